This design comes from an exercise in tuning for small area on the open sky130 flow, not from production work.
At most, simulation tests tie the RTL to the original design; equivalence was not proved.
The runs stand in the order in which they began. Some may have run side by side, so a run need not build on the results above it, and the first need not be the original design.
Not every run is shown, and edits may drop behaviour that the tests do not exercise.
For runs 1, 2 and 5 to 7, only the layout was checked, not whether the RTL still works.
Power is estimated from default activity; no workload was simulated.

$ cat config.mk
export PLATFORM = sky130hd
export DESIGN_NAME = ctrl_regs_top
export DESIGN_NICKNAME = ctrl_regs_top
export VERILOG_FILES = /design/flow/design.v
export SDC_FILE = /design/flow/constraint.sdc
export NUM_CORES = 4
export LEC_CHECK = 0
export ABC_AREA = 1
export CAP_MARGIN = 20
export CORE_MARGIN = 2
export CORE_UTILIZATION = 70
export CTS_BUF_LIST = sky130_fd_sc_hd__clkbuf_8
export CTS_CLUSTER_SIZE = 40
export SLEW_MARGIN = 20
$ cat constraint.sdc
create_clock -name core_clock -period 10.0 [get_ports {clk}]
set_input_delay 2.0000 -clock core_clock [delete_from_list [all_inputs] [get_ports {clk}]]
set_output_delay 2.0000 -clock core_clock [all_outputs]
set_load 0.01 [all_outputs]
$ cat design.v
`default_nettype none
package ctrl_pkg;
  typedef logic [8-1:0] addr_t;
  typedef logic [32-1:0] data_t;
  typedef logic [32/8-1:0] strb_t;
endpackage
`default_nettype wire
`default_nettype none
module ctrl_regs_top (
  input  wire                                             clk,
  input  wire                                             rst_n,
  input  wire ctrl_pkg::addr_t                            awaddr_i,
  input  wire                                             awvalid_i,
  output wire                                             awready_o,
  input  wire ctrl_pkg::data_t                            wdata_i,
  input  wire ctrl_pkg::strb_t                            wstrb_i,
  input  wire                                             wvalid_i,
  output wire                                             wready_o,
  output wire                                             bvalid_o,
  input  wire                                             bready_i,
  input  wire ctrl_pkg::addr_t                            araddr_i,
  input  wire                                             arvalid_i,
  output wire                                             arready_o,
  output wire ctrl_pkg::data_t                            rdata_o,
  output wire                                             rvalid_o,
  input  wire                                             rready_i,
  output wire                                             ap_start_o,
  input  wire                                             ap_done_i,
  input  wire                                             ap_ready_i,
  input  wire                                             ap_idle_i,
  output wire                                             irq_o,
  output wire [2*6*32-1:0]          port_regs_o
);
  logic [1:0] wst_q;
  logic [3:0] widx_q;
  logic       aw_hit;
  logic       w_hs;
  assign awready_o = ~wst_q[1] & ~wst_q[0];
  assign wready_o  = wst_q[0];
  assign bvalid_o  = wst_q[1] & ~wst_q[0];
  assign aw_hit = (awaddr_i[7:6] == 2'b00) && (awaddr_i[1:0] == 2'b00);
  assign w_hs   = wvalid_i & wst_q[0] & ~wst_q[1];
  always_ff @(posedge clk) begin
    if (!rst_n) begin
      wst_q <= 2'b00;
    end else begin
      case (wst_q)
        2'b00:   if (awvalid_i) wst_q <= {~aw_hit, 1'b1};
        2'b10:   if (bready_i)  wst_q <= 2'b00;
        default: if (wvalid_i)  wst_q <= 2'b10;
      endcase
    end
  end
  always_ff @(posedge clk) begin
    if (awready_o) begin
      widx_q <= awaddr_i[5:2];
    end
  end
  logic [15:0] wsel;
  logic [31:0] wd;
  logic [3:0]  lane;
  always_comb begin
    wsel = '0;
    wsel[widx_q] = w_hs;
  end
  assign lane = wstrb_i;
  assign wd   = wdata_i & {32{rst_n}};
  logic [31:0] preg_q [12];
  for (genvar k = 0; k < 12; k++) begin : g_word
    for (genvar b = 0; b < 4; b++) begin : g_lane
      logic en;
      assign en = (wsel[k+4] & lane[b]) | ~rst_n;
      always_ff @(posedge clk) begin
        if (en) begin
          preg_q[k][8*b +: 8] <= wd[8*b +: 8];
        end
      end
    end
  end
  for (genvar p = 0; p < 2; p++) begin : g_port
    assign port_regs_o[192*p +: 192] = {preg_q[6*p+1], preg_q[6*p+0],
                                        preg_q[6*p+3], preg_q[6*p+2],
                                        preg_q[6*p+4], preg_q[6*p+5]};
  end
  logic       start_q;
  logic       done_q;
  logic       auto_restart_q;
  logic       gie_q;
  logic [1:0] ier_q;
  logic [1:0] isr_q;
  logic       wr_ctrl;
  logic       wr_gie;
  logic       wr_ier;
  logic       wr_isr;
  logic       rd_ctrl;
  assign wr_ctrl = wsel[0] & lane[0];
  assign wr_gie  = wsel[1] & lane[0];
  assign wr_ier  = wsel[2] & lane[0];
  assign wr_isr  = wsel[3] & lane[0];
  assign rd_ctrl = arvalid_i & arready_o & (araddr_i == 8'h00);
  assign ap_start_o = start_q;
  assign irq_o      = gie_q & (isr_q[0] | isr_q[1]);
  always_ff @(posedge clk) begin
    if (wr_ctrl | ~rst_n) auto_restart_q <= wd[7];
    if (wr_gie  | ~rst_n) gie_q          <= wd[0];
    if (wr_ier  | ~rst_n) ier_q          <= wd[1:0];
  end
  always_ff @(posedge clk) begin
    if (!rst_n) begin
      start_q <= 1'b0;
      done_q  <= 1'b0;
      isr_q   <= 2'b00;
    end else begin
      if (wr_ctrl && wdata_i[0]) begin
        start_q <= 1'b1;
      end else if (ap_ready_i) begin
        start_q <= auto_restart_q;
      end
      if (ap_done_i) begin
        done_q <= 1'b1;
      end else if (rd_ctrl) begin
        done_q <= 1'b0;
      end
      isr_q <= {ier_q[1] & ap_ready_i, ier_q[0] & ap_done_i} |
               (isr_q ^ (wdata_i[1:0] & {2{wr_isr}}));
    end
  end
  logic        rd_q;
  logic [31:0] rword;
  logic [31:0] rdata_q;
  logic        ar_hit;
  assign arready_o = ~rd_q;
  assign rvalid_o  = rd_q;
  assign rdata_o   = rdata_q;
  always_ff @(posedge clk) begin
    if (!rst_n) begin
      rd_q <= 1'b0;
    end else if (rd_q) begin
      rd_q <= ~rready_i;
    end else begin
      rd_q <= arvalid_i;
    end
  end
  assign ar_hit = (araddr_i[7:6] == 2'b00) && (araddr_i[1:0] == 2'b00);
  always_comb begin
    rword = '0;
    case (araddr_i[5:2])
      4'd0:    rword = {24'b0, auto_restart_q, 3'b000, ap_ready_i, ap_idle_i, done_q, start_q};
      4'd1:    rword = {31'b0, gie_q};
      4'd2:    rword = {30'b0, ier_q};
      4'd3:    rword = {30'b0, isr_q};
      4'd4:    rword = preg_q[0];
      4'd5:    rword = preg_q[1];
      4'd6:    rword = preg_q[2];
      4'd7:    rword = preg_q[3];
      4'd8:    rword = preg_q[4];
      4'd9:    rword = preg_q[5];
      4'd10:   rword = preg_q[6];
      4'd11:   rword = preg_q[7];
      4'd12:   rword = preg_q[8];
      4'd13:   rword = preg_q[9];
      4'd14:   rword = preg_q[10];
      default: rword = preg_q[11];
    endcase
    if (!ar_hit) rword = '0;
  end
  always_ff @(posedge clk) begin
    if (arvalid_i & arready_o) begin
      rdata_q <= rword;
    end
  end
endmodule
`default_nettype wire
$ cat run.sh
#!/bin/bash
# synth_recipe.tcl (not shown) runs the flow's synth.tcl, then flattens the netlist and writes it again
# the make line also repeats each setting of config.mk as NAME=value (left out here)
make -C /OpenROAD-flow-scripts/flow DESIGN_CONFIG=/design/flow/config.mk WORK_HOME=/design/flow/orfs CLKGATE_MAP_FILE= SYNTH_SCRIPT=/design/flow/synth_recipe.tcl finish
==> flow_results.xml, run 1 <==
<?xml version="1.0" encoding="UTF-8"?>
<metrics>
  <group name="clock_tree">
    <metric name="postCtsHoldBufs" unit="">0</metric>
    <metric name="cts_sinks" unit="">431</metric>
    <metric name="cts.htree.levels" unit="">3</metric>
    <metric name="cts.root.buffer_cell" unit="">sky130_fd_sc_hd__clkbuf_8</metric>
    <metric name="cts_resized" unit="">0</metric>
    <metric name="buffer_levels_on_the_longest_clock_path" unit="">3</metric>
    <metric name="num_cts_buffers" unit="">66</metric>
    <metric name="postCtsSetupBuffers" unit="">0</metric>
  </group>
  <group name="floorplan">
    <metric name="die_w" unit="um">160</metric>
    <metric name="die_height" unit="um">160</metric>
    <metric name="design.portCount" unit="">485</metric>
    <metric name="start_util" unit="">0.708</metric>
    <metric name="floorplan.rows" unit="">57</metric>
  </group>
  <group name="placed_design">
    <metric name="hpwlAfterDp" unit="mm">44.7</metric>
    <metric name="place_area" unit="sq um">22500</metric>
    <metric name="buffer_ports.inserted" unit="">484</metric>
    <metric name="globalplace.congestion" unit="">0.937</metric>
    <metric name="place_inst" unit="">2190</metric>
  </group>
  <group name="synthesis">
    <metric name="synthesized_cell_area" unit="sq um">17100</metric>
    <metric name="synth_common_cells" unit="">sky130_fd_sc_hd__edfxtp_1 (424), sky130_fd_sc_hd__nand2_1 (385), sky130_fd_sc_hd__nor2_1 (137)</metric>
    <metric name="yosysTopAreaCell" unit="">sky130_fd_sc_hd__edfxtp_1</metric>
    <metric name="synth_nets" unit="">1460</metric>
    <metric name="synth_top_area_share" unit="">0.744</metric>
    <metric name="dominantRegCellSynth" unit="">sky130_fd_sc_hd__edfxtp_1</metric>
    <metric name="post_synth_edffs" unit="">424</metric>
    <metric name="synthMostInstantiatedCell" unit="">sky130_fd_sc_hd__edfxtp_1</metric>
    <metric name="synth.top_cells.by_area" unit="">sky130_fd_sc_hd__edfxtp_1 (74%), sky130_fd_sc_hd__nand2_1 (8.4%), sky130_fd_sc_hd__nor2_1 (3.0%)</metric>
    <metric name="syn_inst" unit="">1397</metric>
    <metric name="avgSynthCellArea" unit="sq um">12.3</metric>
    <metric name="synth-warning-count" unit="">2</metric>
    <metric name="yosys_register_bits" unit="">431</metric>
    <metric name="synth-async-reset-ratio" unit="">0</metric>
    <metric name="post_synth_num_cell_types" unit="">34</metric>
    <metric name="seq_area_frac_synth" unit="">0.752</metric>
  </group>
  <group name="outcome">
    <metric name="flow.stopped_at" unit="">clock tree synthesis</metric>
    <metric name="error_message" unit="">[ERROR DPL-0033] detailed placement checks failed during check placement.</metric>
    <metric name="run_status" unit="">did not finish</metric>
  </group>
</metrics>
[cells by family after synthesis]
logic type / after synthesis / share of synthesized area
simple gates: 632 / 0.150
flops: 431 / 0.752
buf+inv: 190 / 0.0438
compound gates: 142 / 0.0534
xor+xnor: 1 / 0.000512
fa+ha+maj: 1 / 0.000731
[power groups by stage]
| stage | Sequential, mW | Clock, mW | Combinational, mW |
|---|---|---|---|
| floorplan | 2.26 | 0 | 0.152 |
| global placement | 2.23 | 0 | 0.520 |
| detailed placement | 2.24 | 0 | 0.547 |
[metrics by stage]
step | power [mW] | setup slack, ps
3_5_place_dp | 2.78 | 4920
2_1_floorplan | 2.41 | 6280
3_3_place_gp | 2.75 | 5110
[worst min-delay path by stage]
stage,from,slack (ps),cells after the start,end
floorplan,done_q,440,2,done_q
global placement,done_q,460,2,done_q
detailed placement,done_q,510,2,done_q
==> run 2, diff against run 1 <==
==> flow/run.sh (new file) <==
#!/bin/bash
set -euo pipefail
export BUFFER_PORTS_ARGS="-buffer_cell sky130_fd_sc_hd__buf_1"
bash standard.sh > standard_make.log 2>&1
==> standard.sh (new file) <==
#!/bin/bash
# synth_recipe.tcl (not shown) runs the flow's synth.tcl, then flattens the netlist and writes it again
# the make line also repeats each setting of config.mk as NAME=value (left out here)
make -C /OpenROAD-flow-scripts/flow DESIGN_CONFIG=/design/flow/config.mk WORK_HOME=/design/flow/orfs CLKGATE_MAP_FILE= SYNTH_SCRIPT=/design/flow/synth_recipe.tcl "${@:-finish}"
removed: run.sh
==> run 2 against run 1 <==
Now clean on timing, DRC and antenna. Synthesized area unchanged. Synthesized cell count unchanged.
==> flow_results.xml, run 2 <==
<?xml version="1.0" encoding="UTF-8"?>
<metrics>
  <group name="final_layout">
    <metric name="final_layout_size_suffix_gt1_frac" unit="">0.0696</metric>
    <metric name="area_delta_synth_final" unit="%">20.4</metric>
    <metric name="highest_count_cells_in_the_layout_ignoring_fill_and_taps" unit="">sky130_fd_sc_hd__buf_1 (483), sky130_fd_sc_hd__edfxtp_1 (424), sky130_fd_sc_hd__nand2_1 (384)</metric>
    <metric name="fin_nets" unit="">1997</metric>
    <metric name="layout_commonest_cell" unit="">sky130_fd_sc_hd__buf_1</metric>
    <metric name="max_flop_register" unit="">preg_q</metric>
    <metric name="number_of_flip_flops_in_the_largest_register" unit="">384</metric>
    <metric name="fillCellCount" unit="">1300</metric>
    <metric name="largest_registers" unit="">preg_q (384), rdata_q (32), widx_q (4)</metric>
  </group>
  <group name="setup_path">
    <metric name="critPathKind" unit="">in -&gt; reg</metric>
    <metric name="r2r_cells" unit="">7</metric>
    <metric name="crit_path_max_fanout" unit="">34</metric>
    <metric name="critPathCaptureType" unit="">flop</metric>
    <metric name="worst_setup_path_start_kind" unit="">input port</metric>
    <metric name="timing.critical_path.required" unit="ps">10370</metric>
    <metric name="critical_path_arrival" unit="ps">4610</metric>
  </group>
  <group name="placed_design">
    <metric name="globalplace.congestion" unit="">0.981</metric>
    <metric name="hpwlAfterDp" unit="mm">38.6</metric>
    <metric name="buffer_ports.inserted" unit="">484</metric>
  </group>
  <group name="clock_tree">
    <metric name="cts_resized" unit="">0</metric>
    <metric name="cts.root.buffer_cell" unit="">sky130_fd_sc_hd__clkbuf_8</metric>
    <metric name="cts.clk_slew.worst_paths" unit="ps">60</metric>
    <metric name="postCtsSetupBuffers" unit="">0</metric>
    <metric name="buffer_levels_on_the_longest_clock_path" unit="">3</metric>
    <metric name="num_cts_buffers" unit="">61</metric>
    <metric name="postCtsHoldBufs" unit="">0</metric>
    <metric name="cts_sinks" unit="">431</metric>
    <metric name="cts.htree.levels" unit="">2</metric>
    <metric name="clkLatencyLatePin" unit="ps">620</metric>
    <metric name="cts_tree" unit="">done</metric>
  </group>
  <group name="routing">
    <metric name="drtAntennaViolNets" unit="">0</metric>
    <metric name="detailroute.wirelength.met3" unit="mm">9.13</metric>
    <metric name="wirelength" unit="mm">58.8</metric>
    <metric name="via_count" unit="">14200</metric>
    <metric name="route.detailed.vias_per_inst" unit="">6.17</metric>
    <metric name="drt_drc_violations_left" unit="">0</metric>
    <metric name="met2_wl_post_dr" unit="mm">27.6</metric>
    <metric name="routed_met1_length" unit="mm">18.3</metric>
    <metric name="topRoutingLayerUsed" unit="">met4</metric>
    <metric name="drt-pass1-iter-count" unit="">7</metric>
    <metric name="iteration_0_drc_count_of_the_detailed_router" unit="">2335</metric>
    <metric name="routedWlPerCell" unit="um">25.4</metric>
  </group>
  <group name="synthesis">
    <metric name="seq_area_frac_synth" unit="">0.752</metric>
    <metric name="post_synth_edffs" unit="">424</metric>
    <metric name="dominantRegCellSynth" unit="">sky130_fd_sc_hd__edfxtp_1</metric>
    <metric name="yosys_register_bits" unit="">431</metric>
    <metric name="synth-async-reset-ratio" unit="">0</metric>
    <metric name="yosysTopAreaCell" unit="">sky130_fd_sc_hd__edfxtp_1</metric>
    <metric name="synth.top_cells.by_area" unit="">sky130_fd_sc_hd__edfxtp_1 (74%), sky130_fd_sc_hd__nand2_1 (8.4%), sky130_fd_sc_hd__nor2_1 (3.0%)</metric>
    <metric name="synth-warning-count" unit="">2</metric>
    <metric name="syn_inst" unit="">1397</metric>
    <metric name="synthMostInstantiatedCell" unit="">sky130_fd_sc_hd__edfxtp_1</metric>
    <metric name="synthesized_cell_area" unit="sq um">17100</metric>
    <metric name="post_synth_num_cell_types" unit="">34</metric>
    <metric name="synth_common_cells" unit="">sky130_fd_sc_hd__edfxtp_1 (424), sky130_fd_sc_hd__nand2_1 (385), sky130_fd_sc_hd__nor2_1 (137)</metric>
    <metric name="synth_top_area_share" unit="">0.744</metric>
    <metric name="avgSynthCellArea" unit="sq um">12.3</metric>
    <metric name="synth_nets" unit="">1460</metric>
  </group>
  <group name="power_and_ir_drop">
    <metric name="power.density" unit="nW/um^2">186</metric>
    <metric name="ir_worst_vdd" unit="V">0.000162</metric>
    <metric name="total_leakage_power" unit="nW">8.25</metric>
    <metric name="finalPower" unit="mW">3.84</metric>
  </group>
  <group name="floorplan">
    <metric name="fp.coreArea" unit="sq um">24200</metric>
    <metric name="die_area" unit="sq um">25700</metric>
    <metric name="die_height" unit="um">160</metric>
    <metric name="start_util" unit="">0.708</metric>
    <metric name="design.portCount" unit="">485</metric>
    <metric name="floorplan.rows" unit="">57</metric>
    <metric name="die_w" unit="um">160</metric>
  </group>
  <group name="grt">
    <metric name="global_route.usage.total" unit="">0.446</metric>
    <metric name="grt_start_max_net_pins" unit="">88</metric>
    <metric name="grt_overflow_total" unit="">0</metric>
    <metric name="number_of_antenna_violations_at_the_first_check_in_global_routing" unit="">2</metric>
    <metric name="grt_pass1_wl" unit="mm">82.1</metric>
    <metric name="grt_pass1_vias" unit="">13500</metric>
  </group>
  <group name="worst_hold_path">
    <metric name="min_path_cells" unit="">2</metric>
    <metric name="hp-class" unit="">reg -&gt; reg</metric>
  </group>
  <group name="timing">
    <metric name="total_neg_setup_slack" unit="ps">0</metric>
    <metric name="min_period_over_period" unit="">0.424</metric>
    <metric name="skew" unit="ps">33.7</metric>
    <metric name="timing.slew.headroom" unit="">0.178</metric>
    <metric name="hold_violations" unit="">0</metric>
    <metric name="rsz0062_at_grt" unit="">false</metric>
    <metric name="fin_crit" unit="ps">4240</metric>
    <metric name="slew_violations" unit="">0</metric>
    <metric name="finalSetupViolations" unit="">0</metric>
    <metric name="fmax" unit="MHz">236</metric>
    <metric name="timing_worst_slew_pin_value" unit="ps">1230</metric>
  </group>
  <group name="run">
    <metric name="timing.max_cap.violations" unit="">0</metric>
  </group>
  <group name="outcome">
    <metric name="run_status" unit="">finished clean</metric>
  </group>
</metrics>
-- run 2: cell counts after synthesis --
No cell type changed its count.
-- run 2: worst paths after layout --
| check | slack [ps] | startpoint | end |
|---|---|---|---|
| max | 5760 | araddr_i[4] | rdata_q[29] |
| min | 480 | done_q | done_q |
| max reg2reg | 6940 | widx_q[0] | preg_q[2][29] |
| min reg2reg | 480 | done_q | done_q |
-- run 2: power by group --
group          total, mW  internal (mW)  switching (mW)
combinational      0.401          0.100           0.301
clock               1.23          0.592           0.641
sequential          2.20           2.12          0.0804
total               3.84           2.81            1.02
-- run 2: per-layer routing --
layer / up-vias / GRT usage
li1: 5934 / -
met5: - / 0
met2: 1448 / 0.699
met1: 6591 / 0.566
met3: 276 / 0.134
met4: 0 / 0.247
-- run 2: final cells by class --
cell class                 instances  area, sq um  share of cell area
multi-input combinational        776         3580               0.173
clock inverter                    52          234              0.0113
timing repair buffer             530         2180               0.106
antenna                            3         7.51            0.000364
clock buffer                      61          840              0.0407
tap                              324          405              0.0197
sequential                       431        12900               0.624
inverter                         134          503              0.0244
-- run 2: per-stage QoR --
step / instances / cell area [sq um] / setup WS, ps / hold WS (ps) / utilization
after CTS: 2307 / 20600 / 5870 / 480 / 0.852
after floorplan: 1397 / 17100 / 6280 / 444 / -
after global placement: 2193 / 19500 / 5420 / 459 / 0.806
after global routing: 2310 / 20600 / 5700 / 522 / 0.853
final: 2311 / 20600 / 5760 / 485 / 0.853
after detailed placement: 2194 / 19500 / 5270 / 471 / 0.808
-- run 2: worst max-delay path, stage by stage --
cell                      delay, ps
sky130_fd_sc_hd__buf_1          230
sky130_fd_sc_hd__nand2_1        230
sky130_fd_sc_hd__nor2_4         900
sky130_fd_sc_hd__inv_2          700
sky130_fd_sc_hd__nor2_1         290
sky130_fd_sc_hd__nor2_1          60
sky130_fd_sc_hd__nand2_1        130
sky130_fd_sc_hd__inv_1           50
-- run 2: kinds of logic after synthesis --
family          after synthesis  share of synthesized area
compound gates              142                     0.0534
xor+xnor                      1                   0.000512
fa+ha+maj                     1                   0.000731
buf+inv                     190                     0.0438
flops                       431                      0.752
simple gates                632                      0.150
==> run 3, diff against run 2 <==
--- a/design.v
+++ b/design.v
@@ -142,27 +142,32 @@
     end
   end
   assign ar_hit = (araddr_i[7:6] == 2'b00) && (araddr_i[1:0] == 2'b00);
+  logic [15:0] rsel;
+  logic [31:0] ctrl_word;
   always_comb begin
-    rword = '0;
-    case (araddr_i[5:2])
-      4'd0:    rword = {24'b0, auto_restart_q, 3'b000, ap_ready_i, ap_idle_i, done_q, start_q};
-      4'd1:    rword = {31'b0, gie_q};
-      4'd2:    rword = {30'b0, ier_q};
-      4'd3:    rword = {30'b0, isr_q};
-      4'd4:    rword = preg_q[0];
-      4'd5:    rword = preg_q[1];
-      4'd6:    rword = preg_q[2];
-      4'd7:    rword = preg_q[3];
-      4'd8:    rword = preg_q[4];
-      4'd9:    rword = preg_q[5];
-      4'd10:   rword = preg_q[6];
-      4'd11:   rword = preg_q[7];
-      4'd12:   rword = preg_q[8];
-      4'd13:   rword = preg_q[9];
-      4'd14:   rword = preg_q[10];
-      default: rword = preg_q[11];
-    endcase
-    if (!ar_hit) rword = '0;
+    rsel = '0;
+    rsel[araddr_i[5:2]] = ar_hit;
+  end
+  always_comb begin
+    ctrl_word = '0;
+    ctrl_word[7] = auto_restart_q & rsel[0];
+    ctrl_word[3] = ap_ready_i & rsel[0];
+    ctrl_word[2] = ap_idle_i & rsel[0];
+    ctrl_word[1] = (done_q & rsel[0]) | (ier_q[1] & rsel[2]) | (isr_q[1] & rsel[3]);
+    ctrl_word[0] = (start_q & rsel[0]) | (gie_q & rsel[1]) | (ier_q[0] & rsel[2]) |
+                   (isr_q[0] & rsel[3]);
+  end
+  for (genvar i = 0; i < 32; i++) begin : g_rbit
+    logic [3:0] grp_n;
+    for (genvar g = 0; g < 4; g++) begin : g_grp
+      rd_aoi222 u_aoi (
+        .a0 (preg_q[3*g+0][i]), .s0 (rsel[3*g+4]),
+        .a1 (preg_q[3*g+1][i]), .s1 (rsel[3*g+5]),
+        .a2 (preg_q[3*g+2][i]), .s2 (rsel[3*g+6]),
+        .y  (grp_n[g])
+      );
+    end
+    assign rword[i] = ~(&grp_n) | ctrl_word[i];
   end
   always_ff @(posedge clk) begin
     if (arvalid_i & arready_o) begin
@@ -171,3 +176,14 @@
   end
 endmodule
 `default_nettype wire
+module rd_aoi222 (
+  input  wire a0,
+  input  wire s0,
+  input  wire a1,
+  input  wire s1,
+  input  wire a2,
+  input  wire s2,
+  output wire y
+);
+  assign y = ~((a0 & s0) | (a1 & s1) | (a2 & s2));
+endmodule
==> flow/run.sh (replaced) <==
#!/bin/bash
# The standard layout, with three changes:
#  - synthesis maps the logic with an area-oriented ABC script (flow/abc_area.script);
#    registers, their names and cells are those of the standard synthesis
#  - the port buffers use the smallest buffer cell
#  - clock tree: fewer, smaller clock buffers and no dummy loads
set -euo pipefail
rm -rf myscripts
cp -r "$FLOW_HOME/scripts" myscripts
cp flow/abc_area.script myscripts/abc_area.script
bash standard.sh SCRIPTS_DIR="$PWD/myscripts" synth > synth_make.log 2>&1
export BUFFER_PORTS_ARGS="-buffer_cell sky130_fd_sc_hd__buf_1"
export CTS_ARGS="-sink_clustering_enable -repair_clock_nets -dont_use_dummy_load -sink_clustering_size 20 -sink_clustering_max_diameter 100 -buf_list sky130_fd_sc_hd__clkbuf_8"
bash standard.sh > layout_make.log 2>&1
==> flow/abc_area.script (new file) <==
strash
&get -n
&dch -f
&nf -R 1000
&put
topo
--- a/config.mk
+++ b/config.mk
@@ -8,7 +8,7 @@
 export ABC_AREA = 1
 export CAP_MARGIN = 20
 export CORE_MARGIN = 2
-export CORE_UTILIZATION = 70
-export CTS_BUF_LIST = sky130_fd_sc_hd__clkbuf_8
-export CTS_CLUSTER_SIZE = 40
+export CORE_UTILIZATION = 60
 export SLEW_MARGIN = 20
+export SYNTH_HIERARCHICAL = 1
+export SYNTH_MINIMUM_KEEP_SIZE = 0
==> run 3 against run 2 <==
Still clean. Combinational power shrank 15%. Synthesized area is 9.7% lower. Die area grew 5.2%. Clock-buffer cell count shrank 36. Cell count decreased by 28%. Critical path type unchanged. Critical endpoint is now rdata_q[0]. Largest power group unchanged.
==> flow_results.xml, run 3 <==
<?xml version="1.0" encoding="UTF-8"?>
<metrics>
  <group name="placed_design">
    <metric name="place_inst" unit="">1627</metric>
    <metric name="hpwlAfterDp" unit="mm">35.0</metric>
    <metric name="globalplace.congestion" unit="">0.919</metric>
    <metric name="buffer_ports.inserted" unit="">484</metric>
  </group>
  <group name="timing">
    <metric name="total_neg_setup_slack" unit="ps">0</metric>
    <metric name="hold_violations" unit="">0</metric>
    <metric name="skew" unit="ps">75.5</metric>
    <metric name="min_period_over_period" unit="">0.482</metric>
    <metric name="slew_violations" unit="">0</metric>
    <metric name="fin_crit" unit="ps">4820</metric>
    <metric name="timing.slew.headroom" unit="">0.192</metric>
    <metric name="finalSetupViolations" unit="">0</metric>
    <metric name="fmax" unit="MHz">208</metric>
    <metric name="rsz0062_at_grt" unit="">false</metric>
    <metric name="timing_worst_slew_pin_value" unit="ps">1200</metric>
  </group>
  <group name="synthesis">
    <metric name="synth_common_cells" unit="">sky130_fd_sc_hd__edfxtp_1 (424), sky130_fd_sc_hd__a222oi_1 (129), sky130_fd_sc_hd__o21ai_0 (51)</metric>
    <metric name="avgSynthCellArea" unit="sq um">19.6</metric>
    <metric name="synth.top_cells.by_area" unit="">sky130_fd_sc_hd__edfxtp_1 (82%), sky130_fd_sc_hd__a222oi_1 (8.4%), sky130_fd_sc_hd__o21ai_0 (1.7%)</metric>
    <metric name="syn_inst" unit="">790</metric>
    <metric name="yosys.area_share.adder" unit="">0.00162</metric>
    <metric name="yosys_register_bits" unit="">431</metric>
    <metric name="synth_top_area_share" unit="">0.824</metric>
    <metric name="synthMostInstantiatedCell" unit="">sky130_fd_sc_hd__edfxtp_1</metric>
    <metric name="synth-async-reset-ratio" unit="">0</metric>
    <metric name="post_synth_num_cell_types" unit="">35</metric>
    <metric name="synth-warning-count" unit="">9</metric>
    <metric name="synthSimpleGateAreaFrac" unit="">0.0503</metric>
    <metric name="yosysTopAreaCell" unit="">sky130_fd_sc_hd__edfxtp_1</metric>
    <metric name="synth.area.mux_share" unit="">0.000648</metric>
    <metric name="synth_comb_area_leader" unit="">compound AO/OA/AOI/OAI gates</metric>
    <metric name="dominantRegCellSynth" unit="">sky130_fd_sc_hd__edfxtp_1</metric>
    <metric name="synth_nets" unit="">854</metric>
    <metric name="synth_xor_area_frac" unit="">0.00397</metric>
    <metric name="compound_gate_fraction_of_synth_area" unit="">0.108</metric>
    <metric name="post_synth_edffs" unit="">424</metric>
    <metric name="synthesized_cell_area" unit="sq um">15500</metric>
    <metric name="seq_area_frac_synth" unit="">0.833</metric>
  </group>
  <group name="clock_tree">
    <metric name="cts.clk_slew.worst_paths" unit="ps">120</metric>
    <metric name="cts.root.buffer_cell" unit="">sky130_fd_sc_hd__clkbuf_8</metric>
    <metric name="postCtsHoldBufs" unit="">0</metric>
    <metric name="buffer_levels_on_the_longest_clock_path" unit="">3</metric>
    <metric name="clkLatencyLatePin" unit="ps">600</metric>
    <metric name="cts.htree.levels" unit="">1</metric>
    <metric name="cts_tree" unit="">done</metric>
    <metric name="postCtsSetupBuffers" unit="">0</metric>
    <metric name="cts_sinks" unit="">431</metric>
    <metric name="cts_resized" unit="">0</metric>
    <metric name="num_cts_buffers" unit="">25</metric>
  </group>
  <group name="setup_path">
    <metric name="worst_setup_path_start_kind" unit="">input port</metric>
    <metric name="worstReg2RegStart" unit="">widx_q[0]</metric>
    <metric name="crit_path_max_fanout" unit="">32</metric>
    <metric name="critPathKind" unit="">in -&gt; reg</metric>
    <metric name="timing.critical_path.required" unit="ps">10440</metric>
    <metric name="critPathCaptureType" unit="">flop</metric>
    <metric name="critical_path_arrival" unit="ps">5260</metric>
    <metric name="crit_start" unit="">araddr_i[7]</metric>
  </group>
  <group name="floorplan">
    <metric name="die_area" unit="sq um">27100</metric>
    <metric name="die_w" unit="um">165</metric>
    <metric name="start_util" unit="">0.612</metric>
    <metric name="floorplan.rows" unit="">58</metric>
    <metric name="fp.coreArea" unit="sq um">25300</metric>
    <metric name="die_height" unit="um">165</metric>
    <metric name="design.portCount" unit="">485</metric>
  </group>
  <group name="final_layout">
    <metric name="instances_no_fill" unit="">1660</metric>
    <metric name="largest_registers" unit="">preg_q (384), rdata_q (32), widx_q (4)</metric>
    <metric name="max_flop_register" unit="">preg_q</metric>
    <metric name="highest_count_cells_in_the_layout_ignoring_fill_and_taps" unit="">sky130_fd_sc_hd__buf_1 (483), sky130_fd_sc_hd__edfxtp_1 (424), sky130_fd_sc_hd__a222oi_1 (129)</metric>
    <metric name="final_layout_size_suffix_gt1_frac" unit="">0.0543</metric>
    <metric name="fin_nets" unit="">1392</metric>
    <metric name="layout_commonest_cell" unit="">sky130_fd_sc_hd__buf_1</metric>
    <metric name="area_delta_synth_final" unit="%">18.9</metric>
    <metric name="number_of_flip_flops_in_the_largest_register" unit="">384</metric>
  </group>
  <group name="worst_hold_path">
    <metric name="worstHoldStart" unit="">isr_q[1]</metric>
    <metric name="hp-class" unit="">reg -&gt; reg</metric>
  </group>
  <group name="power_and_ir_drop">
    <metric name="ir_worst_vdd" unit="V">0.000128</metric>
    <metric name="netSwitchingFraction" unit="">0.255</metric>
    <metric name="power.share.clock" unit="">0.219</metric>
    <metric name="share_comb_of_total_power" unit="">0.104</metric>
    <metric name="power.internal" unit="mW">2.44</metric>
    <metric name="total_leakage_power" unit="nW">5.98</metric>
    <metric name="switchingPower" unit="mW">0.837</metric>
    <metric name="power.density" unit="nW/um^2">178</metric>
    <metric name="seq_power_share" unit="">0.677</metric>
  </group>
  <group name="grt">
    <metric name="number_of_antenna_violations_at_the_first_check_in_global_routing" unit="">5</metric>
    <metric name="grt_start_max_net_pins" unit="">80</metric>
    <metric name="global_route.usage.total" unit="">0.367</metric>
    <metric name="grt_pass1_vias" unit="">10500</metric>
    <metric name="gr-usage-met2" unit="">0.624</metric>
    <metric name="grtUsageMet3" unit="">0.0904</metric>
    <metric name="grt.busiest_layer" unit="">met2</metric>
    <metric name="grt_overflow_total" unit="">0</metric>
    <metric name="groute.layer.met1.usage" unit="">0.451</metric>
    <metric name="grt_pass1_wl" unit="mm">69.7</metric>
  </group>
  <group name="routing">
    <metric name="drtAntennaViolNets" unit="">0</metric>
    <metric name="via_count" unit="">11300</metric>
    <metric name="routedWlPerCell" unit="um">31.2</metric>
    <metric name="wirelength" unit="mm">51.8</metric>
    <metric name="iteration_0_drc_count_of_the_detailed_router" unit="">2258</metric>
    <metric name="route.detailed.vias_per_inst" unit="">6.80</metric>
    <metric name="drt-pass1-iter-count" unit="">9</metric>
    <metric name="drt_drc_violations_left" unit="">0</metric>
  </group>
  <group name="run">
    <metric name="timing.max_cap.violations" unit="">0</metric>
  </group>
  <group name="outcome">
    <metric name="run_status" unit="">finished clean</metric>
  </group>
</metrics>
[run 3: through the flow]
step	total power [mW]	cell area (sq um)	setup WS, ps	utilization	hold WS, ps
5_1_grt	3.37	18400	5120	0.728	549
6_report	3.28	18400	5180	0.728	519
3_5_place_dp	2.59	18000	4680	0.711	502
4_1_cts	3.27	18300	5280	0.725	520
2_1_floorplan	2.40	15500	4040	-	467
3_3_place_gp	2.59	17900	4870	0.711	485
[run 3: final cells by class]
class / instances / area, sq um
inverter: 11 / 41.3
clock buffer: 25 / 344
fill: 1693 / 6870
multi-input combinational: 348 / 2660
antenna: 4 / 10.0
tap: 330 / 413
timing repair buffer: 511 / 2040
sequential: 431 / 12900
[run 3: modules after synthesis, one instance, submodules excluded]
module,times used,cells
ctrl_regs_top,1,662
rd_aoi222,128,1
[run 3: routing by layer]
metal	vias to the layer above	wire length, um
li1	4594	-
met4	0	2360
met2	1040	25900
met1	5508	16600
met5	-	0
met3	152	6900
[run 3: worst paths after layout]
| check | to | slack [ps] | depth (start not counted) |
|---|---|---|---|
| max | rdata_q[0] | 5180 | 10 |
| min | isr_q[1] | 520 | 2 |
| max reg2reg | preg_q[0][15] | 6690 | 7 |
| min reg2reg | isr_q[1] | 520 | 2 |
[run 3: logic make-up after synthesis]
group / after synthesis
simple gates: 141
buf+inv: 11
xor+xnor: 7
fa+ha+maj: 2
flops: 431
compound gates: 197
mux: 1
[run 3: power by group through the flow]
| stage | combinational (mW) | clock (mW) | sequential, mW |
|---|---|---|---|
| final | 0.341 | 0.719 | 2.22 |
| after global routing | 0.365 | 0.778 | 2.23 |
| after global placement | 0.332 | 0 | 2.26 |
| after detailed placement | 0.337 | 0 | 2.26 |
| after floorplan | 0.111 | 0 | 2.29 |
| after CTS | 0.338 | 0.720 | 2.22 |
[run 3: critical path, stage by stage]
cell,delay [ps]
sky130_fd_sc_hd__buf_1,70
sky130_fd_sc_hd__nor4_1,550
sky130_fd_sc_hd__a21boi_0,490
sky130_fd_sc_hd__nand3b_1,310
sky130_fd_sc_hd__or2_0,350
sky130_fd_sc_hd__nor2_4,910
sky130_fd_sc_hd__a222oi_1,220
sky130_fd_sc_hd__nand4_1,200
sky130_fd_sc_hd__a221oi_1,70
sky130_fd_sc_hd__nand2_1,80
==> run 4, diff against run 3 <==
--- a/flow/run.sh
+++ b/flow/run.sh
@@ -10,5 +10,5 @@
 cp flow/abc_area.script myscripts/abc_area.script
 bash standard.sh SCRIPTS_DIR="$PWD/myscripts" synth > synth_make.log 2>&1
 export BUFFER_PORTS_ARGS="-buffer_cell sky130_fd_sc_hd__buf_1"
-export CTS_ARGS="-sink_clustering_enable -repair_clock_nets -dont_use_dummy_load -sink_clustering_size 20 -sink_clustering_max_diameter 100 -buf_list sky130_fd_sc_hd__clkbuf_8"
+export CTS_ARGS="-sink_clustering_enable -repair_clock_nets -dont_use_dummy_load -sink_clustering_size 16 -sink_clustering_max_diameter 80 -buf_list sky130_fd_sc_hd__clkbuf_8"
 bash standard.sh > layout_make.log 2>&1
==> run 4 against run 3 <==
Via count is 0.31% lower. Global-route usage grew 0.17 points. Still clean on timing, DRC and antenna. Synthesized cell count unchanged. Combinational power barely moved. Sequential cell count is the same. Fmax grew 1.1%. Critical endpoint unchanged. Largest cell class unchanged. Total power grew 1.7%.
==> flow_results.xml, run 4 <==
<?xml version="1.0" encoding="UTF-8"?>
<metrics>
  <group name="placed_design">
    <metric name="pre_cts_ws" unit="ps">4680</metric>
    <metric name="place_inst" unit="">1627</metric>
    <metric name="hpwlAfterDp" unit="mm">35.0</metric>
    <metric name="globalplace.congestion" unit="">0.919</metric>
    <metric name="buffer_ports.inserted" unit="">484</metric>
    <metric name="place_area" unit="sq um">18000</metric>
  </group>
  <group name="timing">
    <metric name="hold_violations" unit="">0</metric>
    <metric name="total_neg_setup_slack" unit="ps">0</metric>
    <metric name="finalSetupViolations" unit="">0</metric>
    <metric name="timing_worst_slew_pin_value" unit="ps">1210</metric>
    <metric name="fin_crit" unit="ps">4760</metric>
    <metric name="fmax" unit="MHz">210</metric>
    <metric name="min_period_over_period" unit="">0.476</metric>
    <metric name="timing.slew.headroom" unit="">0.189</metric>
    <metric name="setup_slack" unit="ps">5240</metric>
    <metric name="slew_violations" unit="">0</metric>
    <metric name="skew" unit="ps">41.2</metric>
    <metric name="rsz0062_at_grt" unit="">false</metric>
  </group>
  <group name="clock_tree">
    <metric name="cts_tree" unit="">done</metric>
    <metric name="postCtsHoldBufs" unit="">0</metric>
    <metric name="cts.htree.levels" unit="">1</metric>
    <metric name="cts.clk_slew.worst_paths" unit="ps">100</metric>
    <metric name="buffer_levels_on_the_longest_clock_path" unit="">3</metric>
    <metric name="cts.root.buffer_cell" unit="">sky130_fd_sc_hd__clkbuf_8</metric>
    <metric name="cts_sinks" unit="">431</metric>
    <metric name="num_cts_buffers" unit="">30</metric>
    <metric name="postCtsSetupBuffers" unit="">0</metric>
    <metric name="cts_resized" unit="">0</metric>
    <metric name="clkLatencyLatePin" unit="ps">620</metric>
  </group>
  <group name="routing">
    <metric name="wirelength" unit="mm">52.0</metric>
    <metric name="drt_drc_violations_left" unit="">0</metric>
    <metric name="route.detailed.vias_per_inst" unit="">6.75</metric>
    <metric name="iteration_0_drc_count_of_the_detailed_router" unit="">2349</metric>
    <metric name="drt-pass1-iter-count" unit="">12</metric>
    <metric name="drtAntennaViolNets" unit="">0</metric>
    <metric name="via_count" unit="">11300</metric>
    <metric name="routedWlPerCell" unit="um">31.2</metric>
  </group>
  <group name="synthesis">
    <metric name="seq_area_frac_synth" unit="">0.833</metric>
    <metric name="syn_inst" unit="">790</metric>
    <metric name="synth_top_area_share" unit="">0.824</metric>
    <metric name="post_synth_edffs" unit="">424</metric>
    <metric name="dominantRegCellSynth" unit="">sky130_fd_sc_hd__edfxtp_1</metric>
    <metric name="avgSynthCellArea" unit="sq um">19.6</metric>
    <metric name="post_synth_num_cell_types" unit="">35</metric>
    <metric name="yosysTopAreaCell" unit="">sky130_fd_sc_hd__edfxtp_1</metric>
    <metric name="synthMostInstantiatedCell" unit="">sky130_fd_sc_hd__edfxtp_1</metric>
    <metric name="synth-warning-count" unit="">9</metric>
    <metric name="synth-async-reset-ratio" unit="">0</metric>
    <metric name="synth.top_cells.by_area" unit="">sky130_fd_sc_hd__edfxtp_1 (82%), sky130_fd_sc_hd__a222oi_1 (8.4%), sky130_fd_sc_hd__o21ai_0 (1.7%)</metric>
    <metric name="synthesized_cell_area" unit="sq um">15500</metric>
    <metric name="synth_common_cells" unit="">sky130_fd_sc_hd__edfxtp_1 (424), sky130_fd_sc_hd__a222oi_1 (129), sky130_fd_sc_hd__o21ai_0 (51)</metric>
    <metric name="synth_nets" unit="">854</metric>
    <metric name="yosys_register_bits" unit="">431</metric>
  </group>
  <group name="floorplan">
    <metric name="floorplan.rows" unit="">58</metric>
    <metric name="start_util" unit="">0.612</metric>
    <metric name="design.portCount" unit="">485</metric>
    <metric name="die_area" unit="sq um">27100</metric>
    <metric name="fp.coreArea" unit="sq um">25300</metric>
    <metric name="die_height" unit="um">165</metric>
    <metric name="die_w" unit="um">165</metric>
  </group>
  <group name="grt">
    <metric name="grt_pass1_vias" unit="">10600</metric>
    <metric name="number_of_antenna_violations_at_the_first_check_in_global_routing" unit="">6</metric>
    <metric name="grt_start_max_net_pins" unit="">80</metric>
    <metric name="grt_overflow_total" unit="">0</metric>
    <metric name="grt_pass1_wl" unit="mm">70.0</metric>
    <metric name="global_route.usage.total" unit="">0.368</metric>
  </group>
  <group name="run">
    <metric name="timing.max_cap.violations" unit="">0</metric>
  </group>
  <group name="final_layout">
    <metric name="instances_no_fill" unit="">1668</metric>
    <metric name="fin_area" unit="sq um">18500</metric>
    <metric name="fin_nets" unit="">1398</metric>
    <metric name="layout_commonest_cell" unit="">sky130_fd_sc_hd__buf_1</metric>
    <metric name="area_delta_synth_final" unit="%">19.6</metric>
    <metric name="number_of_flip_flops_in_the_largest_register" unit="">384</metric>
    <metric name="final_layout_size_suffix_gt1_frac" unit="">0.0586</metric>
    <metric name="highest_count_cells_in_the_layout_ignoring_fill_and_taps" unit="">sky130_fd_sc_hd__buf_1 (483), sky130_fd_sc_hd__edfxtp_1 (424), sky130_fd_sc_hd__a222oi_1 (129)</metric>
    <metric name="largest_registers" unit="">preg_q (384), rdata_q (32), widx_q (4)</metric>
    <metric name="fillCellCount" unit="">1674</metric>
    <metric name="max_flop_register" unit="">preg_q</metric>
  </group>
  <group name="setup_path">
    <metric name="timing.critical_path.required" unit="ps">10490</metric>
    <metric name="worst_path_max_delay_cell" unit="">sky130_fd_sc_hd__nor2_4</metric>
    <metric name="critical_path.cell_chain" unit="">buf_1 &gt; nor4_1 &gt; a21boi_0 &gt; nand3b_1 &gt; or2_0 &gt; nor2_4 &gt; a222oi_1 &gt; nand4_1 &gt; a221oi_1 &gt; nand2_1</metric>
    <metric name="critical_path.max_stage_delay" unit="ps">910</metric>
    <metric name="worst_setup_path_start_kind" unit="">input port</metric>
    <metric name="critPathKind" unit="">in -&gt; reg</metric>
    <metric name="crit_path_max_fanout" unit="">32</metric>
    <metric name="critPathCaptureType" unit="">flop</metric>
    <metric name="critical_path_arrival" unit="ps">5260</metric>
  </group>
  <group name="power_and_ir_drop">
    <metric name="total_leakage_power" unit="nW">6.03</metric>
    <metric name="ir_worst_vdd" unit="V">0.000152</metric>
    <metric name="power.density" unit="nW/um^2">180</metric>
    <metric name="finalPower" unit="mW">3.33</metric>
  </group>
  <group name="worst_hold_path">
    <metric name="hp-class" unit="">reg -&gt; reg</metric>
  </group>
  <group name="outcome">
    <metric name="run_status" unit="">finished clean</metric>
  </group>
</metrics>
-- run 4: cells by family after synthesis --
logic type      Yosys count  synth area share
flops                   431             0.833
compound gates          197             0.108
simple gates            141            0.0503
buf+inv                  11           0.00267
xor+xnor                  7           0.00397
fa+ha+maj                 2           0.00162
mux                       1          0.000648
-- run 4: worst paths after layout --
check | slack (ps) | cells after the start | startpoint | to
worst max-delay path | 5240 | 10 | araddr_i[7] | rdata_q[0]
worst min register to register | 520 | 2 | isr_q[1] | isr_q[1]
worst min-delay path | 520 | 2 | isr_q[1] | isr_q[1]
worst max register to register | 6670 | 7 | widx_q[0] | preg_q[0][15]
-- run 4: stage by stage --
stage / utilization / hold WS [ps]
final: 0.732 / 521
after detailed placement: 0.711 / 502
after CTS: 0.728 / 516
after floorplan: - / 467
after global routing: 0.732 / 546
after global placement: 0.711 / 485
-- run 4: final cells by class --
| cell class | count | area, sq um | area share |
|---|---|---|---|
| antenna | 6 | 15.0 | 0.000812 |
| clock buffer | 30 | 413 | 0.0223 |
| inverter | 11 | 41.3 | 0.00223 |
| multi-input combinational | 348 | 2660 | 0.144 |
| sequential | 431 | 12900 | 0.696 |
| tap | 330 | 413 | 0.0223 |
| timing repair buffer | 512 | 2070 | 0.112 |
-- run 4: Yosys stat by module, one instance, submodules excluded --
module / times used / area [sq um] / flip-flops and latches / cells
ctrl_regs_top: 1 / 14200 / 431 / 662
rd_aoi222: 128 / 10.0 / 0 / 1
-- run 4: per-layer routing --
layer | global-route usage | vias up | share of wire | routed length, um
met5 | 0 | - | 0 | 0
met4 | 0.160 | 0 | 0.044 | 2310
met3 | 0.0894 | 147 | 0.13 | 6900
met2 | 0.627 | 985 | 0.50 | 26100
met1 | 0.454 | 5522 | 0.32 | 16700
li1 | - | 4605 | - | -
-- run 4: critical path: cells and delay by family --
kind / cells / cell delay [ps]
AOI/OAI and AO/OA: 3 / 780
and+or+nand+nor: 6 / 2390
buffers and inverters: 1 / 70
-- run 4: power breakdown --
group	leakage, nW	internal, mW	switching (mW)
combinational	1.44	0.0855	0.256
sequential	4.37	2.13	0.0886
clock	0.216	0.268	0.506
total	6.03	2.48	0.850
==> run 5, diff against run 4 <==
--- a/design.v
+++ b/design.v
@@ -59,9 +59,8 @@
   logic [15:0] wsel;
   logic [31:0] wd;
   logic [3:0]  lane;
-  always_comb begin
-    wsel = '0;
-    wsel[widx_q] = w_hs;
+  for (genvar k = 0; k < 16; k++) begin : g_wsel
+    assign wsel[k] = w_hs & (widx_q == k);
   end
   assign lane = wstrb_i;
   assign wd   = wdata_i & {32{rst_n}};
@@ -144,9 +143,8 @@
   assign ar_hit = (araddr_i[7:6] == 2'b00) && (araddr_i[1:0] == 2'b00);
   logic [15:0] rsel;
   logic [31:0] ctrl_word;
-  always_comb begin
-    rsel = '0;
-    rsel[araddr_i[5:2]] = ar_hit;
+  for (genvar k = 0; k < 16; k++) begin : g_rsel
+    assign rsel[k] = ar_hit & (araddr_i[5:2] == k);
   end
   always_comb begin
     ctrl_word = '0;
==> run 5 against run 4 <==
Clock skew is 2.5 ps higher. Core utilization shrank 0.59 points. Worst hold slack improved by 35 ps. Synthesized cell count is 1.3% higher. Cell area decreased by 1.1%. Register-to-register slack improved by 580 ps. Sequential cell count is the same. Critical path depth shrank 2. Largest cell class unchanged.
==> flow_results.xml, run 5 <==
<?xml version="1.0" encoding="UTF-8"?>
<metrics>
  <group name="synthesis">
    <metric name="synthMostInstantiatedCell" unit="">sky130_fd_sc_hd__edfxtp_1</metric>
    <metric name="synth_top_area_share" unit="">0.827</metric>
    <metric name="avgSynthCellArea" unit="sq um">19.2</metric>
    <metric name="synth-async-reset-ratio" unit="">0</metric>
    <metric name="synth_common_cells" unit="">sky130_fd_sc_hd__edfxtp_1 (424), sky130_fd_sc_hd__a222oi_1 (128), sky130_fd_sc_hd__nand2_1 (61)</metric>
    <metric name="synth_nets" unit="">862</metric>
    <metric name="seq_area_frac_synth" unit="">0.836</metric>
    <metric name="synth-warning-count" unit="">9</metric>
    <metric name="syn_inst" unit="">800</metric>
    <metric name="post_synth_edffs" unit="">424</metric>
    <metric name="synthesized_cell_area" unit="sq um">15400</metric>
    <metric name="dominantRegCellSynth" unit="">sky130_fd_sc_hd__edfxtp_1</metric>
    <metric name="synth.top_cells.by_area" unit="">sky130_fd_sc_hd__edfxtp_1 (83%), sky130_fd_sc_hd__a222oi_1 (8.3%), sky130_fd_sc_hd__nand2_1 (1.5%)</metric>
    <metric name="yosysTopAreaCell" unit="">sky130_fd_sc_hd__edfxtp_1</metric>
    <metric name="post_synth_num_cell_types" unit="">25</metric>
    <metric name="yosys_register_bits" unit="">431</metric>
  </group>
  <group name="clock_tree">
    <metric name="cts.root.buffer_cell" unit="">sky130_fd_sc_hd__clkbuf_8</metric>
    <metric name="postCtsSetupBuffers" unit="">0</metric>
    <metric name="clkLatencyLatePin" unit="ps">640</metric>
    <metric name="postCtsHoldBufs" unit="">0</metric>
    <metric name="num_cts_buffers" unit="">30</metric>
    <metric name="cts.htree.levels" unit="">1</metric>
    <metric name="cts_tree" unit="">done</metric>
    <metric name="cts.clk_slew.worst_paths" unit="ps">90</metric>
    <metric name="buffer_levels_on_the_longest_clock_path" unit="">3</metric>
    <metric name="cts_sinks" unit="">431</metric>
    <metric name="cts_resized" unit="">0</metric>
  </group>
  <group name="setup_path">
    <metric name="r2r_cells" unit="">6</metric>
    <metric name="critPathCaptureType" unit="">flop</metric>
    <metric name="worstReg2RegStart" unit="">wst_q[0]</metric>
    <metric name="r2r_setup_slack" unit="ps">7250</metric>
    <metric name="timing.critical_path.required" unit="ps">10460</metric>
    <metric name="critPathKind" unit="">in -&gt; reg</metric>
    <metric name="worst_setup_path_start_kind" unit="">input port</metric>
    <metric name="crit_path_max_fanout" unit="">32</metric>
    <metric name="critical_path_arrival" unit="ps">4850</metric>
    <metric name="timing.rr.end" unit="">preg_q[1][1]</metric>
  </group>
  <group name="timing">
    <metric name="fmax" unit="MHz">228</metric>
    <metric name="timing.slew.headroom" unit="">0.147</metric>
    <metric name="total_neg_setup_slack" unit="ps">0</metric>
    <metric name="skew" unit="ps">43.7</metric>
    <metric name="setup_slack" unit="ps">5610</metric>
    <metric name="hold_violations" unit="">0</metric>
    <metric name="slew_violations" unit="">0</metric>
    <metric name="timing_worst_slew_pin_value" unit="ps">1280</metric>
    <metric name="whs" unit="ps">556</metric>
    <metric name="rsz0062_at_grt" unit="">false</metric>
    <metric name="finalSetupViolations" unit="">0</metric>
    <metric name="min_period_over_period" unit="">0.439</metric>
    <metric name="fin_crit" unit="ps">4390</metric>
  </group>
  <group name="final_layout">
    <metric name="area_delta_synth_final" unit="%">18.8</metric>
    <metric name="final_layout_size_suffix_gt1_frac" unit="">0.0474</metric>
    <metric name="max_flop_register" unit="">preg_q</metric>
    <metric name="fillCellCount" unit="">1711</metric>
    <metric name="instances_no_fill" unit="">1663</metric>
    <metric name="largest_registers" unit="">preg_q (384), rdata_q (32), widx_q (4)</metric>
    <metric name="highest_count_cells_in_the_layout_ignoring_fill_and_taps" unit="">sky130_fd_sc_hd__buf_1 (483), sky130_fd_sc_hd__edfxtp_1 (424), sky130_fd_sc_hd__a222oi_1 (128)</metric>
    <metric name="layout_commonest_cell" unit="">sky130_fd_sc_hd__buf_1</metric>
    <metric name="fin_nets" unit="">1392</metric>
    <metric name="number_of_flip_flops_in_the_largest_register" unit="">384</metric>
  </group>
  <group name="floorplan">
    <metric name="design.portCount" unit="">485</metric>
    <metric name="die_w" unit="um">164</metric>
    <metric name="die_height" unit="um">164</metric>
    <metric name="floorplan.rows" unit="">58</metric>
    <metric name="start_util" unit="">0.611</metric>
    <metric name="fp.coreArea" unit="sq um">25200</metric>
    <metric name="die_area" unit="sq um">26900</metric>
  </group>
  <group name="routing">
    <metric name="drt-pass1-iter-count" unit="">14</metric>
    <metric name="routedWlPerCell" unit="um">31.2</metric>
    <metric name="via_count" unit="">11500</metric>
    <metric name="drtAntennaViolNets" unit="">0</metric>
    <metric name="drt_drc_violations_left" unit="">0</metric>
    <metric name="route.detailed.vias_per_inst" unit="">6.90</metric>
    <metric name="iteration_0_drc_count_of_the_detailed_router" unit="">2551</metric>
    <metric name="wirelength" unit="mm">51.9</metric>
  </group>
  <group name="grt">
    <metric name="grt_overflow_total" unit="">0</metric>
    <metric name="global_route.usage.total" unit="">0.369</metric>
    <metric name="grt_pass1_wl" unit="mm">69.9</metric>
    <metric name="grt_pass1_vias" unit="">10500</metric>
    <metric name="grt_start_max_net_pins" unit="">52</metric>
    <metric name="number_of_antenna_violations_at_the_first_check_in_global_routing" unit="">7</metric>
  </group>
  <group name="placed_design">
    <metric name="pre_cts_ws" unit="ps">5240</metric>
    <metric name="place_inst" unit="">1627</metric>
    <metric name="buffer_ports.inserted" unit="">484</metric>
    <metric name="hpwlAfterDp" unit="mm">34.2</metric>
    <metric name="globalplace.congestion" unit="">0.885</metric>
  </group>
  <group name="power_and_ir_drop">
    <metric name="finalPower" unit="mW">3.32</metric>
    <metric name="total_leakage_power" unit="nW">5.97</metric>
    <metric name="ir_worst_vdd" unit="V">0.000137</metric>
    <metric name="power.density" unit="nW/um^2">182</metric>
  </group>
  <group name="outcome">
    <metric name="run_status" unit="">finished clean</metric>
  </group>
  <group name="run">
    <metric name="timing.max_cap.violations" unit="">0</metric>
  </group>
  <group name="worst_hold_path">
    <metric name="worstHoldStart" unit="">done_q</metric>
    <metric name="min_path_cells" unit="">2</metric>
    <metric name="hold_path_end" unit="">done_q</metric>
    <metric name="hp-class" unit="">reg -&gt; reg</metric>
  </group>
</metrics>
==> run 5: cell count changes in the layout (fill, tap and decap cells not counted), sizes merged, moves of 4 or more <==
cell   delta
nand2    +42
o21ai    -16
buf      -15
nor2b     +4
xor2      -4
==> run 5: worst max-delay path: stages <==
cell and delay [ps]:
sky130_fd_sc_hd__buf_1 70, sky130_fd_sc_hd__nor4_1 610, sky130_fd_sc_hd__nand3b_1 450, sky130_fd_sc_hd__nor2_4 1070, sky130_fd_sc_hd__a222oi_1 280, sky130_fd_sc_hd__nand4_1 190, sky130_fd_sc_hd__a31oi_1 50, sky130_fd_sc_hd__nand3_1 120
==> run 5: Yosys stat by module (local to each module, per instance) <==
module | cells | cell area (sq um)
rd_aoi222 | 1 | 10.0
ctrl_regs_top | 672 | 14100
==> run 5: final cells by class <==
cell class / instances / area [sq um] / share of cell area
antenna: 5 / 12.5 / 0.000684
clock buffer: 30 / 413 / 0.0226
inverter: 8 / 30.0 / 0.00164
multi-input combinational: 361 / 2600 / 0.142
sequential: 431 / 12900 / 0.704
tap: 330 / 413 / 0.0226
timing repair buffer: 498 / 1950 / 0.106
==> run 5: stage by stage <==
step           utilization  area, sq um
3_5_place_dp         0.707        17800
6_report             0.726        18300
3_3_place_gp         0.707        17800
2_1_floorplan            -        15400
5_1_grt              0.726        18300
4_1_cts              0.724        18200
==> run 5: layer usage <==
metal  GRT usage  part of all wire  vias to the layer above
li1            -                 -                     4564
met1       0.512              0.33                     5503
met2       0.575              0.47                     1247
met3      0.0932              0.15                      160
met4       0.141             0.042                        2
met5           0           0.00025                        -
==> run 5: cell families after synthesis <==
logic type | after synthesis | share of synthesized area
flip-flops | 431 | 0.836
buffers and inverters | 8 | 0.00195
multiplexers | 1 | 0.000650
AND/OR/NAND/NOR | 184 | 0.0606
AO/OA/AOI/OAI | 176 | 0.100
==> run 5: how the worst max path moves through the flow <==
stage                start         end  slack (ps)
6_report       araddr_i[7]  rdata_q[1]        5610
5_1_grt        araddr_i[7]  rdata_q[0]        5590
4_1_cts        araddr_i[7]  rdata_q[1]        5850
3_5_place_dp   araddr_i[7]  rdata_q[0]        5240
3_3_place_gp   araddr_i[7]  rdata_q[1]        5320
2_1_floorplan  araddr_i[7]  rdata_q[0]        5100
==> run 5: power by group <==
part           internal [mW]  leakage [nW]  switching [mW]
logic                 0.0766          1.38           0.240
clock network          0.268         0.216           0.510
registers               2.13          4.37          0.0998
total                   2.47          5.97           0.850
==> run 6, diff against run 5 <==
--- a/config.mk
+++ b/config.mk
@@ -6,9 +6,10 @@
 export NUM_CORES = 4
 export LEC_CHECK = 0
 export ABC_AREA = 1
-export CAP_MARGIN = 20
+export CAP_MARGIN = 5
 export CORE_MARGIN = 2
 export CORE_UTILIZATION = 60
-export SLEW_MARGIN = 20
+export GPL_TIMING_DRIVEN = 0
+export SLEW_MARGIN = 5
 export SYNTH_HIERARCHICAL = 1
 export SYNTH_MINIMUM_KEEP_SIZE = 0
==> run 6 against run 5 <==
Sequential cell count unchanged. Synthesized cell count is the same. Fmax rose by 7.1%. Sequential power barely moved. First-iteration DRC count shrank 5.3%. Critical endpoint is now rdata_q[0]. Highest routed layer unchanged.
==> flow_results.xml, run 6 <==
<?xml version="1.0" encoding="UTF-8"?>
<metrics>
  <group name="final_layout">
    <metric name="fillCellCount" unit="">1677</metric>
    <metric name="max_flop_register" unit="">preg_q</metric>
    <metric name="fin_nets" unit="">1424</metric>
    <metric name="layout_commonest_cell" unit="">sky130_fd_sc_hd__buf_1</metric>
    <metric name="highest_count_cells_in_the_layout_ignoring_fill_and_taps" unit="">sky130_fd_sc_hd__buf_1 (483), sky130_fd_sc_hd__edfxtp_1 (424), sky130_fd_sc_hd__a222oi_1 (128)</metric>
    <metric name="area_delta_synth_final" unit="%">21.6</metric>
    <metric name="final_layout_size_suffix_gt1_frac" unit="">0.0662</metric>
    <metric name="number_of_flip_flops_in_the_largest_register" unit="">384</metric>
    <metric name="largest_registers" unit="">preg_q (384), rdata_q (32), widx_q (4)</metric>
  </group>
  <group name="clock_tree">
    <metric name="cts_sinks" unit="">431</metric>
    <metric name="cts.htree.levels" unit="">1</metric>
    <metric name="cts.clk_slew.worst_paths" unit="ps">100</metric>
    <metric name="postCtsSetupBuffers" unit="">0</metric>
    <metric name="cts_resized" unit="">0</metric>
    <metric name="postCtsHoldBufs" unit="">0</metric>
    <metric name="cts.root.buffer_cell" unit="">sky130_fd_sc_hd__clkbuf_8</metric>
    <metric name="cts_tree" unit="">done</metric>
    <metric name="clkLatencyLatePin" unit="ps">600</metric>
    <metric name="buffer_levels_on_the_longest_clock_path" unit="">3</metric>
    <metric name="num_cts_buffers" unit="">30</metric>
  </group>
  <group name="power_and_ir_drop">
    <metric name="ir_worst_vdd" unit="V">0.000130</metric>
    <metric name="power.density" unit="nW/um^2">177</metric>
    <metric name="total_leakage_power" unit="nW">6.18</metric>
  </group>
  <group name="synthesis">
    <metric name="synth-warning-count" unit="">9</metric>
    <metric name="synthMostInstantiatedCell" unit="">sky130_fd_sc_hd__edfxtp_1</metric>
    <metric name="synth_common_cells" unit="">sky130_fd_sc_hd__edfxtp_1 (424), sky130_fd_sc_hd__a222oi_1 (128), sky130_fd_sc_hd__nand2_1 (61)</metric>
    <metric name="post_synth_edffs" unit="">424</metric>
    <metric name="yosys_register_bits" unit="">431</metric>
    <metric name="seq_area_frac_synth" unit="">0.836</metric>
    <metric name="synth_top_area_share" unit="">0.827</metric>
    <metric name="post_synth_num_cell_types" unit="">25</metric>
    <metric name="synth.top_cells.by_area" unit="">sky130_fd_sc_hd__edfxtp_1 (83%), sky130_fd_sc_hd__a222oi_1 (8.3%), sky130_fd_sc_hd__nand2_1 (1.5%)</metric>
    <metric name="syn_inst" unit="">800</metric>
    <metric name="synth_nets" unit="">862</metric>
    <metric name="synthesized_cell_area" unit="sq um">15400</metric>
    <metric name="avgSynthCellArea" unit="sq um">19.2</metric>
    <metric name="synth-async-reset-ratio" unit="">0</metric>
    <metric name="dominantRegCellSynth" unit="">sky130_fd_sc_hd__edfxtp_1</metric>
    <metric name="yosysTopAreaCell" unit="">sky130_fd_sc_hd__edfxtp_1</metric>
  </group>
  <group name="setup_path">
    <metric name="crit_path_max_fanout" unit="">11</metric>
    <metric name="critical_path_arrival" unit="ps">4560</metric>
    <metric name="timing.critical_path.required" unit="ps">10460</metric>
    <metric name="critPathCaptureType" unit="">flop</metric>
    <metric name="critical_path.max_stage_delay" unit="ps">740</metric>
    <metric name="r2r_cells" unit="">5</metric>
    <metric name="crit_path_max_delay_family" unit="">simple AND/OR/NAND/NOR gates</metric>
    <metric name="worst_setup_path_start_kind" unit="">input port</metric>
    <metric name="worst-path-buf-inv" unit="">2</metric>
    <metric name="worst_path_max_delay_cell" unit="">sky130_fd_sc_hd__nor3_2</metric>
    <metric name="crit_start" unit="">araddr_i[7]</metric>
    <metric name="worstReg2RegStart" unit="">wst_q[0]</metric>
    <metric name="critPathKind" unit="">in -&gt; reg</metric>
    <metric name="cp_num_cells" unit="">9</metric>
    <metric name="critical_path.cell_chain" unit="">buf_1 &gt; nor4_1 &gt; nand3b_1 &gt; nor3_2 &gt; buf_4 &gt; a222oi_1 &gt; nand4_1 &gt; a21oi_1 &gt; nand3_1</metric>
  </group>
  <group name="routing">
    <metric name="drt_drc_violations_left" unit="">0</metric>
    <metric name="routedWlPerCell" unit="um">31.1</metric>
    <metric name="wirelength" unit="mm">52.7</metric>
    <metric name="iteration_0_drc_count_of_the_detailed_router" unit="">2416</metric>
    <metric name="via_count" unit="">11400</metric>
    <metric name="drtAntennaViolNets" unit="">0</metric>
    <metric name="route.detailed.vias_per_inst" unit="">6.73</metric>
    <metric name="drt-pass1-iter-count" unit="">8</metric>
  </group>
  <group name="timing">
    <metric name="rsz0062_at_grt" unit="">false</metric>
    <metric name="fin_crit" unit="ps">4100</metric>
    <metric name="setup_slack" unit="ps">5900</metric>
    <metric name="hold_violations" unit="">0</metric>
    <metric name="slew_violations" unit="">0</metric>
    <metric name="total_neg_setup_slack" unit="ps">0</metric>
    <metric name="fmax" unit="MHz">244</metric>
    <metric name="skew" unit="ps">17.4</metric>
    <metric name="timing_worst_slew_pin_value" unit="ps">1020</metric>
    <metric name="min_period_over_period" unit="">0.410</metric>
    <metric name="finalSetupViolations" unit="">0</metric>
    <metric name="timing.slew.headroom" unit="">0.316</metric>
  </group>
  <group name="grt">
    <metric name="grt_pass1_wl" unit="mm">71.8</metric>
    <metric name="grt_overflow_total" unit="">0</metric>
    <metric name="grt_pass1_vias" unit="">10500</metric>
    <metric name="number_of_antenna_violations_at_the_first_check_in_global_routing" unit="">8</metric>
    <metric name="global_route.usage.total" unit="">0.379</metric>
    <metric name="grt_start_max_net_pins" unit="">50</metric>
  </group>
  <group name="placed_design">
    <metric name="pre_cts_ws" unit="ps">5360</metric>
    <metric name="buffer_ports.inserted" unit="">484</metric>
    <metric name="globalplace.congestion" unit="">0.865</metric>
    <metric name="hpwlAfterDp" unit="mm">37.3</metric>
  </group>
  <group name="floorplan">
    <metric name="design.portCount" unit="">485</metric>
    <metric name="fp.coreArea" unit="sq um">25200</metric>
    <metric name="die_w" unit="um">164</metric>
    <metric name="floorplan.rows" unit="">58</metric>
    <metric name="die_area" unit="sq um">26900</metric>
    <metric name="die_height" unit="um">164</metric>
    <metric name="start_util" unit="">0.611</metric>
  </group>
  <group name="worst_hold_path">
    <metric name="worstHoldStart" unit="">done_q</metric>
    <metric name="min_path_cells" unit="">2</metric>
    <metric name="hp-class" unit="">reg -&gt; reg</metric>
  </group>
  <group name="run">
    <metric name="timing.max_cap.violations" unit="">0</metric>
  </group>
  <group name="outcome">
    <metric name="run_status" unit="">finished clean</metric>
  </group>
</metrics>
run 6: cell count changes in the layout (fill, tap and decap cells not counted), moves of 3 or more:
cell | previous run | this run
sky130_fd_sc_hd__buf_6 | 0 | 7
sky130_fd_sc_hd__o21ai_0 | 13 | 7
sky130_fd_sc_hd__buf_12 | 0 | 3
sky130_fd_sc_hd__buf_16 | 1 | 8
sky130_fd_sc_hd__o21ai_1 | 17 | 28
sky130_fd_sc_hd__o21ai_2 | 5 | 0
sky130_fd_sc_hd__buf_4 | 13 | 27
run 6: cell type report:
| cell class | instances | area, sq um | share of cell area |
|---|---|---|---|
| diodes | 6 | 15.0 | 0.000802 |
| flip-flops and latches | 431 | 12900 | 0.688 |
| repair buffers | 530 | 2390 | 0.128 |
| well taps | 330 | 413 | 0.0221 |
| multi-input cells | 361 | 2580 | 0.138 |
| clock buffers | 30 | 413 | 0.0221 |
| inverters | 8 | 30.0 | 0.00160 |
run 6: worst register-to-register path, delay by kind of cell, from the launching register on:
kind,cells,cell delay [ps]
flip-flops,1,490
AND/OR/NAND/NOR,4,1110
AO/OA/AOI/OAI,1,840
run 6: modules after synthesis (local to each module, per instance):
module         cells  flops+latches
rd_aoi222          1              0
ctrl_regs_top    672            431
run 6: metal layers:
metal  wire length (um)  share of wire  GRT usage  up-vias
li1                   -              -          -     4643
met1              17500           0.33      0.512     5572
met2              25200           0.48      0.593     1074
met3               8170           0.16      0.109      127
met4               1870          0.036      0.144        6
met5                 47        0.00089          0        -
run 6: kinds of logic (layout without fill, tap and decap cells):
family,Yosys count,count (layout),synth area share
other cells,0,6,0
mux,1,1,0.000650
simple gates,184,184,0.0606
flops,431,431,0.836
buf+inv,8,568,0.00195
compound gates,176,176,0.100
run 6: power breakdown:
group	internal, mW	switching, mW
logic	0.0839	0.253
registers	2.13	0.0837
clock network	0.268	0.499
run 6: metrics by stage:
| step | cells | area [sq um] | hold slack [ps] | power, mW | util |
|---|---|---|---|---|---|
| after detailed placement | 1660 | 18300 | 510 | 2.58 | 0.726 |
| after global routing | 1694 | 18700 | 553 | 3.41 | 0.743 |
| after floorplan | 800 | 15400 | 472 | 2.38 | - |
| final | 1696 | 18700 | 532 | 3.32 | 0.743 |
| after CTS | 1690 | 18700 | 532 | 3.31 | 0.743 |
| after global placement | 1614 | 17600 | 497 | 2.56 | 0.700 |
run 6: worst paths after layout:
kind                                     end  slack (ps)
worst max-delay path              rdata_q[0]        5900
worst min-delay path                  done_q         530
worst max register to register  preg_q[0][0]        7190
worst min register to register        done_q         530
==> run 7, diff against run 6 <==
--- a/config.mk
+++ b/config.mk
@@ -9,7 +9,6 @@
 export CAP_MARGIN = 5
 export CORE_MARGIN = 2
 export CORE_UTILIZATION = 60
-export GPL_TIMING_DRIVEN = 0
 export SLEW_MARGIN = 5
 export SYNTH_HIERARCHICAL = 1
 export SYNTH_MINIMUM_KEEP_SIZE = 0
==> run 7 against run 6 <==
Still clean on timing, DRC and antenna. Register-to-register slack worse by 60 ps. Critical path depth shrank 1. Clock power grew 1%. Synthesized area stayed put. Clock skew up 11 ps.
==> flow_results.xml, run 7 <==
<?xml version="1.0" encoding="UTF-8"?>
<metrics>
  <group name="synthesis">
    <metric name="post_synth_num_cell_types" unit="">25</metric>
    <metric name="synth-async-reset-ratio" unit="">0</metric>
    <metric name="synth_common_cells" unit="">sky130_fd_sc_hd__edfxtp_1 (424), sky130_fd_sc_hd__a222oi_1 (128), sky130_fd_sc_hd__nand2_1 (61)</metric>
    <metric name="avgSynthCellArea" unit="sq um">19.2</metric>
    <metric name="synthesized_cell_area" unit="sq um">15400</metric>
    <metric name="post_synth_edffs" unit="">424</metric>
    <metric name="seq_area_frac_synth" unit="">0.836</metric>
    <metric name="synthMostInstantiatedCell" unit="">sky130_fd_sc_hd__edfxtp_1</metric>
    <metric name="synth_top_area_share" unit="">0.827</metric>
    <metric name="yosys_register_bits" unit="">431</metric>
    <metric name="synth.top_cells.by_area" unit="">sky130_fd_sc_hd__edfxtp_1 (83%), sky130_fd_sc_hd__a222oi_1 (8.3%), sky130_fd_sc_hd__nand2_1 (1.5%)</metric>
    <metric name="dominantRegCellSynth" unit="">sky130_fd_sc_hd__edfxtp_1</metric>
    <metric name="yosysTopAreaCell" unit="">sky130_fd_sc_hd__edfxtp_1</metric>
    <metric name="syn_inst" unit="">800</metric>
    <metric name="synth-warning-count" unit="">9</metric>
    <metric name="synth_nets" unit="">862</metric>
  </group>
  <group name="placed_design">
    <metric name="globalplace.congestion" unit="">0.885</metric>
    <metric name="place_inst" unit="">1627</metric>
    <metric name="buffer_ports.inserted" unit="">484</metric>
    <metric name="hpwlAfterDp" unit="mm">34.3</metric>
    <metric name="pre_cts_ws" unit="ps">5200</metric>
  </group>
  <group name="clock_tree">
    <metric name="clkLatencyLatePin" unit="ps">620</metric>
    <metric name="buffer_levels_on_the_longest_clock_path" unit="">3</metric>
    <metric name="num_cts_buffers" unit="">30</metric>
    <metric name="cts_tree" unit="">done</metric>
    <metric name="cts_resized" unit="">0</metric>
    <metric name="cts.root.buffer_cell" unit="">sky130_fd_sc_hd__clkbuf_8</metric>
    <metric name="cts.clk_slew.worst_paths" unit="ps">90</metric>
    <metric name="postCtsSetupBuffers" unit="">0</metric>
    <metric name="postCtsHoldBufs" unit="">0</metric>
    <metric name="cts_sinks" unit="">431</metric>
    <metric name="cts.htree.levels" unit="">1</metric>
  </group>
  <group name="setup_path">
    <metric name="crit_path_max_fanout" unit="">32</metric>
    <metric name="critical_path.max_stage_delay" unit="ps">1120</metric>
    <metric name="crit_path_max_delay_family" unit="">simple AND/OR/NAND/NOR gates</metric>
    <metric name="critical_path_arrival" unit="ps">4840</metric>
    <metric name="critPathCaptureType" unit="">flop</metric>
    <metric name="worst_path_max_delay_cell" unit="">sky130_fd_sc_hd__nor2_4</metric>
    <metric name="critical_path.cell_chain" unit="">buf_1 &gt; nor4_1 &gt; nand3b_1 &gt; nor2_4 &gt; a222oi_1 &gt; nand4_1 &gt; a31oi_1 &gt; nand3_1</metric>
    <metric name="worst-path-buf-inv" unit="">1</metric>
    <metric name="timing.critical_path.required" unit="ps">10480</metric>
    <metric name="worst_setup_path_start_kind" unit="">input port</metric>
    <metric name="cp_num_cells" unit="">8</metric>
    <metric name="r2r_cells" unit="">6</metric>
    <metric name="critPathKind" unit="">in -&gt; reg</metric>
  </group>
  <group name="power_and_ir_drop">
    <metric name="power.density" unit="nW/um^2">182</metric>
    <metric name="total_leakage_power" unit="nW">5.95</metric>
    <metric name="ir_worst_vdd" unit="V">0.000143</metric>
    <metric name="finalPower" unit="mW">3.32</metric>
  </group>
  <group name="floorplan">
    <metric name="die_area" unit="sq um">26900</metric>
    <metric name="floorplan.rows" unit="">58</metric>
    <metric name="fp.coreArea" unit="sq um">25200</metric>
    <metric name="start_util" unit="">0.611</metric>
    <metric name="design.portCount" unit="">485</metric>
    <metric name="die_height" unit="um">164</metric>
    <metric name="die_w" unit="um">164</metric>
  </group>
  <group name="final_layout">
    <metric name="area_delta_synth_final" unit="%">18.5</metric>
    <metric name="instances_no_fill" unit="">1660</metric>
    <metric name="seqCellArea" unit="sq um">12900</metric>
    <metric name="fillCellCount" unit="">1668</metric>
    <metric name="number_of_flip_flops_in_the_largest_register" unit="">384</metric>
    <metric name="area_of_the_multi_input_gates" unit="sq um">2580</metric>
    <metric name="layout_commonest_cell" unit="">sky130_fd_sc_hd__buf_1</metric>
    <metric name="fin_nets" unit="">1391</metric>
    <metric name="highest_count_cells_in_the_layout_ignoring_fill_and_taps" unit="">sky130_fd_sc_hd__buf_1 (483), sky130_fd_sc_hd__edfxtp_1 (424), sky130_fd_sc_hd__a222oi_1 (128)</metric>
    <metric name="final_layout_size_suffix_gt1_frac" unit="">0.0430</metric>
    <metric name="largest_registers" unit="">preg_q (384), rdata_q (32), widx_q (4)</metric>
    <metric name="max_flop_register" unit="">preg_q</metric>
  </group>
  <group name="grt">
    <metric name="grt_overflow_total" unit="">0</metric>
    <metric name="global_route.usage.total" unit="">0.369</metric>
    <metric name="grt_start_max_net_pins" unit="">52</metric>
    <metric name="grt_pass1_vias" unit="">10400</metric>
    <metric name="number_of_antenna_violations_at_the_first_check_in_global_routing" unit="">4</metric>
    <metric name="grt_pass1_wl" unit="mm">69.8</metric>
  </group>
  <group name="worst_hold_path">
    <metric name="hp-class" unit="">reg -&gt; reg</metric>
    <metric name="min_path_cells" unit="">2</metric>
  </group>
  <group name="timing">
    <metric name="total_neg_setup_slack" unit="ps">0</metric>
    <metric name="finalSetupViolations" unit="">0</metric>
    <metric name="timing.slew.headroom" unit="">0.113</metric>
    <metric name="hold_violations" unit="">0</metric>
    <metric name="rsz0062_at_grt" unit="">false</metric>
    <metric name="slew_violations" unit="">0</metric>
    <metric name="timing_worst_slew_pin_value" unit="ps">1330</metric>
    <metric name="setup_slack" unit="ps">5640</metric>
    <metric name="fin_crit" unit="ps">4360</metric>
    <metric name="fmax" unit="MHz">230</metric>
    <metric name="skew" unit="ps">28.4</metric>
    <metric name="min_period_over_period" unit="">0.436</metric>
  </group>
  <group name="run">
    <metric name="timing.max_cap.violations" unit="">0</metric>
  </group>
  <group name="routing">
    <metric name="wirelength" unit="mm">51.7</metric>
    <metric name="routedWlPerCell" unit="um">31.1</metric>
    <metric name="drtAntennaViolNets" unit="">0</metric>
    <metric name="via_count" unit="">11400</metric>
    <metric name="iteration_0_drc_count_of_the_detailed_router" unit="">2816</metric>
    <metric name="route.detailed.vias_per_inst" unit="">6.86</metric>
    <metric name="drt-pass1-iter-count" unit="">10</metric>
    <metric name="drt_drc_violations_left" unit="">0</metric>
  </group>
  <group name="outcome">
    <metric name="run_status" unit="">finished clean</metric>
  </group>
</metrics>
-- run 7: cell counts after synthesis --
No cell type changed its count.
-- run 7: cells by family (layout without fill, tap and decap cells) --
logic type,Yosys count,count (layout),share of synthesized area
AO/OA/AOI/OAI,176,176,0.100
other,0,3,0
buffers and inverters,8,535,0.00195
flip-flops,431,431,0.836
AND/OR/NAND/NOR,184,184,0.0606
multiplexers,1,1,0.000650
-- run 7: Yosys stat by module, one instance, submodules excluded --
module | flops+latches | times used | cells
rd_aoi222 | 0 | 128 | 1
ctrl_regs_top | 431 | 1 | 672
-- run 7: cell type report --
cell class                 count  share of cell area
antenna                        3            0.000412
clock buffer                  30              0.0226
tap                          330              0.0226
inverter                       8             0.00165
timing repair buffer         497               0.105
sequential                   431               0.706
multi-input combinational    361               0.141
-- run 7: per-stage QoR --
step                      hold WS, ps   util  instance area, sq um
final                             550  0.724                 18200
after global routing              564  0.724                 18200
after CTS                         538  0.724                 18200
after detailed placement          521  0.707                 17800
after global placement            505  0.707                 17800
after floorplan                   472      -                 15400
-- run 7: power breakdown --
part	total [mW]	switching, mW	internal, mW	leakage, nW
clock network	0.775	0.508	0.268	0.216
registers	2.23	0.0992	2.13	4.37
logic	0.314	0.238	0.0763	1.36
total	3.32	0.845	2.47	5.95
-- run 7: per-layer routing --
layer / global-route usage / share of wire / vias to the layer above
met5: 0 / 0.00031 / -
met4: 0.120 / 0.033 / 2
met3: 0.0869 / 0.16 / 137
met2: 0.582 / 0.48 / 1196
met1: 0.517 / 0.33 / 5494
li1: - / - / 4554
-- run 7: worst paths after layout --
| kind | from | endpoint | slack (ps) |
|---|---|---|---|
| max | araddr_i[7] | rdata_q[1] | 5640 |
| min | done_q | done_q | 550 |
| max reg2reg | wst_q[0] | preg_q[1][22] | 7130 |
| min reg2reg | done_q | done_q | 550 |
-- run 7: worst reg2reg max path, stage by stage, from the launching register on --
cell and delay (ps):
sky130_fd_sc_hd__dfxtp_1 500, sky130_fd_sc_hd__nand2_1 170, sky130_fd_sc_hd__or2_0 330, sky130_fd_sc_hd__nor2_1 160
sky130_fd_sc_hd__and2_0 170, sky130_fd_sc_hd__nand2_1 130, sky130_fd_sc_hd__o21ai_1 1010
==> run 8, diff against run 7 <==
--- a/design.v
+++ b/design.v
@@ -64,11 +64,15 @@
   end
   assign lane = wstrb_i;
   assign wd   = wdata_i & {32{rst_n}};
+  logic [15:0] wsel_n;
+  logic [3:0]  lane_n;
+  assign wsel_n = ~wsel & {16{rst_n}};
+  assign lane_n = ~lane & {4{rst_n}};
   logic [31:0] preg_q [12];
   for (genvar k = 0; k < 12; k++) begin : g_word
     for (genvar b = 0; b < 4; b++) begin : g_lane
       logic en;
-      assign en = (wsel[k+4] & lane[b]) | ~rst_n;
+      rd_nor2 u_en (.a(wsel_n[k+4]), .b(lane_n[b]), .y(en));
       always_ff @(posedge clk) begin
         if (en) begin
           preg_q[k][8*b +: 8] <= wd[8*b +: 8];
@@ -128,6 +132,8 @@
   logic [31:0] rword;
   logic [31:0] rdata_q;
   logic        ar_hit;
+  logic        ar_hs;
+  logic        rd_hold;
   assign arready_o = ~rd_q;
   assign rvalid_o  = rd_q;
   assign rdata_o   = rdata_q;
@@ -140,7 +146,9 @@
       rd_q <= arvalid_i;
     end
   end
-  assign ar_hit = (araddr_i[7:6] == 2'b00) && (araddr_i[1:0] == 2'b00);
+  assign ar_hs   = arvalid_i & arready_o;
+  assign rd_hold = ~ar_hs;
+  assign ar_hit  = ar_hs && (araddr_i[7:6] == 2'b00) && (araddr_i[1:0] == 2'b00);
   logic [15:0] rsel;
   logic [31:0] ctrl_word;
   for (genvar k = 0; k < 16; k++) begin : g_rsel
@@ -165,12 +173,10 @@
         .y  (grp_n[g])
       );
     end
-    assign rword[i] = ~(&grp_n) | ctrl_word[i];
-  end
-  always_ff @(posedge clk) begin
-    if (arvalid_i & arready_o) begin
-      rdata_q <= rword;
-    end
+    assign rword[i] = ~(&grp_n) | ctrl_word[i] | (rd_hold & rdata_q[i]);
+  end
+  always_ff @(posedge clk) begin
+    rdata_q <= rword;
   end
 endmodule
 `default_nettype wire
@@ -185,3 +191,10 @@
 );
   assign y = ~((a0 & s0) | (a1 & s1) | (a2 & s2));
 endmodule
+module rd_nor2 (
+  input  wire a,
+  input  wire b,
+  output wire y
+);
+  assign y = ~(a | b);
+endmodule
==> run 8 against run 7 <==
Clock power rose by 0.9%. Clock skew fell by 8.7 ps. Via count rose by 0.53%. Sequential share of layout area fell by 0.74 points. Clock-buffer cell count did not move. Combinational power rose by 5%. Setup slack got worse by 380 ps.
==> flow_results.xml, run 8 <==
<?xml version="1.0" encoding="UTF-8"?>
<metrics>
  <group name="outcome">
    <metric name="run_status" unit="">finished clean</metric>
  </group>
  <group name="timing">
    <metric name="timing.slew.headroom" unit="">0.172</metric>
    <metric name="timing_worst_slew_pin_value" unit="ps">1240</metric>
    <metric name="hold_violations" unit="">0</metric>
    <metric name="rsz0062_at_grt" unit="">false</metric>
    <metric name="whs" unit="ps">471</metric>
    <metric name="total_neg_setup_slack" unit="ps">0</metric>
    <metric name="skew" unit="ps">19.7</metric>
    <metric name="min_period_over_period" unit="">0.474</metric>
    <metric name="setup_slack" unit="ps">5260</metric>
    <metric name="slew_violations" unit="">0</metric>
    <metric name="finalSetupViolations" unit="">0</metric>
    <metric name="fin_crit" unit="ps">4740</metric>
    <metric name="fmax" unit="MHz">211</metric>
  </group>
  <group name="synthesis">
    <metric name="synth-warning-count" unit="">9</metric>
    <metric name="synthMostInstantiatedCell" unit="">sky130_fd_sc_hd__edfxtp_1</metric>
    <metric name="post_synth_edffs" unit="">392</metric>
    <metric name="yosys_register_bits" unit="">431</metric>
    <metric name="synth.top_cells.by_area" unit="">sky130_fd_sc_hd__edfxtp_1 (78%), sky130_fd_sc_hd__a222oi_1 (8.4%), sky130_fd_sc_hd__dfxtp_1 (5.1%)</metric>
    <metric name="avgSynthCellArea" unit="sq um">18.1</metric>
    <metric name="synth_top_area_share" unit="">0.776</metric>
    <metric name="synth-async-reset-ratio" unit="">0</metric>
    <metric name="yosysTopAreaCell" unit="">sky130_fd_sc_hd__edfxtp_1</metric>
    <metric name="synth_nets" unit="">901</metric>
    <metric name="post_synth_num_cell_types" unit="">25</metric>
    <metric name="synthesized_cell_area" unit="sq um">15200</metric>
    <metric name="dominantRegCellSynth" unit="">sky130_fd_sc_hd__edfxtp_1</metric>
    <metric name="syn_inst" unit="">839</metric>
    <metric name="seq_area_frac_synth" unit="">0.827</metric>
    <metric name="synth_common_cells" unit="">sky130_fd_sc_hd__edfxtp_1 (392), sky130_fd_sc_hd__a222oi_1 (128), sky130_fd_sc_hd__nor2_1 (80)</metric>
  </group>
  <group name="final_layout">
    <metric name="instances_no_fill" unit="">1692</metric>
    <metric name="fin_nets" unit="">1424</metric>
    <metric name="fillCellCount" unit="">1735</metric>
    <metric name="number_of_flip_flops_in_the_largest_register" unit="">384</metric>
    <metric name="layout_commonest_cell" unit="">sky130_fd_sc_hd__buf_1</metric>
    <metric name="highest_count_cells_in_the_layout_ignoring_fill_and_taps" unit="">sky130_fd_sc_hd__buf_1 (483), sky130_fd_sc_hd__edfxtp_1 (392), sky130_fd_sc_hd__a222oi_1 (128)</metric>
    <metric name="max_flop_register" unit="">preg_q</metric>
    <metric name="area_delta_synth_final" unit="%">18.4</metric>
    <metric name="final_layout_size_suffix_gt1_frac" unit="">0.0375</metric>
    <metric name="largest_registers" unit="">preg_q (384), rdata_q (32), widx_q (4)</metric>
  </group>
  <group name="setup_path">
    <metric name="critPathKind" unit="">in -&gt; reg</metric>
    <metric name="r2r_setup_slack" unit="ps">6300</metric>
    <metric name="crit_start" unit="">araddr_i[7]</metric>
    <metric name="crit_path_max_fanout" unit="">22</metric>
    <metric name="critical_path.cell_chain" unit="">buf_1 &gt; or4_1 &gt; nor2_1 &gt; nand3b_1 &gt; nor3_2 &gt; buf_4 &gt; a222oi_1 &gt; nand2_1 &gt; a21oi_1 &gt; nand3_1</metric>
    <metric name="critical_path.max_stage_delay" unit="ps">1020</metric>
    <metric name="critPathCaptureType" unit="">flop</metric>
    <metric name="worst_path_max_delay_cell" unit="">sky130_fd_sc_hd__nor3_2</metric>
    <metric name="r2r_cells" unit="">11</metric>
    <metric name="worstReg2RegStart" unit="">rd_q</metric>
    <metric name="critical_path_arrival" unit="ps">5290</metric>
    <metric name="timing.rr.end" unit="">rdata_q[16]</metric>
    <metric name="timing.critical_path.required" unit="ps">10550</metric>
    <metric name="worst_setup_path_start_kind" unit="">input port</metric>
  </group>
  <group name="placed_design">
    <metric name="globalplace.congestion" unit="">0.883</metric>
    <metric name="buffer_ports.inserted" unit="">484</metric>
    <metric name="hpwlAfterDp" unit="mm">34.6</metric>
    <metric name="place_inst" unit="">1660</metric>
    <metric name="pre_cts_ws" unit="ps">4900</metric>
  </group>
  <group name="grt">
    <metric name="grt_pass1_vias" unit="">10500</metric>
    <metric name="global_route.usage.total" unit="">0.377</metric>
    <metric name="grt_start_max_net_pins" unit="">39</metric>
    <metric name="grt_overflow_total" unit="">0</metric>
    <metric name="number_of_antenna_violations_at_the_first_check_in_global_routing" unit="">3</metric>
    <metric name="grt_pass1_wl" unit="mm">70.6</metric>
  </group>
  <group name="worst_hold_path">
    <metric name="hp-class" unit="">reg -&gt; reg</metric>
    <metric name="hold_path_end" unit="">rdata_q[1]</metric>
    <metric name="min_path_cells" unit="">2</metric>
    <metric name="worstHoldStart" unit="">done_q</metric>
  </group>
  <group name="routing">
    <metric name="route.detailed.vias_per_inst" unit="">6.76</metric>
    <metric name="via_count" unit="">11400</metric>
    <metric name="drt-pass1-iter-count" unit="">12</metric>
    <metric name="drt_drc_violations_left" unit="">0</metric>
    <metric name="iteration_0_drc_count_of_the_detailed_router" unit="">2180</metric>
    <metric name="routedWlPerCell" unit="um">30.6</metric>
    <metric name="drtAntennaViolNets" unit="">0</metric>
    <metric name="wirelength" unit="mm">51.7</metric>
  </group>
  <group name="clock_tree">
    <metric name="postCtsSetupBuffers" unit="">0</metric>
    <metric name="cts.root.buffer_cell" unit="">sky130_fd_sc_hd__clkbuf_8</metric>
    <metric name="cts.clk_slew.worst_paths" unit="ps">100</metric>
    <metric name="cts_tree" unit="">done</metric>
    <metric name="clkLatencyLatePin" unit="ps">620</metric>
    <metric name="buffer_levels_on_the_longest_clock_path" unit="">3</metric>
    <metric name="num_cts_buffers" unit="">30</metric>
    <metric name="cts_resized" unit="">0</metric>
    <metric name="cts_sinks" unit="">431</metric>
    <metric name="cts.htree.levels" unit="">1</metric>
    <metric name="postCtsHoldBufs" unit="">0</metric>
  </group>
  <group name="floorplan">
    <metric name="die_height" unit="um">163</metric>
    <metric name="die_area" unit="sq um">26600</metric>
    <metric name="start_util" unit="">0.606</metric>
    <metric name="floorplan.rows" unit="">58</metric>
    <metric name="design.portCount" unit="">485</metric>
    <metric name="fp.coreArea" unit="sq um">25000</metric>
    <metric name="die_w" unit="um">163</metric>
  </group>
  <group name="power_and_ir_drop">
    <metric name="ir_worst_vdd" unit="V">0.000124</metric>
    <metric name="total_leakage_power" unit="nW">6.00</metric>
    <metric name="power.density" unit="nW/um^2">185</metric>
    <metric name="finalPower" unit="mW">3.32</metric>
  </group>
  <group name="run">
    <metric name="timing.max_cap.violations" unit="">0</metric>
  </group>
</metrics>
[run 8: per-module statistics from Yosys, one instance, submodules excluded]
| module | cells inside | cell area [sq um] | flip-flops and latches | times used |
|---|---|---|---|---|
| ctrl_regs_top | 663 | 13700 | 431 | 1 |
| rd_aoi222 | 1 | 10.0 | 0 | 128 |
| rd_nor2 | 1 | 3.75 | 0 | 48 |
[run 8: worst max-delay path, delay by kind of cell]
family	cells	cell delay (ps)
buffers and inverters	2	590
AO/OA/AOI/OAI	2	260
AND/OR/NAND/NOR	6	2420
[run 8: routing by layer]
metal  wire, um  track usage  vias up
li1           -            -     4618
met1      17300        0.506     5556
met2      24900        0.618     1125
met3       7320       0.0810      142
met4       2140        0.134        2
met5         13            0        -
[run 8: stage by stage]
step	utilization	cell area (sq um)
after floorplan	-	15200
after global placement	0.701	17500
after detailed placement	0.701	17500
after CTS	0.717	18000
after global routing	0.718	18000
final	0.718	18000
[run 8: worst max path at each step]
stage,depth (start not counted),end,slack [ps]
finish,10,rdata_q[16],5260
global route,10,rdata_q[27],5190
CTS,10,rdata_q[16],5530
detailed placement,10,rdata_q[16],4900
global placement,10,rdata_q[11],5090
floorplan,8,rdata_q[1],4830
[run 8: cells by family (layout without fill, tap and decap cells)]
kind of cell	count (synthesis)	after routing	share of synthesized area
DFF	431	431	0.827
and+or+nand+nor	214	214	0.0646
AOI/OAI and AO/OA	187	187	0.106
buffers and inverters	5	526	0.00124
muxes	2	2	0.00132
other	0	2	0
[run 8: layout make-up]
class	count	area, sq um	share of cell area
Antenna cell	2	5.00	0.000279
Clock buffer	30	413	0.0230
Inverter	5	18.8	0.00104
Multi-Input combinational cell	403	2690	0.150
Sequential cell	431	12600	0.699
Tap cell	330	413	0.0230
Timing Repair Buffer	491	1870	0.104
[run 8: power by group]
| group | switching, mW | total (mW) | leakage (nW) | internal, mW |
|---|---|---|---|---|
| Sequential | 0.0920 | 2.21 | 4.20 | 2.11 |
| Clock | 0.515 | 0.782 | 0.216 | 0.268 |
| Combinational | 0.255 | 0.329 | 1.59 | 0.0746 |
==> run 9, diff against run 8 <==
--- a/config.mk
+++ b/config.mk
@@ -6,9 +6,9 @@
 export NUM_CORES = 4
 export LEC_CHECK = 0
 export ABC_AREA = 1
-export CAP_MARGIN = 5
+export CAP_MARGIN = 0
 export CORE_MARGIN = 2
 export CORE_UTILIZATION = 60
-export SLEW_MARGIN = 5
+export SLEW_MARGIN = 0
 export SYNTH_HIERARCHICAL = 1
 export SYNTH_MINIMUM_KEEP_SIZE = 0
==> run 9 against run 8 <==
Global-route usage did not move. Sequential power barely moved. Highest routed layer unchanged. Combinational power barely moved. Cell count did not move. Routed wire length did not move. Synthesized cell count did not move. Worst hold slack did not move. Critical path depth did not move. Register-to-register slack barely moved. Total power did not move. Clock skew did not move. Die area did not move.
==> flow_results.xml, run 9 <==
<?xml version="1.0" encoding="UTF-8"?>
<metrics>
  <group name="timing">
    <metric name="timing_worst_slew_pin_value" unit="ps">1240</metric>
    <metric name="hold_violations" unit="">0</metric>
    <metric name="skew" unit="ps">19.7</metric>
    <metric name="fin_crit" unit="ps">4740</metric>
    <metric name="slew_violations" unit="">0</metric>
    <metric name="whs" unit="ps">471</metric>
    <metric name="total_neg_setup_slack" unit="ps">0</metric>
    <metric name="min_period_over_period" unit="">0.474</metric>
    <metric name="timing.slew.headroom" unit="">0.172</metric>
    <metric name="finalSetupViolations" unit="">0</metric>
    <metric name="rsz0062_at_grt" unit="">false</metric>
    <metric name="fmax" unit="MHz">211</metric>
  </group>
  <group name="final_layout">
    <metric name="layout_commonest_cell" unit="">sky130_fd_sc_hd__buf_1</metric>
    <metric name="fin_nets" unit="">1424</metric>
    <metric name="highest_count_cells_in_the_layout_ignoring_fill_and_taps" unit="">sky130_fd_sc_hd__buf_1 (483), sky130_fd_sc_hd__edfxtp_1 (392), sky130_fd_sc_hd__a222oi_1 (128)</metric>
    <metric name="utilization" unit="">0.718</metric>
    <metric name="largest_registers" unit="">preg_q (384), rdata_q (32), widx_q (4)</metric>
    <metric name="max_flop_register" unit="">preg_q</metric>
    <metric name="instances_no_fill" unit="">1692</metric>
    <metric name="fin_area" unit="sq um">18000</metric>
    <metric name="final_layout_size_suffix_gt1_frac" unit="">0.0375</metric>
    <metric name="number_of_flip_flops_in_the_largest_register" unit="">384</metric>
    <metric name="area_delta_synth_final" unit="%">18.4</metric>
  </group>
  <group name="setup_path">
    <metric name="critPathCaptureType" unit="">flop</metric>
    <metric name="worstReg2RegStart" unit="">rd_q</metric>
    <metric name="r2r_setup_slack" unit="ps">6300</metric>
    <metric name="critPathKind" unit="">in -&gt; reg</metric>
    <metric name="worst_setup_path_start_kind" unit="">input port</metric>
    <metric name="crit_path_max_fanout" unit="">22</metric>
    <metric name="timing.critical_path.required" unit="ps">10550</metric>
    <metric name="critical_path_arrival" unit="ps">5290</metric>
    <metric name="crit_start" unit="">araddr_i[7]</metric>
  </group>
  <group name="worst_hold_path">
    <metric name="hp-class" unit="">reg -&gt; reg</metric>
    <metric name="worstHoldStart" unit="">done_q</metric>
  </group>
  <group name="floorplan">
    <metric name="die_w" unit="um">163</metric>
    <metric name="start_util" unit="">0.606</metric>
    <metric name="die_area" unit="sq um">26600</metric>
    <metric name="die_height" unit="um">163</metric>
    <metric name="floorplan.rows" unit="">58</metric>
    <metric name="fp.coreArea" unit="sq um">25000</metric>
    <metric name="design.portCount" unit="">485</metric>
  </group>
  <group name="routing">
    <metric name="drtAntennaViolNets" unit="">0</metric>
    <metric name="drt-pass1-iter-count" unit="">12</metric>
    <metric name="drt_drc_violations_left" unit="">0</metric>
    <metric name="iteration_0_drc_count_of_the_detailed_router" unit="">2180</metric>
    <metric name="via_count" unit="">11400</metric>
    <metric name="wirelength" unit="mm">51.7</metric>
    <metric name="route.detailed.vias_per_inst" unit="">6.76</metric>
    <metric name="routedWlPerCell" unit="um">30.6</metric>
  </group>
  <group name="synthesis">
    <metric name="avgSynthCellArea" unit="sq um">18.1</metric>
    <metric name="synth.top_cells.by_area" unit="">sky130_fd_sc_hd__edfxtp_1 (78%), sky130_fd_sc_hd__a222oi_1 (8.4%), sky130_fd_sc_hd__dfxtp_1 (5.1%)</metric>
    <metric name="synthMostInstantiatedCell" unit="">sky130_fd_sc_hd__edfxtp_1</metric>
    <metric name="synth_top_area_share" unit="">0.776</metric>
    <metric name="post_synth_edffs" unit="">392</metric>
    <metric name="seq_area_frac_synth" unit="">0.827</metric>
    <metric name="synth-async-reset-ratio" unit="">0</metric>
    <metric name="dominantRegCellSynth" unit="">sky130_fd_sc_hd__edfxtp_1</metric>
    <metric name="synth_nets" unit="">901</metric>
    <metric name="synth_common_cells" unit="">sky130_fd_sc_hd__edfxtp_1 (392), sky130_fd_sc_hd__a222oi_1 (128), sky130_fd_sc_hd__nor2_1 (80)</metric>
    <metric name="post_synth_num_cell_types" unit="">25</metric>
    <metric name="synth-warning-count" unit="">9</metric>
    <metric name="yosysTopAreaCell" unit="">sky130_fd_sc_hd__edfxtp_1</metric>
    <metric name="yosys_register_bits" unit="">431</metric>
    <metric name="synthesized_cell_area" unit="sq um">15200</metric>
    <metric name="syn_inst" unit="">839</metric>
  </group>
  <group name="grt">
    <metric name="number_of_antenna_violations_at_the_first_check_in_global_routing" unit="">3</metric>
    <metric name="grt_pass1_vias" unit="">10500</metric>
    <metric name="grt_overflow_total" unit="">0</metric>
    <metric name="global_route.usage.total" unit="">0.377</metric>
    <metric name="grt_pass1_wl" unit="mm">70.6</metric>
    <metric name="grt_start_max_net_pins" unit="">39</metric>
  </group>
  <group name="clock_tree">
    <metric name="num_cts_buffers" unit="">30</metric>
    <metric name="clkLatencyLatePin" unit="ps">620</metric>
    <metric name="cts_tree" unit="">done</metric>
    <metric name="cts.htree.levels" unit="">1</metric>
    <metric name="cts.clk_slew.worst_paths" unit="ps">100</metric>
    <metric name="buffer_levels_on_the_longest_clock_path" unit="">3</metric>
    <metric name="postCtsHoldBufs" unit="">0</metric>
    <metric name="postCtsSetupBuffers" unit="">0</metric>
    <metric name="cts_sinks" unit="">431</metric>
    <metric name="cts_resized" unit="">0</metric>
    <metric name="cts.root.buffer_cell" unit="">sky130_fd_sc_hd__clkbuf_8</metric>
  </group>
  <group name="placed_design">
    <metric name="place_inst" unit="">1660</metric>
    <metric name="hpwlAfterDp" unit="mm">34.6</metric>
    <metric name="place_area" unit="sq um">17500</metric>
    <metric name="buffer_ports.inserted" unit="">484</metric>
    <metric name="globalplace.congestion" unit="">0.883</metric>
  </group>
  <group name="power_and_ir_drop">
    <metric name="total_leakage_power" unit="nW">6.00</metric>
    <metric name="ir_worst_vdd" unit="V">0.000124</metric>
    <metric name="power.density" unit="nW/um^2">185</metric>
  </group>
  <group name="run">
    <metric name="timing.max_cap.violations" unit="">0</metric>
  </group>
  <group name="outcome">
    <metric name="run_status" unit="">finished clean</metric>
  </group>
</metrics>
[run 9: critical path, stage by stage]
cell and delay [ps]:
sky130_fd_sc_hd__buf_1 70, sky130_fd_sc_hd__or4_1 560, sky130_fd_sc_hd__nor2_1 250, sky130_fd_sc_hd__nand3b_1 330
sky130_fd_sc_hd__nor3_2 1020, sky130_fd_sc_hd__buf_4 520, sky130_fd_sc_hd__a222oi_1 210, sky130_fd_sc_hd__nand2_1 160
sky130_fd_sc_hd__a21oi_1 50, sky130_fd_sc_hd__nand3_1 100
[run 9: final cells by class]
type                            instances  area (sq um)
Sequential cell                       431         12600
Fill cell                            1735          7070
Multi-Input combinational cell        403          2690
Timing Repair Buffer                  491          1870
Clock buffer                           30           413
Tap cell                              330           413
Inverter                                5          18.8
Antenna cell                            2          5.00
[run 9: metrics by stage]
step                setup slack, ps  power, mW
floorplan                      4830       2.37
detailed placement             4900       2.56
CTS                            5530       3.30
global placement               5090       2.56
finish                         5260       3.32
global route                   5190       3.40
[run 9: layer usage]
layer	share of wire	wire, um	vias to the layer above	global-route usage
met5	0.00025	13	-	0
met4	0.041	2140	2	0.134
met3	0.14	7320	142	0.0810
met2	0.48	24900	1125	0.618
met1	0.33	17300	5556	0.506
li1	-	-	4618	-
[run 9: worst paths after layout]
path	to	cells after the start
worst max-delay path	rdata_q[16]	10
worst min-delay path	rdata_q[1]	2
worst max register to register	rdata_q[16]	11
worst min register to register	rdata_q[1]	2
[run 9: modules after synthesis (local to each module, per instance)]
module / copies in the design / cells / cell area [sq um]
rd_nor2: 48 / 1 / 3.75
ctrl_regs_top: 1 / 663 / 13700
rd_aoi222: 128 / 1 / 10.0
[run 9: cells by family (layout without fill, tap and decap cells)]
group | count (synthesis) | after routing | share of synthesized area
AOI/OAI and AO/OA | 187 | 187 | 0.106
buffers and inverters | 5 | 526 | 0.00124
DFF | 431 | 431 | 0.827
muxes | 2 | 2 | 0.00132
other | 0 | 2 | 0
and+or+nand+nor | 214 | 214 | 0.0646
[run 9: power breakdown]
group / leakage, nW / switching [mW] / internal, mW
Clock: 0.216 / 0.515 / 0.268
Sequential: 4.20 / 0.0920 / 2.11
Combinational: 1.59 / 0.255 / 0.0746
==> run 10, diff against run 9 <==
--- a/config.mk
+++ b/config.mk
@@ -6,9 +6,10 @@
 export NUM_CORES = 4
 export LEC_CHECK = 0
 export ABC_AREA = 1
-export CAP_MARGIN = 0
+export CAP_MARGIN = 5
 export CORE_MARGIN = 2
 export CORE_UTILIZATION = 60
-export SLEW_MARGIN = 0
+export PLACE_DENSITY = 0.8
+export SLEW_MARGIN = 5
 export SYNTH_HIERARCHICAL = 1
 export SYNTH_MINIMUM_KEEP_SIZE = 0
==> run 10 against run 9 <==
Critical endpoint is now rdata_q[21]. Via count grew 3.4%. Critical path type unchanged. Sequential power is essentially flat. Largest power group unchanged. Largest cell class unchanged. Highest routed layer unchanged. First-iteration DRC count grew 6.1%.
==> flow_results.xml, run 10 <==
<?xml version="1.0" encoding="UTF-8"?>
<metrics>
  <group name="outcome">
    <metric name="run_status" unit="">finished clean</metric>
  </group>
  <group name="floorplan">
    <metric name="die_area" unit="sq um">26600</metric>
    <metric name="die_w" unit="um">163</metric>
    <metric name="floorplan.rows" unit="">58</metric>
    <metric name="fp.coreArea" unit="sq um">25000</metric>
    <metric name="die_height" unit="um">163</metric>
    <metric name="start_util" unit="">0.606</metric>
    <metric name="design.portCount" unit="">485</metric>
  </group>
  <group name="placed_design">
    <metric name="globalplace.congestion" unit="">0.957</metric>
    <metric name="place_inst" unit="">1659</metric>
    <metric name="pre_cts_ws" unit="ps">4820</metric>
    <metric name="hpwlAfterDp" unit="mm">37.0</metric>
    <metric name="buffer_ports.inserted" unit="">484</metric>
    <metric name="place_area" unit="sq um">17500</metric>
  </group>
  <group name="power_and_ir_drop">
    <metric name="power.density" unit="nW/um^2">184</metric>
    <metric name="power.share.clock" unit="">0.233</metric>
    <metric name="netSwitchingFraction" unit="">0.256</metric>
    <metric name="power.internal" unit="mW">2.46</metric>
    <metric name="share_comb_of_total_power" unit="">0.094</metric>
    <metric name="seq_power_share" unit="">0.673</metric>
    <metric name="total_leakage_power" unit="nW">6.00</metric>
    <metric name="ir_worst_vdd" unit="V">0.000125</metric>
    <metric name="switchingPower" unit="mW">0.846</metric>
  </group>
  <group name="worst_hold_path">
    <metric name="worstHoldStart" unit="">done_q</metric>
    <metric name="hp-class" unit="">reg -&gt; reg</metric>
    <metric name="hold_path_end" unit="">rdata_q[1]</metric>
    <metric name="min_path_cells" unit="">2</metric>
  </group>
  <group name="routing">
    <metric name="drt_drc_violations_left" unit="">0</metric>
    <metric name="drt-pass1-iter-count" unit="">12</metric>
    <metric name="iteration_0_drc_count_of_the_detailed_router" unit="">2312</metric>
    <metric name="detailroute.wirelength.met3" unit="mm">7.87</metric>
    <metric name="routedWlPerCell" unit="um">31.5</metric>
    <metric name="wirelength" unit="mm">53.3</metric>
    <metric name="via_count" unit="">11800</metric>
    <metric name="drtAntennaViolNets" unit="">0</metric>
    <metric name="routed_met1_length" unit="mm">18.0</metric>
    <metric name="topRoutingLayerUsed" unit="">met5</metric>
    <metric name="route.detailed.vias_per_inst" unit="">6.99</metric>
    <metric name="met2_wl_post_dr" unit="mm">24.7</metric>
  </group>
  <group name="grt">
    <metric name="grt_pass1_wl" unit="mm">72.6</metric>
    <metric name="grt_overflow_total" unit="">0</metric>
    <metric name="global_route.usage.total" unit="">0.383</metric>
    <metric name="grt_pass1_vias" unit="">11000</metric>
    <metric name="number_of_antenna_violations_at_the_first_check_in_global_routing" unit="">6</metric>
    <metric name="grt_start_max_net_pins" unit="">39</metric>
  </group>
  <group name="clock_tree">
    <metric name="cts.htree.levels" unit="">1</metric>
    <metric name="cts.clk_slew.worst_paths" unit="ps">100</metric>
    <metric name="postCtsHoldBufs" unit="">0</metric>
    <metric name="cts_resized" unit="">0</metric>
    <metric name="cts_tree" unit="">done</metric>
    <metric name="num_cts_buffers" unit="">30</metric>
    <metric name="cts_sinks" unit="">431</metric>
    <metric name="postCtsSetupBuffers" unit="">0</metric>
    <metric name="clkLatencyLatePin" unit="ps">590</metric>
    <metric name="cts.root.buffer_cell" unit="">sky130_fd_sc_hd__clkbuf_8</metric>
    <metric name="buffer_levels_on_the_longest_clock_path" unit="">3</metric>
  </group>
  <group name="setup_path">
    <metric name="r2r_cells" unit="">11</metric>
    <metric name="critPathKind" unit="">in -&gt; reg</metric>
    <metric name="timing.rr.end" unit="">rdata_q[21]</metric>
    <metric name="r2r_setup_slack" unit="ps">6610</metric>
    <metric name="critical_path_arrival" unit="ps">5220</metric>
    <metric name="crit_path_max_fanout" unit="">23</metric>
    <metric name="worstReg2RegStart" unit="">rd_q</metric>
    <metric name="timing.critical_path.required" unit="ps">10520</metric>
    <metric name="worst_setup_path_start_kind" unit="">input port</metric>
    <metric name="crit_start" unit="">araddr_i[7]</metric>
    <metric name="critPathCaptureType" unit="">flop</metric>
  </group>
  <group name="synthesis">
    <metric name="synth.area.mux_share" unit="">0.00132</metric>
    <metric name="synthesized_cell_area" unit="sq um">15200</metric>
    <metric name="synth_nets" unit="">901</metric>
    <metric name="synth_xor_area_frac" unit="">0</metric>
    <metric name="synth_top_area_share" unit="">0.776</metric>
    <metric name="yosys.area_share.adder" unit="">0</metric>
    <metric name="yosys_register_bits" unit="">431</metric>
    <metric name="syn_inst" unit="">839</metric>
    <metric name="synth-warning-count" unit="">9</metric>
    <metric name="synth-async-reset-ratio" unit="">0</metric>
    <metric name="compound_gate_fraction_of_synth_area" unit="">0.106</metric>
    <metric name="synth_comb_area_leader" unit="">compound AO/OA/AOI/OAI gates</metric>
    <metric name="yosysTopAreaCell" unit="">sky130_fd_sc_hd__edfxtp_1</metric>
    <metric name="avgSynthCellArea" unit="sq um">18.1</metric>
    <metric name="synth_common_cells" unit="">sky130_fd_sc_hd__edfxtp_1 (392), sky130_fd_sc_hd__a222oi_1 (128), sky130_fd_sc_hd__nor2_1 (80)</metric>
    <metric name="seq_area_frac_synth" unit="">0.827</metric>
    <metric name="post_synth_num_cell_types" unit="">25</metric>
    <metric name="synth.top_cells.by_area" unit="">sky130_fd_sc_hd__edfxtp_1 (78%), sky130_fd_sc_hd__a222oi_1 (8.4%), sky130_fd_sc_hd__dfxtp_1 (5.1%)</metric>
    <metric name="synthMostInstantiatedCell" unit="">sky130_fd_sc_hd__edfxtp_1</metric>
    <metric name="dominantRegCellSynth" unit="">sky130_fd_sc_hd__edfxtp_1</metric>
    <metric name="post_synth_edffs" unit="">392</metric>
    <metric name="synthSimpleGateAreaFrac" unit="">0.0646</metric>
  </group>
  <group name="final_layout">
    <metric name="number_of_flip_flops_in_the_largest_register" unit="">384</metric>
    <metric name="seqCellArea" unit="sq um">12600</metric>
    <metric name="fin_nets" unit="">1423</metric>
    <metric name="largest_registers" unit="">preg_q (384), rdata_q (32), widx_q (4)</metric>
    <metric name="highest_count_cells_in_the_layout_ignoring_fill_and_taps" unit="">sky130_fd_sc_hd__buf_1 (483), sky130_fd_sc_hd__edfxtp_1 (392), sky130_fd_sc_hd__a222oi_1 (128)</metric>
    <metric name="area_delta_synth_final" unit="%">18.3</metric>
    <metric name="instances_no_fill" unit="">1693</metric>
    <metric name="final_layout_size_suffix_gt1_frac" unit="">0.0368</metric>
    <metric name="max_flop_register" unit="">preg_q</metric>
    <metric name="layout_commonest_cell" unit="">sky130_fd_sc_hd__buf_1</metric>
    <metric name="area_of_the_multi_input_gates" unit="sq um">2690</metric>
    <metric name="fin_area" unit="sq um">18000</metric>
    <metric name="fillCellCount" unit="">1708</metric>
  </group>
  <group name="timing">
    <metric name="skew" unit="ps">13.7</metric>
    <metric name="finalSetupViolations" unit="">0</metric>
    <metric name="timing_worst_slew_pin_value" unit="ps">1270</metric>
    <metric name="slew_violations" unit="">0</metric>
    <metric name="timing.slew.headroom" unit="">0.150</metric>
    <metric name="total_neg_setup_slack" unit="ps">0</metric>
    <metric name="setup_slack" unit="ps">5310</metric>
    <metric name="fin_crit" unit="ps">4690</metric>
    <metric name="hold_violations" unit="">0</metric>
    <metric name="fmax" unit="MHz">213</metric>
    <metric name="rsz0062_at_grt" unit="">false</metric>
    <metric name="min_period_over_period" unit="">0.469</metric>
  </group>
  <group name="run">
    <metric name="timing.max_cap.violations" unit="">0</metric>
  </group>
</metrics>
-- run 10: cell counts after synthesis --
Identical to the previous run, type by type.
-- run 10: cells by family (layout without fill, tap and decap cells) --
family                 Yosys count  in the layout
AOI/OAI and AO/OA              187            187
buffers and inverters            5            525
DFF                            431            431
muxes                            2              2
other                            0              4
and+or+nand+nor                214            214
-- run 10: final cells by class --
class	count	area share
flip-flops and latches	431	0.699
repair buffers	490	0.104
clock buffers	30	0.0230
inverters	5	0.00104
multi-input cells	403	0.150
diodes	4	0.000557
well taps	330	0.0230
-- run 10: worst max-delay path by stage --
stage | to | slack (ps) | cells after the start
2_1_floorplan | rdata_q[1] | 4830 | 8
3_3_place_gp | rdata_q[1] | 4960 | 10
3_5_place_dp | rdata_q[21] | 4820 | 10
4_1_cts | rdata_q[12] | 5430 | 10
5_1_grt | rdata_q[21] | 5300 | 10
6_report | rdata_q[21] | 5310 | 10
-- run 10: worst max-delay path, stage by stage --
cell and delay [ps]:
sky130_fd_sc_hd__buf_1 120, sky130_fd_sc_hd__or4_1 620, sky130_fd_sc_hd__nor2_1 270, sky130_fd_sc_hd__nand3b_1 330, sky130_fd_sc_hd__nor3_2 810, sky130_fd_sc_hd__buf_4 510
sky130_fd_sc_hd__a222oi_1 200, sky130_fd_sc_hd__nand2_1 170, sky130_fd_sc_hd__a21oi_1 60, sky130_fd_sc_hd__nand3_1 110
-- run 10: routing by layer --
| metal | GRT usage | up-vias |
|---|---|---|
| met3 | 0.108 | 244 |
| met4 | 0.182 | 4 |
| li1 | - | 4615 |
| met1 | 0.514 | 5675 |
| met2 | 0.589 | 1296 |
| met5 | 0 | - |
-- run 10: power groups by stage --
stage | clock [mW] | sequential (mW) | combinational, mW
finish | 0.769 | 2.22 | 0.310
floorplan | 0 | 2.26 | 0.101
CTS | 0.767 | 2.22 | 0.307
global route | 0.830 | 2.23 | 0.330
detailed placement | 0 | 2.26 | 0.305
global placement | 0 | 2.26 | 0.299
-- run 10: modules after synthesis, one instance, submodules excluded --
module | flip-flops and latches | times used | cells | area [sq um]
rd_nor2 | 0 | 48 | 1 | 3.75
ctrl_regs_top | 431 | 1 | 663 | 13700
rd_aoi222 | 0 | 128 | 1 | 10.0
-- run 10: per-stage QoR --
stage | utilization | hold WS [ps] | power [mW]
6_report | 0.717 | 486 | 3.30
5_1_grt | 0.717 | 513 | 3.39
4_1_cts | 0.717 | 486 | 3.29
3_5_place_dp | 0.701 | 457 | 2.56
3_3_place_gp | 0.701 | 451 | 2.56
2_1_floorplan | - | 431 | 2.37
==> run 11, diff against run 10 <==
--- a/config.mk
+++ b/config.mk
@@ -8,8 +8,8 @@
 export ABC_AREA = 1
 export CAP_MARGIN = 5
 export CORE_MARGIN = 2
-export CORE_UTILIZATION = 60
-export PLACE_DENSITY = 0.8
+export CORE_UTILIZATION = 50
+export PLACE_DENSITY = 0.75
 export SLEW_MARGIN = 5
 export SYNTH_HIERARCHICAL = 1
 export SYNTH_MINIMUM_KEEP_SIZE = 0
==> run 11 against run 10 <==
Still clean. Setup slack better by 410 ps. Die area grew 19%. Non-clock buffer count shrank 1. Total power grew 0.13%. Register-to-register slack gained 180 ps. Largest cell class unchanged.
==> flow_results.xml, run 11 <==
<?xml version="1.0" encoding="UTF-8"?>
<metrics>
  <group name="outcome">
    <metric name="run_status" unit="">finished clean</metric>
  </group>
  <group name="final_layout">
    <metric name="largest_registers" unit="">preg_q (384), rdata_q (32), widx_q (4)</metric>
    <metric name="fillCellCount" unit="">2314</metric>
    <metric name="max_flop_register" unit="">preg_q</metric>
    <metric name="fin_nets" unit="">1422</metric>
    <metric name="layout_commonest_cell" unit="">sky130_fd_sc_hd__buf_1</metric>
    <metric name="final_layout_size_suffix_gt1_frac" unit="">0.0361</metric>
    <metric name="area_delta_synth_final" unit="%">18.8</metric>
    <metric name="number_of_flip_flops_in_the_largest_register" unit="">384</metric>
    <metric name="highest_count_cells_in_the_layout_ignoring_fill_and_taps" unit="">sky130_fd_sc_hd__buf_1 (483), sky130_fd_sc_hd__edfxtp_1 (392), sky130_fd_sc_hd__a222oi_1 (128)</metric>
  </group>
  <group name="floorplan">
    <metric name="start_util" unit="">0.509</metric>
    <metric name="die_height" unit="um">178</metric>
    <metric name="fp.coreArea" unit="sq um">29800</metric>
    <metric name="design.portCount" unit="">485</metric>
    <metric name="die_w" unit="um">178</metric>
    <metric name="die_area" unit="sq um">31800</metric>
    <metric name="floorplan.rows" unit="">63</metric>
  </group>
  <group name="synthesis">
    <metric name="seq_area_frac_synth" unit="">0.827</metric>
    <metric name="yosysTopAreaCell" unit="">sky130_fd_sc_hd__edfxtp_1</metric>
    <metric name="avgSynthCellArea" unit="sq um">18.1</metric>
    <metric name="syn_inst" unit="">839</metric>
    <metric name="synth.top_cells.by_area" unit="">sky130_fd_sc_hd__edfxtp_1 (78%), sky130_fd_sc_hd__a222oi_1 (8.4%), sky130_fd_sc_hd__dfxtp_1 (5.1%)</metric>
    <metric name="synthMostInstantiatedCell" unit="">sky130_fd_sc_hd__edfxtp_1</metric>
    <metric name="post_synth_edffs" unit="">392</metric>
    <metric name="synth_top_area_share" unit="">0.776</metric>
    <metric name="dominantRegCellSynth" unit="">sky130_fd_sc_hd__edfxtp_1</metric>
    <metric name="synth_common_cells" unit="">sky130_fd_sc_hd__edfxtp_1 (392), sky130_fd_sc_hd__a222oi_1 (128), sky130_fd_sc_hd__nor2_1 (80)</metric>
    <metric name="synthesized_cell_area" unit="sq um">15200</metric>
    <metric name="yosys_register_bits" unit="">431</metric>
    <metric name="post_synth_num_cell_types" unit="">25</metric>
    <metric name="synth-warning-count" unit="">9</metric>
    <metric name="synth-async-reset-ratio" unit="">0</metric>
    <metric name="synth_nets" unit="">901</metric>
  </group>
  <group name="power_and_ir_drop">
    <metric name="ir_worst_vdd" unit="V">0.000106</metric>
    <metric name="total_leakage_power" unit="nW">5.99</metric>
    <metric name="power.density" unit="nW/um^2">183</metric>
    <metric name="finalPower" unit="mW">3.31</metric>
  </group>
  <group name="timing">
    <metric name="skew" unit="ps">31.5</metric>
    <metric name="rsz0062_at_grt" unit="">false</metric>
    <metric name="whs" unit="ps">488</metric>
    <metric name="hold_violations" unit="">0</metric>
    <metric name="finalSetupViolations" unit="">0</metric>
    <metric name="timing_worst_slew_pin_value" unit="ps">1310</metric>
    <metric name="fin_crit" unit="ps">4280</metric>
    <metric name="timing.slew.headroom" unit="">0.124</metric>
    <metric name="slew_violations" unit="">0</metric>
    <metric name="fmax" unit="MHz">233</metric>
    <metric name="min_period_over_period" unit="">0.428</metric>
    <metric name="total_neg_setup_slack" unit="ps">0</metric>
    <metric name="setup_slack" unit="ps">5720</metric>
  </group>
  <group name="worst_hold_path">
    <metric name="hp-class" unit="">reg -&gt; reg</metric>
    <metric name="min_path_cells" unit="">2</metric>
  </group>
  <group name="grt">
    <metric name="number_of_antenna_violations_at_the_first_check_in_global_routing" unit="">5</metric>
    <metric name="grt_pass1_wl" unit="mm">71.2</metric>
    <metric name="gr-usage-met2" unit="">0.532</metric>
    <metric name="grt.busiest_layer" unit="">met2</metric>
    <metric name="grt_start_max_net_pins" unit="">38</metric>
    <metric name="groute.layer.met1.usage" unit="">0.416</metric>
    <metric name="grt_overflow_total" unit="">0</metric>
    <metric name="global_route.usage.total" unit="">0.315</metric>
    <metric name="grt_pass1_vias" unit="">10700</metric>
    <metric name="grtUsageMet3" unit="">0.0569</metric>
  </group>
  <group name="placed_design">
    <metric name="globalplace.congestion" unit="">0.871</metric>
    <metric name="buffer_ports.inserted" unit="">484</metric>
    <metric name="pre_cts_ws" unit="ps">5210</metric>
    <metric name="hpwlAfterDp" unit="mm">35.0</metric>
  </group>
  <group name="routing">
    <metric name="via_count" unit="">11300</metric>
    <metric name="drt-pass1-iter-count" unit="">9</metric>
    <metric name="routedWlPerCell" unit="um">29.9</metric>
    <metric name="wirelength" unit="mm">52.4</metric>
    <metric name="iteration_0_drc_count_of_the_detailed_router" unit="">1883</metric>
    <metric name="route.detailed.vias_per_inst" unit="">6.45</metric>
    <metric name="drtAntennaViolNets" unit="">0</metric>
    <metric name="drt_drc_violations_left" unit="">0</metric>
  </group>
  <group name="setup_path">
    <metric name="critPathCaptureType" unit="">flop</metric>
    <metric name="critPathKind" unit="">in -&gt; reg</metric>
    <metric name="crit_path_max_fanout" unit="">32</metric>
    <metric name="timing.critical_path.required" unit="ps">10550</metric>
    <metric name="r2r_cells" unit="">10</metric>
    <metric name="worst_setup_path_start_kind" unit="">input port</metric>
    <metric name="critical_path_arrival" unit="ps">4840</metric>
  </group>
  <group name="clock_tree">
    <metric name="postCtsHoldBufs" unit="">0</metric>
    <metric name="cts.htree.levels" unit="">1</metric>
    <metric name="clkLatencyLatePin" unit="ps">620</metric>
    <metric name="buffer_levels_on_the_longest_clock_path" unit="">3</metric>
    <metric name="postCtsSetupBuffers" unit="">0</metric>
    <metric name="cts.root.buffer_cell" unit="">sky130_fd_sc_hd__clkbuf_8</metric>
    <metric name="cts_sinks" unit="">431</metric>
    <metric name="cts.clk_slew.worst_paths" unit="ps">90</metric>
    <metric name="cts_resized" unit="">0</metric>
    <metric name="cts_tree" unit="">done</metric>
    <metric name="num_cts_buffers" unit="">30</metric>
  </group>
  <group name="run">
    <metric name="timing.max_cap.violations" unit="">0</metric>
  </group>
</metrics>
run 11: cell types whose count changed in the layout (fill, tap and decap cells not counted):
cell	change
sky130_fd_sc_hd__buf_4	-1
run 11: where the power goes:
part / internal, mW / leakage (nW) / switching (mW)
logic: 0.0738 / 1.58 / 0.257
registers: 2.11 / 4.20 / 0.0879
clock network: 0.268 / 0.216 / 0.507
run 11: cell type report:
| class | count | area [sq um] | share of cell area |
|---|---|---|---|
| inverter | 5 | 18.8 | 0.00104 |
| clock buffer | 30 | 413 | 0.0229 |
| tap | 390 | 488 | 0.0271 |
| timing repair buffer | 489 | 1860 | 0.103 |
| sequential | 431 | 12600 | 0.696 |
| antenna | 4 | 10.0 | 0.000555 |
| multi-input combinational | 403 | 2690 | 0.149 |
run 11: logic make-up after synthesis:
group	after synthesis	share of synthesized area
AND/OR/NAND/NOR	214	0.0646
multiplexers	2	0.00132
flip-flops	431	0.827
AO/OA/AOI/OAI	187	0.106
buffers and inverters	5	0.00124
run 11: stage by stage:
| stage | utilization | area, sq um | instances |
|---|---|---|---|
| 2_1_floorplan | - | 15200 | 839 |
| 5_1_grt | 0.605 | 18000 | 1751 |
| 4_1_cts | 0.605 | 18000 | 1748 |
| 6_report | 0.605 | 18000 | 1752 |
| 3_5_place_dp | 0.591 | 17600 | 1718 |
| 3_3_place_gp | 0.591 | 17600 | 1718 |
run 11: final timing paths:
kind	start	to	slack, ps
hold reg to reg	done_q	rdata_q[1]	490
setup reg to reg	rd_q	rdata_q[1]	6790
hold / removal	done_q	rdata_q[1]	490
setup / recovery	araddr_i[7]	rdata_q[1]	5720
run 11: metal layers:
layer | vias to the layer above | share of wire
li1 | 4619 | -
met1 | 5555 | 0.36
met2 | 1023 | 0.49
met3 | 104 | 0.12
met4 | 2 | 0.031
met5 | - | 0.00025
run 11: Yosys stat by module, one instance, submodules excluded:
| module | copies in the design | flops+latches | cells inside |
|---|---|---|---|
| rd_nor2 | 48 | 0 | 1 |
| ctrl_regs_top | 1 | 431 | 663 |
| rd_aoi222 | 128 | 0 | 1 |
run 11: worst max-delay path, stage by stage:
cell	delay, ps
sky130_fd_sc_hd__buf_1	60
sky130_fd_sc_hd__or4_1	540
sky130_fd_sc_hd__nor2_1	250
sky130_fd_sc_hd__nand3b_1	330
sky130_fd_sc_hd__nor2_4	1020
sky130_fd_sc_hd__a222oi_1	310
sky130_fd_sc_hd__nand4_1	150
sky130_fd_sc_hd__a221oi_1	60
sky130_fd_sc_hd__nand3_1	110
==> run 12, diff against run 11 <==
--- a/design.v
+++ b/design.v
@@ -64,20 +64,32 @@
   end
   assign lane = wstrb_i;
   assign wd   = wdata_i & {32{rst_n}};
+  logic [15:0] wsel_r;
   logic [15:0] wsel_n;
+  logic [3:0]  lane_r;
   logic [3:0]  lane_n;
-  assign wsel_n = ~wsel & {16{rst_n}};
-  assign lane_n = ~lane & {4{rst_n}};
+  assign wsel_r = wsel | {16{~rst_n}};
+  assign wsel_n = ~wsel_r;
+  assign lane_r = lane | {4{~rst_n}};
+  assign lane_n = ~lane_r;
   logic [31:0] preg_q [12];
   for (genvar k = 0; k < 12; k++) begin : g_word
+    logic [31:0] d;
     for (genvar b = 0; b < 4; b++) begin : g_lane
       logic en;
-      rd_nor2 u_en (.a(wsel_n[k+4]), .b(lane_n[b]), .y(en));
-      always_ff @(posedge clk) begin
-        if (en) begin
-          preg_q[k][8*b +: 8] <= wd[8*b +: 8];
-        end
+      logic en_n;
+      rd_nor2  u_en  (.a(wsel_n[k+4]), .b(lane_n[b]), .y(en));
+      rd_nand2 u_enn (.a(wsel_r[k+4]), .b(lane_r[b]), .y(en_n));
+      for (genvar j = 0; j < 8; j++) begin : g_bit
+        rd_a22o u_d (
+          .a1 (en),   .a2 (wd[8*b+j]),
+          .b1 (en_n), .b2 (preg_q[k][8*b+j]),
+          .x  (d[8*b+j])
+        );
       end
+    end
+    always_ff @(posedge clk) begin
+      preg_q[k] <= d;
     end
   end
   for (genvar p = 0; p < 2; p++) begin : g_port
@@ -198,3 +210,19 @@
 );
   assign y = ~(a | b);
 endmodule
+module rd_nand2 (
+  input  wire a,
+  input  wire b,
+  output wire y
+);
+  assign y = ~(a & b);
+endmodule
+module rd_a22o (
+  input  wire a1,
+  input  wire a2,
+  input  wire b1,
+  input  wire b2,
+  output wire x
+);
+  assign x = (a1 & a2) | (b1 & b2);
+endmodule
--- a/config.mk
+++ b/config.mk
@@ -8,8 +8,7 @@
 export ABC_AREA = 1
 export CAP_MARGIN = 5
 export CORE_MARGIN = 2
-export CORE_UTILIZATION = 50
-export PLACE_DENSITY = 0.75
+export CORE_UTILIZATION = 60
 export SLEW_MARGIN = 5
 export SYNTH_HIERARCHICAL = 1
 export SYNTH_MINIMUM_KEEP_SIZE = 0
==> run 12 against run 11 <==
Sequential share of layout area decreased by 21 points. Still clean on timing, DRC and antenna. Largest power group unchanged. Cell area down 1.4%. Total power grew 3.7%. Critical path type unchanged. Non-clock buffer count up 13. Synthesized cell count grew 53%. Clock power up 2%. Clock skew shrank 12 ps. Via count grew 36%. Clock-buffer cell count unchanged.
==> flow_results.xml, run 12 <==
<?xml version="1.0" encoding="UTF-8"?>
<metrics>
  <group name="clock_tree">
    <metric name="num_cts_buffers" unit="">30</metric>
    <metric name="buffer_levels_on_the_longest_clock_path" unit="">3</metric>
    <metric name="cts.root.buffer_cell" unit="">sky130_fd_sc_hd__clkbuf_8</metric>
    <metric name="postCtsSetupBuffers" unit="">0</metric>
    <metric name="cts_tree" unit="">done</metric>
    <metric name="postCtsHoldBufs" unit="">0</metric>
    <metric name="cts_resized" unit="">0</metric>
    <metric name="clkLatencyLatePin" unit="ps">610</metric>
    <metric name="cts_sinks" unit="">431</metric>
    <metric name="cts.htree.levels" unit="">1</metric>
    <metric name="cts.clk_slew.worst_paths" unit="ps">100</metric>
  </group>
  <group name="power_and_ir_drop">
    <metric name="ir_worst_vdd" unit="V">0.000128</metric>
    <metric name="switchingPower" unit="mW">1.06</metric>
    <metric name="power.internal" unit="mW">2.37</metric>
    <metric name="netSwitchingFraction" unit="">0.310</metric>
    <metric name="power.density" unit="nW/um^2">193</metric>
    <metric name="finalPower" unit="mW">3.43</metric>
    <metric name="total_leakage_power" unit="nW">7.03</metric>
    <metric name="power.share.clock" unit="">0.230</metric>
    <metric name="seq_power_share" unit="">0.605</metric>
    <metric name="share_comb_of_total_power" unit="">0.165</metric>
  </group>
  <group name="timing">
    <metric name="skew" unit="ps">20.0</metric>
    <metric name="timing.slew.headroom" unit="">0.268</metric>
    <metric name="hold_violations" unit="">0</metric>
    <metric name="min_period_over_period" unit="">0.448</metric>
    <metric name="rsz0062_at_grt" unit="">false</metric>
    <metric name="timing_worst_slew_pin_value" unit="ps">1090</metric>
    <metric name="fmax" unit="MHz">223</metric>
    <metric name="finalSetupViolations" unit="">0</metric>
    <metric name="total_neg_setup_slack" unit="ps">0</metric>
    <metric name="slew_violations" unit="">0</metric>
    <metric name="fin_crit" unit="ps">4480</metric>
  </group>
  <group name="setup_path">
    <metric name="worst_path_max_delay_cell" unit="">sky130_fd_sc_hd__o21ai_0</metric>
    <metric name="critical_path.max_stage_delay" unit="ps">880</metric>
    <metric name="critPathCaptureType" unit="">flop</metric>
    <metric name="critPathKind" unit="">in -&gt; reg</metric>
    <metric name="timing.critical_path.required" unit="ps">10540</metric>
    <metric name="critical_path.cell_chain" unit="">buf_1 &gt; nand2_1 &gt; nor2_1 &gt; nand3_1 &gt; o21ai_0 &gt; clkinv_1 &gt; nor2_1 &gt; a22o_1</metric>
    <metric name="critical_path_arrival" unit="ps">5020</metric>
    <metric name="crit_path_max_fanout" unit="">8</metric>
    <metric name="path_common_cell" unit="">sky130_fd_sc_hd__nor2_1</metric>
    <metric name="worst_setup_path_start_kind" unit="">input port</metric>
    <metric name="r2r_setup_slack" unit="ps">6490</metric>
  </group>
  <group name="final_layout">
    <metric name="layout_commonest_cell" unit="">sky130_fd_sc_hd__buf_1</metric>
    <metric name="fin_nets" unit="">1883</metric>
    <metric name="final_layout_size_suffix_gt1_frac" unit="">0.0335</metric>
    <metric name="largest_registers" unit="">preg_q (384), rdata_q (32), widx_q (4)</metric>
    <metric name="number_of_flip_flops_in_the_largest_register" unit="">384</metric>
    <metric name="utilization" unit="">0.729</metric>
    <metric name="area_delta_synth_final" unit="%">18.9</metric>
    <metric name="max_flop_register" unit="">preg_q</metric>
    <metric name="highest_count_cells_in_the_layout_ignoring_fill_and_taps" unit="">sky130_fd_sc_hd__buf_1 (483), sky130_fd_sc_hd__dfxtp_1 (423), sky130_fd_sc_hd__a22o_1 (384)</metric>
  </group>
  <group name="placed_design">
    <metric name="buffer_ports.inserted" unit="">484</metric>
    <metric name="hpwlAfterDp" unit="mm">42.2</metric>
    <metric name="globalplace.congestion" unit="">0.971</metric>
  </group>
  <group name="run">
    <metric name="timing.max_cap.violations" unit="">0</metric>
  </group>
  <group name="grt">
    <metric name="number_of_antenna_violations_at_the_first_check_in_global_routing" unit="">1</metric>
    <metric name="global_route.usage.total" unit="">0.433</metric>
    <metric name="grt_pass1_wl" unit="mm">86.3</metric>
    <metric name="grt_overflow_total" unit="">0</metric>
    <metric name="grt_start_max_net_pins" unit="">59</metric>
    <metric name="grt_pass1_vias" unit="">13700</metric>
  </group>
  <group name="synthesis">
    <metric name="synthMostInstantiatedCell" unit="">sky130_fd_sc_hd__dfxtp_1</metric>
    <metric name="syn_inst" unit="">1287</metric>
    <metric name="synth-warning-count" unit="">9</metric>
    <metric name="synth_common_cells" unit="">sky130_fd_sc_hd__dfxtp_1 (423), sky130_fd_sc_hd__a22o_1 (384), sky130_fd_sc_hd__a222oi_1 (128)</metric>
    <metric name="dominantRegCellSynth" unit="">sky130_fd_sc_hd__dfxtp_1</metric>
    <metric name="synth_nets" unit="">1349</metric>
    <metric name="synth-async-reset-ratio" unit="">0</metric>
    <metric name="seq_area_frac_synth" unit="">0.582</metric>
    <metric name="synthesized_cell_area" unit="sq um">15000</metric>
    <metric name="yosysTopAreaCell" unit="">sky130_fd_sc_hd__dfxtp_1</metric>
    <metric name="yosys_register_bits" unit="">431</metric>
    <metric name="avgSynthCellArea" unit="sq um">11.6</metric>
    <metric name="post_synth_num_cell_types" unit="">26</metric>
    <metric name="synth.top_cells.by_area" unit="">sky130_fd_sc_hd__dfxtp_1 (57%), sky130_fd_sc_hd__a22o_1 (22%), sky130_fd_sc_hd__a222oi_1 (8.6%)</metric>
    <metric name="synth_top_area_share" unit="">0.566</metric>
    <metric name="post_synth_edffs" unit="">8</metric>
  </group>
  <group name="routing">
    <metric name="drtAntennaViolNets" unit="">0</metric>
    <metric name="via_count" unit="">15300</metric>
    <metric name="drt-pass1-iter-count" unit="">11</metric>
    <metric name="iteration_0_drc_count_of_the_detailed_router" unit="">3456</metric>
    <metric name="drt_drc_violations_left" unit="">0</metric>
    <metric name="route.detailed.vias_per_inst" unit="">7.15</metric>
    <metric name="routedWlPerCell" unit="um">28.2</metric>
    <metric name="wirelength" unit="mm">60.5</metric>
  </group>
  <group name="floorplan">
    <metric name="fp.coreArea" unit="sq um">24400</metric>
    <metric name="floorplan.rows" unit="">57</metric>
    <metric name="die_w" unit="um">162</metric>
    <metric name="start_util" unit="">0.613</metric>
    <metric name="die_height" unit="um">162</metric>
    <metric name="design.portCount" unit="">485</metric>
    <metric name="die_area" unit="sq um">26200</metric>
  </group>
  <group name="outcome">
    <metric name="run_status" unit="">finished clean</metric>
  </group>
  <group name="worst_hold_path">
    <metric name="hp-class" unit="">reg -&gt; reg</metric>
  </group>
</metrics>
-- run 12: changes by cell type after synthesis, sizes merged, moves of 4 or more --
cell    change
nor2       -11
edfxtp    -384
o21ai      +12
nand2b      +7
clkinv     +15
a31oi       -5
a21oi       -7
a22o      +384
nand2      +50
dfxtp     +384
and2        +4
-- run 12: cell type report --
cell class | instances | area (sq um)
sequential | 431 | 8710
fill | 1912 | 6620
multi-input combinational | 836 | 6210
timing repair buffer | 502 | 1950
clock buffer | 30 | 413
tap | 324 | 405
inverter | 20 | 75.1
antenna | 2 | 5.00
-- run 12: final timing paths --
kind                   start           end  depth (start not counted)
setup / recovery    wvalid_i  preg_q[3][3]                          8
hold / removal    rdata_q[2]    rdata_q[2]                          2
setup reg to reg    wst_q[0]  preg_q[3][3]                          7
hold reg to reg   rdata_q[2]    rdata_q[2]                          2
-- run 12: metal layers --
| layer | track usage | vias to the layer above | wire [um] |
|---|---|---|---|
| li1 | - | 6378 | - |
| met1 | 0.587 | 7305 | 21700 |
| met2 | 0.665 | 1432 | 26700 |
| met3 | 0.0930 | 226 | 8750 |
| met4 | 0.201 | 0 | 3400 |
| met5 | 0 | - | 0 |
-- run 12: critical path: cells and delay by family --
family                 cells  cell delay (ps)
and+or+nand+nor            4             1230
AOI/OAI and AO/OA          2             1140
buffers and inverters      2              630
-- run 12: Yosys stat by module (local to each module, per instance) --
module	cells	cell area, sq um	flops+latches
rd_aoi222	1	10.0	0
rd_nand2	1	3.75	0
ctrl_regs_top	679	9950	431
rd_nor2	1	3.75	0
rd_a22o	1	8.76	0
-- run 12: kinds of logic after synthesis --
family | count (synthesis) | synth area share
AO/OA/AOI/OAI | 572 | 0.332
buffers and inverters | 20 | 0.00502
flip-flops | 431 | 0.582
multiplexers | 1 | 0.000669
AND/OR/NAND/NOR | 263 | 0.0796
-- run 12: through the flow --
stage          std cells  hold WS [ps]  area, sq um  worst slack (ps)
2_1_floorplan       1287           431        15000              4730
3_3_place_gp        2113           445        17400              5120
3_5_place_dp        2113           452        17400              5080
4_1_cts             2143           475        17800              5680
5_1_grt             2144           495        17800              5420
6_report            2145           476        17800              5520
-- run 12: power groups by stage --
stage          sequential, mW  combinational [mW]  clock, mW
6_report                 2.07               0.568      0.789
5_1_grt                  2.09               0.599      0.846
4_1_cts                  2.06               0.556      0.780
3_5_place_dp             2.10               0.555          0
3_3_place_gp             2.10               0.544          0
2_1_floorplan            2.13               0.235          0
==> run 13, diff against run 12 <==
--- a/design.v
+++ b/design.v
@@ -69,9 +69,9 @@
   logic [3:0]  lane_r;
   logic [3:0]  lane_n;
   assign wsel_r = wsel | {16{~rst_n}};
-  assign wsel_n = ~wsel_r;
+  assign wsel_n = ~(wsel & {16{rst_n}});
   assign lane_r = lane | {4{~rst_n}};
-  assign lane_n = ~lane_r;
+  assign lane_n = ~lane;
   logic [31:0] preg_q [12];
   for (genvar k = 0; k < 12; k++) begin : g_word
     logic [31:0] d;
@@ -82,7 +82,7 @@
       rd_nand2 u_enn (.a(wsel_r[k+4]), .b(lane_r[b]), .y(en_n));
       for (genvar j = 0; j < 8; j++) begin : g_bit
         rd_a22o u_d (
-          .a1 (en),   .a2 (wd[8*b+j]),
+          .a1 (en),   .a2 (wdata_i[8*b+j]),
           .b1 (en_n), .b2 (preg_q[k][8*b+j]),
           .x  (d[8*b+j])
         );
==> run 13 against run 12 <==
Cell area fell by 1.0%. Global-route usage up 0.73 points. Via count about the same. Die area is 0.98% lower. First-iteration DRC count fell by 8.5%. Largest power group unchanged. Fmax grew 3.5%. Critical path depth is 4 higher. Core utilization decreased by 0.32 points. Synthesized area down 1.0%. Still clean. Non-clock buffer count shrank 2. Clock skew rose by 4.6 ps.
==> flow_results.xml, run 13 <==
<?xml version="1.0" encoding="UTF-8"?>
<metrics>
  <group name="outcome">
    <metric name="run_status" unit="">finished clean</metric>
  </group>
  <group name="routing">
    <metric name="met2_wl_post_dr" unit="mm">27.1</metric>
    <metric name="drtAntennaViolNets" unit="">0</metric>
    <metric name="detailroute.wirelength.met3" unit="mm">8.82</metric>
    <metric name="drt-pass1-iter-count" unit="">10</metric>
    <metric name="routed_met1_length" unit="mm">21.8</metric>
    <metric name="routedWlPerCell" unit="um">28.8</metric>
    <metric name="route.detailed.vias_per_inst" unit="">7.26</metric>
    <metric name="iteration_0_drc_count_of_the_detailed_router" unit="">3163</metric>
    <metric name="drt_drc_violations_left" unit="">0</metric>
    <metric name="via_count" unit="">15400</metric>
    <metric name="wirelength" unit="mm">60.9</metric>
    <metric name="topRoutingLayerUsed" unit="">met4</metric>
  </group>
  <group name="floorplan">
    <metric name="fp.coreArea" unit="sq um">24200</metric>
    <metric name="floorplan.rows" unit="">57</metric>
    <metric name="start_util" unit="">0.610</metric>
    <metric name="die_height" unit="um">161</metric>
    <metric name="design.portCount" unit="">485</metric>
    <metric name="die_area" unit="sq um">25900</metric>
    <metric name="die_w" unit="um">161</metric>
  </group>
  <group name="setup_path">
    <metric name="worstReg2RegStart" unit="">wst_q[0]</metric>
    <metric name="critical_path.cell_chain" unit="">buf_1 &gt; or4_1 &gt; nor2_1 &gt; nand3_1 &gt; nor2_2 &gt; buf_4 &gt; a222oi_1 &gt; nand4_1 &gt; a21oi_1 &gt; o311ai_0 &gt; a21oi_1 &gt; nand2_1</metric>
    <metric name="critical_path_arrival" unit="ps">4880</metric>
    <metric name="critPathCaptureType" unit="">flop</metric>
    <metric name="crit_path_max_delay_family" unit="">simple AND/OR/NAND/NOR gates</metric>
    <metric name="crit_start" unit="">araddr_i[7]</metric>
    <metric name="critical_path.max_stage_delay" unit="ps">740</metric>
    <metric name="worst-path-buf-inv" unit="">2</metric>
    <metric name="critPathKind" unit="">in -&gt; reg</metric>
    <metric name="path_common_cell" unit="">sky130_fd_sc_hd__a21oi_1</metric>
    <metric name="worst_path_max_delay_cell" unit="">sky130_fd_sc_hd__nor2_2</metric>
    <metric name="crit_path_max_fanout" unit="">17</metric>
    <metric name="worst_setup_path_start_kind" unit="">input port</metric>
    <metric name="timing.critical_path.required" unit="ps">10560</metric>
  </group>
  <group name="final_layout">
    <metric name="fin_nets" unit="">1852</metric>
    <metric name="area_delta_synth_final" unit="%">18.8</metric>
    <metric name="final_layout_size_suffix_gt1_frac" unit="">0.0324</metric>
    <metric name="max_flop_register" unit="">preg_q</metric>
    <metric name="instances_no_fill" unit="">2113</metric>
    <metric name="largest_registers" unit="">preg_q (384), rdata_q (32), widx_q (4)</metric>
    <metric name="fillCellCount" unit="">1955</metric>
    <metric name="number_of_flip_flops_in_the_largest_register" unit="">384</metric>
    <metric name="layout_commonest_cell" unit="">sky130_fd_sc_hd__buf_1</metric>
    <metric name="utilization" unit="">0.725</metric>
    <metric name="fin_area" unit="sq um">17600</metric>
    <metric name="highest_count_cells_in_the_layout_ignoring_fill_and_taps" unit="">sky130_fd_sc_hd__buf_1 (484), sky130_fd_sc_hd__dfxtp_1 (423), sky130_fd_sc_hd__a22o_1 (385)</metric>
  </group>
  <group name="timing">
    <metric name="min_period_over_period" unit="">0.432</metric>
    <metric name="setup_slack" unit="ps">5680</metric>
    <metric name="slew_violations" unit="">0</metric>
    <metric name="skew" unit="ps">24.5</metric>
    <metric name="fin_crit" unit="ps">4320</metric>
    <metric name="timing.slew.headroom" unit="">0.0749</metric>
    <metric name="timing_worst_slew_pin_value" unit="ps">1370</metric>
    <metric name="whs" unit="ps">490</metric>
    <metric name="hold_violations" unit="">0</metric>
    <metric name="rsz0062_at_grt" unit="">false</metric>
    <metric name="finalSetupViolations" unit="">0</metric>
    <metric name="fmax" unit="MHz">231</metric>
    <metric name="total_neg_setup_slack" unit="ps">0</metric>
  </group>
  <group name="synthesis">
    <metric name="syn_inst" unit="">1258</metric>
    <metric name="seq_area_frac_synth" unit="">0.588</metric>
    <metric name="synth-async-reset-ratio" unit="">0</metric>
    <metric name="synth_nets" unit="">1320</metric>
    <metric name="synth-warning-count" unit="">9</metric>
    <metric name="post_synth_num_cell_types" unit="">27</metric>
    <metric name="synth.top_cells.by_area" unit="">sky130_fd_sc_hd__dfxtp_1 (57%), sky130_fd_sc_hd__a22o_1 (23%), sky130_fd_sc_hd__a222oi_1 (8.7%)</metric>
    <metric name="dominantRegCellSynth" unit="">sky130_fd_sc_hd__dfxtp_1</metric>
    <metric name="avgSynthCellArea" unit="sq um">11.8</metric>
    <metric name="synth_common_cells" unit="">sky130_fd_sc_hd__dfxtp_1 (423), sky130_fd_sc_hd__a22o_1 (385), sky130_fd_sc_hd__a222oi_1 (128)</metric>
    <metric name="synth_top_area_share" unit="">0.572</metric>
    <metric name="synthesized_cell_area" unit="sq um">14800</metric>
    <metric name="yosysTopAreaCell" unit="">sky130_fd_sc_hd__dfxtp_1</metric>
    <metric name="post_synth_edffs" unit="">8</metric>
    <metric name="synthMostInstantiatedCell" unit="">sky130_fd_sc_hd__dfxtp_1</metric>
    <metric name="yosys_register_bits" unit="">431</metric>
  </group>
  <group name="worst_hold_path">
    <metric name="worstHoldStart" unit="">rdata_q[6]</metric>
    <metric name="hp-class" unit="">reg -&gt; reg</metric>
  </group>
  <group name="power_and_ir_drop">
    <metric name="ir_worst_vdd" unit="V">0.000156</metric>
    <metric name="total_leakage_power" unit="nW">6.57</metric>
    <metric name="power.density" unit="nW/um^2">159</metric>
    <metric name="finalPower" unit="mW">2.80</metric>
  </group>
  <group name="clock_tree">
    <metric name="buffer_levels_on_the_longest_clock_path" unit="">3</metric>
    <metric name="cts_tree" unit="">done</metric>
    <metric name="cts.clk_slew.worst_paths" unit="ps">100</metric>
    <metric name="postCtsHoldBufs" unit="">0</metric>
    <metric name="cts.htree.levels" unit="">1</metric>
    <metric name="cts.root.buffer_cell" unit="">sky130_fd_sc_hd__clkbuf_8</metric>
    <metric name="num_cts_buffers" unit="">30</metric>
    <metric name="clkLatencyLatePin" unit="ps">630</metric>
    <metric name="cts_resized" unit="">0</metric>
    <metric name="postCtsSetupBuffers" unit="">0</metric>
    <metric name="cts_sinks" unit="">431</metric>
  </group>
  <group name="grt">
    <metric name="grt_start_max_net_pins" unit="">42</metric>
    <metric name="number_of_antenna_violations_at_the_first_check_in_global_routing" unit="">1</metric>
    <metric name="global_route.usage.total" unit="">0.440</metric>
    <metric name="grt_pass1_wl" unit="mm">87.2</metric>
    <metric name="grt_overflow_total" unit="">0</metric>
    <metric name="grt_pass1_vias" unit="">13800</metric>
  </group>
  <group name="placed_design">
    <metric name="hpwlAfterDp" unit="mm">42.1</metric>
    <metric name="globalplace.congestion" unit="">0.913</metric>
    <metric name="pre_cts_ws" unit="ps">5170</metric>
    <metric name="place_inst" unit="">2082</metric>
    <metric name="buffer_ports.inserted" unit="">484</metric>
    <metric name="place_area" unit="sq um">17200</metric>
  </group>
  <group name="run">
    <metric name="timing.max_cap.violations" unit="">0</metric>
  </group>
</metrics>
## run 13: cells by family (layout without fill, tap and decap cells)
kind of cell / after synthesis / after routing / synth area share
other cells: 0 / 1 / 0
buf+inv: 6 / 536 / 0.00152
compound gates: 572 / 572 / 0.336
flops: 431 / 431 / 0.588
mux: 3 / 3 / 0.00211
simple gates: 246 / 246 / 0.0724
## run 13: worst reg2reg max path, delay by kind of cell, from the launching register on
| family | cells | cell delay [ps] |
|---|---|---|
| simple gates | 5 | 1300 |
| flops | 1 | 470 |
| compound gates | 2 | 1350 |
## run 13: final cells by class
class,count,area (sq um),share of cell area
Sequential cell,431,8710,0.495
Multi-Input combinational cell,821,6100,0.347
Timing Repair Buffer,500,1940,0.110
Clock buffer,30,413,0.0235
Tap cell,324,405,0.0230
Inverter,6,22.5,0.00128
Antenna cell,1,2.50,0.000142
## run 13: modules after synthesis, one instance, submodules excluded
module / copies in the design / flip-flops and latches / cell area, sq um
ctrl_regs_top: 1 / 431 / 9800
rd_a22o: 384 / 0 / 8.76
rd_aoi222: 128 / 0 / 10.0
rd_nand2: 48 / 0 / 3.75
rd_nor2: 48 / 0 / 3.75
## run 13: worst paths after layout
check | end | slack [ps] | cells after the start
max | rdata_q[0] | 5680 | 12
min | rdata_q[6] | 490 | 2
max reg2reg | preg_q[5][2] | 6740 | 7
min reg2reg | rdata_q[6] | 490 | 2
## run 13: where the power goes
group	total (mW)	switching (mW)	internal [mW]	leakage [nW]
clock network	0.795	0.527	0.268	0.216
logic	0.221	0.169	0.0514	2.87
registers	1.79	0.0358	1.75	3.49
total	2.80	0.732	2.07	6.57
## run 13: layer usage
metal / vias up / track usage
met3: 215 / 0.0999
li1: 6311 / -
met4: 0 / 0.182
met1: 7369 / 0.599
met5: - / 0
met2: 1455 / 0.681
==> run 14, diff against run 13 <==
--- a/config.mk
+++ b/config.mk
@@ -8,7 +8,8 @@
 export ABC_AREA = 1
 export CAP_MARGIN = 5
 export CORE_MARGIN = 2
-export CORE_UTILIZATION = 60
+export CORE_UTILIZATION = 50
+export PLACE_DENSITY = 0.75
 export SLEW_MARGIN = 5
 export SYNTH_HIERARCHICAL = 1
 export SYNTH_MINIMUM_KEEP_SIZE = 0
==> run 14 against run 13 <==
Clock power grew 1%. Combinational power about the same. Via count is 1.7% lower. First-iteration DRC count decreased by 19%. Worst hold slack lost 18 ps. Core utilization decreased by 11 points. Clock-buffer cell count did not move. Sequential power hardly changed. Die area grew 19%. Total power increased by 0.55%. Critical endpoint unchanged. Highest routed layer is now met5.
==> flow_results.xml, run 14 <==
<?xml version="1.0" encoding="UTF-8"?>
<metrics>
  <group name="outcome">
    <metric name="run_status" unit="">finished clean</metric>
  </group>
  <group name="synthesis">
    <metric name="synth_nets" unit="">1320</metric>
    <metric name="synthesized_cell_area" unit="sq um">14800</metric>
    <metric name="syn_inst" unit="">1258</metric>
    <metric name="synth-async-reset-ratio" unit="">0</metric>
    <metric name="synth_common_cells" unit="">sky130_fd_sc_hd__dfxtp_1 (423), sky130_fd_sc_hd__a22o_1 (385), sky130_fd_sc_hd__a222oi_1 (128)</metric>
    <metric name="avgSynthCellArea" unit="sq um">11.8</metric>
    <metric name="synth.top_cells.by_area" unit="">sky130_fd_sc_hd__dfxtp_1 (57%), sky130_fd_sc_hd__a22o_1 (23%), sky130_fd_sc_hd__a222oi_1 (8.7%)</metric>
    <metric name="synth_top_area_share" unit="">0.572</metric>
    <metric name="dominantRegCellSynth" unit="">sky130_fd_sc_hd__dfxtp_1</metric>
    <metric name="synth-warning-count" unit="">9</metric>
    <metric name="yosysTopAreaCell" unit="">sky130_fd_sc_hd__dfxtp_1</metric>
    <metric name="post_synth_num_cell_types" unit="">27</metric>
    <metric name="yosys_register_bits" unit="">431</metric>
    <metric name="synthMostInstantiatedCell" unit="">sky130_fd_sc_hd__dfxtp_1</metric>
    <metric name="seq_area_frac_synth" unit="">0.588</metric>
    <metric name="post_synth_edffs" unit="">8</metric>
  </group>
  <group name="setup_path">
    <metric name="critical_path_arrival" unit="ps">4860</metric>
    <metric name="path_common_cell" unit="">sky130_fd_sc_hd__a21oi_1</metric>
    <metric name="worst_path_max_delay_cell" unit="">sky130_fd_sc_hd__nor2_2</metric>
    <metric name="r2r_setup_slack" unit="ps">6940</metric>
    <metric name="timing.critical_path.required" unit="ps">10560</metric>
    <metric name="critPathCaptureType" unit="">flop</metric>
    <metric name="worst_setup_path_start_kind" unit="">input port</metric>
    <metric name="crit_path_max_delay_family" unit="">simple AND/OR/NAND/NOR gates</metric>
    <metric name="critical_path.cell_chain" unit="">buf_1 &gt; or4_1 &gt; nor2_1 &gt; nand3b_1 &gt; nor2_2 &gt; buf_4 &gt; a222oi_1 &gt; nand4_1 &gt; a21oi_1 &gt; o311ai_0 &gt; a21oi_1 &gt; nand2_1</metric>
    <metric name="critPathKind" unit="">in -&gt; reg</metric>
    <metric name="worstReg2RegStart" unit="">rd_q</metric>
    <metric name="timing.rr.end" unit="">rdata_q[0]</metric>
    <metric name="worst-path-buf-inv" unit="">2</metric>
    <metric name="crit_path_max_fanout" unit="">17</metric>
    <metric name="critical_path.max_stage_delay" unit="ps">740</metric>
    <metric name="r2r_cells" unit="">13</metric>
  </group>
  <group name="worst_hold_path">
    <metric name="min_path_cells" unit="">2</metric>
    <metric name="worstHoldStart" unit="">done_q</metric>
    <metric name="hp-class" unit="">reg -&gt; reg</metric>
    <metric name="hold_path_end" unit="">rdata_q[1]</metric>
  </group>
  <group name="final_layout">
    <metric name="fin_nets" unit="">1864</metric>
    <metric name="area_delta_synth_final" unit="%">19.9</metric>
    <metric name="number_of_flip_flops_in_the_largest_register" unit="">384</metric>
    <metric name="largest_registers" unit="">preg_q (384), rdata_q (32), widx_q (4)</metric>
    <metric name="max_flop_register" unit="">preg_q</metric>
    <metric name="layout_commonest_cell" unit="">sky130_fd_sc_hd__buf_1</metric>
    <metric name="final_layout_size_suffix_gt1_frac" unit="">0.0389</metric>
    <metric name="highest_count_cells_in_the_layout_ignoring_fill_and_taps" unit="">sky130_fd_sc_hd__buf_1 (484), sky130_fd_sc_hd__dfxtp_1 (423), sky130_fd_sc_hd__a22o_1 (385)</metric>
    <metric name="fin_area" unit="sq um">17800</metric>
  </group>
  <group name="timing">
    <metric name="finalSetupViolations" unit="">0</metric>
    <metric name="fin_crit" unit="ps">4300</metric>
    <metric name="fmax" unit="MHz">232</metric>
    <metric name="total_neg_setup_slack" unit="ps">0</metric>
    <metric name="timing_worst_slew_pin_value" unit="ps">876</metric>
    <metric name="rsz0062_at_grt" unit="">false</metric>
    <metric name="min_period_over_period" unit="">0.430</metric>
    <metric name="slew_violations" unit="">0</metric>
    <metric name="timing.slew.headroom" unit="">0.415</metric>
    <metric name="skew" unit="ps">26.7</metric>
    <metric name="hold_violations" unit="">0</metric>
  </group>
  <group name="routing">
    <metric name="drt-pass1-iter-count" unit="">12</metric>
    <metric name="iteration_0_drc_count_of_the_detailed_router" unit="">2571</metric>
    <metric name="drt_drc_violations_left" unit="">0</metric>
    <metric name="via_count" unit="">15100</metric>
    <metric name="drtAntennaViolNets" unit="">0</metric>
    <metric name="route.detailed.vias_per_inst" unit="">6.90</metric>
    <metric name="wirelength" unit="mm">62.3</metric>
    <metric name="routedWlPerCell" unit="um">28.5</metric>
  </group>
  <group name="power_and_ir_drop">
    <metric name="ir_worst_vdd" unit="V">0.0000929</metric>
    <metric name="power.density" unit="nW/um^2">159</metric>
    <metric name="finalPower" unit="mW">2.82</metric>
    <metric name="total_leakage_power" unit="nW">6.63</metric>
  </group>
  <group name="grt">
    <metric name="grt_pass1_vias" unit="">13600</metric>
    <metric name="grt_start_max_net_pins" unit="">42</metric>
    <metric name="number_of_antenna_violations_at_the_first_check_in_global_routing" unit="">2</metric>
    <metric name="global_route.usage.total" unit="">0.377</metric>
    <metric name="grt_overflow_total" unit="">0</metric>
    <metric name="grt_pass1_wl" unit="mm">88.6</metric>
  </group>
  <group name="placed_design">
    <metric name="hpwlAfterDp" unit="mm">43.9</metric>
    <metric name="place_area" unit="sq um">17300</metric>
    <metric name="globalplace.congestion" unit="">0.893</metric>
    <metric name="buffer_ports.inserted" unit="">484</metric>
  </group>
  <group name="clock_tree">
    <metric name="cts_tree" unit="">done</metric>
    <metric name="postCtsHoldBufs" unit="">0</metric>
    <metric name="buffer_levels_on_the_longest_clock_path" unit="">3</metric>
    <metric name="cts_sinks" unit="">431</metric>
    <metric name="num_cts_buffers" unit="">30</metric>
    <metric name="clkLatencyLatePin" unit="ps">630</metric>
    <metric name="cts.htree.levels" unit="">1</metric>
    <metric name="postCtsSetupBuffers" unit="">0</metric>
    <metric name="cts_resized" unit="">0</metric>
    <metric name="cts.clk_slew.worst_paths" unit="ps">100</metric>
    <metric name="cts.root.buffer_cell" unit="">sky130_fd_sc_hd__clkbuf_8</metric>
  </group>
  <group name="floorplan">
    <metric name="die_w" unit="um">176</metric>
    <metric name="fp.coreArea" unit="sq um">28900</metric>
    <metric name="die_height" unit="um">176</metric>
    <metric name="design.portCount" unit="">485</metric>
    <metric name="die_area" unit="sq um">31000</metric>
    <metric name="start_util" unit="">0.512</metric>
    <metric name="floorplan.rows" unit="">62</metric>
  </group>
  <group name="run">
    <metric name="timing.max_cap.violations" unit="">0</metric>
  </group>
</metrics>
==> run 14: cell counts after synthesis <==
No cell type changed its count.
==> run 14: cell families (layout without fill, tap and decap cells) <==
logic type / count (synthesis) / in the layout / synth area share
compound gates: 572 / 572 / 0.336
flops: 431 / 431 / 0.588
simple gates: 246 / 246 / 0.0724
buf+inv: 6 / 548 / 0.00152
mux: 3 / 3 / 0.00211
other cells: 0 / 1 / 0
==> run 14: power by group <==
group / leakage (nW) / internal (mW) / switching (mW)
registers: 3.49 / 1.75 / 0.0379
clock network: 0.216 / 0.268 / 0.537
logic: 2.92 / 0.0553 / 0.168
==> run 14: worst max-delay path by stage <==
stage | slack [ps] | cells after the start | startpoint | endpoint
5_1_grt | 5550 | 12 | araddr_i[7] | rdata_q[0]
4_1_cts | 5800 | 12 | araddr_i[1] | rdata_q[0]
3_3_place_gp | 5290 | 12 | araddr_i[1] | rdata_q[0]
3_5_place_dp | 5170 | 12 | araddr_i[1] | rdata_q[0]
6_report | 5700 | 12 | araddr_i[7] | rdata_q[0]
2_1_floorplan | 5350 | 10 | arvalid_i | rdata_q[0]
==> run 14: routing by layer <==
| metal | up-vias | wire [um] | part of all wire | track usage |
|---|---|---|---|---|
| li1 | 6332 | - | - | - |
| met1 | 7327 | 23900 | 0.38 | 0.525 |
| met2 | 1243 | 27100 | 0.44 | 0.569 |
| met3 | 181 | 8300 | 0.13 | 0.0904 |
| met4 | 2 | 2990 | 0.048 | 0.137 |
| met5 | - | 13 | 0.00021 | 0 |
==> run 14: Yosys stat by module (local to each module, per instance) <==
module | times used | flip-flops and latches | cells
rd_nand2 | 48 | 0 | 1
rd_aoi222 | 128 | 0 | 1
ctrl_regs_top | 1 | 431 | 650
rd_nor2 | 48 | 0 | 1
rd_a22o | 384 | 0 | 1
==> run 14: stage by stage <==
| step | utilization | worst slack, ps | cells | hold WS, ps |
|---|---|---|---|---|
| 2_1_floorplan | - | 5350 | 1258 | 431 |
| 3_3_place_gp | 0.599 | 5290 | 2154 | 457 |
| 3_5_place_dp | 0.599 | 5170 | 2154 | 453 |
| 4_1_cts | 0.614 | 5800 | 2184 | 475 |
| 5_1_grt | 0.614 | 5550 | 2185 | 511 |
| 6_report | 0.614 | 5700 | 2185 | 472 |
==> run 14: worst reg2reg max path, stage by stage, from the launching register on <==
cell and delay, ps:
sky130_fd_sc_hd__dfxtp_1 340, sky130_fd_sc_hd__clkinv_1 90, sky130_fd_sc_hd__nand2_1 70, sky130_fd_sc_hd__buf_4 420, sky130_fd_sc_hd__nor2_1 190, sky130_fd_sc_hd__nand3_1 250, sky130_fd_sc_hd__nor2_2 220, sky130_fd_sc_hd__buf_4 270
sky130_fd_sc_hd__a222oi_1 480, sky130_fd_sc_hd__nand4_1 140, sky130_fd_sc_hd__a21oi_1 140, sky130_fd_sc_hd__o311ai_0 140, sky130_fd_sc_hd__a21oi_1 140, sky130_fd_sc_hd__nand2_1 60
==> run 14: cell type report <==
type / count / area [sq um]
tap: 384 / 480
timing repair buffer: 512 / 2030
antenna: 1 / 2.50
fill: 2551 / 11200
multi-input combinational: 821 / 6100
sequential: 431 / 8710
inverter: 6 / 22.5
clock buffer: 30 / 413

-- afterwards: timing with drivers on the ports --
How much do the figures lean on ideal ports? The routed layouts below were timed once more, with nothing changed but the port constraints. Step 1 sets driving cells, clkbuf_16 on the clock port and buf_2 on the other inputs (assumed; they add their load-dependent delay and slew). Step 2 adds t to the input delays and takes it off the output delays; t is the mean of the earliest and latest rising clock arrival at the registers after step 1. Input paths then give back, and output paths get back, about the clock's delay inside the block. Slacks: ideal ports / drivers / drivers and shift; pairs: ideal ports / drivers.
| run | shift t [ns] | setup slack, ns | worst data-port slew with drivers (ns) |
|---|---|---|---|
| run 2 | 0.653 | 5.762 / 5.753 / 5.100 | 0.10 |
| run 3 | 0.612 | 5.182 / 5.212 / 4.600 | 0.09 |
| run 4 | 0.653 | 5.237 / 5.267 / 4.614 | 0.09 |
| run 5 | 0.661 | 5.612 / 5.639 / 4.978 | 0.10 |
| run 6 | 0.641 | 5.901 / 5.927 / 5.286 | 0.10 |
| run 7 | 0.651 | 5.644 / 5.671 / 5.020 | 0.09 |
| run 8 | 0.658 | 5.259 / 5.286 / 4.628 | 0.08 |
| run 9 | 0.658 | 5.259 / 5.286 / 4.628 | 0.08 |
| run 10 | 0.631 | 5.306 / 5.326 / 4.694 | 0.11 |
| run 11 | 0.649 | 5.717 / 5.744 / 5.095 | 0.10 |
| run 12 | 0.643 | 5.524 / 5.477 / 4.834 | 0.10 |
| run 13 | 0.662 | 5.676 / 5.704 / 5.042 | 0.10 |
| run 14 | 0.663 | 5.699 / 5.726 / 5.062 | 0.08 |
After both steps every run listed still meets setup and hold. The setup slack of run 12, which loses most, moves by -0.047 ns with the drivers and by -0.690 ns with both steps.
